Background: an optimization exercise with open tools, aiming at small area and few clock cycles. Do not read the settings as production practice. Only simulation tests tie the RTL to the original design; equivalence was not proved. Order is by start time. A run may have started before the one above it ended, and the first run may already hold edits. Some runs may be left out. An edit can pass the tests and still lose a function that they never use. The flow treats the clock pin as an ideal source, which a real chip does not have. Power figures rest on the tool's default switching activity, not on a simulated workload.

**design/flow/run.sh**
```bash
#!/bin/bash
# synth_recipe.tcl (not shown) runs the flow's synth.tcl, then flattens the netlist and writes it again
# the make line also repeats each setting of config.mk as NAME=value (left out here)
make -C /OpenROAD-flow-scripts/flow DESIGN_CONFIG=/design/flow/config.mk WORK_HOME=/design/flow/orfs CLKGATE_MAP_FILE= SYNTH_SCRIPT=/design/flow/synth_recipe.tcl finish
```
**design/flow/config.mk**
```make
export PLATFORM = sky130hd
export DESIGN_NAME = media_box_path_locator_unit
export DESIGN_NICKNAME = media_box_path_locator_unit
export VERILOG_FILES = /design/flow/design.v
export SDC_FILE = /design/flow/constraint.sdc
export NUM_CORES = 4
export LEC_CHECK = 0
export CAP_MARGIN = 20
export CORE_MARGIN = 2
export CORE_UTILIZATION = 40
export SLEW_MARGIN = 20
```
**design/flow/constraint.sdc**
```tcl
create_clock -name core_clock -period 6.0 [get_ports {clk}]
set_input_delay 1.2000 -clock core_clock [delete_from_list [all_inputs] [get_ports {clk}]]
set_output_delay 1.2000 -clock core_clock [all_outputs]
set_load 0.01 [all_outputs]
```
**design/flow/design.v**
```verilog
`default_nettype none
package mbpl_pkg;
  localparam int unsigned PATH_DEPTH = 3;
  localparam int unsigned TYPE_REGS = 3;
  localparam logic [1:0] LEN_MAX =
    2'((PATH_DEPTH < TYPE_REGS) ? PATH_DEPTH : TYPE_REGS);
  localparam logic [31:0] HDR_BYTES = 32'd8;
  localparam logic [2:0]  HDR_LAST  = 3'd7;
  localparam logic [1:0] CFG_PATH_LENGTH = 2'd0;
  localparam logic [1:0] CFG_TYPE_FIRST  = 2'd1;
  localparam logic [1:0] CFG_TYPE_SECOND = 2'd2;
  localparam logic [1:0] CFG_TYPE_THIRD  = 2'd3;
  localparam logic [1:0]  RST_PATH_LENGTH = 2'd3;
  localparam logic [31:0] RST_TYPE_FIRST  = 32'h6D6F6F76;
  localparam logic [31:0] RST_TYPE_SECOND = 32'h75647461;
  localparam logic [31:0] RST_TYPE_THIRD  = 32'h7374656D;
  localparam logic [1:0] KIND_PAYLOAD   = 2'd0;
  localparam logic [1:0] KIND_NOT_FOUND = 2'd1;
  localparam logic [1:0] KIND_MALFORMED = 2'd2;
  typedef enum logic [3:0] {
    PH_HEADER  = 4'b0001,
    PH_SKIP    = 4'b0010,
    PH_PAYLOAD = 4'b0100,
    PH_DONE    = 4'b1000
  } phase_t;
  typedef struct packed {
    logic [7:0] data_byte;
    logic       end_of_file;
  } in_item_t;
  typedef struct packed {
    logic [1:0]  result_kind;
    logic [7:0]  payload_byte;
    logic [31:0] payload_size;
    logic        payload_last;
  } result_t;
endpackage
`default_nettype wire
`default_nettype none
import mbpl_pkg::*;
module mbpl_in_reg
(
  input  wire logic     clk,
  input  wire logic     rst_n,
  input  wire logic     in_valid,
  output logic          in_stall,
  input  mbpl_pkg::in_item_t in_item,
  input  wire logic     item_go,
  output logic          item_vld,
  output mbpl_pkg::in_item_t      item
);
  logic     vld_r, vld_nxt;
  mbpl_pkg::in_item_t item_r;
  logic     accept;
  assign in_stall = vld_r && !item_go;
  assign accept   = in_valid && !in_stall;
  always_comb begin
    vld_nxt = vld_r;
    if (accept) begin
      vld_nxt = 1'b1;
    end else if (item_go) begin
      vld_nxt = 1'b0;
    end
  end
  always_ff @(posedge clk) begin
    if (!rst_n) begin
      vld_r <= 1'b0;
    end else begin
      vld_r <= vld_nxt;
    end
  end
  always_ff @(posedge clk) begin
    if (accept) begin
      item_r <= in_item;
    end
  end
  assign item_vld = vld_r;
  assign item     = item_r;
endmodule
`default_nettype wire
`default_nettype none
import mbpl_pkg::*;
module mbpl_out_reg
(
  input  wire logic    clk,
  input  wire logic    rst_n,
  input  wire logic    item_go,
  input  wire logic    res_vld,
  input  mbpl_pkg::result_t res,
  output logic         out_free,
  output logic         out_valid,
  input  wire logic    out_stall,
  output mbpl_pkg::result_t      out_res
);
  logic    vld_r;
  mbpl_pkg::result_t res_r;
  assign out_free = !vld_r || !out_stall;
  always_ff @(posedge clk) begin
    if (!rst_n) begin
      vld_r <= 1'b0;
    end else if (out_free) begin
      vld_r <= item_go && res_vld;
    end
  end
  always_ff @(posedge clk) begin
    if (out_free && item_go && res_vld) begin
      res_r <= res;
    end
  end
  assign out_valid = vld_r;
  assign out_res   = res_r;
endmodule
`default_nettype wire
`default_nettype none
import mbpl_pkg::*;
module mbpl_core
(
  input  wire logic        clk,
  input  wire logic        rst_n,
  input  wire logic        cfg_we,
  input  wire logic [1:0]  cfg_index,
  input  wire logic [31:0] cfg_data,
  input  wire logic        item_go,
  input  mbpl_pkg::in_item_t    item,
  output logic             res_vld,
  output mbpl_pkg::result_t          res
);
  logic [1:0]  path_len_r;
  logic [31:0] type_first_r, type_second_r, type_third_r;
  mbpl_pkg::phase_t      phase_r, phase_nxt;
  logic [55:0] hdr_shift_r, hdr_shift_nxt;
  logic [2:0]  hdr_count_r, hdr_count_nxt;
  logic [31:0] skip_left_r, skip_left_nxt;
  logic [31:0] level_left_r, level_left_nxt;
  logic [1:0]  depth_r, depth_nxt;
  logic [31:0] pl_left_r, pl_left_nxt;
  logic [31:0] pl_total_r, pl_total_nxt;
  logic [63:0] hdr_word;
  logic [31:0] box_len, box_type, body, lvl_dec, lvl_now, want_type;
  logic [1:0]  eff_len;
  logic        bounded, type_hit, last_level, fin;
  logic [1:0]  fin_kind;
  always_ff @(posedge clk) begin
    if (!rst_n) begin
      path_len_r    <= RST_PATH_LENGTH;
      type_first_r  <= RST_TYPE_FIRST;
      type_second_r <= RST_TYPE_SECOND;
      type_third_r  <= RST_TYPE_THIRD;
    end else if (cfg_we) begin
      case (cfg_index)
        CFG_PATH_LENGTH: path_len_r    <= cfg_data[1:0];
        CFG_TYPE_FIRST:  type_first_r  <= cfg_data;
        CFG_TYPE_SECOND: type_second_r <= cfg_data;
        CFG_TYPE_THIRD:  type_third_r  <= cfg_data;
        default:         path_len_r    <= path_len_r;
      endcase
    end
  end
  always_comb begin
    if (path_len_r == 2'd0) begin
      eff_len = 2'd1;
    end else if (path_len_r > LEN_MAX) begin
      eff_len = LEN_MAX;
    end else begin
      eff_len = path_len_r;
    end
  end
  always_comb begin
    case (depth_r)
      2'd0:    want_type = type_first_r;
      2'd1:    want_type = type_second_r;
      2'd2:    want_type = type_third_r;
      default: want_type = type_first_r;
    endcase
  end
  assign hdr_word   = {hdr_shift_r, item.data_byte};
  assign box_len    = hdr_word[63:32];
  assign box_type   = hdr_word[31:0];
  assign body       = box_len - HDR_BYTES;
  assign bounded    = (depth_r != 2'd0);
  assign lvl_dec    = level_left_r - 32'd1;
  assign lvl_now    = bounded ? lvl_dec : level_left_r;
  assign type_hit   = (depth_r < eff_len) && (box_type == want_type);
  assign last_level = ({1'b0, depth_r} + 3'd1) >= {1'b0, eff_len};
  always_comb begin
    phase_nxt      = phase_r;
    hdr_shift_nxt  = hdr_shift_r;
    hdr_count_nxt  = hdr_count_r;
    skip_left_nxt  = skip_left_r;
    level_left_nxt = level_left_r;
    depth_nxt      = depth_r;
    pl_left_nxt    = pl_left_r;
    pl_total_nxt   = pl_total_r;
    res_vld        = 1'b0;
    res            = '0;
    fin            = 1'b0;
    fin_kind       = KIND_NOT_FOUND;
    case (phase_r)
      PH_HEADER: begin
        level_left_nxt = lvl_now;
        hdr_shift_nxt  = hdr_word[55:0];
        if (hdr_count_r != HDR_LAST) begin
          hdr_count_nxt = hdr_count_r + 3'd1;
          if (bounded && (lvl_dec == 32'd0)) begin
            fin      = 1'b1;
            fin_kind = KIND_MALFORMED;
          end
        end else begin
          hdr_count_nxt = 3'd0;
          if (box_len < HDR_BYTES) begin
            fin      = 1'b1;
            fin_kind = KIND_MALFORMED;
          end else if (bounded && (body > lvl_now)) begin
            fin      = 1'b1;
            fin_kind = KIND_MALFORMED;
          end else if (type_hit) begin
            if (last_level) begin
              if (body == 32'd0) begin
                fin = 1'b1;
              end else begin
                pl_left_nxt  = body;
                pl_total_nxt = body;
                phase_nxt    = PH_PAYLOAD;
              end
            end else begin
              depth_nxt      = depth_r + 2'd1;
              level_left_nxt = body;
              if (body == 32'd0) begin
                fin = 1'b1;
              end
            end
          end else if (body != 32'd0) begin
            skip_left_nxt = body;
            phase_nxt     = PH_SKIP;
          end else if (bounded && (lvl_now == 32'd0)) begin
            fin = 1'b1;
          end
        end
      end
      PH_SKIP: begin
        if (skip_left_r != 32'd0) begin
          skip_left_nxt = skip_left_r - 32'd1;
        end
        if (bounded && (level_left_r != 32'd0)) begin
          level_left_nxt = lvl_dec;
        end
        if (skip_left_nxt == 32'd0) begin
          phase_nxt = PH_HEADER;
          if (bounded && (level_left_nxt == 32'd0)) begin
            fin = 1'b1;
          end
        end
      end
      PH_PAYLOAD: begin
        if (pl_left_r != 32'd0) begin
          pl_left_nxt = pl_left_r - 32'd1;
        end
        res_vld              = 1'b1;
        res.result_kind      = KIND_PAYLOAD;
        res.payload_byte     = item.data_byte;
        res.payload_size     = pl_total_r;
        res.payload_last     = (pl_left_nxt == 32'd0);
        if (pl_left_nxt == 32'd0) begin
          phase_nxt = PH_DONE;
        end
      end
      PH_DONE: begin
        phase_nxt = PH_DONE;
      end
      default: begin
        phase_nxt = PH_HEADER;
      end
    endcase
    if (fin) begin
      res_vld         = 1'b1;
      res             = '0;
      res.result_kind = fin_kind;
      phase_nxt       = PH_DONE;
    end
    if (item.end_of_file) begin
      if (phase_nxt != PH_DONE) begin
        res_vld         = 1'b1;
        res             = '0;
        res.result_kind = KIND_NOT_FOUND;
      end
      phase_nxt      = PH_HEADER;
      hdr_shift_nxt  = '0;
      hdr_count_nxt  = 3'd0;
      skip_left_nxt  = '0;
      level_left_nxt = '1;
      depth_nxt      = 2'd0;
      pl_left_nxt    = '0;
      pl_total_nxt   = '0;
    end
  end
  always_ff @(posedge clk) begin
    if (!rst_n) begin
      phase_r      <= PH_HEADER;
      hdr_count_r  <= 3'd0;
      skip_left_r  <= '0;
      level_left_r <= '1;
      depth_r      <= 2'd0;
      pl_left_r    <= '0;
    end else if (item_go) begin
      phase_r      <= phase_nxt;
      hdr_count_r  <= hdr_count_nxt;
      skip_left_r  <= skip_left_nxt;
      level_left_r <= level_left_nxt;
      depth_r      <= depth_nxt;
      pl_left_r    <= pl_left_nxt;
    end
  end
  always_ff @(posedge clk) begin
    if (item_go) begin
      hdr_shift_r <= hdr_shift_nxt;
      pl_total_r  <= pl_total_nxt;
    end
  end
endmodule
`default_nettype wire
`default_nettype none
import mbpl_pkg::*;
module media_box_path_locator_unit
(
  input  wire logic        clk,
  input  wire logic        rst_n,
  input  wire logic        in_valid,
  output logic             in_stall,
  input  wire logic [7:0]  in_data_byte,
  input  wire logic        in_end_of_file,
  output logic             out_valid,
  input  wire logic        out_stall,
  output logic [1:0]       out_result_kind,
  output logic [7:0]       out_payload_byte,
  output logic [31:0]      out_payload_size,
  output logic             out_payload_last,
  input  wire logic        cfg_valid,
  output logic             cfg_ready,
  input  wire logic [1:0]  cfg_index,
  input  wire logic [31:0] cfg_data
);
  mbpl_pkg::in_item_t in_item, item;
  logic     item_vld, item_go, out_free, res_vld;
  mbpl_pkg::result_t  res, out_res;
  assign in_item.data_byte   = in_data_byte;
  assign in_item.end_of_file = in_end_of_file;
  assign item_go   = item_vld && out_free;
  assign cfg_ready = 1'b1;
  mbpl_in_reg u_in_reg (
    .clk      (clk),
    .rst_n    (rst_n),
    .in_valid (in_valid),
    .in_stall (in_stall),
    .in_item  (in_item),
    .item_go  (item_go),
    .item_vld (item_vld),
    .item     (item)
  );
  mbpl_core u_core (
    .clk       (clk),
    .rst_n     (rst_n),
    .cfg_we    (cfg_valid && cfg_ready),
    .cfg_index (cfg_index),
    .cfg_data  (cfg_data),
    .item_go   (item_go),
    .item      (item),
    .res_vld   (res_vld),
    .res       (res)
  );
  mbpl_out_reg u_out_reg (
    .clk       (clk),
    .rst_n     (rst_n),
    .item_go   (item_go),
    .res_vld   (res_vld),
    .res       (res),
    .out_free  (out_free),
    .out_valid (out_valid),
    .out_stall (out_stall),
    .out_res   (out_res)
  );
  assign out_result_kind  = out_res.result_kind;
  assign out_payload_byte = out_res.payload_byte;
  assign out_payload_size = out_res.payload_size;
  assign out_payload_last = out_res.payload_last;
endmodule
`default_nettype wire
```
==> summary.md, run 1 <==
| Metric | Value |
|---|---|
| Status | `no timing/DRC/antenna violations` |
| CP required | `6.49 ns` |
| Largest register by flop count | `u_core.hdr_shift_r` |
| Antenna diodes | `0` |
| Final ANT Viol Nets | `0` |
| Max Cap Violations | `0` |
| Synth top area cells | `edfxtp_1 (20%), dfxtp_1 (20%), nand2_1 (6.0%), nor2_1 (3.8%), xnor2_1 (3.3%)` |
| Placed Cells | `3,161` |
| Synth Flop Type | `dfxtp_1` |
| Rows | `83` |
| H-Tree Depth | `2` |
| Die area | `53,930 sq um` |
| Met2 WL | `35.17 mm` |
| Clock sink count | `345` |
| P&R area growth vs syn | `16.11%` |
| Cells after Synth | `2,462` |
| Vias | `19,710` |
| Dpl hpwl | `55.51 mm` |
| Peak Freq | `179.8 MHz` |
| Synth top area share | `20.18%` |
| Final worst-path cycle share | `92.71%` |
| CORE AREA | `51,410 sq um` |
| Post-Layout Cell Count | `3,234` |
| Leak | `8.850 nW` |
| Initial DRC Count | `2,195` |
| Largest register FFs | `56` |
| Register bit count reported by yosys | `345` |
| Io pins | `94` |
| Register area | `8308 sq um` |
| Routability cong. | `1.033` |
| Relative slew slack | `30.95%` |
| Overflow left after global routing | `0` |
| Total Routing Usage GR | `27.98%` |
| Asr flop ratio synth | `0%` |
| Die W | `232.2 um` |
| CTS max path bufs | `3` |
| Drt wl/cell | `23.74 um` |
| Crit-path max FO | `20` |
| Met1 WL | `31.51 mm` |
| CTS Hold Buffers Added | `0` |
| Final Hold Violating Endpoints | `0` |
| Metal3 WL | `6.016 mm` |
| Pwr/cell area | `244.8 nW/um^2` |
| I/O Buffers | `92` |
| Setup violations, final | `0` |
| Max layer used | `met5` |
| First-pass iteration count of the detailed router | `6` |
| Number of enable flip-flop cells after synthesis | `140` |
| Avg Cell Area, Syn | `8.463 sq um` |
| Syn_nets | `2,560` |
| Post-cts gate resize count | `0` |
| Mapped cell area | `20,840 sq um` |
| Worst-Skew Late Latency | `0.59 ns` |
| Fillers | `4,990` |
| Die Y | `232.2 um` |
| Clock Tree Root | `clkbuf_16` |
| Multi-input logic area | `11,570 sq um` |
| Pins over their slew limit | `0` |
| Cts bufs inserted | `40` |
| Sequential share of the synthesized area | `39.87%` |
| Setup crit end kind | `flip-flop` |
| WP data arrival | `6.05 ns` |
| Tightest Pin Transition | `1.032 ns` |
| Leading registers by flop count | `u_core.hdr_shift_r: 56 flops, u_out_reg.res_r: 43 flops` |
| YS warnings | `3` |
| RSZ-0062 raised after global routing | `false` |
| Vias per cell | `6.095` |
| Largest net degree at the start of global routing | `78` |
| Final min period | `5.562 ns` |
| CTS clock-pin slew for the worst setup and hold paths | `0.06 ns` |
| Layout cell share with drive strength beyond 1 | `9.906%` |
| Fin util | `47.06%` |
| Worst Clk Skew | `0.02745 ns` |
| Fin Setup TNS | `0 ns` |
| Initial antenna violation count | `2` |
| Critical Path Start Type | `flip-flop` |
| Final #Nets | `2,621` |
| Starting Density | `40.53%` |
| CTS tree | `done` |
| Worst ir drop on vdd | `0.2069 mV` |
| First-pass GRT wire length | `115.3 mm` |
| # DRC | `0` |
| Vias in the first global route | `18,750` |
| Routed WL | `76.76 mm` |
| Yosys cell types | `94` |
| Worst min path class | `flip-flop to flip-flop` |
| Synth area leader | `edfxtp_1` |
| Post-CTS Setup Bufs | `0` |
| Critical path class | `flip-flop to flip-flop` |
[cell usage after synthesis (55+ instances only)]
library cell,count
a21oi_1,114
clkbuf_1,151
dfxtp_1,205
edfxtp_1,140
inv_1,55
nand2_1,331
nand3_1,118
nor2_1,212
nor2b_1,68
nor3_1,72
nor4_1,62
o21ai_0,81
xnor2_1,78
xor2_1,65
[path summary, 6_finish.rpt]
check                                                          start                             endpoint  slack (ns)  cells past startpoint
worst max-delay path            u_core.hdr_shift_r[27]$_SDFFCE_PP0P_    u_core.pl_left_r[18]$_SDFFE_PN0P_        0.44                     19
worst min-delay path             u_core.type_third_r[7]$_SDFFE_PN0P_  u_core.type_third_r[7]$_SDFFE_PN0P_        0.47                      2
worst max register to register  u_core.hdr_shift_r[27]$_SDFFCE_PP0P_    u_core.pl_left_r[18]$_SDFFE_PN0P_        0.44                     19
worst min register to register   u_core.type_third_r[7]$_SDFFE_PN0P_  u_core.type_third_r[7]$_SDFFE_PN0P_        0.47                      2
[cells in the final DEF (no fill, tap or decap), drive strengths merged, types with 18 or more instances in the layout]
cell type      netlist  routed
xnor2               78      78
nand4               48      48
buf                 40     119
o21ai               81      81
ha                  49      49
nand2              332     332
clkdlybuf4s50        0      91
a211oi              18      18
nor3                73      73
inv                 55      58
and3                51      51
or4                 33      33
xor2                65      65
clkbuf             151      53
a22oi               40      40
nand3              119     119
nor2b               68      68
nor4                73      73
or3                 45      45
dfxtp              205     205
o31ai               35      35
edfxtp             140     140
a21boi              68      68
a21oi              115     115
nor2               212     212
[critical path: stages (launching register included)]
cell	delay (ns)
edfxtp_1	0.38
inv_1	0.14
ha_1	0.24
or4b_1	0.61
or3_1	0.55
nor3_1	0.24
xnor2_1	0.23
inv_1	0.14
ha_1	0.33
nand4_1	0.16
nor2_1	0.08
o2bb2ai_1	0.12
o41a_1	0.37
o221ai_1	0.29
o311ai_2	0.21
nor4_4	0.45
o31ai_4	0.15
buf_4	0.26
or3_1	0.35
a21boi_1	0.18
[layer usage]
layer  up-vias  track usage [%]
met5         -                0
met4         2            13.82
met3       220            4.543
met2       974            45.61
met1      9437            35.86
li1       9078                -
[final cells by class]
cell class,count,share of cell area (%)
inverters,56,0.8688
repair buffers,210,7.716
flip-flops and latches,345,34.34
well taps,680,3.517
multi-input cells,1870,47.82
clock inverters,20,1.112
clock buffers,53,4.629
[power by group]
group | leakage [nW] | total (mW) | internal, mW | switching, mW
clock network | 0.676 | 2.61 | 1.54 | 1.07
logic | 5.10 | 0.732 | 0.263 | 0.469
registers | 3.07 | 2.58 | 2.51 | 0.0675
[through the flow]
stage	total power [mW]	setup slack (ns)	hold WS (ns)	instance area, sq um
floorplan	3.077	0.1895	0.4322	20840
global placement	3.329	0.6766	0.4500	22800
detailed placement	3.340	0.5203	0.4551	22800
CTS	5.942	0.4767	0.4670	24190
global route	6.122	0.1214	0.4907	24190
finish	5.923	0.4375	0.4651	24190
[logic make-up (layout without fill, tap and decap cells)]
group,Yosys count,in the layout,synth area share [%]
other,1,1,0.01800
AOI/OAI and AO/OA,501,501,16.43
buffers and inverters,247,339,4.900
DFF,345,345,39.87
adders and majority gates,50,50,3.039
xor gates and xnor gates,143,143,6.011
and+or+nand+nor,1149,1149,28.43
muxes,26,26,1.303
Testbench counts, summed over its fixed seeds: cycles 73,883.
==> inputs of run 2 (changes only) <==
==> design/flow/design.v (replaced) <==
`default_nettype none
package mbpl_pkg;
  localparam int unsigned PATH_DEPTH = 3;
  localparam int unsigned TYPE_REGS = 3;
  localparam logic [1:0] LEN_MAX =
    2'((PATH_DEPTH < TYPE_REGS) ? PATH_DEPTH : TYPE_REGS);
  localparam logic [31:0] HDR_BYTES = 32'd8;
  localparam logic [2:0]  HDR_LAST  = 3'd7;
  localparam logic [1:0] CFG_PATH_LENGTH = 2'd0;
  localparam logic [1:0] CFG_TYPE_FIRST  = 2'd1;
  localparam logic [1:0] CFG_TYPE_SECOND = 2'd2;
  localparam logic [1:0] CFG_TYPE_THIRD  = 2'd3;
  localparam logic [1:0]  RST_PATH_LENGTH = 2'd3;
  localparam logic [31:0] RST_TYPE_FIRST  = 32'h6D6F6F76;
  localparam logic [31:0] RST_TYPE_SECOND = 32'h75647461;
  localparam logic [31:0] RST_TYPE_THIRD  = 32'h7374656D;
  localparam logic [1:0] KIND_PAYLOAD   = 2'd0;
  localparam logic [1:0] KIND_NOT_FOUND = 2'd1;
  localparam logic [1:0] KIND_MALFORMED = 2'd2;
  typedef enum logic [3:0] {
    PH_HEADER  = 4'b0001,
    PH_SKIP    = 4'b0010,
    PH_PAYLOAD = 4'b0100,
    PH_DONE    = 4'b1000
  } phase_t;
  typedef struct packed {
    logic [7:0] data_byte;
    logic       end_of_file;
  } in_item_t;
  typedef struct packed {
    logic [1:0]  result_kind;
    logic [7:0]  payload_byte;
    logic [31:0] payload_size;
    logic        payload_last;
  } result_t;
endpackage
`default_nettype wire
`default_nettype none
import mbpl_pkg::*;
module mbpl_core
(
  input  wire logic        clk,
  input  wire logic        rst_n,
  input  wire logic        cfg_we,
  input  wire logic [1:0]  cfg_index,
  input  wire logic [31:0] cfg_data,
  input  wire logic        step,
  input  wire logic [7:0]  data_byte,
  input  wire logic        end_of_file,
  output logic             res_vld,
  output logic [1:0]       res_kind,
  output logic [7:0]       res_byte,
  output logic [31:0]      res_size,
  output logic             res_last
);
  localparam logic [1:0] P_HDR  = 2'd0;
  localparam logic [1:0] P_SKIP = 2'd1;
  localparam logic [1:0] P_PAY  = 2'd2;
  localparam logic [1:0] P_DONE = 2'd3;
  logic [1:0]  path_len_r;
  logic [31:0] type_first_r, type_second_r, type_third_r;
  logic [1:0]  phase_r, phase_nxt;
  logic [2:0]  hdr_count_r;
  logic [1:0]  depth_r, depth_nxt;
  logic        match_r, match_nxt;
  logic [31:0] cnt_r, cnt_nxt;
  logic [31:0] lvl_r, lvl_nxt;
  logic [1:0]  eff_len;
  logic [31:0] want_type;
  logic [7:0]  want_byte;
  logic        byte_hit, type_hit, last_level, bounded;
  logic [32:0] rem;
  logic [31:0] body, cnt_dec;
  logic        len_short, len_empty, over, cnt_end;
  logic        fin, pay;
  logic [1:0]  fin_kind;
  always_ff @(posedge clk) begin
    if (!rst_n) begin
      path_len_r    <= RST_PATH_LENGTH;
      type_first_r  <= RST_TYPE_FIRST;
      type_second_r <= RST_TYPE_SECOND;
      type_third_r  <= RST_TYPE_THIRD;
    end else if (cfg_we) begin
      case (cfg_index)
        CFG_PATH_LENGTH: path_len_r    <= cfg_data[1:0];
        CFG_TYPE_FIRST:  type_first_r  <= cfg_data;
        CFG_TYPE_SECOND: type_second_r <= cfg_data;
        default:         type_third_r  <= cfg_data;
      endcase
    end
  end
  assign eff_len = (path_len_r == 2'd0) ? 2'd1 : path_len_r;
  always_comb begin
    case (depth_r)
      2'd0:    want_type = type_first_r;
      2'd1:    want_type = type_second_r;
      default: want_type = type_third_r;
    endcase
    case (hdr_count_r[1:0])
      2'd0:    want_byte = want_type[31:24];
      2'd1:    want_byte = want_type[23:16];
      2'd2:    want_byte = want_type[15:8];
      default: want_byte = want_type[7:0];
    endcase
  end
  assign byte_hit   = (data_byte == want_byte);
  assign type_hit   = match_r && byte_hit && (depth_r < eff_len);
  assign last_level = ({1'b0, depth_r} + 3'd1) >= {1'b0, eff_len};
  assign bounded    = (depth_r != 2'd0);
  assign len_short = (cnt_r[31:3] == 29'd0);
  assign len_empty = (cnt_r == 32'd8);
  assign body      = {cnt_r[31:3] - 29'd1, cnt_r[2:0]};
  assign rem       = {1'b0, lvl_r} - {1'b0, cnt_r};
  assign over      = rem[32];
  assign cnt_dec = cnt_r - 32'd1;
  assign cnt_end = (cnt_r == 32'd9);
  always_comb begin
    phase_nxt = phase_r;
    depth_nxt = depth_r;
    match_nxt = match_r;
    cnt_nxt   = cnt_r;
    lvl_nxt   = lvl_r;
    fin       = 1'b0;
    fin_kind  = KIND_NOT_FOUND;
    pay       = 1'b0;
    case (phase_r)
      P_HDR: begin
        if (!hdr_count_r[2]) begin
          cnt_nxt = {cnt_r[23:0], data_byte};
        end else begin
          match_nxt = (match_r || (hdr_count_r[1:0] == 2'd0)) && byte_hit;
        end
        if (hdr_count_r != HDR_LAST) begin
          if (bounded && (lvl_r == {29'd0, hdr_count_r} + 32'd1)) begin
            fin      = 1'b1;
            fin_kind = KIND_MALFORMED;
          end
        end else begin
          if (len_short || (bounded && over)) begin
            fin      = 1'b1;
            fin_kind = KIND_MALFORMED;
          end else if (type_hit) begin
            lvl_nxt = body;
            if (len_empty) begin
              fin = 1'b1;
            end else if (last_level) begin
              phase_nxt = P_PAY;
            end else begin
              depth_nxt = depth_r + 2'd1;
            end
          end else begin
            lvl_nxt = rem[31:0];
            if (!len_empty) begin
              phase_nxt = P_SKIP;
            end else if (bounded && (rem[31:0] == 32'd0)) begin
              fin = 1'b1;
            end
          end
        end
      end
      P_SKIP: begin
        cnt_nxt = cnt_dec;
        if (cnt_end) begin
          phase_nxt = P_HDR;
          if (bounded && (lvl_r == 32'd0)) begin
            fin = 1'b1;
          end
        end
      end
      P_PAY: begin
        cnt_nxt = cnt_dec;
        pay     = 1'b1;
        if (cnt_end) begin
          phase_nxt = P_DONE;
        end
      end
      default: ;
    endcase
    if (fin) begin
      phase_nxt = P_DONE;
    end
    res_vld  = fin || pay;
    res_kind = fin ? fin_kind : KIND_PAYLOAD;
    res_byte = data_byte;
    res_size = lvl_r;
    res_last = cnt_end;
    if (end_of_file && (phase_nxt != P_DONE)) begin
      res_vld  = 1'b1;
      res_kind = KIND_NOT_FOUND;
      pay      = 1'b0;
    end
    if (!pay) begin
      res_byte = '0;
      res_size = '0;
      res_last = 1'b0;
    end
    if (end_of_file) begin
      phase_nxt = P_HDR;
      depth_nxt = 2'd0;
    end
  end
  always_ff @(posedge clk) begin
    if (!rst_n) begin
      phase_r     <= P_HDR;
      hdr_count_r <= 3'd0;
      depth_r     <= 2'd0;
    end else if (step) begin
      phase_r     <= phase_nxt;
      hdr_count_r <= (end_of_file || (phase_r != P_HDR)) ? 3'd0 : hdr_count_r + 3'd1;
      depth_r     <= depth_nxt;
    end
  end
  always_ff @(posedge clk) begin
    if (step) begin
      match_r <= match_nxt;
      cnt_r   <= cnt_nxt;
      lvl_r   <= lvl_nxt;
    end
  end
endmodule
`default_nettype wire
`default_nettype none
import mbpl_pkg::*;
module media_box_path_locator_unit
(
  input  wire logic        clk,
  input  wire logic        rst_n,
  input  wire logic        in_valid,
  output logic             in_stall,
  input  wire logic [7:0]  in_data_byte,
  input  wire logic        in_end_of_file,
  output logic             out_valid,
  input  wire logic        out_stall,
  output logic [1:0]       out_result_kind,
  output logic [7:0]       out_payload_byte,
  output logic [31:0]      out_payload_size,
  output logic             out_payload_last,
  input  wire logic        cfg_valid,
  output logic             cfg_ready,
  input  wire logic [1:0]  cfg_index,
  input  wire logic [31:0] cfg_data
);
  logic res_vld, step;
  assign cfg_ready = 1'b1;
  assign out_valid = in_valid && res_vld;
  assign in_stall  = res_vld && out_stall;
  assign step      = in_valid && !in_stall;
  mbpl_core u_core (
    .clk         (clk),
    .rst_n       (rst_n),
    .cfg_we      (cfg_valid && cfg_ready),
    .cfg_index   (cfg_index),
    .cfg_data    (cfg_data),
    .step        (step),
    .data_byte   (in_data_byte),
    .end_of_file (in_end_of_file),
    .res_vld     (res_vld),
    .res_kind    (out_result_kind),
    .res_byte    (out_payload_byte),
    .res_size    (out_payload_size),
    .res_last    (out_payload_last)
  );
endmodule
`default_nettype wire
==> run 2 against run 1 <==
- still clean on timing, DRC and antenna
- flip-flop and latch count decreased by 175
- sequential share of layout area decreased by 6.2 points
- final area decreased by 41%
- hold slack got worse by 0.0012 ns
- via count decreased by 43%
- synthesized cell count decreased by 40%
- worst setup slack got worse by 0.14 ns
- global-route usage decreased by 3.8 points
- critical path type is now flip-flop to primary output
- critical endpoint is now out_payload_byte[4]
- largest cell class unchanged
==> summary.md, run 2 <==
| Metric | Value |
|---|---|
| Status | `no timing/DRC/antenna violations (unchanged)` |
| Worst Clk Skew | `0.02204 ns (was 0.02745 ns)` |
| Avg Cell Area, Syn | `7.937 sq um (was 8.463 sq um)` |
| Cts bufs inserted | `17 (was 40)` |
| Routed WL | `37.72 mm (was 76.76 mm)` |
| CTS Hold Buffers Added | `0 (unchanged)` |
| Crit-path max FO | `7 (was 20)` |
| Critical hold path startpoint | `u_core.type_third_r[19]$_SDFFE_PN0P_ (was u_core.type_third_r[7]$_SDFFE_PN0P_)` |
| Setup violations, final | `0 (unchanged)` |
| Total Routing Usage GR | `24.21% (was 27.98%)` |
| Die Y | `175.4 um (was 232.2 um)` |
| # DRC | `0 (unchanged)` |
| WP data arrival | `4.51 ns (was 6.05 ns)` |
| CP required | `4.80 ns (was 6.49 ns)` |
| Reg2reg path depth | `16 (was 19)` |
| Sequential share of the synthesized area | `34.49% (was 39.87%)` |
| I/O Buffers | `92 (unchanged)` |
| Yosys cell types | `77 (was 94)` |
| Layout cell share with drive strength beyond 1 | `11.27% (was 9.906%)` |
| CTS clock-pin slew for the worst setup and hold paths | `0.08 ns (was 0.06 ns)` |
| YS warnings | `1 (was 3)` |
| Die area | `30,780 sq um (was 53,930 sq um)` |
| Drt wl/cell | `19.04 um (was 23.74 um)` |
| Overflow left after global routing | `0 (unchanged)` |
| Antenna diodes | `0 (unchanged)` |
| Vias per cell | `5.640 (was 6.095)` |
| Final ANT Viol Nets | `0 (unchanged)` |
| Most common cell after layout, fill and taps aside | `nand2_1 (unchanged)` |
| Initial DRC Count | `1,289 (was 2,195)` |
| Io pins | `94 (unchanged)` |
| Largest net degree at the start of global routing | `84 (was 78)` |
| First-pass iteration count of the detailed router | `5 (was 6)` |
| Vias in the first global route | `10,600 (was 18,750)` |
| H-Tree Depth | `4 (was 2)` |
| Synth Flop Type | `dfxtp_1 (unchanged)` |
| Final Hold Violating Endpoints | `0 (unchanged)` |
| Worst min path class | `flip-flop to flip-flop (unchanged)` |
| Worst-Skew Late Latency | `0.44 ns (was 0.59 ns)` |
| Fin Setup TNS | `0 ns (unchanged)` |
| CTS max path bufs | `2 (was 3)` |
| Critical Path Start Type | `flip-flop (unchanged)` |
| Initial antenna violation count | `0 (was 2)` |
| CTS tree | `done (unchanged)` |
| Pins over their slew limit | `0 (unchanged)` |
| Starting Density | `40.73% (was 40.53%)` |
| Synth area leader | `dfxtp_1 (was edfxtp_1)` |
| Syn_nets | `1,582 (was 2,560)` |
| Clock sink count | `170 (was 345)` |
| Vias | `11,170 (was 19,710)` |
| Final worst-path cycle share | `95.12% (was 92.71%)` |
| First-pass GRT wire length | `58.83 mm (was 115.3 mm)` |
| Routability cong. | `0.9222 (was 1.033)` |
| Worst ir drop on vdd | `0.2036 mV (was 0.2069 mV)` |
| Final min period | `5.707 ns (was 5.562 ns)` |
| Clock Tree Root | `clkbuf_16 (unchanged)` |
| Cells after Synth | `1,481 (was 2,462)` |
| Rows | `62 (was 83)` |
| Setup crit end kind | `primary output (was flip-flop)` |
| CORE AREA | `28,860 sq um (was 51,410 sq um)` |
| Die W | `175.4 um (was 232.2 um)` |
| R2R Path End | `u_core.lvl_r[29]$_DFFE_PP_ (was u_core.pl_left_r[18]$_SDFFE_PN0P_)` |
| Final #Nets | `1,685 (was 2,621)` |
| Fin util | `49.84% (was 47.06%)` |
| Max Cap Violations | `0 (unchanged)` |
| Mapped cell area | `11,760 sq um (was 20,840 sq um)` |
| P&R area growth vs syn | `22.35% (was 16.11%)` |
| Reg-to-reg startpoint | `u_core.cnt_r[4]$_DFFE_PP_ (was u_core.hdr_shift_r[27]$_SDFFCE_PP0P_)` |
| Most frequent cells after synthesis | `nand2_1 (283), dfxtp_1 (105), nor2_1 (92), clkbuf_1 (86) (was nand2_1 (331), nor2_1 (212), dfxtp_1 (205), clkbuf_1 (151), edfxtp_1 (140))` |
| Dpl hpwl | `27.66 mm (was 55.51 mm)` |
| Relative slew slack | `26.94% (was 30.95%)` |
| Synth top area share | `17.88% (was 20.18%)` |
| Synth top area cells | `dfxtp_1 (18%), edfxtp_1 (17%), nand2_1 (9.0%), xnor2_1 (5.5%), ha_1 (5.4%) (was edfxtp_1 (20%), dfxtp_1 (20%), nand2_1 (6.0%), nor2_1 (3.8%), xnor2_1 (3.3%))` |
| Tightest Pin Transition | `1.096 ns (was 1.032 ns)` |
| Hold Path End | `u_core.type_third_r[19]$_SDFFE_PN0P_ (was u_core.type_third_r[7]$_SDFFE_PN0P_)` |
| Register bit count reported by yosys | `170 (was 345)` |
| Leak | `6.269 nW (was 8.850 nW)` |
| RSZ-0062 raised after global routing | `false (unchanged)` |
| Critical path class | `flip-flop to primary output (was flip-flop to flip-flop)` |
| R2R Setup Slk | `1.06 ns (was 0.44 ns)` |
| Asr flop ratio synth | `0% (unchanged)` |
| Hold depth | `2 (unchanged)` |
| Pwr/cell area | `206.6 nW/um^2 (was 244.8 nW/um^2)` |
| Number of enable flip-flop cells after synthesis | `65 (was 140)` |
| Most frequent cells in the layout | `nand2_1 (283), dfxtp_1 (105), nor2_1 (90) (was nand2_1 (331), nor2_1 (211), dfxtp_1 (205))` |
| Dominant cell by count in the synthesized netlist | `nand2_1 (unchanged)` |
| Peak Freq | `175.2 MHz (was 179.8 MHz)` |
run 2: power breakdown:
part / internal (mW) / switching [mW]
clock network: 0.599 / 0.557
registers: 1.25 / 0.0305
logic: 0.222 / 0.311
total: 2.07 / 0.899
run 2: cell families after synthesis:
family                   after synthesis  share of synthesized area, %
buffers and inverters                150                         4.886
AO/OA/AOI/OAI                        358                         21.18
adder cells (fa/ha/maj)               53                         5.769
AND/OR/NAND/NOR                      659                         26.78
flip-flops                           170                         34.49
other                                  1                       0.03190
multiplexers                          12                         1.054
XOR/XNOR                              78                         5.812
run 2: how the worst max path moves through the flow:
| stage | from | to | slack, ns |
|---|---|---|---|
| after floorplan | u_core.cnt_r[19]$_DFFE_PP_ | u_core.lvl_r[0]$_DFFE_PP_ | 0.24 |
| after global placement | u_core.cnt_r[6]$_DFFE_PP_ | out_payload_byte[4] | 0.15 |
| after detailed placement | u_core.cnt_r[6]$_DFFE_PP_ | out_payload_byte[4] | 0.13 |
| after CTS | u_core.lvl_r[14]$_DFFE_PP_ | out_payload_size[23] | 0.006 |
| after global routing | u_core.cnt_r[4]$_DFFE_PP_ | out_payload_byte[4] | 0.17 |
| final | u_core.cnt_r[0]$_DFFE_PP_ | out_payload_byte[4] | 0.29 |
run 2: what timing repair did:
action	in CTS	in global routing
gates resized for setup	18	64
gates cloned	1	0
hold endpoints to repair	0	0
setup buffers	6	11
endpoints found under the setup margin	44	43
pin swaps	4	3
run 2: layout make-up:
type | instances | area [sq um]
timing repair buffer | 180 | 1740
inverter | 54 | 202.7
sequential | 170 | 4054
clock buffer | 17 | 425.4
multi-input combinational | 1161 | 7303
clock inverter | 15 | 176.4
fill | 2854 | 14480
tap | 384 | 480.5
run 2: per-stage QoR:
stage	worst slack [ns]	std cells	area (sq um)	hold slack [ns]	power (mW)
floorplan	0.2430	1481	11760	0.4322	1.625
global placement	0.1545	1931	13400	0.4440	1.811
detailed placement	0.1320	1931	13400	0.4524	1.813
CTS	0.006178	1970	14110	0.4662	2.965
global route	0.1658	1981	14380	0.4875	3.079
finish	0.2926	1981	14380	0.4639	2.972
run 2: routing by layer:
layer	global-route usage, %	vias to the layer above	share of wire (%)
met5	0	-	0
met4	9.056	0	3.1
met3	2.965	68	5.0
met2	39.60	392	47
met1	32.81	5262	45
li1	-	5451	-
run 2: critical path, stage by stage (launching register included):
cell	delay, ns
edfxtp_1	0.42
ha_1	0.26
fa_1	0.43
nand2b_1	0.21
a21oi_1	0.22
o21ai_1	0.19
a21o_1	0.31
a211oi_1	0.32
buf_4	0.20
a21oi_1	0.08
o311a_1	0.32
or2_1	0.26
o21a_4	0.25
buf_8	0.15
and2_1	0.16
dlygate4sd2_1	0.28
Testbench counts for the RTL of run 2, summed over its fixed seeds: cycles 73,859.
==> inputs of run 3 (changes only) <==
--- a/design/flow/design.v
+++ b/design/flow/design.v
@@ -64,5 +64,5 @@
   logic [1:0]  depth_r, depth_nxt;
   logic        match_r, match_nxt;
-  logic [31:0] cnt_r, cnt_nxt;
+  logic [31:0] ncnt_r, ncnt_nxt;
   logic [31:0] lvl_r, lvl_nxt;
   logic [1:0]  eff_len;
@@ -71,22 +71,27 @@
   logic        byte_hit, type_hit, last_level, bounded;
   logic [32:0] rem;
-  logic [31:0] body, cnt_dec;
-  logic        len_short, len_empty, over, cnt_end;
+  logic [31:0] body, ncnt_inc, cnt_r;
+  logic        len_short, len_empty, over, cnt_end, cnt_hi0;
+  logic        lvl_hi0, lvl_zero, lvl_eight, lvl_out;
   logic        fin, pay;
   logic [1:0]  fin_kind;
+  logic [31:0] cfg_d0, cfg_d1;
+  logic        cfg_ld_len, cfg_ld_first, cfg_ld_second, cfg_ld_third;
+  assign cfg_d0        = cfg_data & {32{rst_n}};
+  assign cfg_d1        = cfg_data | {32{!rst_n}};
+  assign cfg_ld_len    = !rst_n || (cfg_we && (cfg_index == CFG_PATH_LENGTH));
+  assign cfg_ld_first  = !rst_n || (cfg_we && (cfg_index == CFG_TYPE_FIRST));
+  assign cfg_ld_second = !rst_n || (cfg_we && (cfg_index == CFG_TYPE_SECOND));
+  assign cfg_ld_third  = !rst_n || (cfg_we && (cfg_index == CFG_TYPE_THIRD));
+  function automatic logic [31:0] cfg_load(input logic [31:0] dflt,
+                                           input logic [31:0] d0,
+                                           input logic [31:0] d1);
+    cfg_load = (dflt & d1) | (~dflt & d0);
+  endfunction
   always_ff @(posedge clk) begin
-    if (!rst_n) begin
-      path_len_r    <= RST_PATH_LENGTH;
-      type_first_r  <= RST_TYPE_FIRST;
-      type_second_r <= RST_TYPE_SECOND;
-      type_third_r  <= RST_TYPE_THIRD;
-    end else if (cfg_we) begin
-      case (cfg_index)
-        CFG_PATH_LENGTH: path_len_r    <= cfg_data[1:0];
-        CFG_TYPE_FIRST:  type_first_r  <= cfg_data;
-        CFG_TYPE_SECOND: type_second_r <= cfg_data;
-        default:         type_third_r  <= cfg_data;
-      endcase
-    end
+    if (cfg_ld_len)    path_len_r    <= cfg_load({30'd0, RST_PATH_LENGTH}, cfg_d0, cfg_d1);
+    if (cfg_ld_first)  type_first_r  <= cfg_load(RST_TYPE_FIRST, cfg_d0, cfg_d1);
+    if (cfg_ld_second) type_second_r <= cfg_load(RST_TYPE_SECOND, cfg_d0, cfg_d1);
+    if (cfg_ld_third)  type_third_r  <= cfg_load(RST_TYPE_THIRD, cfg_d0, cfg_d1);
   end
   assign eff_len = (path_len_r == 2'd0) ? 2'd1 : path_len_r;
@@ -108,29 +113,51 @@
   assign last_level = ({1'b0, depth_r} + 3'd1) >= {1'b0, eff_len};
   assign bounded    = (depth_r != 2'd0);
-  assign len_short = (cnt_r[31:3] == 29'd0);
-  assign len_empty = (cnt_r == 32'd8);
-  assign body      = {cnt_r[31:3] - 29'd1, cnt_r[2:0]};
-  assign rem       = {1'b0, lvl_r} - {1'b0, cnt_r};
+  assign cnt_r = ~ncnt_r;
+  always_comb begin
+    logic [31:0] inc_in;
+    logic        carry;
+    inc_in = (phase_r == P_HDR) ? {ncnt_r[31:3], 3'b111} : ncnt_r;
+    carry  = 1'b1;
+    for (int i = 0; i < 32; i++) begin
+      ncnt_inc[i] = inc_in[i] ^ carry;
+      carry       = carry && inc_in[i];
+    end
+  end
+  assign body = ~{ncnt_inc[31:3], ncnt_r[2:0]};
+  always_comb begin
+    logic carry;
+    carry = 1'b1;
+    for (int i = 0; i < 32; i++) begin
+      rem[i] = lvl_r[i] ^ ncnt_r[i] ^ carry;
+      carry  = (lvl_r[i] && ncnt_r[i]) || ((lvl_r[i] ^ ncnt_r[i]) && carry);
+    end
+    rem[32] = !carry;
+  end
+  assign cnt_hi0   = (cnt_r[31:4] == 28'd0);
+  assign len_short = cnt_hi0 && !cnt_r[3];
+  assign len_empty = cnt_hi0 && (cnt_r[3:0] == 4'd8);
   assign over      = rem[32];
-  assign cnt_dec = cnt_r - 32'd1;
-  assign cnt_end = (cnt_r == 32'd9);
+  assign cnt_end   = cnt_hi0 && (cnt_r[3:0] == 4'd9);
+  assign lvl_hi0   = (lvl_r[31:4] == 28'd0);
+  assign lvl_zero  = lvl_hi0 && (lvl_r[3:0] == 4'd0);
+  assign lvl_eight = lvl_hi0 && (lvl_r[3:0] == 4'd8);
+  assign lvl_out   = lvl_hi0 && (lvl_r[3:0] == {1'b0, hdr_count_r} + 4'd1);
   always_comb begin
     phase_nxt = phase_r;
     depth_nxt = depth_r;
     match_nxt = match_r;
-    cnt_nxt   = cnt_r;
+    ncnt_nxt  = ncnt_r;
     lvl_nxt   = lvl_r;
     fin       = 1'b0;
     fin_kind  = KIND_NOT_FOUND;
-    pay       = 1'b0;
     case (phase_r)
       P_HDR: begin
         if (!hdr_count_r[2]) begin
-          cnt_nxt = {cnt_r[23:0], data_byte};
+          ncnt_nxt = {ncnt_r[23:0], ~data_byte};
         end else begin
           match_nxt = (match_r || (hdr_count_r[1:0] == 2'd0)) && byte_hit;
         end
         if (hdr_count_r != HDR_LAST) begin
-          if (bounded && (lvl_r == {29'd0, hdr_count_r} + 32'd1)) begin
+          if (bounded && lvl_out) begin
             fin      = 1'b1;
             fin_kind = KIND_MALFORMED;
@@ -153,5 +180,5 @@
             if (!len_empty) begin
               phase_nxt = P_SKIP;
-            end else if (bounded && (rem[31:0] == 32'd0)) begin
+            end else if (bounded && lvl_eight) begin
               fin = 1'b1;
             end
@@ -160,8 +187,8 @@
       end
       P_SKIP: begin
-        cnt_nxt = cnt_dec;
+        ncnt_nxt = ncnt_inc;
         if (cnt_end) begin
           phase_nxt = P_HDR;
-          if (bounded && (lvl_r == 32'd0)) begin
+          if (bounded && lvl_zero) begin
             fin = 1'b1;
           end
@@ -169,6 +196,5 @@
       end
       P_PAY: begin
-        cnt_nxt = cnt_dec;
-        pay     = 1'b1;
+        ncnt_nxt = ncnt_inc;
         if (cnt_end) begin
           phase_nxt = P_DONE;
@@ -180,19 +206,11 @@
       phase_nxt = P_DONE;
     end
-    res_vld  = fin || pay;
-    res_kind = fin ? fin_kind : KIND_PAYLOAD;
-    res_byte = data_byte;
-    res_size = lvl_r;
-    res_last = cnt_end;
-    if (end_of_file && (phase_nxt != P_DONE)) begin
-      res_vld  = 1'b1;
-      res_kind = KIND_NOT_FOUND;
-      pay      = 1'b0;
-    end
-    if (!pay) begin
-      res_byte = '0;
-      res_size = '0;
-      res_last = 1'b0;
-    end
+    pay      = (phase_r == P_PAY) && (cnt_end || !end_of_file);
+    res_vld  = fin || (phase_r == P_PAY) || (end_of_file && (phase_r != P_DONE));
+    res_kind = {fin && (fin_kind == KIND_MALFORMED),
+                !pay && !(fin && (fin_kind == KIND_MALFORMED))};
+    res_byte = pay ? data_byte : 8'd0;
+    res_size = pay ? lvl_r : 32'd0;
+    res_last = pay && cnt_end;
     if (end_of_file) begin
       phase_nxt = P_HDR;
@@ -214,5 +232,5 @@
     if (step) begin
       match_r <= match_nxt;
-      cnt_r   <= cnt_nxt;
+      ncnt_r  <= ncnt_nxt;
       lvl_r   <= lvl_nxt;
     end
==> run 3 against run 2 <==
- flip-flop and latch count stayed put
- first-iteration DRC count is 68% lower
- sequential power is 11% higher
- global-route usage is 4.6 points lower
- wire length is 39% lower
- via count is 43% lower
- clock skew is 0.012 ns lower
- critical path depth is 27 higher
- combinational power is 44% lower
- total power is 4.2% lower
- synthesized area is 21% lower
- register-to-register slack worse by 8.3 ns
- the layout now fails its checks (setup timing)
==> summary.md, run 3 <==
| Metric | Value |
|---|---|
| Int Power | `2.141 mW (was 2.073 mW)` |
| SO Faults | `setup timing` |
| Placed Cells | `1,149 (was 1,931)` |
| WP data arrival | `13.22 ns (was 4.51 ns)` |
| Final #Nets | `1,016 (was 1,685)` |
| Register bit count reported by yosys | `170 (unchanged)` |
| CTS tree | `done (unchanged)` |
| Reg2reg path depth | `44 (was 16)` |
| Clock Power Share | `39.5% (was 38.9%)` |
| Overflow left after global routing | `0 (unchanged)` |
| Final ANT Viol Nets | `0 (unchanged)` |
| Post-Layout Cell Count | `1,188 (was 1,981)` |
| Dpl hpwl | `15.78 mm (was 27.66 mm)` |
| Fin Setup TNS | `-604.12 ns (was 0 ns)` |
| Dpl cell area | `11,230 sq um (was 13,400 sq um)` |
| Tightest Pin Transition | `0.7208 ns (was 1.096 ns)` |
| Comb power frac | `10.5% (was 17.9%)` |
| Critical hold path startpoint | `u_core.depth_r[0]$_SDFFE_PN0P_ (was u_core.type_third_r[19]$_SDFFE_PN0P_)` |
| Pwr/cell area | `231.1 nW/um^2 (was 206.6 nW/um^2)` |
| Worst-Skew Late Latency | `0.44 ns (about the same)` |
| Metal3 WL | `988 um (was 1.899 mm)` |
| Met1 WL | `9.586 mm (was 17.07 mm)` |
| Antenna diodes | `0 (unchanged)` |
| Clock sink count | `170 (unchanged)` |
| R2R Path End | `u_core.depth_r[1]$_SDFFE_PN0P_ (was u_core.lvl_r[29]$_DFFE_PP_)` |
| Routed WL | `22.95 mm (was 37.72 mm)` |
| Vias | `6,387 (was 11,170)` |
| I/O Buffers | `92 (unchanged)` |
| Synth top area share | `52.62% (was 17.88%)` |
| Cts bufs inserted | `17 (unchanged)` |
| CTS clock-pin slew for the worst setup and hold paths | `0.07 ns (was 0.08 ns)` |
| WHS | `0.5865 ns (was 0.4639 ns)` |
| Hold depth | `2 (unchanged)` |
| Worst ir drop on vdd | `0.2024 mV (was 0.2036 mV)` |
| YS warnings | `1 (unchanged)` |
| Peak Freq | `69.35 MHz (was 175.2 MHz)` |
| Setup crit end kind | `primary output (unchanged)` |
| RSZ-0062 raised after global routing | `true (was false)` |
| Crit-path max FO | `2 (was 7)` |
| Dominant cell by count in the synthesized netlist | `edfxtp_1 (was nand2_1)` |
| Final min period | `14.42 ns (was 5.707 ns)` |
| Starting Density | `40.96% (was 40.73%)` |
| Initial DRC Count | `414 (was 1,289)` |
| Vias per cell | `5.376 (was 5.640)` |
| Reg-to-reg startpoint | `u_core.lvl_r[0]$_DFFE_PP_ (was u_core.cnt_r[4]$_DFFE_PP_)` |
| Worst Path Buf+Inv | `3 (unchanged)` |
| Largest net degree at the start of global routing | `60 (was 84)` |
| Synth area leader | `edfxtp_1 (was dfxtp_1)` |
| Synth top area cells | `edfxtp_1 (53%), fa_1 (6.9%), ha_1 (6.2%), and2_1 (4.3%), mux2_2 (3.0%) (was dfxtp_1 (18%), edfxtp_1 (17%), nand2_1 (9.0%), xnor2_1 (5.5%), ha_1 (5.4%))` |
| Sw frac | `24.77% (was 30.25%)` |
| Pins over their slew limit | `0 (unchanged)` |
| P&R area growth vs syn | `32.36% (was 22.35%)` |
| Die area | `24,490 sq um (was 30,780 sq um)` |
| Die W | `156.5 um (was 175.4 um)` |
| Number of enable flip-flop cells after synthesis | `163 (was 65)` |
| CORE AREA | `22,710 sq um (was 28,860 sq um)` |
| Critical Path Start Type | `flip-flop (unchanged)` |
| Most frequent cells in the layout | `edfxtp_1 (163), clkdlybuf4s50_1 (87), buf_4 (83) (was nand2_1 (283), dfxtp_1 (105), nor2_1 (90))` |
| Post-route design area | `12,310 sq um (was 14,380 sq um)` |
| PnR worst setup slack | `-8.419 ns (was 0.2926 ns)` |
| Clock Tree Root | `clkbuf_16 (unchanged)` |
| Layout cell share with drive strength beyond 1 | `30.23% (was 11.27%)` |
| R2R Setup Slk | `-7.22 ns (was 1.06 ns)` |
| Max layer used | `met4 (unchanged)` |
| H-Tree Depth | `4 (unchanged)` |
| Rows | `55 (was 62)` |
| Leak | `4.369 nW (was 6.269 nW)` |
| Worst Clk Skew | `0.009665 ns (was 0.02204 ns)` |
| Drt wl/cell | `19.31 um (was 19.04 um)` |
| Most frequent cells after synthesis | `edfxtp_1 (163), and2_1 (64), nand2_1 (50), ha_1 (46), o21ai_1 (40) (was nand2_1 (283), dfxtp_1 (105), nor2_1 (92), clkbuf_1 (86))` |
| CTS max path bufs | `2 (unchanged)` |
| Fillers | `1,906 (was 2,854)` |
| Final Hold Violating Endpoints | `0 (unchanged)` |
| CP required | `4.80 ns (about the same)` |
| Most common cell after layout, fill and taps aside | `edfxtp_1 (was nand2_1)` |
| Initial antenna violation count | `0 (unchanged)` |
| Die Y | `156.5 um (was 175.4 um)` |
| Routability cong. | `0.8234 (was 0.9222)` |
| Critical path's top delay family | `adder cells (was compound AO/OA/AOI/OAI gates)` |
| Io pins | `94 (unchanged)` |
| Sw power | `0.7048 mW (was 0.8990 mW)` |
| Yosys cell types | `54 (was 77)` |
| Slowest-stage cell, CP | `edfxtp_1 (was fa_1)` |
| Total Routing Usage GR | `19.59% (was 24.21%)` |
| Worst min path class | `flip-flop to flip-flop (unchanged)` |
| Syn_nets | `851 (was 1,582)` |
| Worst path max stage delay | `0.40 ns (was 0.43 ns)` |
| Vias in the first global route | `6,744 (was 10,600)` |
| Sequential power share | `50.0% (was 43.1%)` |
| Critical path class | `flip-flop to primary output (unchanged)` |
| Status | `complete, but fails checks (was no timing/DRC/antenna violations)` |
| Mapped cell area | `9303 sq um (was 11,760 sq um)` |
| First-pass iteration count of the detailed router | `5 (unchanged)` |
| Avg Cell Area, Syn | `12.83 sq um (was 7.937 sq um)` |
| Synth Flop Type | `edfxtp_1 (was dfxtp_1)` |
| Sequential share of the synthesized area | `54.12% (was 34.49%)` |
| Relative slew slack | `51.89% (was 26.94%)` |
| Setup violations, final | `96 (was 0)` |
| Max Cap Violations | `0 (unchanged)` |
| Hold Path End | `u_core.depth_r[0]$_SDFFE_PN0P_ (was u_core.type_third_r[19]$_SDFFE_PN0P_)` |
| Met2 WL | `11.97 mm (was 17.57 mm)` |
| Asr flop ratio synth | `0% (unchanged)` |
| First-pass GRT wire length | `36.40 mm (was 58.83 mm)` |
| Cells after Synth | `725 (was 1,481)` |
| Final worst-path cycle share | `240.3% (was 95.12%)` |
| Most frequent cell on the critical path | `fa_2 (was a21oi_1)` |
| # DRC | `0 (unchanged)` |
-- run 3: kinds of logic (layout without fill, tap and decap cells) --
| logic type | count (synthesis) | count (layout) | share of synthesized area, % |
|---|---|---|---|
| and+or+nand+nor | 236 | 239 | 14.90 |
| AOI/OAI and AO/OA | 144 | 144 | 10.42 |
| muxes | 29 | 29 | 3.457 |
| adders and majority gates | 78 | 78 | 13.07 |
| xor gates and xnor gates | 12 | 12 | 1.130 |
| buffers and inverters | 55 | 230 | 2.851 |
| DFF | 170 | 170 | 54.12 |
| other | 1 | 1 | 0.04031 |
-- run 3: power groups by stage --
stage | registers [mW] | logic (mW) | clock network, mW
after floorplan | 1.44 | 0.157 | 0
after global placement | 1.44 | 0.272 | 0
after detailed placement | 1.45 | 0.279 | 0
after CTS | 1.42 | 0.295 | 1.14
after global routing | 1.43 | 0.331 | 1.18
final | 1.42 | 0.299 | 1.12
-- run 3: final cells by class --
type / count / area [sq um] / share of cell area [%]
multi-input cells: 503 / 4649 / 37.76
clock buffers: 17 / 425.4 / 3.455
well taps: 285 / 356.6 / 2.896
clock inverters: 15 / 172.7 / 1.402
repair buffers: 180 / 1602 / 13.01
flip-flops and latches: 170 / 5037 / 40.91
inverters: 18 / 70.07 / 0.5690
-- run 3: worst max-delay path by stage --
| stage | start | endpoint | slack (ns) | cells past startpoint |
|---|---|---|---|---|
| after global placement | u_core.lvl_r[0]$_DFFE_PP_ | out_valid | -8.57 | 42 |
| after global routing | u_core.lvl_r[0]$_DFFE_PP_ | in_stall | -8.82 | 42 |
| after CTS | u_core.lvl_r[0]$_DFFE_PP_ | in_stall | -8.38 | 42 |
| final | u_core.lvl_r[0]$_DFFE_PP_ | in_stall | -8.42 | 42 |
| after detailed placement | u_core.lvl_r[0]$_DFFE_PP_ | in_stall | -8.63 | 42 |
| after floorplan | u_core.ncnt_r[0]$_DFFE_PP_ | in_stall | -7.82 | 41 |
-- run 3: per-layer routing --
layer	vias to the layer above	GRT usage, %
met4	0	5.767
met1	3144	24.15
met2	173	35.35
met3	29	3.212
met5	-	0
li1	3041	-
-- run 3: tightest hold or removal path: stages (launching register included) --
cell,delay [ns]
dfxtp_1,0.38
nand2_1,0.09
o22ai_1,0.07
-- run 3: what timing repair did --
item                       CTS  global route
pin swaps                   13            26
gates resized for setup     86            14
cloned                       3             0
hold buffers                 0             0
setup buffers                5             1
setup endpoints to repair  104            98
-- run 3: stage by stage --
step	util [%]	power [mW]	setup slack (ns)
6_report	54.22	2.845	-8.419
5_1_grt	54.22	2.944	-8.816
3_3_place_gp	49.45	1.716	-8.572
4_1_cts	53.99	2.856	-8.381
3_5_place_dp	49.45	1.728	-8.631
2_1_floorplan	-	1.602	-7.821
Testbench counts for the RTL of run 3, summed over its fixed seeds: cycles 73,859.
==> inputs of run 4 (changes only) <==
--- a/design/flow/design.v
+++ b/design/flow/design.v
@@ -116,26 +116,15 @@
   always_comb begin
     logic [31:0] inc_in;
-    logic        carry;
     inc_in = (phase_r == P_HDR) ? {ncnt_r[31:3], 3'b111} : ncnt_r;
-    carry  = 1'b1;
     for (int i = 0; i < 32; i++) begin
-      ncnt_inc[i] = inc_in[i] ^ carry;
-      carry       = carry && inc_in[i];
+      ncnt_inc[i] = inc_in[i] ^ (&(inc_in | ~((32'd1 << i) - 32'd1)));
     end
   end
   assign body = ~{ncnt_inc[31:3], ncnt_r[2:0]};
-  always_comb begin
-    logic carry;
-    carry = 1'b1;
-    for (int i = 0; i < 32; i++) begin
-      rem[i] = lvl_r[i] ^ ncnt_r[i] ^ carry;
-      carry  = (lvl_r[i] && ncnt_r[i]) || ((lvl_r[i] ^ ncnt_r[i]) && carry);
-    end
-    rem[32] = !carry;
-  end
+  assign rem = {1'b0, lvl_r} + {1'b0, ncnt_r} + 33'd1;
+  assign over = !rem[32];
   assign cnt_hi0   = (cnt_r[31:4] == 28'd0);
   assign len_short = cnt_hi0 && !cnt_r[3];
   assign len_empty = cnt_hi0 && (cnt_r[3:0] == 4'd8);
-  assign over      = rem[32];
   assign cnt_end   = cnt_hi0 && (cnt_r[3:0] == 4'd9);
   assign lvl_hi0   = (lvl_r[31:4] == 28'd0);
==> run 4 against run 3 <==
- the run now finishes clean
- clock power rose by 6%
- wire length up 11%
- flip-flop and latch count unchanged
- die area increased by 9.6%
- fmax rose to 2.5 times the previous value
- via count up 18%
- final area is 1.3% lower
- clock skew is 0.0035 ns higher
- critical path depth decreased by 29
- worst setup slack improved by 8.7 ns
- hold slack lost 0.055 ns
- largest cell class unchanged
- largest power group unchanged
- highest routed layer unchanged
==> summary.md, run 4 <==
| Metric | Value |
|---|---|
| Status | `no timing/DRC/antenna violations (was complete, but fails checks)` |
| Drt wl/cell | `18.32 um (was 19.31 um)` |
| Tightest Pin Transition | `0.7256 ns (was 0.7208 ns)` |
| P&R area growth vs syn | `18.82% (was 32.36%)` |
| Global routing's busiest layer | `met2 (unchanged)` |
| Critical hold path startpoint | `u_core.depth_r[1]$_SDFFE_PN0P_ (was u_core.depth_r[0]$_SDFFE_PN0P_)` |
| Vias in the first global route | `7,368 (was 6,744)` |
| Final Hold Violating Endpoints | `0 (unchanged)` |
| Dpl hpwl | `18.36 mm (was 15.78 mm)` |
| Number of enable flip-flop cells after synthesis | `163 (unchanged)` |
| Synth area leader | `edfxtp_1 (unchanged)` |
| CTS clock-pin slew for the worst setup and hold paths | `0.08 ns (was 0.07 ns)` |
| Largest net degree at the start of global routing | `63 (was 60)` |
| Worst ir drop on vdd | `0.1479 mV (was 0.2024 mV)` |
| CP required | `4.80 ns (about the same)` |
| Final ANT Viol Nets | `0 (unchanged)` |
| Int Power | `2.188 mW (was 2.141 mW)` |
| Relative slew slack | `51.62% (was 51.89%)` |
| Critical-path cell list | `inv_1 -> ha_2 -> buf_4 -> nor4_1 -> nand2_1 -> nor4_2 -> a32oi_1 -> or3_1 -> or3_1 -> and3_4 -> mux2i_1 -> o21a_1 -> clkdlybuf4s50_1` |
| Sw power | `0.7643 mW (was 0.7048 mW)` |
| Area fraction in compound gates after synthesis | `15.51% (was 10.42%)` |
| H-Tree Depth | `4 (unchanged)` |
| Routability cong. | `0.8419 (was 0.8234)` |
| Reg-to-reg startpoint | `u_core.depth_r[0]$_SDFFE_PN0P_ (was u_core.lvl_r[0]$_DFFE_PP_)` |
| Setup violations, final | `0 (was 96)` |
| Pwr/cell area | `243.1 nW/um^2 (was 231.1 nW/um^2)` |
| Pins over their slew limit | `0 (unchanged)` |
| Worst min path class | `flip-flop to flip-flop (unchanged)` |
| Synth top area share | `47.88% (was 52.62%)` |
| Slowest-stage cell, CP | `clkdlybuf4s50_1 (was edfxtp_1)` |
| Fin Setup TNS | `0 ns (was -604.12 ns)` |
| WP data arrival | `4.48 ns (was 13.22 ns)` |
| Total Routing Usage GR | `19.54% (was 19.59%)` |
| Syn_nets | `1,061 (was 851)` |
| Comb power frac | `11.0% (was 10.5%)` |
| YS warnings | `1 (unchanged)` |
| Max Cap Violations | `0 (unchanged)` |
| CTS tree | `done (unchanged)` |
| Crit. Startpoint | `u_core.depth_r[0]$_SDFFE_PN0P_ (was u_core.lvl_r[0]$_DFFE_PP_)` |
| Clock sink count | `170 (unchanged)` |
| Clock Power Share | `40.3% (was 39.5%)` |
| Final #Nets | `1,144 (was 1,016)` |
| Mapped cell area | `10,220 sq um (was 9303 sq um)` |
| CTS max path bufs | `2 (unchanged)` |
| Worst path max stage delay | `0.53 ns (was 0.40 ns)` |
| I/O Buffers | `92 (unchanged)` |
| Mux contribution to synthesized area | `1.591% (was 3.457%)` |
| Fillers | `2,369 (was 1,906)` |
| Layout cell share with drive strength beyond 1 | `6.730% (was 30.23%)` |
| Clock Tree Root | `clkbuf_16 (unchanged)` |
| Vias | `7,536 (was 6,387)` |
| Cells after Synth | `959 (was 725)` |
| Sequential power share | `48.7% (was 50.0%)` |
| Die W | `163.9 um (was 156.5 um)` |
| Final min period | `5.685 ns (was 14.42 ns)` |
| Die area | `26,850 sq um (was 24,490 sq um)` |
| Overflow left after global routing | `0 (unchanged)` |
| Met2 Usage GRT | `33.16% (was 35.35%)` |
| Most frequent cells in the layout | `edfxtp_1 (163), clkdlybuf4s50_1 (91), nand2_1 (75) (was edfxtp_1 (163), clkdlybuf4s50_1 (87), buf_4 (83))` |
| Worst-Skew Late Latency | `0.43 ns (was 0.44 ns)` |
| Crit-path max FO | `22 (was 2)` |
| Synth Flop Type | `edfxtp_1 (unchanged)` |
| Xor/xnor share of the synthesized area | `5.226% (was 1.130%)` |
| GRT met1 Usage | `25.40% (was 24.15%)` |
| Critical path class | `flip-flop to primary output (unchanged)` |
| Leak | `4.358 nW (was 4.369 nW)` |
| Initial antenna violation count | `0 (unchanged)` |
| Fin util | `48.38% (was 54.22%)` |
| Peak Freq | `175.9 MHz (was 69.35 MHz)` |
| Most common cell after layout, fill and taps aside | `edfxtp_1 (unchanged)` |
| Antenna diodes | `0 (unchanged)` |
| Most frequent cell on the critical path | `or3_1 (was fa_2)` |
| Sw frac | `25.88% (was 24.77%)` |
| Final worst-path cycle share | `94.74% (was 240.3%)` |
| M3 GR Usage | `2.854% (was 3.212%)` |
| Worst Clk Skew | `0.01313 ns (was 0.009665 ns)` |
| Initial DRC Count | `529 (was 414)` |
| First-pass GRT wire length | `40.00 mm (was 36.40 mm)` |
| CTS Hold Buffers Added | `0 (unchanged)` |
| Asr flop ratio synth | `0% (unchanged)` |
| CORE AREA | `25,110 sq um (was 22,710 sq um)` |
| Most frequent cells after synthesis | `edfxtp_1 (163), nand2_1 (75), o21ai_0 (65), and2_1 (64), a21oi_1 (53) (was edfxtp_1 (163), and2_1 (64), nand2_1 (50), ha_1 (46), o21ai_1 (40))` |
| Register bit count reported by yosys | `170 (unchanged)` |
| Setup crit end kind | `primary output (unchanged)` |
| Yosys cell types | `63 (was 54)` |
| RSZ-0062 raised after global routing | `false (was true)` |
| Post-synthesis simple-gate area fraction | `18.53% (was 14.90%)` |
| First-pass iteration count of the detailed router | `5 (unchanged)` |
| Io pins | `94 (unchanged)` |
| Routed WL | `25.37 mm (was 22.95 mm)` |
| Sequential share of the synthesized area | `49.25% (was 54.12%)` |
| Synth top area cells | `edfxtp_1 (48%), ha_1 (6.4%), and2_1 (3.9%), o21ai_0 (3.2%), xnor2_1 (3.1%) (was edfxtp_1 (53%), fa_1 (6.9%), ha_1 (6.2%), and2_1 (4.3%), mux2_2 (3.0%))` |
| Main combinational cell family by area after synthesis | `simple AND/OR/NAND/NOR gates (unchanged)` |
| # DRC | `0 (unchanged)` |
| Dominant cell by count in the synthesized netlist | `edfxtp_1 (unchanged)` |
| Vias per cell | `5.441 (was 5.376)` |
| Starting Density | `40.72% (was 40.96%)` |
| Avg Cell Area, Syn | `10.66 sq um (was 12.83 sq um)` |
| Critical Path Start Type | `flip-flop (unchanged)` |
| Cts bufs inserted | `17 (unchanged)` |
| Die Y | `163.9 um (was 156.5 um)` |
| Adder-Cell Fraction of Synth Area | `6.756% (was 13.07%)` |
| Rows | `58 (was 55)` |
## run 4: changes by cell type after synthesis, moves of 25 or more
cell	delta
a21oi_1	+48
fa_1	-30
nand2_1	+25
nor2_1	+34
o21ai_0	+36
o21ai_1	-34
xor2_1	+25
## run 4: timing repair
item                                    4_1_cts  5_1_grt
resized for setup                             0        1
setup buffers                                 0        0
endpoints found under the setup margin        0        1
## run 4: layout make-up
class	count	area, sq um	area share, %
inverter	37	138.9	1.143
sequential	170	5035	41.45
clock buffer	17	425.4	3.502
clock inverter	15	216.5	1.782
timing repair buffer	105	1013	8.343
multi-input combinational	711	4906	40.39
tap	330	412.9	3.399
## run 4: final timing paths
path	slack [ns]	cells after the start	end
worst max-delay path	0.32	13	out_valid
worst min-delay path	0.53	2	u_core.depth_r[1]$_SDFFE_PN0P_
worst max register to register	1.69	13	u_core.lvl_r[13]$_DFFE_PP_
worst min register to register	0.53	2	u_core.depth_r[1]$_SDFFE_PN0P_
## run 4: cell families (layout without fill, tap and decap cells)
logic type / Yosys count / count (layout)
compound gates: 239 / 239
buf+inv: 78 / 174
xor+xnor: 61 / 61
flops: 170 / 170
fa+ha+maj: 54 / 54
simple gates: 340 / 340
other cells: 1 / 1
mux: 16 / 16
## run 4: power groups by stage
stage,logic [mW],registers (mW),clock network [mW]
3_3_place_gp,0.320,1.47,0
6_report,0.323,1.44,1.19
3_5_place_dp,0.324,1.47,0
2_1_floorplan,0.224,1.45,0
5_1_grt,0.360,1.45,1.26
4_1_cts,0.325,1.44,1.21
## run 4: stage by stage
step / setup WS, ns / instance area, sq um / cells / hold WS (ns) / power [mW]
CTS: 0.05848 / 12140 / 1385 / 0.5163 / 2.972
floorplan: 1.437 / 10220 / 959 / 0.4694 / 1.671
global placement: 0.7223 / 11500 / 1353 / 0.4973 / 1.786
global route: 0.02819 / 12150 / 1385 / 0.5578 / 3.066
finish: 0.3155 / 12150 / 1385 / 0.5320 / 2.953
detailed placement: 0.5418 / 11500 / 1353 / 0.5058 / 1.789
## run 4: critical path: cells and delay by family (launching register included)
family | cells | cell delay [ns]
mux | 1 | 0.12
fa+ha+maj | 1 | 0.31
flops | 1 | 0.47
compound gates | 2 | 0.36
buf+inv | 3 | 0.91
simple gates | 6 | 1.87
## run 4: per-layer routing
metal / up-vias / wire, um / part of all wire [%]
met4: 0 / 602 / 2.4
met5: - / 0 / 0
li1: 3721 / - / -
met1: 3581 / 11460 / 45
met3: 35 / 973 / 3.8
met2: 199 / 12340 / 49
Testbench counts for the RTL of run 4, summed over its fixed seeds: cycles 73,859.
==> inputs of run 5 (changes only) <==
--- a/design/flow/design.v
+++ b/design/flow/design.v
@@ -64,4 +64,5 @@
   logic [1:0]  depth_r, depth_nxt;
   logic        match_r, match_nxt;
+  logic        carry_r, frz_r;
   logic [31:0] ncnt_r, ncnt_nxt;
   logic [31:0] lvl_r, lvl_nxt;
@@ -70,10 +71,13 @@
   logic [7:0]  want_byte;
   logic        byte_hit, type_hit, last_level, bounded;
-  logic [32:0] rem;
+  logic [7:0]  sub_len;
+  logic [8:0]  sub_sum;
+  logic        sub_cin;
   logic [31:0] body, ncnt_inc, cnt_r;
-  logic        len_short, len_empty, over, cnt_end, cnt_hi0;
-  logic        lvl_hi0, lvl_zero, lvl_eight, lvl_out;
-  logic        fin, pay;
+  logic        len_short, len_empty, cnt_end, cnt_hi0;
+  logic        lvl_hi0, lvl_lt8, lvl_zero, lvl_out;
+  logic        hdr_lo, hdr_sub, fin;
   logic [1:0]  fin_kind;
+  logic        pay;
   logic [31:0] cfg_d0, cfg_d1;
   logic        cfg_ld_len, cfg_ld_first, cfg_ld_second, cfg_ld_third;
@@ -122,6 +126,16 @@
   end
   assign body = ~{ncnt_inc[31:3], ncnt_r[2:0]};
-  assign rem = {1'b0, lvl_r} + {1'b0, ncnt_r} + 33'd1;
-  assign over = !rem[32];
+  assign hdr_lo  = !hdr_count_r[2];
+  assign hdr_sub = (hdr_count_r >= 3'd3) && (hdr_count_r != HDR_LAST);
+  always_comb begin
+    case (hdr_count_r[1:0])
+      2'd3:    sub_len = ~data_byte;
+      2'd0:    sub_len = ncnt_r[15:8];
+      2'd1:    sub_len = ncnt_r[23:16];
+      default: sub_len = ncnt_r[31:24];
+    endcase
+  end
+  assign sub_cin = hdr_lo ? 1'b1 : carry_r;
+  assign sub_sum = {1'b0, lvl_r[7:0]} + {1'b0, sub_len} + {8'd0, sub_cin};
   assign cnt_hi0   = (cnt_r[31:4] == 28'd0);
   assign len_short = cnt_hi0 && !cnt_r[3];
@@ -129,7 +143,8 @@
   assign cnt_end   = cnt_hi0 && (cnt_r[3:0] == 4'd9);
   assign lvl_hi0   = (lvl_r[31:4] == 28'd0);
+  assign lvl_lt8   = lvl_hi0 && !lvl_r[3];
   assign lvl_zero  = lvl_hi0 && (lvl_r[3:0] == 4'd0);
-  assign lvl_eight = lvl_hi0 && (lvl_r[3:0] == 4'd8);
-  assign lvl_out   = lvl_hi0 && (lvl_r[3:0] == {1'b0, hdr_count_r} + 4'd1);
+  assign lvl_out   = lvl_hi0 && (lvl_r[3:0] == {1'b0, hdr_count_r} + 4'd1) &&
+                     (hdr_lo || frz_r);
   always_comb begin
     phase_nxt = phase_r;
@@ -142,8 +157,11 @@
     case (phase_r)
       P_HDR: begin
-        if (!hdr_count_r[2]) begin
+        if (hdr_lo) begin
           ncnt_nxt = {ncnt_r[23:0], ~data_byte};
         end else begin
           match_nxt = (match_r || (hdr_count_r[1:0] == 2'd0)) && byte_hit;
+        end
+        if (hdr_sub && !(hdr_lo ? lvl_lt8 : frz_r)) begin
+          lvl_nxt = {sub_sum[7:0], lvl_r[31:8]};
         end
         if (hdr_count_r != HDR_LAST) begin
@@ -153,5 +171,5 @@
           end
         end else begin
-          if (len_short || (bounded && over)) begin
+          if (len_short || (bounded && !carry_r)) begin
             fin      = 1'b1;
             fin_kind = KIND_MALFORMED;
@@ -166,8 +184,7 @@
             end
           end else begin
-            lvl_nxt = rem[31:0];
             if (!len_empty) begin
               phase_nxt = P_SKIP;
-            end else if (bounded && lvl_eight) begin
+            end else if (bounded && lvl_zero) begin
               fin = 1'b1;
             end
@@ -223,4 +240,10 @@
       ncnt_r  <= ncnt_nxt;
       lvl_r   <= lvl_nxt;
+      if (hdr_sub) begin
+        carry_r <= sub_sum[8];
+      end
+      if (hdr_count_r == 3'd3) begin
+        frz_r <= lvl_lt8;
+      end
     end
   end
==> run 5 against run 4 <==
- clock skew decreased by 0.0015 ns
- highest routed layer unchanged
- sequential share of layout area increased by 2.8 points
- sequential power increased by 3%
- via count decreased by 7.8%
==> summary.md, run 5 <==
| Metric | Value |
|---|---|
| Status | `no timing/DRC/antenna violations (unchanged)` |
| Antenna diodes | `0 (unchanged)` |
| Critical Path Start Type | `flip-flop (unchanged)` |
| Final Hold Violating Endpoints | `0 (unchanged)` |
| I/O Buffers | `92 (unchanged)` |
| YS warnings | `1 (unchanged)` |
| Most frequent cells in the layout | `edfxtp_1 (165), clkdlybuf4s50_1 (91), and2_1 (68) (was edfxtp_1 (163), clkdlybuf4s50_1 (91), nand2_1 (75))` |
| Synth Flop Type | `edfxtp_1 (unchanged)` |
| Synth top area share | `50.64% (was 47.88%)` |
| Critical path's top delay family | `simple AND/OR/NAND/NOR gates (unchanged)` |
| Die area | `25,730 sq um (was 26,850 sq um)` |
| Max Cap Violations | `0 (unchanged)` |
| Avg Cell Area, Syn | `11.13 sq um (was 10.66 sq um)` |
| Fin util | `47.58% (was 48.38%)` |
| Number of enable flip-flop cells after synthesis | `165 (was 163)` |
| Worst-Skew Late Latency | `0.43 ns (about the same)` |
| Most frequent cell on the critical path | `nor2_1 (was or3_1)` |
| Critical path class | `flip-flop to primary output (unchanged)` |
| Overflow left after global routing | `0 (unchanged)` |
| Crit-path max FO | `42 (was 22)` |
| P&R area growth vs syn | `17.56% (was 18.82%)` |
| Dpl hpwl | `17.64 mm (was 18.36 mm)` |
| RSZ-0062 raised after global routing | `false (unchanged)` |
| Initial antenna violation count | `0 (unchanged)` |
| Rows | `57 (was 58)` |
| Peak Freq | `181.9 MHz (was 175.9 MHz)` |
| Synth area leader | `edfxtp_1 (unchanged)` |
| Vias per cell | `5.384 (was 5.441)` |
| CTS max path bufs | `2 (unchanged)` |
| Clock sink count | `172 (was 170)` |
| Sequential share of the synthesized area | `52.07% (was 49.25%)` |
| Final ANT Viol Nets | `0 (unchanged)` |
| Mapped cell area | `9784 sq um (was 10,220 sq um)` |
| Critical-path cell list | `inv_1 -> ha_2 -> nor2_1 -> a211oi_1 -> a31oi_1 -> xnor2_1 -> nand4_1 -> nor2_1 -> a311o_1 -> a21o_1 -> and2_1 -> clkdlybuf4s50_1 (was inv_1 -> ha_2 -> buf_4 -> nor4_1 -> nand2_1 -> nor4_2 -> a32oi_1 -> or3_1 -> or3_1 -> and3_4 -> mux2i_1 -> o21a_1 -> clkdlybuf4s50_1)` |
| Leak | `3.989 nW (was 4.358 nW)` |
| Most frequent cells after synthesis | `edfxtp_1 (165), and2_1 (68), nor2_1 (62), nand2_1 (50), nand2b_1 (34) (was edfxtp_1 (163), nand2_1 (75), o21ai_0 (65), and2_1 (64), a21oi_1 (53))` |
| Vias | `6,945 (was 7,536)` |
| Cts bufs inserted | `17 (unchanged)` |
| Cells after Synth | `879 (was 959)` |
| Vias in the first global route | `6,847 (was 7,368)` |
| CP required | `4.80 ns (about the same)` |
| Worst Path Buf+Inv | `2 (was 3)` |
| Slowest-stage cell, CP | `nor2_1 (was clkdlybuf4s50_1)` |
| Asr flop ratio synth | `0% (unchanged)` |
| Routability cong. | `0.8691 (was 0.8419)` |
| Worst Clk Skew | `0.01161 ns (was 0.01313 ns)` |
| Relative slew slack | `38.55% (was 51.62%)` |
| Layout cell share with drive strength beyond 1 | `9.938% (was 6.730%)` |
| Worst ir drop on vdd | `0.1548 mV (was 0.1479 mV)` |
| Synth top area cells | `edfxtp_1 (51%), and2_1 (4.3%), ha_1 (3.6%), mux2i_1 (3.3%), a22o_1 (2.9%) (was edfxtp_1 (48%), ha_1 (6.4%), and2_1 (3.9%), o21ai_0 (3.2%), xnor2_1 (3.1%))` |
| Final worst-path cycle share | `91.62% (was 94.74%)` |
| Io pins | `94 (unchanged)` |
| Pins over their slew limit | `0 (unchanged)` |
| Die W | `160.4 um (was 163.9 um)` |
| Initial DRC Count | `508 (was 529)` |
| Fillers | `2,210 (was 2,369)` |
| Largest net degree at the start of global routing | `64 (was 63)` |
| Post-cts gate resize count | `0 (unchanged)` |
| Fin Setup TNS | `0 ns (unchanged)` |
| Dominant cell by count in the synthesized netlist | `edfxtp_1 (unchanged)` |
| Most common cell after layout, fill and taps aside | `edfxtp_1 (unchanged)` |
| Worst path max stage delay | `0.68 ns (was 0.53 ns)` |
| CORE AREA | `24,180 sq um (was 25,110 sq um)` |
| WP data arrival | `4.30 ns (was 4.48 ns)` |
| WHS | `0.5357 ns (was 0.5320 ns)` |
| # DRC | `0 (unchanged)` |
| Drt wl/cell | `19.07 um (was 18.32 um)` |
| CTS Hold Buffers Added | `0 (unchanged)` |
| Post-CTS Setup Bufs | `0 (unchanged)` |
| CTS clock-pin slew for the worst setup and hold paths | `0.07 ns (was 0.08 ns)` |
| Tightest Pin Transition | `0.9201 ns (was 0.7256 ns)` |
| Setup violations, final | `0 (unchanged)` |
| Die Y | `160.4 um (was 163.9 um)` |
| Starting Density | `40.47% (was 40.72%)` |
| Clock Tree Root | `clkbuf_16 (unchanged)` |
| Yosys cell types | `59 (was 63)` |
| Syn_nets | `958 (was 1,061)` |
| Pwr/cell area | `252.4 nW/um^2 (was 243.1 nW/um^2)` |
| First-pass GRT wire length | `38.52 mm (was 40.00 mm)` |
| Worst min path class | `flip-flop to flip-flop (unchanged)` |
| Setup crit end kind | `primary output (unchanged)` |
| Routed WL | `24.60 mm (was 25.37 mm)` |
| H-Tree Depth | `4 (unchanged)` |
| Total Routing Usage GR | `19.40% (was 19.54%)` |
| Final #Nets | `1,032 (was 1,144)` |
| First-pass iteration count of the detailed router | `8 (was 5)` |
| Register bit count reported by yosys | `172 (was 170)` |
| CTS tree | `done (unchanged)` |
| Final min period | `5.497 ns (was 5.685 ns)` |
==> run 5: cell count changes after synthesis, sizes merged, moves of 9 or more <==
cell	delta
buf	+16
mux2i	+18
a21oi	-13
nand2	-25
o21ai	-9
a21o	-9
nor2	+19
xor2	-11
a22oi	+9
mux2	+12
inv	-15
ha	-24
==> run 5: cell type report <==
class / instances / area (sq um) / share of cell area, %
flip-flops and latches: 172 / 5095 / 44.29
multi-input cells: 632 / 4324 / 37.59
repair buffers: 107 / 1028 / 8.942
clock buffers: 19 / 432.9 / 3.764
well taps: 324 / 405.4 / 3.524
clock inverters: 13 / 130.1 / 1.131
inverters: 23 / 86.33 / 0.7506
==> run 5: path summary, 6_finish.rpt <==
kind                                   from                             end  slack [ns]  cells after the start
max          u_core.depth_r[0]$_SDFFE_PN0P_                       out_valid        0.50                     12
min          u_core.depth_r[1]$_SDFFE_PN0P_  u_core.depth_r[1]$_SDFFE_PN0P_        0.54                      2
max reg2reg  u_core.depth_r[0]$_SDFFE_PN0P_     u_core.ncnt_r[22]$_DFFE_PP_        1.58                     11
min reg2reg  u_core.depth_r[1]$_SDFFE_PN0P_  u_core.depth_r[1]$_SDFFE_PN0P_        0.54                      2
==> run 5: cells by family (layout without fill, tap and decap cells) <==
family          after synthesis  in the layout  share of synthesized area [%]
compound gates              192            192                          13.18
xor+xnor                     43             43                          3.849
fa+ha+maj                    31             31                          4.194
buf+inv                      75            162                          3.913
flops                       172            172                          52.07
mux                          46             46                          4.885
other cells                   1              1                        0.03833
simple gates                319            319                          17.86
==> run 5: per-stage QoR <==
step	setup WS (ns)	std cells	instance area, sq um	power (mW)
floorplan	1.909	879	9784	1.722
finish	0.5030	1290	11500	2.903
CTS	0.4994	1290	11500	2.923
global placement	1.035	1258	10940	1.845
detailed placement	0.9641	1258	10940	1.851
global route	0.2243	1290	11500	3.015
==> run 5: power by group <==
group	internal [mW]	leakage, nW	switching, mW
Clock	0.583	0.273	0.497
Combinational	0.152	2.05	0.183
Sequential	1.43	1.67	0.0619
==> run 5: metal layers <==
metal	up-vias	track usage (%)	routed length, um
met5	-	0	0
met4	0	7.494	684
met3	38	2.583	1124
met2	237	32.80	11930
met1	3298	25.42	10870
li1	3372	-	-
==> run 5: worst register-to-register path, cell delays in order (launching register included) <==
cell and delay [ns]:
dfxtp_1 0.46, inv_1 0.12, ha_2 0.46, nor2_1 0.70
a211oi_1 0.17, a31oi_1 0.29, xnor2_1 0.14, nand4_1 0.15
nor3_1 0.11, a211oi_2 0.78, and2_1 0.27, buf_4 0.40
Testbench counts for the RTL of run 5, summed over its fixed seeds: cycles 73,859.
==> inputs of run 6 (changes only) <==
--- a/design/flow/design.v
+++ b/design/flow/design.v
@@ -62,9 +62,10 @@
   logic [1:0]  phase_r, phase_nxt;
   logic [2:0]  hdr_count_r;
-  logic [1:0]  depth_r, depth_nxt;
+  logic [2:0]  depth_r, depth_nxt;   
   logic        match_r, match_nxt;
   logic        carry_r, frz_r;
-  logic [31:0] ncnt_r, ncnt_nxt;
-  logic [31:0] lvl_r, lvl_nxt;
+  logic [31:0] ncnt_r;
+  logic [31:0] lvl_r;
+  logic        ncnt_shift, ncnt_count, lvl_shift, lvl_body;
   logic [1:0]  eff_len;
   logic [31:0] want_type;
@@ -80,30 +81,30 @@
   logic [1:0]  fin_kind;
   logic        pay;
-  logic [31:0] cfg_d0, cfg_d1;
-  logic        cfg_ld_len, cfg_ld_first, cfg_ld_second, cfg_ld_third;
-  assign cfg_d0        = cfg_data & {32{rst_n}};
-  assign cfg_d1        = cfg_data | {32{!rst_n}};
-  assign cfg_ld_len    = !rst_n || (cfg_we && (cfg_index == CFG_PATH_LENGTH));
-  assign cfg_ld_first  = !rst_n || (cfg_we && (cfg_index == CFG_TYPE_FIRST));
-  assign cfg_ld_second = !rst_n || (cfg_we && (cfg_index == CFG_TYPE_SECOND));
-  assign cfg_ld_third  = !rst_n || (cfg_we && (cfg_index == CFG_TYPE_THIRD));
-  function automatic logic [31:0] cfg_load(input logic [31:0] dflt,
-                                           input logic [31:0] d0,
-                                           input logic [31:0] d1);
-    cfg_load = (dflt & d1) | (~dflt & d0);
+  logic [3:0]  cfg_wr, cfg_keep;
+  always_comb begin
+    for (int i = 0; i < 4; i++) begin
+      cfg_wr[i]   = rst_n && cfg_we && (cfg_index == 2'(i));
+      cfg_keep[i] = rst_n && !cfg_wr[i];
+    end
+  end
+  function automatic logic [31:0] cfg_next(input logic [31:0] q,
+                                           input logic        keep,
+                                           input logic        wr,
+                                           input logic [31:0] dflt,
+                                           input logic        rst_now);
+    cfg_next = ({32{keep}} & q) | ({32{wr}} & cfg_data) | ({32{rst_now}} & dflt);
   endfunction
   always_ff @(posedge clk) begin
-    if (cfg_ld_len)    path_len_r    <= cfg_load({30'd0, RST_PATH_LENGTH}, cfg_d0, cfg_d1);
-    if (cfg_ld_first)  type_first_r  <= cfg_load(RST_TYPE_FIRST, cfg_d0, cfg_d1);
-    if (cfg_ld_second) type_second_r <= cfg_load(RST_TYPE_SECOND, cfg_d0, cfg_d1);
-    if (cfg_ld_third)  type_third_r  <= cfg_load(RST_TYPE_THIRD, cfg_d0, cfg_d1);
+    path_len_r    <= 2'(cfg_next({30'd0, path_len_r}, cfg_keep[0], cfg_wr[0],
+                                 {30'd0, RST_PATH_LENGTH}, !rst_n));
+    type_first_r  <= cfg_next(type_first_r, cfg_keep[1], cfg_wr[1], RST_TYPE_FIRST, !rst_n);
+    type_second_r <= cfg_next(type_second_r, cfg_keep[2], cfg_wr[2], RST_TYPE_SECOND, !rst_n);
+    type_third_r  <= cfg_next(type_third_r, cfg_keep[3], cfg_wr[3], RST_TYPE_THIRD, !rst_n);
   end
   assign eff_len = (path_len_r == 2'd0) ? 2'd1 : path_len_r;
   always_comb begin
-    case (depth_r)
-      2'd0:    want_type = type_first_r;
-      2'd1:    want_type = type_second_r;
-      default: want_type = type_third_r;
-    endcase
+    want_type = ({32{depth_r[0]}} & type_first_r) |
+                ({32{depth_r[1]}} & type_second_r) |
+                ({32{depth_r[2]}} & type_third_r);
     case (hdr_count_r[1:0])
       2'd0:    want_byte = want_type[31:24];
@@ -114,13 +115,21 @@
   end
   assign byte_hit   = (data_byte == want_byte);
-  assign type_hit   = match_r && byte_hit && (depth_r < eff_len);
-  assign last_level = ({1'b0, depth_r} + 3'd1) >= {1'b0, eff_len};
-  assign bounded    = (depth_r != 2'd0);
+  assign type_hit   = match_r && byte_hit && (depth_r[0] || (depth_r[1] && eff_len[1]) || (eff_len == 2'd3));
+  assign last_level = depth_r[2] || (depth_r[1] && !(eff_len == 2'd3)) || (eff_len == 2'd1);
+  assign bounded    = !depth_r[0];
   assign cnt_r = ~ncnt_r;
   always_comb begin
     logic [31:0] inc_in;
+    logic [4:0]  grp_c;
+    logic        c;
     inc_in = (phase_r == P_HDR) ? {ncnt_r[31:3], 3'b111} : ncnt_r;
-    for (int i = 0; i < 32; i++) begin
-      ncnt_inc[i] = inc_in[i] ^ (&(inc_in | ~((32'd1 << i) - 32'd1)));
+    grp_c[0] = 1'b1;
+    for (int g = 0; g < 4; g++) begin
+      grp_c[g+1] = grp_c[g] && (&inc_in[8*g +: 8]);
+      c = grp_c[g];
+      for (int i = 8*g; i < 8*g + 8; i++) begin
+        ncnt_inc[i] = inc_in[i] ^ c;
+        c = c && inc_in[i];
+      end
     end
   end
@@ -137,5 +146,13 @@
   end
   assign sub_cin = hdr_lo ? 1'b1 : carry_r;
-  assign sub_sum = {1'b0, lvl_r[7:0]} + {1'b0, sub_len} + {8'd0, sub_cin};
+  always_comb begin
+    logic c;
+    c = sub_cin;
+    for (int i = 0; i < 8; i++) begin
+      sub_sum[i] = lvl_r[i] ^ sub_len[i] ^ c;
+      c = (lvl_r[i] & sub_len[i]) | ((lvl_r[i] ^ sub_len[i]) & c);
+    end
+    sub_sum[8] = c;
+  end
   assign cnt_hi0   = (cnt_r[31:4] == 28'd0);
   assign len_short = cnt_hi0 && !cnt_r[3];
@@ -151,6 +168,8 @@
     depth_nxt = depth_r;
     match_nxt = match_r;
-    ncnt_nxt  = ncnt_r;
-    lvl_nxt   = lvl_r;
+    ncnt_shift = 1'b0;
+    ncnt_count = 1'b0;
+    lvl_shift  = 1'b0;
+    lvl_body   = 1'b0;
     fin       = 1'b0;
     fin_kind  = KIND_NOT_FOUND;
@@ -158,10 +177,10 @@
       P_HDR: begin
         if (hdr_lo) begin
-          ncnt_nxt = {ncnt_r[23:0], ~data_byte};
+          ncnt_shift = 1'b1;
         end else begin
           match_nxt = (match_r || (hdr_count_r[1:0] == 2'd0)) && byte_hit;
         end
         if (hdr_sub && !(hdr_lo ? lvl_lt8 : frz_r)) begin
-          lvl_nxt = {sub_sum[7:0], lvl_r[31:8]};
+          lvl_shift = 1'b1;
         end
         if (hdr_count_r != HDR_LAST) begin
@@ -175,5 +194,5 @@
             fin_kind = KIND_MALFORMED;
           end else if (type_hit) begin
-            lvl_nxt = body;
+            lvl_body = 1'b1;
             if (len_empty) begin
               fin = 1'b1;
@@ -181,5 +200,5 @@
               phase_nxt = P_PAY;
             end else begin
-              depth_nxt = depth_r + 2'd1;
+              depth_nxt = {depth_r[1:0], 1'b0};
             end
           end else begin
@@ -193,5 +212,5 @@
       end
       P_SKIP: begin
-        ncnt_nxt = ncnt_inc;
+        ncnt_count = 1'b1;
         if (cnt_end) begin
           phase_nxt = P_HDR;
@@ -202,5 +221,5 @@
       end
       P_PAY: begin
-        ncnt_nxt = ncnt_inc;
+        ncnt_count = 1'b1;
         if (cnt_end) begin
           phase_nxt = P_DONE;
@@ -221,5 +240,5 @@
     if (end_of_file) begin
       phase_nxt = P_HDR;
-      depth_nxt = 2'd0;
+      depth_nxt = 3'b001;
     end
   end
@@ -228,5 +247,5 @@
       phase_r     <= P_HDR;
       hdr_count_r <= 3'd0;
-      depth_r     <= 2'd0;
+      depth_r     <= 3'b001;
     end else if (step) begin
       phase_r     <= phase_nxt;
@@ -236,8 +255,14 @@
   end
   always_ff @(posedge clk) begin
+    ncnt_r <= ({32{!(step && (ncnt_shift || ncnt_count))}} & ncnt_r) |
+              ({32{step && ncnt_shift}} & {ncnt_r[23:0], ~data_byte}) |
+              ({32{step && ncnt_count}} & ncnt_inc);
+    lvl_r  <= ({32{!(step && (lvl_shift || lvl_body))}} & lvl_r) |
+              ({32{step && lvl_shift}} & {sub_sum[7:0], lvl_r[31:8]}) |
+              ({32{step && lvl_body}} & body);
+  end
+  always_ff @(posedge clk) begin
     if (step) begin
       match_r <= match_nxt;
-      ncnt_r  <= ncnt_nxt;
-      lvl_r   <= lvl_nxt;
       if (hdr_sub) begin
         carry_r <= sub_sum[8];
==> design/flow/flow/run.sh (new file) <==
#!/bin/bash
# Own layout flow: the standard layout (standard.sh, every ORFS step as
# usual) with changes to buffering only:
#  - buffer_ports gives each input and output port the smallest buffer,
#    sky130_fd_sc_hd__buf_1, rather than the tool's own pick;
#  - clock tree synthesis builds the tree from sky130_fd_sc_hd__clkbuf_4
#    and adds no dummy loads; after it, post_cts.tcl sizes each clock
#    buffer up by the number of pins it drives (clkbuf_8 above
#    CLK_BUF_8_ABOVE, clkbuf_16 above CLK_BUF_16_ABOVE), to keep the slew
#    at the flip-flop clock pins low.
# The ORFS logs stay under orfs/logs; make's own output goes to standard.log.
set -euo pipefail
here="$(pwd)"
export BUFFER_PORTS_ARGS="-buffer_cell sky130_fd_sc_hd__buf_1"
export CTS_ARGS="-sink_clustering_enable -repair_clock_nets -dont_use_dummy_load -buf_list sky130_fd_sc_hd__clkbuf_4"
export POST_CTS_TCL="$here/flow/post_cts.tcl"
export CLK_BUF_8_ABOVE=9
export CLK_BUF_16_ABOVE=16
bash standard.sh > standard.log 2>&1
==> design/flow/flow/post_cts.tcl (new file) <==
# After clock tree synthesis: size each clock tree buffer for the load it
# drives, so that the slew at the flip-flop clock pins stays low without
# making every buffer the largest. A buffer's size follows the number of
# pins its output net feeds.
set block [ord::get_db_block]
foreach inst [$block getInsts] {
  set master [[$inst getMaster] getName]
  if {![string match "sky130_fd_sc_hd__clkbuf_*" $master]} { continue }
  set out [$inst findITerm X]
  if {$out eq "NULL"} { continue }
  set net [$out getNet]
  if {$net eq "NULL" || [$net getSigType] ne "CLOCK"} { continue }
  set loads [expr {[llength [$net getITerms]] - 1}]
  if {$loads > $::env(CLK_BUF_16_ABOVE)} {
    set want sky130_fd_sc_hd__clkbuf_16
  } elseif {$loads > $::env(CLK_BUF_8_ABOVE)} {
    set want sky130_fd_sc_hd__clkbuf_8
  } else {
    set want sky130_fd_sc_hd__clkbuf_4
  }
  if {$want ne $master} {
    puts "post_cts: [$inst getName] drives $loads pins: $master -> $want"
    replace_cell [$inst getName] $want
  }
}
detailed_placement
check_placement -verbose
estimate_parasitics -placement
==> design/flow/standard.sh (new file) <==
#!/bin/bash
# synth_recipe.tcl (not shown) runs the flow's synth.tcl, then flattens the netlist and writes it again
# the make line also repeats each setting of config.mk as NAME=value (left out here)
make -C /OpenROAD-flow-scripts/flow DESIGN_CONFIG=/design/flow/config.mk WORK_HOME=/design/flow/orfs CLKGATE_MAP_FILE= SYNTH_SCRIPT=/design/flow/synth_recipe.tcl "${@:-finish}"
removed: design/flow/run.sh
==> run 6 against run 5 <==
- flip-flop and latch count grew 1
- combinational power increased by 13%
- clock skew up 0.026 ns
- synthesized area decreased by 7.9%
- critical path depth up 4
- die area shrank 7.7%
- fmax is 1.5% higher
- utilization shrank 3.4 points
- final area fell by 16%
- worst setup slack better by 0.081 ns
- global-route usage grew 3.8 points
- register-to-register slack got worse by 1.0 ns
==> summary.md, run 6 <==
| Metric | Value |
|---|---|
| Most common cell after layout, fill and taps aside | `nand2_1 (was edfxtp_1)` |
| Largest net degree at the start of global routing | `58 (was 64)` |
| Yosys cell types | `65 (was 59)` |
| I/O Buffers | `92 (unchanged)` |
| Initial DRC Count | `647 (was 508)` |
| Sequential share of the synthesized area | `38.77% (was 52.07%)` |
| Initial antenna violation count | `1 (was 0)` |
| Peak Freq | `184.6 MHz (was 181.9 MHz)` |
| Fillers | `2,227 (was 2,210)` |
| Pins over their slew limit | `0 (unchanged)` |
| WHS | `0.4631 ns (was 0.5357 ns)` |
| Cells after Synth | `1,084 (was 879)` |
| Total Routing Usage GR | `23.21% (was 19.40%)` |
| Setup crit end kind | `flip-flop (was primary output)` |
| Placed Cells | `1,393 (was 1,258)` |
| Overflow left after global routing | `0 (unchanged)` |
| Synth area leader | `dfxtp_1 (was edfxtp_1)` |
| YS warnings | `1 (unchanged)` |
| Crit-path max FO | `10 (was 42)` |
| Tightest Pin Transition | `1.091 ns (was 0.9201 ns)` |
| Starting Density | `41.03% (was 40.47%)` |
| Place WS | `0.3898 ns (was 0.9641 ns)` |
| Routed WL | `27.75 mm (was 24.60 mm)` |
| PnR worst setup slack | `0.5835 ns (was 0.5030 ns)` |
| Dpl hpwl | `19.00 mm (was 17.64 mm)` |
| Final Hold Violating Endpoints | `0 (unchanged)` |
| Syn_nets | `1,178 (was 958)` |
| Die area | `23,740 sq um (was 25,730 sq um)` |
| Worst-Skew Late Latency | `0.46 ns (was 0.43 ns)` |
| Multi-input logic area | `4967 sq um (was 4324 sq um)` |
| Die W | `154.1 um (was 160.4 um)` |
| Final #Nets | `1,226 (was 1,032)` |
| # DRC | `0 (unchanged)` |
| Mapped cell area | `9010 sq um (was 9784 sq um)` |
| WP data arrival | `5.81 ns (was 4.30 ns)` |
| Post-Layout Cell Count | `1,410 (was 1,290)` |
| Vias in the first global route | `7,730 (was 6,847)` |
| P&R area growth vs syn | `7.568% (was 17.56%)` |
| Io pins | `94 (unchanged)` |
| Synth Flop Type | `dfxtp_1 (was edfxtp_1)` |
| RSZ-0062 raised after global routing | `false (unchanged)` |
| CP required | `6.40 ns (was 4.80 ns)` |
| Drt wl/cell | `19.68 um (was 19.07 um)` |
| Rows | `54 (was 57)` |
| Asr flop ratio synth | `0% (unchanged)` |
| CTS tree | `done (unchanged)` |
| Status | `no timing/DRC/antenna violations (unchanged)` |
| CTS clock-pin slew for the worst setup and hold paths | `0.11 ns (was 0.07 ns)` |
| Setup violations, final | `0 (unchanged)` |
| Number of enable flip-flop cells after synthesis | `3 (was 165)` |
| Critical Path Start Type | `flip-flop (unchanged)` |
| Leak | `4.164 nW (was 3.989 nW)` |
| Dominant cell by count in the synthesized netlist | `nand2_1 (was edfxtp_1)` |
| Register bit count reported by yosys | `173 (was 172)` |
| Max Cap Violations | `0 (unchanged)` |
| Critical path class | `flip-flop to flip-flop (was flip-flop to primary output)` |
| Fin util | `44.14% (was 47.58%)` |
| Fin Setup TNS | `0 ns (unchanged)` |
| Synth top area cells | `dfxtp_1 (38%), nand2_1 (7.7%), ha_1 (5.3%), nand3_1 (4.4%), a22o_1 (3.7%) (was edfxtp_1 (51%), and2_1 (4.3%), ha_1 (3.6%), mux2i_1 (3.3%), a22o_1 (2.9%))` |
| Worst ir drop on vdd | `0.1370 mV (was 0.1548 mV)` |
| Vias | `8,283 (was 6,945)` |
| Final ANT Viol Nets | `0 (unchanged)` |
| CORE AREA | `21,960 sq um (was 24,180 sq um)` |
| Antenna diodes | `0 (unchanged)` |
| Layout cell share with drive strength beyond 1 | `5.752% (was 9.938%)` |
| Final min period | `5.417 ns (was 5.497 ns)` |
| First-pass GRT wire length | `43.42 mm (was 38.52 mm)` |
| Vias per cell | `5.874 (was 5.384)` |
| Register area | `3493 sq um (was 5095 sq um)` |
| Routability cong. | `0.9232 (was 0.8691)` |
| Synth top area share | `37.77% (was 50.64%)` |
| Final worst-path cycle share | `90.28% (was 91.62%)` |
| Die Y | `154.1 um (was 160.4 um)` |
| Clock sink count | `173 (was 172)` |
| Most frequent cells after synthesis | `nand2_1 (186), dfxtp_1 (170), nand3_1 (80), clkbuf_1 (58), nor2_1 (52) (was edfxtp_1 (165), and2_1 (68), nor2_1 (62), nand2_1 (50), nand2b_1 (34))` |
| Worst Clk Skew | `0.03766 ns (was 0.01161 ns)` |
| Relative slew slack | `27.16% (was 38.55%)` |
| Most frequent cells in the layout | `nand2_1 (186), dfxtp_1 (170), buf_1 (91) (was edfxtp_1 (165), clkdlybuf4s50_1 (91), and2_1 (68))` |
| Pwr/cell area | `239.3 nW/um^2 (was 252.4 nW/um^2)` |
| Avg Cell Area, Syn | `8.312 sq um (was 11.13 sq um)` |
| Worst min path class | `flip-flop to flip-flop (unchanged)` |
| First-pass iteration count of the detailed router | `8 (unchanged)` |
[run 6: cell types whose count changed after synthesis, sizes merged, moves of 28 or more]
cell and change:
nand3 +67, inv +30, clkbuf +30, mux2i -28, nand2 +137, a31oi +32
a22oi +28, nand2b -30, edfxtp -162, dfxtp +163, a21oi -32
[run 6: metrics by stage]
stage | cell area [sq um] | total power, mW
2_1_floorplan | 9010 | 1.610
3_3_place_gp | 9493 | 1.751
3_5_place_dp | 9494 | 1.756
5_1_grt | 9692 | 2.429
6_report | 9692 | 2.319
[run 6: metal layers]
metal  GRT usage (%)  vias to the layer above  wire length [um]
met5               0                        -                15
met4           10.59                        2              1137
met3           4.171                       56              1721
met2           36.75                      283             12480
met1           30.88                     3951             12400
li1                -                     3991                 -
[run 6: kinds of logic (layout without fill, tap and decap cells)]
family	after synthesis	count (layout)	share of synthesized area, %
buffers and inverters	135	181	6.499
adder cells (fa/ha/maj)	46	46	7.055
AND/OR/NAND/NOR	441	441	23.19
other	1	1	0.04162
XOR/XNOR	12	12	1.166
flip-flops	173	173	38.77
AO/OA/AOI/OAI	263	263	21.71
multiplexers	13	13	1.569
[run 6: path summary, 6_finish.rpt]
check | startpoint | endpoint | slack (ns) | cells after the start
max | u_core.hdr_count_r[0]$_SDFFE_PN0P_ | u_core.lvl_r[31]$_DFF_P_ | 0.58 | 16
min | u_core.type_first_r[12]$_DFF_P_ | u_core.type_first_r[12]$_DFF_P_ | 0.46 | 2
max reg2reg | u_core.hdr_count_r[0]$_SDFFE_PN0P_ | u_core.lvl_r[31]$_DFF_P_ | 0.58 | 16
min reg2reg | u_core.type_first_r[12]$_DFF_P_ | u_core.type_first_r[12]$_DFF_P_ | 0.46 | 2
[run 6: cell type report]
| cell class | count | area share [%] |
|---|---|---|
| inverters | 54 | 2.091 |
| repair buffers | 110 | 4.970 |
| flip-flops and latches | 173 | 36.04 |
| clock buffers | 17 | 2.027 |
| multi-input cells | 776 | 51.25 |
| well taps | 280 | 3.615 |
[run 6: worst max-delay path: stages, from the launching register on]
cell and delay [ns]:
dfxtp_1 0.49, inv_1 0.15, ha_1 0.36, a22oi_1 0.20
o21ai_0 0.10, mux2_2 0.28, fa_1 0.46, fa_1 0.46
fa_1 0.43, fa_1 0.43, fa_1 0.43, fa_1 0.42
fa_1 0.39, inv_1 0.08, fa_1 0.41, o32ai_1 0.12
a22o_1 0.15
[run 6: power breakdown]
part | leakage [nW] | switching (mW) | total, mW | internal (mW)
sequential | 1.43 | 0.117 | 1.36 | 1.24
combinational | 2.63 | 0.213 | 0.380 | 0.167
clock | 0.107 | 0.371 | 0.581 | 0.210
Testbench counts for the RTL of run 6, summed over its fixed seeds: cycles 73,859.
==> inputs of run 7 (changes only) <==
==> design/flow/run.sh (new file) <==
#!/bin/bash
# synth_recipe.tcl (not shown) runs the flow's synth.tcl, then flattens the netlist and writes it again
# the make line also repeats each setting of config.mk as NAME=value (left out here)
make -C /OpenROAD-flow-scripts/flow DESIGN_CONFIG=/design/flow/config.mk WORK_HOME=/design/flow/orfs CLKGATE_MAP_FILE= SYNTH_SCRIPT=/design/flow/synth_recipe.tcl finish
removed: design/flow/flow/run.sh
removed: design/flow/flow/post_cts.tcl
removed: design/flow/standard.sh
==> run 7 against run 6 <==
- synthesized area is the same
- via count grew 0.28%
- fmax is 1.8% lower
==> summary.md, run 7 <==
| Metric | Value |
|---|---|
| Syn_nets | `1,178 (unchanged)` |
| WHS | `0.4609 ns (was 0.4631 ns)` |
| Crit-path max FO | `2 (was 10)` |
| Asr flop ratio synth | `0% (unchanged)` |
| Vias per cell | `5.821 (was 5.874)` |
| CTS tree | `done (unchanged)` |
| R2R Setup Slk | `0.66 ns (was 0.58 ns)` |
| Synth top area share | `37.77% (unchanged)` |
| Sequential power share | `46.3% (was 58.6%)` |
| Die W | `154.1 um (unchanged)` |
| Critical Path Stages | `14 (was 16)` |
| Slowest-stage cell, CP | `clkdlybuf4s50_1 (was dfxtp_1)` |
| # DRC | `0 (unchanged)` |
| Pwr/cell area | `274.0 nW/um^2 (was 239.3 nW/um^2)` |
| Post-synthesis simple-gate area fraction | `23.19% (unchanged)` |
| Die area | `23,740 sq um (unchanged)` |
| Reg-to-reg startpoint | `u_core.hdr_count_r[0]$_SDFFE_PN0P_ (unchanged)` |
| Area fraction in compound gates after synthesis | `21.71% (unchanged)` |
| Total Routing Usage GR | `23.66% (was 23.21%)` |
| Rows | `54 (unchanged)` |
| Design Power | `2.940 mW (was 2.319 mW)` |
| H-Tree Depth | `4` |
| Mapped cell area | `9010 sq um (unchanged)` |
| Sequential share of the synthesized area | `38.77% (unchanged)` |
| Starting Density | `41.03% (unchanged)` |
| CORE AREA | `21,960 sq um (unchanged)` |
| Cts bufs inserted | `17` |
| Relative slew slack | `30.35% (was 27.16%)` |
| CTS Hold Buffers Added | `0` |
| Critical-path cell list | `clkdlybuf4s50_1 -> o21ai_0 -> mux2_2 -> fa_1 -> fa_1 -> fa_1 -> fa_1 -> fa_1 -> fa_1 -> fa_1 -> inv_1 -> fa_1 -> o32ai_1 -> a22o_1 (was inv_1 -> ha_1 -> a22oi_1 -> o21ai_0 -> mux2_2 -> fa_1 -> fa_1 -> fa_1 -> fa_1 -> fa_1 -> fa_1 -> fa_1 -> inv_1 -> fa_1 -> o32ai_1 -> a22o_1)` |
| Final Hold Violating Endpoints | `0 (unchanged)` |
| First-pass GRT wire length | `44.37 mm (was 43.42 mm)` |
| Post-CTS Setup Bufs | `0` |
| Clock sink count | `173 (unchanged)` |
| Worst-Skew Late Latency | `0.43 ns (was 0.46 ns)` |
| Sw frac | `29.52% (was 30.23%)` |
| Layout cell share with drive strength beyond 1 | `7.062% (was 5.752%)` |
| Final #Nets | `1,228 (was 1,226)` |
| Number of enable flip-flop cells after synthesis | `3 (unchanged)` |
| Worst min path class | `flip-flop to flip-flop (unchanged)` |
| Cells after Synth | `1,084 (unchanged)` |
| Synth area leader | `dfxtp_1 (unchanged)` |
| Initial DRC Count | `579 (was 647)` |
| Critical Path Start Type | `input pin (was flip-flop)` |
| Io pins | `94 (unchanged)` |
| YS warnings | `1 (unchanged)` |
| Critical path's top delay family | `adder cells (unchanged)` |
| CTS clock-pin slew for the worst setup and hold paths | `0.08 ns (was 0.11 ns)` |
| Most frequent cells in the layout | `nand2_1 (186), dfxtp_1 (170), clkdlybuf4s50_1 (91) (was nand2_1 (186), dfxtp_1 (170), buf_1 (91))` |
| Dominant cell by count in the synthesized netlist | `nand2_1 (unchanged)` |
| Fin Setup TNS | `0 ns (unchanged)` |
| Post-cts gate resize count | `0` |
| Critical path class | `input pin to flip-flop (was flip-flop to flip-flop)` |
| Overflow left after global routing | `0 (unchanged)` |
| Synth top area cells | `dfxtp_1 (38%), nand2_1 (7.7%), ha_1 (5.3%), nand3_1 (4.4%), a22o_1 (3.7%) (unchanged)` |
| Most frequent cell on the critical path | `fa_1 (unchanged)` |
| R2R Path End | `u_core.lvl_r[31]$_DFF_P_ (unchanged)` |
| Most frequent cells after synthesis | `nand2_1 (186), dfxtp_1 (170), nand3_1 (80), clkbuf_1 (58), nor2_1 (52) (unchanged)` |
| Main combinational cell family by area after synthesis | `simple AND/OR/NAND/NOR gates (unchanged)` |
| Xor/xnor share of the synthesized area | `1.167% (unchanged)` |
| Clock Power Share | `39.9% (was 25.1%)` |
| Mux contribution to synthesized area | `1.569% (unchanged)` |
| Worst path max stage delay | `0.51 ns (was 0.49 ns)` |
| Drt wl/cell | `19.72 um (was 19.68 um)` |
| Adder-Cell Fraction of Synth Area | `7.055% (unchanged)` |
| Critical path endpoint | `u_core.lvl_r[31]$_DFF_P_ (unchanged)` |
| Critical hold path startpoint | `u_core.type_first_r[0]$_DFF_P_ (was u_core.type_first_r[12]$_DFF_P_)` |
| Routed WL | `28.13 mm (was 27.75 mm)` |
| Int Power | `2.072 mW (was 1.618 mW)` |
| CP required | `6.38 ns (was 6.40 ns)` |
| Setup crit end kind | `flip-flop (unchanged)` |
| Worst ir drop on vdd | `0.2053 mV (was 0.1370 mV)` |
| Initial antenna violation count | `0 (was 1)` |
| Reg2reg path depth | `16 (unchanged)` |
| Final min period | `5.513 ns (was 5.417 ns)` |
| Worst Path Buf+Inv | `2 (unchanged)` |
| Yosys cell types | `65 (unchanged)` |
| Post-Layout Cell Count | `1,427 (was 1,410)` |
| I/O Buffers | `92 (unchanged)` |
| Crit. Startpoint | `in_data_byte[0] (was u_core.hdr_count_r[0]$_SDFFE_PN0P_)` |
| Register bit count reported by yosys | `173 (unchanged)` |
| Die Y | `154.1 um (unchanged)` |
| Routability cong. | `0.9077 (was 0.9232)` |
| Placed Cells | `1,395 (was 1,393)` |
| Final ANT Viol Nets | `0 (unchanged)` |
| Worst Clk Skew | `0.01582 ns (was 0.03766 ns)` |
| Tightest Pin Transition | `1.043 ns (was 1.091 ns)` |
| Dpl hpwl | `19.12 mm (was 19.00 mm)` |
| CTS max path bufs | `2` |
| Antenna diodes | `0 (unchanged)` |
| Leak | `4.609 nW (was 4.164 nW)` |
| RSZ-0062 raised after global routing | `false (unchanged)` |
| Peak Freq | `181.4 MHz (was 184.6 MHz)` |
| P&R area growth vs syn | `19.05% (was 7.568%)` |
| Final worst-path cycle share | `91.89% (was 90.28%)` |
| Comb power frac | `13.8% (was 16.4%)` |
| Pins over their slew limit | `0 (unchanged)` |
| Largest net degree at the start of global routing | `59 (was 58)` |
| Most common cell after layout, fill and taps aside | `nand2_1 (unchanged)` |
| Max Cap Violations | `0 (unchanged)` |
| Synth Flop Type | `dfxtp_1 (unchanged)` |
| Sw power | `0.8676 mW (was 0.7011 mW)` |
| Setup violations, final | `0 (unchanged)` |
| Avg Cell Area, Syn | `8.312 sq um (unchanged)` |
| Vias in the first global route | `7,806 (was 7,730)` |
| WP data arrival | `5.89 ns (was 5.81 ns)` |
| Status | `no timing/DRC/antenna violations (unchanged)` |
| Vias | `8,306 (was 8,283)` |
| Fin util | `48.85% (was 44.14%)` |
| Clock Tree Root | `clkbuf_16` |
| First-pass iteration count of the detailed router | `7 (was 8)` |
==> run 7: cell types whose count changed in the layout (fill, tap and decap cells not counted), moves of 3 or more <==
cell / before / now
inv_6: 0 / 3
buf_1: 91 / 0
clkdlybuf4s50_1: 0 / 91
inv_8: 0 / 5
clkbuf_16: 0 / 17
clkbuf_8: 11 / 0
clkbuf_4: 6 / 0
==> run 7: power groups by stage <==
| stage | clock (mW) | combinational (mW) | sequential (mW) |
|---|---|---|---|
| 4_1_cts | 1.19 | 0.403 | 1.36 |
| 3_5_place_dp | 0 | 0.400 | 1.38 |
| 5_1_grt | 1.24 | 0.453 | 1.37 |
| 2_1_floorplan | 0 | 0.279 | 1.33 |
| 6_report | 1.17 | 0.405 | 1.36 |
| 3_3_place_gp | 0 | 0.400 | 1.38 |
==> run 7: kinds of logic after synthesis <==
kind of cell | count (synthesis)
XOR/XNOR | 12
multiplexers | 13
flip-flops | 173
adder cells (fa/ha/maj) | 46
AND/OR/NAND/NOR | 441
other | 1
buffers and inverters | 135
AO/OA/AOI/OAI | 263
==> run 7: area by class of cell <==
class	instances	area, sq um
fill	2132	11230
multi-input combinational	776	4966
sequential	173	3493
timing repair buffer	112	1091
clock buffer	17	425.4
tap	280	350.3
inverter	54	202.7
clock inverter	15	197.7
==> run 7: per-stage QoR <==
stage | setup WS [ns] | cell area (sq um)
detailed placement | 0.06190 | 10100
CTS | 0.4947 | 10730
finish | 0.4866 | 10730
floorplan | 0.7578 | 9010
global route | 0.3084 | 10730
global placement | 0.1306 | 10100
==> run 7: worst min path at each step <==
| stage | end | slack (ns) | cells after the start |
|---|---|---|---|
| CTS | u_core.type_first_r[15]$_DFF_P_ | 0.46 | 2 |
| detailed placement | u_core.type_first_r[15]$_DFF_P_ | 0.45 | 2 |
| global placement | u_core.type_first_r[12]$_DFF_P_ | 0.44 | 2 |
| global route | u_core.type_first_r[12]$_DFF_P_ | 0.48 | 2 |
| floorplan | u_core.type_first_r[12]$_DFF_P_ | 0.43 | 2 |
| finish | u_core.type_first_r[0]$_DFF_P_ | 0.46 | 2 |
==> run 7: per-layer routing <==
metal  track usage (%)  wire length (um)
met3             3.833              1524
met1             31.48             12350
met5                 0                 0
met2             37.95             13210
met4             10.37              1048
==> run 7: worst min-delay path, delay by kind of cell (launching register included) <==
| family | cells | cell delay, ns |
|---|---|---|
| flops | 1 | 0.31 |
| simple gates | 2 | 0.10 |
==> inputs of run 8 (changes only) <==
==> design/flow/flow/run.sh (new file) <==
#!/bin/bash
# Own layout flow: the standard layout (standard.sh, every ORFS step as
# usual) with changes to buffering only:
#  - buffer_ports gives each input and output port the smallest buffer,
#    sky130_fd_sc_hd__buf_1, rather than the tool's own pick;
#  - clock tree synthesis builds the tree from sky130_fd_sc_hd__clkbuf_4
#    and adds no dummy loads; after it, post_cts.tcl makes the root buffer
#    clkbuf_16 and sizes each buffer that drives flip-flops by the number
#    of pins it drives (clkbuf_8 above CLK_BUF_8_ABOVE, clkbuf_16 above
#    CLK_BUF_16_ABOVE), to keep the slew at the flip-flop clock pins low.
# The ORFS logs stay under orfs/logs; make's own output goes to standard.log.
set -euo pipefail
here="$(pwd)"
export BUFFER_PORTS_ARGS="-buffer_cell sky130_fd_sc_hd__buf_1"
export CTS_ARGS="-sink_clustering_enable -repair_clock_nets -dont_use_dummy_load -buf_list sky130_fd_sc_hd__clkbuf_4"
export POST_CTS_TCL="$here/flow/post_cts.tcl"
export CLK_BUF_8_ABOVE=7
export CLK_BUF_16_ABOVE=16
bash standard.sh > standard.log 2>&1
==> design/flow/flow/post_cts.tcl (new file) <==
# After clock tree synthesis: size the clock tree buffers for their loads.
# The tree is built from sky130_fd_sc_hd__clkbuf_4. A buffer that drives
# other clock buffers (the root) becomes clkbuf_16; a buffer that drives
# flip-flops becomes clkbuf_8 above CLK_BUF_8_ABOVE pins and clkbuf_16
# above CLK_BUF_16_ABOVE pins, so that the slew at the flip-flop clock pins
# stays well inside the limit.
set block [ord::get_db_block]
foreach inst [$block getInsts] {
  set master [[$inst getMaster] getName]
  if {![string match "sky130_fd_sc_hd__clkbuf_*" $master]} { continue }
  set out [$inst findITerm X]
  if {$out eq "NULL"} { continue }
  set net [$out getNet]
  if {$net eq "NULL" || [$net getSigType] ne "CLOCK"} { continue }
  set loads 0
  set bufs 0
  foreach it [$net getITerms] {
    if {[$it isOutputSignal]} { continue }
    incr loads
    if {[string match "sky130_fd_sc_hd__clkbuf_*" [[[$it getInst] getMaster] getName]]} { incr bufs }
  }
  if {$bufs > 0} {
    set want sky130_fd_sc_hd__clkbuf_16
  } elseif {$loads > $::env(CLK_BUF_16_ABOVE)} {
    set want sky130_fd_sc_hd__clkbuf_16
  } elseif {$loads > $::env(CLK_BUF_8_ABOVE)} {
    set want sky130_fd_sc_hd__clkbuf_8
  } else {
    set want sky130_fd_sc_hd__clkbuf_4
  }
  if {$want ne $master} {
    puts "post_cts: [$inst getName] drives $loads pins ($bufs buffers): $master -> $want"
    replace_cell [$inst getName] $want
  }
}
detailed_placement
check_placement -verbose
estimate_parasitics -placement
==> design/flow/standard.sh (new file) <==
#!/bin/bash
# synth_recipe.tcl (not shown) runs the flow's synth.tcl, then flattens the netlist and writes it again
# the make line also repeats each setting of config.mk as NAME=value (left out here)
make -C /OpenROAD-flow-scripts/flow DESIGN_CONFIG=/design/flow/config.mk WORK_HOME=/design/flow/orfs CLKGATE_MAP_FILE= SYNTH_SCRIPT=/design/flow/synth_recipe.tcl "${@:-finish}"
removed: design/flow/run.sh
==> run 8 against run 7 <==
- critical path type is now flip-flop to flip-flop
- register-to-register slack worse by 0.09 ns
- final area decreased by 9.4%
- critical path depth increased by 2
==> summary.md, run 8 <==
| Metric | Value |
|---|---|
| Routability cong. | `0.9232 (was 0.9077)` |
| Critical path class | `flip-flop to flip-flop (was input pin to flip-flop)` |
| First-pass GRT wire length | `43.50 mm (was 44.37 mm)` |
| Final worst-path cycle share | `90.58% (was 91.89%)` |
| Largest net degree at the start of global routing | `58 (was 59)` |
| Layout cell share with drive strength beyond 1 | `5.752% (was 7.062%)` |
| Area fraction in compound gates after synthesis | `21.71% (unchanged)` |
| YS warnings | `1 (unchanged)` |
| Hold depth | `2 (unchanged)` |
| Register bit count reported by yosys | `173 (unchanged)` |
| Critical path's top delay family | `adder cells (unchanged)` |
| Dpl cell area | `9494 sq um (was 10,100 sq um)` |
| Pwr/cell area | `243.3 nW/um^2 (was 274.0 nW/um^2)` |
| Synth top area cells | `dfxtp_1 (38%), nand2_1 (7.7%), ha_1 (5.3%), nand3_1 (4.4%), a22o_1 (3.7%) (unchanged)` |
| Most common cell after layout, fill and taps aside | `nand2_1 (unchanged)` |
| Max Cap Violations | `0 (unchanged)` |
| I/O Buffers | `92 (unchanged)` |
| Adder-Cell Fraction of Synth Area | `7.055% (unchanged)` |
| PnR worst setup slack | `0.5655 ns (was 0.4866 ns)` |
| CTS clock-pin slew for the worst setup and hold paths | `0.10 ns (was 0.08 ns)` |
| Reg-to-reg startpoint | `u_core.hdr_count_r[0]$_SDFFE_PN0P_ (unchanged)` |
| Most frequent cell on the critical path | `fa_1 (unchanged)` |
| Fillers | `2,221 (was 2,132)` |
| Sequential share of the synthesized area | `38.77% (unchanged)` |
| Worst min path class | `flip-flop to flip-flop (unchanged)` |
| Crit. Startpoint | `u_core.hdr_count_r[0]$_SDFFE_PN0P_ (was in_data_byte[0])` |
| Critical-path cell list | `inv_1 -> ha_1 -> a22oi_1 -> o21ai_0 -> mux2_2 -> fa_1 -> fa_1 -> fa_1 -> fa_1 -> fa_1 -> fa_1 -> fa_1 -> inv_1 -> fa_1 -> o32ai_1 -> a22o_1 (was clkdlybuf4s50_1 -> o21ai_0 -> mux2_2 -> fa_1 -> fa_1 -> fa_1 -> fa_1 -> fa_1 -> fa_1 -> fa_1 -> inv_1 -> fa_1 -> o32ai_1 -> a22o_1)` |
| Slowest-stage cell, CP | `dfxtp_1 (was clkdlybuf4s50_1)` |
| Peak Freq | `184.0 MHz (was 181.4 MHz)` |
| Hold Path End | `u_core.type_first_r[15]$_DFF_P_ (was u_core.type_first_r[0]$_DFF_P_)` |
| Syn_nets | `1,178 (unchanged)` |
| Rows | `54 (unchanged)` |
| Cells after Synth | `1,084 (unchanged)` |
| Die W | `154.1 um (unchanged)` |
| Setup crit end kind | `flip-flop (unchanged)` |
| Sw frac | `29.99% (was 29.52%)` |
| Dominant cell by count in the synthesized netlist | `nand2_1 (unchanged)` |
| Worst path max stage delay | `0.49 ns (was 0.51 ns)` |
| Xor/xnor share of the synthesized area | `1.167% (unchanged)` |
| Drt wl/cell | `19.72 um (about the same)` |
| Asr flop ratio synth | `0% (unchanged)` |
| First-pass iteration count of the detailed router | `8 (was 7)` |
| Tightest Pin Transition | `1.086 ns (was 1.043 ns)` |
| Final #Nets | `1,226 (was 1,228)` |
| Int Power | `1.656 mW (was 2.072 mW)` |
| Place WS | `0.3898 ns (was 0.06190 ns)` |
| Final min period | `5.435 ns (was 5.513 ns)` |
| Reg2reg path depth | `16 (unchanged)` |
| Crit-path max FO | `10 (was 2)` |
| Io pins | `94 (unchanged)` |
| R2R Setup Slk | `0.57 ns (was 0.66 ns)` |
| WHS | `0.4603 ns (was 0.4609 ns)` |
| Pins over their slew limit | `0 (unchanged)` |
| Starting Density | `41.03% (unchanged)` |
| RSZ-0062 raised after global routing | `false (unchanged)` |
| Post-route design area | `9722 sq um (was 10,730 sq um)` |
| Post-synthesis simple-gate area fraction | `23.19% (unchanged)` |
| Mapped cell area | `9010 sq um (unchanged)` |
| Critical Path Start Type | `flip-flop (was input pin)` |
| Initial antenna violation count | `1 (was 0)` |
| Vias | `8,313 (was 8,306)` |
| WP data arrival | `5.77 ns (was 5.89 ns)` |
| Worst ir drop on vdd | `0.1384 mV (was 0.2053 mV)` |
| R2R Path End | `u_core.lvl_r[31]$_DFF_P_ (unchanged)` |
| Relative slew slack | `27.47% (was 30.35%)` |
| Overflow left after global routing | `0 (unchanged)` |
| Yosys cell types | `65 (unchanged)` |
| Final ANT Viol Nets | `0 (unchanged)` |
| Total Routing Usage GR | `23.29% (was 23.66%)` |
| Worst Clk Skew | `0.04011 ns (was 0.01582 ns)` |
| Synth Flop Type | `dfxtp_1 (unchanged)` |
| Worst Path Buf+Inv | `2 (unchanged)` |
| Number of enable flip-flop cells after synthesis | `3 (unchanged)` |
| Leak | `4.177 nW (was 4.609 nW)` |
| CP required | `6.34 ns (was 6.38 ns)` |
| Fin util | `44.27% (was 48.85%)` |
| Initial DRC Count | `647 (was 579)` |
| Most frequent cells in the layout | `nand2_1 (186), dfxtp_1 (170), buf_1 (91) (was nand2_1 (186), dfxtp_1 (170), clkdlybuf4s50_1 (91))` |
| Mux contribution to synthesized area | `1.569% (unchanged)` |
| P&R area growth vs syn | `7.902% (was 19.05%)` |
| Status | `no timing/DRC/antenna violations (unchanged)` |
| # DRC | `0 (unchanged)` |
| Fin Setup TNS | `0 ns (unchanged)` |
| CORE AREA | `21,960 sq um (unchanged)` |
| Final Hold Violating Endpoints | `0 (unchanged)` |
| Vias per cell | `5.896 (was 5.821)` |
| Avg Cell Area, Syn | `8.312 sq um (unchanged)` |
| Die area | `23,740 sq um (unchanged)` |
| Die Y | `154.1 um (unchanged)` |
| Clock Power Share | `26.6% (was 39.9%)` |
| Routed WL | `27.81 mm (was 28.13 mm)` |
| Synth area leader | `dfxtp_1 (unchanged)` |
| Setup violations, final | `0 (unchanged)` |
| Dpl hpwl | `19.00 mm (was 19.12 mm)` |
| Worst-Skew Late Latency | `0.40 ns (was 0.43 ns)` |
| Comb power frac | `16.0% (was 13.8%)` |
| Sequential power share | `57.4% (was 46.3%)` |
| Antenna diodes | `0 (unchanged)` |
| Synth top area share | `37.77% (unchanged)` |
| Most frequent cells after synthesis | `nand2_1 (186), dfxtp_1 (170), nand3_1 (80), clkbuf_1 (58), nor2_1 (52) (unchanged)` |
| Main combinational cell family by area after synthesis | `simple AND/OR/NAND/NOR gates (unchanged)` |
| Vias in the first global route | `7,722 (was 7,806)` |
| CTS tree | `done (unchanged)` |
| Critical hold path startpoint | `u_core.type_first_r[15]$_DFF_P_ (was u_core.type_first_r[0]$_DFF_P_)` |
| Sw power | `0.7094 mW (was 0.8676 mW)` |
| Clock sink count | `173 (unchanged)` |
## run 8: cell counts after synthesis
Identical to the previous run, type by type.
## run 8: logic make-up after synthesis
kind of cell / Yosys count
simple gates: 441
mux: 13
flops: 173
fa+ha+maj: 46
compound gates: 263
buf+inv: 135
xor+xnor: 12
other cells: 1
## run 8: stage by stage
stage | std cells | total power, mW
5_1_grt | 1410 | 2.475
6_report | 1410 | 2.366
3_3_place_gp | 1393 | 1.751
2_1_floorplan | 1084 | 1.610
3_5_place_dp | 1393 | 1.756
## run 8: worst max-delay path by stage
stage | to | slack (ns) | cells after the start
after global routing | u_core.lvl_r[31]$_DFF_P_ | 0.28 | 16
after floorplan | u_core.lvl_r[31]$_DFF_P_ | 0.76 | 13
after detailed placement | u_core.lvl_r[31]$_DFF_P_ | 0.39 | 14
final | u_core.lvl_r[31]$_DFF_P_ | 0.57 | 16
after global placement | u_core.lvl_r[31]$_DFF_P_ | 0.43 | 14
## run 8: power by group through the flow
stage / logic [mW] / registers (mW) / clock network, mW
floorplan: 0.279 / 1.33 / 0
detailed placement: 0.375 / 1.38 / 0
global route: 0.427 / 1.37 / 0.679
global placement: 0.371 / 1.38 / 0
finish: 0.379 / 1.36 / 0.628
## run 8: routing by layer
layer	part of all wire (%)	track usage, %	vias to the layer above
met1	45	30.99	3966
met4	4.0	10.64	2
li1	-	-	3991
met3	6.1	4.087	59
met5	0.054	0	-
met2	45	36.94	295
## run 8: cell type report
class                      count  area (sq um)  area share [%]
timing repair buffer         110         481.7           4.955
clock buffer                  17         226.5           2.329
multi-input combinational    776          4967           51.09
sequential                   173          3493           35.93
inverter                      54         202.7           2.085
tap                          280         350.3           3.604
## run 8: worst min-delay path, cell delays in order (launching register included)
cell	delay (ns)
dfxtp_1	0.31
nand3_1	0.06
nand2_1	0.04
==> inputs of run 9 (changes only) <==
--- a/design/flow/design.v
+++ b/design/flow/design.v
@@ -76,4 +76,5 @@
   logic        sub_cin;
   logic [31:0] body, ncnt_inc, cnt_r;
+  logic        hdr_end, inc_cin;
   logic        len_short, len_empty, cnt_end, cnt_hi0;
   logic        lvl_hi0, lvl_lt8, lvl_zero, lvl_out;
@@ -118,11 +119,13 @@
   assign last_level = depth_r[2] || (depth_r[1] && !(eff_len == 2'd3)) || (eff_len == 2'd1);
   assign bounded    = !depth_r[0];
-  assign cnt_r = ~ncnt_r;
+  assign cnt_r   = ~ncnt_r;
+  assign hdr_end = (phase_r == P_HDR) && (hdr_count_r == HDR_LAST);
+  assign inc_cin = step && (ncnt_count || hdr_end);
   always_comb begin
     logic [31:0] inc_in;
     logic [4:0]  grp_c;
     logic        c;
-    inc_in = (phase_r == P_HDR) ? {ncnt_r[31:3], 3'b111} : ncnt_r;
-    grp_c[0] = 1'b1;
+    inc_in = hdr_end ? {ncnt_r[31:3], 3'b111} : ncnt_r;
+    grp_c[0] = inc_cin;
     for (int g = 0; g < 4; g++) begin
       grp_c[g+1] = grp_c[g] && (&inc_in[8*g +: 8]);
@@ -133,6 +136,9 @@
       end
     end
+    if (hdr_end) begin
+      ncnt_inc[2:0] = ncnt_r[2:0];
+    end
   end
-  assign body = ~{ncnt_inc[31:3], ncnt_r[2:0]};
+  assign body = ~ncnt_inc;
   assign hdr_lo  = !hdr_count_r[2];
   assign hdr_sub = (hdr_count_r >= 3'd3) && (hdr_count_r != HDR_LAST);
@@ -158,5 +164,5 @@
   assign len_short = cnt_hi0 && !cnt_r[3];
   assign len_empty = cnt_hi0 && (cnt_r[3:0] == 4'd8);
-  assign cnt_end   = cnt_hi0 && (cnt_r[3:0] == 4'd9);
+  assign cnt_end   = cnt_hi0 && (cnt_r[3:0] == 4'd1);
   assign lvl_hi0   = (lvl_r[31:4] == 28'd0);
   assign lvl_lt8   = lvl_hi0 && !lvl_r[3];
@@ -255,7 +261,5 @@
   end
   always_ff @(posedge clk) begin
-    ncnt_r <= ({32{!(step && (ncnt_shift || ncnt_count))}} & ncnt_r) |
-              ({32{step && ncnt_shift}} & {ncnt_r[23:0], ~data_byte}) |
-              ({32{step && ncnt_count}} & ncnt_inc);
+    ncnt_r <= (step && ncnt_shift) ? {ncnt_r[23:0], ~data_byte} : ncnt_inc;
     lvl_r  <= ({32{!(step && (lvl_shift || lvl_body))}} & lvl_r) |
               ({32{step && lvl_shift}} & {sub_sum[7:0], lvl_r[31:8]}) |
==> design/flow/flow/run.sh (replaced) <==
#!/bin/bash
# Own layout flow: the standard layout (standard.sh, every ORFS step as
# usual) with changes to buffering only:
#  - buffer_ports gives each input and output port the smallest buffer,
#    sky130_fd_sc_hd__buf_1, rather than the tool's own pick;
#  - clock tree synthesis builds the tree from sky130_fd_sc_hd__clkbuf_4
#    and adds no dummy loads; after it, post_cts.tcl sizes each clock
#    buffer up by the number of pins it drives (clkbuf_8 above
#    CLK_BUF_8_ABOVE, clkbuf_16 above CLK_BUF_16_ABOVE), to keep the slew
#    at the flip-flop clock pins low.
# The ORFS logs stay under orfs/logs; make's own output goes to standard.log.
set -euo pipefail
here="$(pwd)"
export BUFFER_PORTS_ARGS="-buffer_cell sky130_fd_sc_hd__buf_1"
export CTS_ARGS="-sink_clustering_enable -repair_clock_nets -dont_use_dummy_load -buf_list sky130_fd_sc_hd__clkbuf_4"
export POST_CTS_TCL="$here/flow/post_cts.tcl"
export CLK_BUF_8_ABOVE=9
export CLK_BUF_16_ABOVE=16
bash standard.sh > standard.log 2>&1
==> design/flow/flow/post_cts.tcl (replaced) <==
# After clock tree synthesis: size each clock tree buffer for the load it
# drives, so that the slew at the flip-flop clock pins stays low without
# making every buffer the largest. A buffer's size follows the number of
# pins its output net feeds.
set block [ord::get_db_block]
foreach inst [$block getInsts] {
  set master [[$inst getMaster] getName]
  if {![string match "sky130_fd_sc_hd__clkbuf_*" $master]} { continue }
  set out [$inst findITerm X]
  if {$out eq "NULL"} { continue }
  set net [$out getNet]
  if {$net eq "NULL" || [$net getSigType] ne "CLOCK"} { continue }
  set loads [expr {[llength [$net getITerms]] - 1}]
  if {$loads > $::env(CLK_BUF_16_ABOVE)} {
    set want sky130_fd_sc_hd__clkbuf_16
  } elseif {$loads > $::env(CLK_BUF_8_ABOVE)} {
    set want sky130_fd_sc_hd__clkbuf_8
  } else {
    set want sky130_fd_sc_hd__clkbuf_4
  }
  if {$want ne $master} {
    puts "post_cts: [$inst getName] drives $loads pins: $master -> $want"
    replace_cell [$inst getName] $want
  }
}
detailed_placement
check_placement -verbose
estimate_parasitics -placement
==> run 9 against run 8 <==
- still clean
- synthesized area fell by 1.1%
- clock-buffer cell count did not move
- hold slack got worse by 0.00055 ns
- register-to-register slack improved by 0.07 ns
- synthesized cell count fell by 5.1%
- non-clock buffer count rose by 3
- combinational power barely moved
- final area fell by 1.0%
- highest routed layer is now met4
==> summary.md, run 9 <==
| Metric | Value |
|---|---|
| Die W | `153.2 um (was 154.1 um)` |
| Worst Clk Skew | `0.03271 ns (was 0.04011 ns)` |
| Synth top area share | `38.20% (was 37.77%)` |
| I/O Buffers | `92 (unchanged)` |
| Io pins | `94 (unchanged)` |
| Leak | `3.996 nW (was 4.177 nW)` |
| Largest net degree at the start of global routing | `102 (was 58)` |
| Max Cap Violations | `0 (unchanged)` |
| Asr flop ratio synth | `0% (unchanged)` |
| Most common cell after layout, fill and taps aside | `nand2_1 (unchanged)` |
| Critical Path Start Type | `flip-flop (unchanged)` |
| Pwr/cell area | `239.5 nW/um^2 (was 243.3 nW/um^2)` |
| Vias | `7,684 (was 8,313)` |
| Status | `no timing/DRC/antenna violations (unchanged)` |
| Syn_nets | `1,123 (was 1,178)` |
| First-pass iteration count of the detailed router | `7 (was 8)` |
| Most frequent cells after synthesis | `nand2_1 (198), dfxtp_1 (170), nand3_1 (104), and2_1 (42), clkbuf_1 (40) (was nand2_1 (186), dfxtp_1 (170), nand3_1 (80), clkbuf_1 (58), nor2_1 (52))` |
| P&R area growth vs syn | `8.019% (was 7.902%)` |
| Worst min path class | `flip-flop to flip-flop (unchanged)` |
| CORE AREA | `21,820 sq um (was 21,960 sq um)` |
| Synth Flop Type | `dfxtp_1 (unchanged)` |
| Setup crit end kind | `flip-flop (unchanged)` |
| Synth top area cells | `dfxtp_1 (38%), nand2_1 (8.3%), nand3_1 (5.8%), ha_1 (5.3%), mux2_2 (3.2%) (was dfxtp_1 (38%), nand2_1 (7.7%), ha_1 (5.3%), nand3_1 (4.4%), a22o_1 (3.7%))` |
| Final #Nets | `1,184 (was 1,226)` |
| Register bit count reported by yosys | `173 (unchanged)` |
| Critical path class | `flip-flop to flip-flop (unchanged)` |
| Die Y | `153.2 um (was 154.1 um)` |
| Peak Freq | `186.3 MHz (was 184.0 MHz)` |
| Post-Layout Cell Count | `1,368 (was 1,410)` |
| WHS | `0.4598 ns (was 0.4603 ns)` |
| Die area | `23,480 sq um (was 23,740 sq um)` |
| Routability cong. | `0.8643 (was 0.9232)` |
| Cells after Synth | `1,029 (was 1,084)` |
| Worst-Skew Late Latency | `0.46 ns (was 0.40 ns)` |
| Avg Cell Area, Syn | `8.659 sq um (was 8.312 sq um)` |
| Rows | `54 (unchanged)` |
| Final worst-path cycle share | `89.44% (was 90.58%)` |
| Pins over their slew limit | `0 (unchanged)` |
| YS warnings | `1 (unchanged)` |
| Overflow left after global routing | `0 (unchanged)` |
| CTS tree | `done (unchanged)` |
| Crit-path max FO | `10 (unchanged)` |
| Tightest Pin Transition | `1.077 ns (was 1.086 ns)` |
| Vias per cell | `5.617 (was 5.896)` |
| # DRC | `0 (unchanged)` |
| Drt wl/cell | `18.99 um (was 19.72 um)` |
| Yosys cell types | `67 (was 65)` |
| Vias in the first global route | `7,574 (was 7,722)` |
| Relative slew slack | `28.23% (was 27.47%)` |
| Clock sink count | `173 (unchanged)` |
| Design Power | `2.305 mW (was 2.366 mW)` |
| Number of enable flip-flop cells after synthesis | `3 (unchanged)` |
| CTS clock-pin slew for the worst setup and hold paths | `0.09 ns (was 0.10 ns)` |
| Final ANT Viol Nets | `0 (unchanged)` |
| Setup violations, final | `0 (unchanged)` |
| Final min period | `5.366 ns (was 5.435 ns)` |
| Fin Setup TNS | `0 ns (unchanged)` |
| Dominant cell by count in the synthesized netlist | `nand2_1 (unchanged)` |
| Fin util | `44.10% (was 44.27%)` |
| Antenna diodes | `0 (unchanged)` |
| Layout cell share with drive strength beyond 1 | `10.20% (was 5.752%)` |
| Total Routing Usage GR | `22.21% (was 23.29%)` |
| Sequential share of the synthesized area | `39.21% (was 38.77%)` |
| RSZ-0062 raised after global routing | `false (unchanged)` |
| Initial DRC Count | `633 (was 647)` |
| Mapped cell area | `8910 sq um (was 9010 sq um)` |
| First-pass GRT wire length | `41.36 mm (was 43.50 mm)` |
| Starting Density | `40.83% (was 41.03%)` |
| Synth area leader | `dfxtp_1 (unchanged)` |
| Initial antenna violation count | `0 (was 1)` |
| Placed Cells | `1,351 (was 1,393)` |
| Worst ir drop on vdd | `0.1315 mV (was 0.1384 mV)` |
| Most frequent cells in the layout | `nand2_1 (198), dfxtp_1 (170), nand3_1 (104) (was nand2_1 (186), dfxtp_1 (170), buf_1 (91))` |
| WP data arrival | `5.74 ns (was 5.77 ns)` |
| Final Hold Violating Endpoints | `0 (unchanged)` |
| CP required | `6.37 ns (was 6.34 ns)` |
| Routed WL | `25.98 mm (was 27.81 mm)` |
| Dpl hpwl | `17.82 mm (was 19.00 mm)` |
run 9: cell count changes in the layout (fill, tap and decap cells not counted), sizes merged, moves of 14 or more:
cell | before | now
inv | 52 | 35
a22o | 38 | 0
a22oi | 37 | 16
o21ai | 50 | 35
nand3 | 80 | 105
nor2b | 17 | 3
a21oi | 8 | 36
a31oi | 37 | 8
mux2 | 9 | 32
run 9: where the power goes:
part           total [mW]  switching [mW]  internal, mW
sequential           1.35          0.0974          1.25
combinational       0.379           0.207         0.171
clock               0.581           0.365         0.217
total                2.31           0.670          1.64
run 9: worst max-delay path, stage by stage, from the launching register on:
cell and delay (ns):
dfxtp_1 0.43, inv_1 0.14, ha_1 0.38, a22oi_1 0.22
o21ai_0 0.11, mux2_2 0.29, fa_1 0.45, fa_1 0.42
fa_1 0.44, fa_1 0.43, fa_1 0.42, fa_1 0.42
fa_1 0.39, inv_1 0.08, fa_1 0.41, inv_1 0.07
a21oi_1 0.06, o2bb2ai_1 0.14
run 9: kinds of logic after synthesis:
family          count (synthesis)  synth area share [%]
buf+inv                       106                 6.010
mux                            47                 5.730
other cells                     1               0.04209
xor+xnor                       16                 1.573
compound gates                187                 15.57
fa+ha+maj                      46                 7.134
flops                         173                 39.21
simple gates                  453                 24.73
run 9: routing by layer:
metal | GRT usage [%] | vias to the layer above | part of all wire [%]
li1 | - | 3750 | -
met4 | 6.305 | 0 | 1.5
met3 | 3.799 | 23 | 4.7
met5 | 0 | - | 0
met1 | 27.85 | 3705 | 44
met2 | 39.18 | 206 | 50
run 9: cell type report:
type,instances,area [sq um]
fill,2253,12200
tap,280,350.3
inverter,35,131.4
clock buffer,17,201.4
timing repair buffer,113,541.8
sequential,173,3493
multi-input combinational,750,4906
run 9: path summary, 6_finish.rpt:
kind / cells past startpoint / start / endpoint / slack (ns)
worst max-delay path: 17 / u_core.hdr_count_r[0]$_SDFFE_PN0P_ / u_core.lvl_r[31]$_DFF_P_ / 0.63
worst min-delay path: 2 / u_core.type_second_r[4]$_DFF_P_ / u_core.type_second_r[4]$_DFF_P_ / 0.46
worst max register to register: 17 / u_core.hdr_count_r[0]$_SDFFE_PN0P_ / u_core.lvl_r[31]$_DFF_P_ / 0.63
worst min register to register: 2 / u_core.type_second_r[4]$_DFF_P_ / u_core.type_second_r[4]$_DFF_P_ / 0.46
run 9: through the flow:
step	worst slack (ns)	instance area (sq um)
after floorplan	0.7703	8910
after global placement	0.5341	9423
after detailed placement	0.4782	9423
after global routing	0.3071	9624
final	0.6335	9624
Testbench counts for the RTL of run 9, summed over its fixed seeds: cycles 73,859.
==> inputs of run 10 (changes only) <==
--- a/design/flow/design.v
+++ b/design/flow/design.v
@@ -124,12 +124,12 @@
   always_comb begin
     logic [31:0] inc_in;
-    logic [4:0]  grp_c;
+    logic [8:0]  grp_c;
     logic        c;
     inc_in = hdr_end ? {ncnt_r[31:3], 3'b111} : ncnt_r;
     grp_c[0] = inc_cin;
-    for (int g = 0; g < 4; g++) begin
-      grp_c[g+1] = grp_c[g] && (&inc_in[8*g +: 8]);
+    for (int g = 0; g < 8; g++) begin
+      grp_c[g+1] = grp_c[g] && (&inc_in[4*g +: 4]);
       c = grp_c[g];
-      for (int i = 8*g; i < 8*g + 8; i++) begin
+      for (int i = 4*g; i < 4*g + 4; i++) begin
         ncnt_inc[i] = inc_in[i] ^ c;
         c = c && inc_in[i];
==> run 10 against run 9 <==
- via count down 1.4%
- largest cell class unchanged
- wire length fell by 1.8%
- flip-flop and latch count unchanged
- largest power group unchanged
- first-iteration DRC count rose by 20%
- critical path depth did not move
- clock skew up 0.0049 ns
- synthesized area is 2.0% lower
- hold slack better by 0.0037 ns
- register-to-register slack worse by 0.03 ns
- final area decreased by 2.0%
- highest routed layer unchanged
- cell count down 2.7%
==> summary.md, run 10 <==
| Metric | Value |
|---|---|
| Status | `no timing/DRC/antenna violations (unchanged)` |
| Layout cell share with drive strength beyond 1 | `5.328% (was 10.20%)` |
| Register bit count reported by yosys | `173 (unchanged)` |
| Routability cong. | `0.8838 (was 0.8643)` |
| Antenna diodes | `0 (unchanged)` |
| Most common cell after layout, fill and taps aside | `dfxtp_1 (was nand2_1)` |
| Die Y | `151.8 um (was 153.2 um)` |
| Most frequent cells in the layout | `dfxtp_1 (170), nand2_1 (151), buf_1 (91) (was nand2_1 (198), dfxtp_1 (170), nand3_1 (104))` |
| RSZ-0062 raised after global routing | `false (unchanged)` |
| Critical-path cell list | `inv_1 -> ha_1 -> a22oi_1 -> o21ai_0 -> mux2_2 -> fa_1 -> fa_1 -> fa_1 -> fa_1 -> fa_1 -> fa_1 -> fa_1 -> inv_1 -> fa_1 -> inv_1 -> a2bb2oi_1 -> o2bb2ai_1 (was inv_1 -> ha_1 -> a22oi_1 -> o21ai_0 -> mux2_2 -> fa_1 -> fa_1 -> fa_1 -> fa_1 -> fa_1 -> fa_1 -> fa_1 -> inv_1 -> fa_1 -> inv_1 -> a21oi_1 -> o2bb2ai_1)` |
| Critical path's top delay family | `adder cells (unchanged)` |
| CORE AREA | `21,620 sq um (was 21,820 sq um)` |
| First-pass iteration count of the detailed router | `6 (was 7)` |
| Largest net degree at the start of global routing | `59 (was 102)` |
| Worst Path Buf+Inv | `3 (unchanged)` |
| Most frequent cell on the critical path | `fa_1 (unchanged)` |
| Multi-input logic area | `4742 sq um (was 4906 sq um)` |
| Most frequent cells after synthesis | `dfxtp_1 (170), nand2_1 (151), nand3_1 (75), inv_1 (55), nor2_1 (52) (was nand2_1 (198), dfxtp_1 (170), nand3_1 (104), and2_1 (42), clkbuf_1 (40))` |
| Vias | `7,574 (was 7,684)` |
| Synth Flop Type | `dfxtp_1 (unchanged)` |
| Dominant cell by count in the synthesized netlist | `dfxtp_1 (was nand2_1)` |
| Reg-to-reg startpoint | `u_core.hdr_count_r[0]$_SDFFE_PN0N_ (was u_core.hdr_count_r[0]$_SDFFE_PN0P_)` |
| Crit. Startpoint | `u_core.hdr_count_r[0]$_SDFFE_PN0N_ (was u_core.hdr_count_r[0]$_SDFFE_PN0P_)` |
| Setup crit end kind | `flip-flop (unchanged)` |
| Rows | `54 (unchanged)` |
| Crit-path max FO | `10 (unchanged)` |
| Pins over their slew limit | `0 (unchanged)` |
| Final Hold Violating Endpoints | `0 (unchanged)` |
| Max Cap Violations | `0 (unchanged)` |
| Worst ir drop on vdd | `0.1249 mV (was 0.1315 mV)` |
| Leak | `4.092 nW (was 3.996 nW)` |
| Peak Freq | `185.3 MHz (was 186.3 MHz)` |
| Worst-Skew Late Latency | `0.47 ns (was 0.46 ns)` |
| Final min period | `5.397 ns (was 5.366 ns)` |
| # DRC | `0 (unchanged)` |
| Number of enable flip-flop cells after synthesis | `3 (unchanged)` |
| I/O Buffers | `92 (unchanged)` |
| Overflow left after global routing | `0 (unchanged)` |
| CTS tree | `done (unchanged)` |
| Final ANT Viol Nets | `0 (unchanged)` |
| Avg Cell Area, Syn | `8.743 sq um (was 8.659 sq um)` |
| Clock sink count | `173 (unchanged)` |
| Worst path max stage delay | `0.46 ns (was 0.45 ns)` |
| Sequential share of the synthesized area | `39.99% (was 39.21%)` |
| Asr flop ratio synth | `0% (unchanged)` |
| Critical path class | `flip-flop to flip-flop (unchanged)` |
| Cells after Synth | `999 (was 1,029)` |
| P&R area growth vs syn | `8.022% (was 8.019%)` |
| Initial DRC Count | `762 (was 633)` |
| CTS clock-pin slew for the worst setup and hold paths | `0.11 ns (was 0.09 ns)` |
| Critical Path Start Type | `flip-flop (unchanged)` |
| Placed Cells | `1,314 (was 1,351)` |
| Dpl hpwl | `17.51 mm (was 17.82 mm)` |
| Die W | `151.8 um (was 153.2 um)` |
| YS warnings | `1 (unchanged)` |
| Post-Layout Cell Count | `1,331 (was 1,368)` |
| Fin Setup TNS | `0 ns (unchanged)` |
| Initial antenna violation count | `0 (unchanged)` |
| Register area | `3493 sq um (unchanged)` |
| Tightest Pin Transition | `0.9945 ns (was 1.077 ns)` |
| Starting Density | `40.40% (was 40.83%)` |
| First-pass GRT wire length | `40.13 mm (was 41.36 mm)` |
| Drt wl/cell | `19.16 um (was 18.99 um)` |
| Fillers | `2,208 (was 2,253)` |
| Setup violations, final | `0 (unchanged)` |
| Total Routing Usage GR | `22.69% (was 22.21%)` |
| Vias in the first global route | `6,986 (was 7,574)` |
| Relative slew slack | `33.61% (was 28.23%)` |
| CP required | `6.40 ns (was 6.37 ns)` |
| Slowest-stage cell, CP | `fa_1 (unchanged)` |
| Pwr/cell area | `249.9 nW/um^2 (was 239.5 nW/um^2)` |
| Mapped cell area | `8735 sq um (was 8910 sq um)` |
| Worst Clk Skew | `0.03763 ns (was 0.03271 ns)` |
| Synth top area cells | `dfxtp_1 (39%), nand2_1 (6.5%), ha_1 (4.9%), nand3_1 (4.3%), and2_1 (3.4%) (was dfxtp_1 (38%), nand2_1 (8.3%), nand3_1 (5.8%), ha_1 (5.3%), mux2_2 (3.2%))` |
| Io pins | `94 (unchanged)` |
| Critical hold path startpoint | `u_core.type_first_r[0]$_DFF_P_ (was u_core.type_second_r[4]$_DFF_P_)` |
| Worst min path class | `flip-flop to flip-flop (unchanged)` |
| Yosys cell types | `62 (was 67)` |
| Synth area leader | `dfxtp_1 (unchanged)` |
| Final #Nets | `1,143 (was 1,184)` |
| Vias per cell | `5.690 (was 5.617)` |
| Synth top area share | `38.96% (was 38.20%)` |
| Routed WL | `25.50 mm (was 25.98 mm)` |
| WHS | `0.4635 ns (was 0.4598 ns)` |
| Die area | `23,030 sq um (was 23,480 sq um)` |
| WP data arrival | `5.79 ns (was 5.74 ns)` |
| Syn_nets | `1,089 (was 1,123)` |
| Final worst-path cycle share | `89.95% (was 89.44%)` |
[run 10: cell type report]
type / count / area share, %
inverters: 55 / 2.188
well taps: 280 / 3.713
flip-flops and latches: 173 / 37.02
multi-input cells: 701 / 50.26
repair buffers: 105 / 4.734
clock buffers: 17 / 2.082
[run 10: final timing paths]
path                                    endpoint  slack, ns  depth (start not counted)
setup reg to reg        u_core.lvl_r[31]$_DFF_P_       0.60                         17
setup / recovery        u_core.lvl_r[31]$_DFF_P_       0.60                         17
hold / removal    u_core.type_first_r[0]$_DFF_P_       0.46                          2
hold reg to reg   u_core.type_first_r[0]$_DFF_P_       0.46                          2
[run 10: power breakdown]
| group | internal (mW) | switching (mW) | leakage, nW |
|---|---|---|---|
| registers | 1.26 | 0.113 | 1.42 |
| logic | 0.198 | 0.214 | 2.57 |
| clock network | 0.209 | 0.369 | 0.107 |
[run 10: stage by stage]
stage | power (mW) | instance area (sq um) | util (%) | setup slack [ns]
detailed placement | 1.799 | 9238 | 42.73 | 0.3379
floorplan | 1.646 | 8735 | - | 0.7625
finish | 2.358 | 9435 | 43.64 | 0.6029
global route | 2.476 | 9435 | 43.64 | 0.3672
global placement | 1.791 | 9238 | 42.73 | 0.4069
[run 10: layer usage]
metal / up-vias / global-route usage, % / share of wire [%]
li1: 3669 / - / -
met5: - / 0 / 0
met2: 237 / 34.93 / 45
met3: 43 / 3.623 / 5.5
met1: 3625 / 32.63 / 47
met4: 0 / 6.898 / 2.5
[run 10: kinds of logic (layout without fill, tap and decap cells)]
family	after synthesis	count (layout)	share of synthesized area, %
buffers and inverters	125	177	6.145
and+or+nand+nor	386	386	21.13
other	1	1	0.04293
AOI/OAI and AO/OA	205	205	18.15
adders and majority gates	42	42	6.704
muxes	47	47	5.830
DFF	173	173	39.99
xor gates and xnor gates	20	20	2.005
[run 10: tightest hold or removal path, stage by stage (launching register included)]
cell     delay (ns)
dfxtp_1        0.32
nand3_1        0.06
nand2_1        0.04
Testbench counts for the RTL of run 10, summed over its fixed seeds: cycles 73,859.
==> inputs of run 11 (changes only) <==
==> design/flow/flow/run.sh (replaced) <==
#!/bin/bash
# Own layout flow: the standard layout (standard.sh, every ORFS step as
# usual) with changes to buffering only:
#  - buffer_ports gives each input and output port the smallest buffer,
#    sky130_fd_sc_hd__buf_1, rather than the tool's own pick;
#  - clock tree synthesis builds the tree from sky130_fd_sc_hd__clkbuf_4
#    and adds no dummy loads; after it, post_cts.tcl makes the root buffer
#    clkbuf_16 and sizes each buffer that drives flip-flops by the number
#    of pins it drives (clkbuf_8 above CLK_BUF_8_ABOVE, clkbuf_16 above
#    CLK_BUF_16_ABOVE), to keep the slew at the flip-flop clock pins low.
# The ORFS logs stay under orfs/logs; make's own output goes to standard.log.
set -euo pipefail
here="$(pwd)"
export BUFFER_PORTS_ARGS="-buffer_cell sky130_fd_sc_hd__buf_1"
export CTS_ARGS="-sink_clustering_enable -repair_clock_nets -dont_use_dummy_load -buf_list sky130_fd_sc_hd__clkbuf_4"
export POST_CTS_TCL="$here/flow/post_cts.tcl"
export CLK_BUF_8_ABOVE=7
export CLK_BUF_16_ABOVE=16
bash standard.sh > standard.log 2>&1
==> design/flow/flow/post_cts.tcl (replaced) <==
# After clock tree synthesis: size the clock tree buffers for their loads.
# The tree is built from sky130_fd_sc_hd__clkbuf_4. A buffer that drives
# other clock buffers (the root) becomes clkbuf_16; a buffer that drives
# flip-flops becomes clkbuf_8 above CLK_BUF_8_ABOVE pins and clkbuf_16
# above CLK_BUF_16_ABOVE pins, so that the slew at the flip-flop clock pins
# stays well inside the limit.
set block [ord::get_db_block]
foreach inst [$block getInsts] {
  set master [[$inst getMaster] getName]
  if {![string match "sky130_fd_sc_hd__clkbuf_*" $master]} { continue }
  set out [$inst findITerm X]
  if {$out eq "NULL"} { continue }
  set net [$out getNet]
  if {$net eq "NULL" || [$net getSigType] ne "CLOCK"} { continue }
  set loads 0
  set bufs 0
  foreach it [$net getITerms] {
    if {[$it isOutputSignal]} { continue }
    incr loads
    if {[string match "sky130_fd_sc_hd__clkbuf_*" [[[$it getInst] getMaster] getName]]} { incr bufs }
  }
  if {$bufs > 0} {
    set want sky130_fd_sc_hd__clkbuf_16
  } elseif {$loads > $::env(CLK_BUF_16_ABOVE)} {
    set want sky130_fd_sc_hd__clkbuf_16
  } elseif {$loads > $::env(CLK_BUF_8_ABOVE)} {
    set want sky130_fd_sc_hd__clkbuf_8
  } else {
    set want sky130_fd_sc_hd__clkbuf_4
  }
  if {$want ne $master} {
    puts "post_cts: [$inst getName] drives $loads pins ($bufs buffers): $master -> $want"
    replace_cell [$inst getName] $want
  }
}
detailed_placement
check_placement -verbose
estimate_parasitics -placement
==> run 11 against run 10 <==
- clock-buffer cell count unchanged
- flip-flop and latch count unchanged
- utilization up 0.17 points
- sequential share of layout area down 0.14 points
- critical path depth unchanged
- sequential power about the same
- die area unchanged
- register-to-register slack worse by 0.03 ns
- hold slack worse by 0.0036 ns
- still clean
- highest routed layer unchanged
- clock skew down 0.0051 ns
- worst setup slack worse by 0.028 ns
==> summary.md, run 11 <==
| Metric | Value |
|---|---|
| Cells after Synth | `999 (unchanged)` |
| Critical path class | `flip-flop to flip-flop (unchanged)` |
| Dominant cell by count in the synthesized netlist | `dfxtp_1 (unchanged)` |
| CORE AREA | `21,620 sq um (unchanged)` |
| Die W | `151.8 um (unchanged)` |
| Final worst-path cycle share | `90.42% (was 89.95%)` |
| Initial DRC Count | `791 (was 762)` |
| Post-route design area | `9472 sq um (was 9435 sq um)` |
| Overflow left after global routing | `0 (unchanged)` |
| Vias | `7,550 (was 7,574)` |
| Die Y | `151.8 um (unchanged)` |
| Sequential power share | `56.9% (was 58.1%)` |
| WHS | `0.4599 ns (was 0.4635 ns)` |
| Clock sink count | `173 (unchanged)` |
| PnR worst setup slack | `0.5749 ns (was 0.6029 ns)` |
| YS warnings | `1 (unchanged)` |
| Synth area leader | `dfxtp_1 (unchanged)` |
| Pins over their slew limit | `0 (unchanged)` |
| Syn_nets | `1,089 (unchanged)` |
| P&R area growth vs syn | `8.437% (was 8.022%)` |
| First-pass GRT wire length | `40.02 mm (was 40.13 mm)` |
| Final ANT Viol Nets | `0 (unchanged)` |
| Most frequent cell on the critical path | `fa_1 (unchanged)` |
| Total Routing Usage GR | `22.72% (was 22.69%)` |
| Sw frac | `28.98% (was 29.50%)` |
| Critical Path Start Type | `flip-flop (unchanged)` |
| R2R Path End | `u_core.lvl_r[31]$_DFF_P_ (unchanged)` |
| Fin util | `43.81% (was 43.64%)` |
| Worst path max stage delay | `0.46 ns (about the same)` |
| Asr flop ratio synth | `0% (unchanged)` |
| Worst Path Buf+Inv | `3 (unchanged)` |
| Slowest-stage cell, CP | `fa_1 (unchanged)` |
| Critical path's top delay family | `adder cells (unchanged)` |
| Worst min path class | `flip-flop to flip-flop (unchanged)` |
| Placed Cells | `1,314 (unchanged)` |
| Worst-Skew Late Latency | `0.39 ns (was 0.47 ns)` |
| Initial antenna violation count | `0 (unchanged)` |
| CP required | `6.29 ns (was 6.40 ns)` |
| Critical-path cell list | `inv_1 -> ha_1 -> a22oi_1 -> o21ai_0 -> mux2_2 -> fa_1 -> fa_1 -> fa_1 -> fa_1 -> fa_1 -> fa_1 -> fa_1 -> inv_1 -> fa_1 -> inv_1 -> a2bb2oi_1 -> o2bb2ai_1 (unchanged)` |
| R2R Setup Slk | `0.57 ns (was 0.60 ns)` |
| Reg-to-reg startpoint | `u_core.hdr_count_r[0]$_SDFFE_PN0N_ (unchanged)` |
| Fillers | `2,200 (was 2,208)` |
| Reg2reg path depth | `17 (unchanged)` |
| Synth top area share | `38.96% (unchanged)` |
| Leak | `4.107 nW (was 4.092 nW)` |
| Status | `no timing/DRC/antenna violations (unchanged)` |
| Vias per cell | `5.672 (was 5.690)` |
| Die area | `23,030 sq um (unchanged)` |
| Design Power | `2.406 mW (was 2.358 mW)` |
| Routed WL | `25.45 mm (was 25.50 mm)` |
| Rows | `54 (unchanged)` |
| # DRC | `0 (unchanged)` |
| Most frequent cells in the layout | `dfxtp_1 (170), nand2_1 (151), buf_1 (91) (unchanged)` |
| RSZ-0062 raised after global routing | `false (unchanged)` |
| Sequential share of the synthesized area | `39.99% (unchanged)` |
| Crit. Startpoint | `u_core.hdr_count_r[0]$_SDFFE_PN0N_ (unchanged)` |
| Number of enable flip-flop cells after synthesis | `3 (unchanged)` |
| Critical path endpoint | `u_core.lvl_r[31]$_DFF_P_ (unchanged)` |
| Comb power frac | `17.2% (was 17.4%)` |
| Fin Setup TNS | `0 ns (unchanged)` |
| Sw power | `0.6971 mW (was 0.6956 mW)` |
| I/O Buffers | `92 (unchanged)` |
| Peak Freq | `184.3 MHz (was 185.3 MHz)` |
| Io pins | `94 (unchanged)` |
| Final Hold Violating Endpoints | `0 (unchanged)` |
| First-pass iteration count of the detailed router | `8 (was 6)` |
| Most frequent cells after synthesis | `dfxtp_1 (170), nand2_1 (151), nand3_1 (75), inv_1 (55), nor2_1 (52) (unchanged)` |
| Synth top area cells | `dfxtp_1 (39%), nand2_1 (6.5%), ha_1 (4.9%), nand3_1 (4.3%), and2_1 (3.4%) (unchanged)` |
| Critical Path Stages | `17 (unchanged)` |
| Mapped cell area | `8735 sq um (unchanged)` |
| Pwr/cell area | `254.0 nW/um^2 (was 249.9 nW/um^2)` |
| Tightest Pin Transition | `1.000 ns (was 0.9945 ns)` |
| Drt wl/cell | `19.12 um (was 19.16 um)` |
| Max Cap Violations | `0 (unchanged)` |
| Int Power | `1.709 mW (was 1.663 mW)` |
| Most common cell after layout, fill and taps aside | `dfxtp_1 (unchanged)` |
| Final min period | `5.425 ns (was 5.397 ns)` |
| Clock Power Share | `26.0% (was 24.5%)` |
| Starting Density | `40.40% (unchanged)` |
| Setup crit end kind | `flip-flop (unchanged)` |
| Avg Cell Area, Syn | `8.743 sq um (unchanged)` |
| Routability cong. | `0.8838 (unchanged)` |
| Register bit count reported by yosys | `173 (unchanged)` |
| Synth Flop Type | `dfxtp_1 (unchanged)` |
| Worst ir drop on vdd | `0.1468 mV (was 0.1249 mV)` |
| Crit-path max FO | `10 (unchanged)` |
| Antenna diodes | `0 (unchanged)` |
| Vias in the first global route | `6,964 (was 6,986)` |
| Dpl cell area | `9238 sq um (unchanged)` |
| Final #Nets | `1,143 (unchanged)` |
| Dpl hpwl | `17.51 mm (unchanged)` |
| Worst Clk Skew | `0.03252 ns (was 0.03763 ns)` |
| Setup violations, final | `0 (unchanged)` |
| Layout cell share with drive strength beyond 1 | `5.328% (unchanged)` |
| Relative slew slack | `33.22% (was 33.61%)` |
| WP data arrival | `5.71 ns (was 5.79 ns)` |
| Largest net degree at the start of global routing | `59 (unchanged)` |
| CTS clock-pin slew for the worst setup and hold paths | `0.08 ns (was 0.11 ns)` |
| Place WS | `0.3379 ns (unchanged)` |
| Post-Layout Cell Count | `1,331 (unchanged)` |
| CTS tree | `done (unchanged)` |
| Yosys cell types | `62 (unchanged)` |
run 11: layout make-up:
class | count | area, sq um | share of cell area [%]
Multi-Input combinational cell | 701 | 4742 | 50.07
Sequential cell | 173 | 3493 | 36.88
Timing Repair Buffer | 105 | 446.7 | 4.716
Tap cell | 280 | 350.3 | 3.699
Clock buffer | 17 | 232.7 | 2.457
Inverter | 55 | 206.4 | 2.180
run 11: how the worst min path moves through the flow:
stage | depth (start not counted) | slack, ns | end | startpoint
global placement | 2 | 0.44 | u_core.type_first_r[0]$_DFF_P_ | u_core.type_first_r[0]$_DFF_P_
global route | 2 | 0.48 | u_core.type_second_r[7]$_DFF_P_ | u_core.type_second_r[7]$_DFF_P_
detailed placement | 2 | 0.45 | u_core.type_first_r[0]$_DFF_P_ | u_core.type_first_r[0]$_DFF_P_
floorplan | 2 | 0.43 | u_core.type_first_r[0]$_DFF_P_ | u_core.type_first_r[0]$_DFF_P_
finish | 2 | 0.46 | u_core.type_first_r[0]$_DFF_P_ | u_core.type_first_r[0]$_DFF_P_
run 11: kinds of logic after synthesis:
family,synth area share [%]
buf+inv,6.145
other cells,0.04293
flops,39.99
mux,5.830
compound gates,18.15
xor+xnor,2.005
fa+ha+maj,6.704
simple gates,21.13
run 11: power groups by stage:
| stage | Combinational, mW | Sequential, mW | Clock [mW] |
|---|---|---|---|
| after floorplan | 0.302 | 1.34 | 0 |
| after global placement | 0.401 | 1.39 | 0 |
| after detailed placement | 0.407 | 1.39 | 0 |
| after global routing | 0.464 | 1.38 | 0.683 |
| final | 0.413 | 1.37 | 0.624 |
run 11: metal layers:
layer | up-vias | routed length (um) | track usage (%)
met5 | - | 0 | 0
met3 | 42 | 1330 | 4.192
met1 | 3598 | 12060 | 32.52
li1 | 3665 | - | -
met2 | 245 | 11440 | 34.71
met4 | 0 | 623 | 6.991
run 11: worst register-to-register path, cell delays in order, from the launching register on:
cell and delay (ns):
dfxtp_1 0.45, inv_1 0.15, ha_1 0.36, a22oi_1 0.18
o21ai_0 0.10, mux2_2 0.28, fa_1 0.46, fa_1 0.44
fa_1 0.44, fa_1 0.46, fa_1 0.43, fa_1 0.43
fa_1 0.39, inv_1 0.08, fa_1 0.41, inv_1 0.07
a2bb2oi_1 0.06, o2bb2ai_1 0.14

==> separate check: timing with driven ports <==
The results above use ideal ports. As a check the final layouts listed here were re-extracted and re-timed, cells and wires unchanged. Step 1, drivers: a clkbuf_16 drives clk and a buf_2 each remaining input, both assumed. Step 2 moves the port delays by t, midway between the first and last clock arrival at a register: inputs arrive t later, outputs are due t later. That takes back most of the time a late clock gives input paths. Slacks: no drivers / after step 1 / after step 2; pairs: no drivers / after step 1.
run	t, ns	setup WS [ns]	latest minus earliest clock arrival (ns)
run 1	0.629	0.438 / 0.438 / 0.438	0.027 / 0.028
run 2	0.478	0.293 / 0.245 / 0.723	0.022 / 0.022
run 3	0.485	-8.419 / -8.466 / -7.981	0.010 / 0.010
run 4	0.475	0.315 / 0.268 / 0.743	0.013 / 0.013
run 5	0.474	0.503 / 0.456 / 0.930	0.012 / 0.012
run 6	0.486	0.583 / 0.583 / 0.340	0.038 / 0.038
run 7	0.472	0.487 / 0.464 / 0.036	0.016 / 0.015
run 8	0.424	0.565 / 0.565 / 0.339	0.040 / 0.040
run 9	0.488	0.634 / 0.634 / 0.498	0.033 / 0.033
run 10	0.490	0.603 / 0.603 / 0.358	0.038 / 0.038
run 11	0.421	0.575 / 0.575 / 0.337	0.032 / 0.032
For run 7, which loses most, drivers alone change the setup slack by -0.023 ns; drivers and shift together by -0.451 ns.
